From an optimization exercise on the open Yosys and OpenROAD flow, aimed at small area and a short achievable clock period; shortcuts taken in it are not production practice. Where RTL was checked, it was by simulation tests only, not by an equivalence proof against the original. Runs are listed by start time; runs that overlapped did not see each other's results, and the first one shown may already differ from the original design. Some runs may be left out. An edit can pass the tests and still lose a function that they never use. The RTL of runs 2 to 10 was laid out without a check of its function. Power and IR drop assume default switching activity.

[design/flow/design.v]
`default_nettype none
package tia_pkg;
    localparam int word_width = 16;
    localparam int tag_width = 2;
    localparam int num_in = 2;
    localparam int num_out = 2;
    localparam int num_regs = 4;
    localparam int num_preds = 4;
    localparam int num_slots = 8;
    localparam int slot_index_width = 3;
    localparam int reg_index_width = 2;
    localparam int chan_depth = 4;
    localparam int wb_addr_width = 5;
    localparam int wb_data_width = 32;
    localparam int addr_instr_base = 0;
    localparam int addr_reg_base = 16;
    localparam int addr_status = 20;
    typedef enum logic [3:0] {
        op_nop = 4'd0,
        op_mov = 4'd1,
        op_add = 4'd2,
        op_sub = 4'd3,
        op_and = 4'd4,
        op_or = 4'd5,
        op_xor = 4'd6,
        op_eq = 4'd7,
        op_lt = 4'd8,
        op_halt = 4'd9
    } op_t;
    typedef enum logic [1:0] {
        src_imm = 2'd0,
        src_reg = 2'd1,
        src_chan = 2'd2
    } src_t;
    typedef enum logic [1:0] {
        dst_none = 2'd0,
        dst_reg = 2'd1,
        dst_out = 2'd2,
        dst_pred = 2'd3
    } dst_t;
    typedef struct packed {
        logic [tag_width-1:0] tag;
        logic [word_width-1:0] data;
    } packet_t;
    typedef struct packed {
        logic vi;
        logic [num_preds-1:0] ptm;
        logic [num_preds-1:0] pfm;
        logic [num_in-1:0] icr;
        logic [num_in-1:0] ictm;
        logic [tag_width-1:0] ict;
        op_t op;
        src_t st0;
        logic [reg_index_width-1:0] si0;
        src_t st1;
        logic [reg_index_width-1:0] si1;
        dst_t dt;
        logic [reg_index_width-1:0] di;
        logic [tag_width-1:0] oct;
        logic [num_in-1:0] icd;
        logic [num_preds-1:0] pus;
        logic [num_preds-1:0] puc;
        logic [word_width-1:0] imm;
        logic [4:0] pad;
    } instr_t;
endpackage
`default_nettype wire
`default_nettype none
module channel_fifo
#(
    parameter int depth = tia_pkg::chan_depth
) (
    input wire logic clock,
    input wire logic rst,
    input wire logic push,
    input wire logic [tia_pkg::tag_width+tia_pkg::word_width-1:0] push_packet,
    input wire logic pop,
    output logic [tia_pkg::tag_width+tia_pkg::word_width-1:0] head,
    output logic empty,
    output logic full
);
    localparam int ptr_width = (depth > 1) ? $clog2(depth) : 1;
    localparam int count_width = $clog2(depth + 1);
    logic [depth-1:0][tia_pkg::tag_width+tia_pkg::word_width-1:0] mem;
    logic [ptr_width-1:0] rd_ptr;
    logic [ptr_width-1:0] wr_ptr;
    logic [count_width-1:0] count;
    assign head = mem[rd_ptr];
    assign empty = (count == '0);
    assign full = (count == count_width'(depth));
    always_ff @(posedge clock) begin
        if (push) begin
            mem[wr_ptr] <= push_packet;
        end
    end
    always_ff @(posedge clock) begin
        if (rst) begin
            rd_ptr <= '0;
            wr_ptr <= '0;
            count <= '0;
        end else begin
            if (push) begin
                wr_ptr <= (wr_ptr == ptr_width'(depth - 1)) ? '0 : wr_ptr + 1'b1;
            end
            if (pop) begin
                rd_ptr <= (rd_ptr == ptr_width'(depth - 1)) ? '0 : rd_ptr + 1'b1;
            end
            count <= count + count_width'(push) - count_width'(pop);
        end
    end
endmodule
`default_nettype wire
`default_nettype none
module host_port (
    input wire logic clock,
    input wire logic rst,
    input wire logic wb_cyc,
    input wire logic wb_stb,
    input wire logic wb_we,
    input wire logic [tia_pkg::wb_addr_width-1:0] wb_adr,
    input wire logic [tia_pkg::wb_data_width-1:0] wb_dat_w,
    input wire logic [tia_pkg::num_regs-1:0][tia_pkg::word_width-1:0] regs,
    input wire logic [tia_pkg::num_preds-1:0] preds,
    input wire logic halted,
    output logic [tia_pkg::wb_data_width-1:0] wb_dat_r,
    output logic wb_ack,
    output logic [tia_pkg::num_slots-1:0][63:0] slots
);
    localparam int wb_addr_width = tia_pkg::wb_addr_width;
    localparam int wb_data_width = tia_pkg::wb_data_width;
    localparam int word_width = tia_pkg::word_width;
    localparam int num_slots = tia_pkg::num_slots;
    localparam int slot_index_width = tia_pkg::slot_index_width;
    localparam int reg_index_width = tia_pkg::reg_index_width;
    localparam int addr_instr_base = tia_pkg::addr_instr_base;
    localparam int addr_reg_base = tia_pkg::addr_reg_base;
    localparam int addr_status = tia_pkg::addr_status;
    logic request;
    logic instr_sel;
    logic reg_sel;
    logic [wb_addr_width-1:0] instr_off;
    logic [wb_addr_width-1:0] reg_off;
    logic [slot_index_width-1:0] slot_idx;
    logic [reg_index_width-1:0] reg_idx;
    logic [wb_data_width-1:0] read_word;
    assign request = wb_cyc && wb_stb && !wb_ack;
    assign instr_off = wb_adr - wb_addr_width'(addr_instr_base);
    assign reg_off = wb_adr - wb_addr_width'(addr_reg_base);
    assign instr_sel = (wb_adr < addr_reg_base);
    assign reg_sel = (wb_adr >= addr_reg_base) && (wb_adr < addr_status);
    assign slot_idx = instr_off[slot_index_width:1];
    assign reg_idx = reg_off[reg_index_width-1:0];
    always_comb begin
        read_word = '0;
        if (instr_sel) begin
            read_word = instr_off[0] ? slots[slot_idx][2*wb_data_width-1:wb_data_width]
                                     : slots[slot_idx][wb_data_width-1:0];
        end else if (reg_sel) begin
            read_word = {{(wb_data_width - word_width){1'b0}}, regs[reg_idx]};
        end else if (wb_adr == addr_status) begin
            read_word = {23'd0, halted, 4'd0, preds};
        end
    end
    always_ff @(posedge clock) begin
        if (rst) begin
            wb_ack <= 1'b0;
        end else begin
            wb_ack <= request;
        end
        wb_dat_r <= read_word;
    end
    always_ff @(posedge clock) begin
        if (rst) begin
            for (int i = 0; i < num_slots; i++) begin
                slots[i] <= '0;
            end
        end else if (request && wb_we && instr_sel) begin
            if (instr_off[0]) begin
                slots[slot_idx][2*wb_data_width-1:wb_data_width] <= wb_dat_w;
            end else begin
                slots[slot_idx][wb_data_width-1:0] <= wb_dat_w;
            end
        end
    end
endmodule
`default_nettype wire
`default_nettype none
module trigger_unit (
    input wire logic clock,
    input wire logic rst,
    input wire logic execute,
    input wire logic halted,
    input wire logic [tia_pkg::num_slots-1:0][63:0] slots,
    input wire logic [tia_pkg::num_in-1:0] in_empty,
    input wire logic [tia_pkg::num_in-1:0][tia_pkg::tag_width-1:0] in_head_tags,
    input wire logic [tia_pkg::num_out-1:0] out_full,
    input wire logic [63:0] x_instr_w,
    input wire logic pred_we,
    input wire logic [tia_pkg::reg_index_width-1:0] pred_idx,
    input wire logic pred_val,
    output logic fire,
    output logic [63:0] fire_instr_w,
    output logic [tia_pkg::num_preds-1:0] preds
);
    localparam int num_in = tia_pkg::num_in;
    localparam int num_out = tia_pkg::num_out;
    localparam int num_preds = tia_pkg::num_preds;
    localparam int num_slots = tia_pkg::num_slots;
    localparam int slot_index_width = tia_pkg::slot_index_width;
    logic [num_in-1:0] eff_empty;
    logic [num_out-1:0] eff_full;
    logic hazard;
    logic [num_slots-1:0] qual;
    logic [slot_index_width-1:0] sel_idx;
    logic [num_preds-1:0] preds_next;
    tia_pkg::instr_t cand;
    tia_pkg::instr_t x_instr;
    tia_pkg::instr_t fire_instr;
    assign x_instr = x_instr_w;
    assign fire_instr_w = fire_instr;
    always_comb begin
        eff_empty = in_empty | (x_instr.vi ? x_instr.icd : '0);
        for (int c = 0; c < num_out; c++) begin
            eff_full[c] = out_full[c]
                || (x_instr.vi && x_instr.dt == tia_pkg::dst_out && x_instr.di == c);
        end
    end
    assign hazard = x_instr.vi
        && (x_instr.dt == tia_pkg::dst_pred || x_instr.op == tia_pkg::op_halt);
    always_comb begin
        cand = '0;
        for (int s = 0; s < num_slots; s++) begin
            cand = slots[s];
            qual[s] = cand.vi
                && ((preds & cand.ptm) == cand.ptm)
                && ((preds & cand.pfm) == '0)
                && (((cand.icr | cand.ictm) & eff_empty) == '0);
            for (int c = 0; c < num_in; c++) begin
                if (cand.ictm[c] && in_head_tags[c] != cand.ict) begin
                    qual[s] = 1'b0;
                end
            end
            for (int c = 0; c < num_out; c++) begin
                if (cand.dt == tia_pkg::dst_out && cand.di == c && eff_full[c]) begin
                    qual[s] = 1'b0;
                end
            end
        end
    end
    always_comb begin
        sel_idx = '0;
        for (int s = num_slots - 1; s >= 0; s--) begin
            if (qual[s]) begin
                sel_idx = slot_index_width'(s);
            end
        end
    end
    assign fire = execute && !halted && !hazard && (qual != '0);
    assign fire_instr = fire ? slots[sel_idx] : '0;
    always_comb begin
        preds_next = preds;
        if (pred_we) begin
            preds_next[pred_idx] = pred_val;
        end
        if (fire) begin
            preds_next = (preds_next & ~fire_instr.puc) | fire_instr.pus;
        end
    end
    always_ff @(posedge clock) begin
        if (rst) begin
            preds <= '0;
        end else begin
            preds <= preds_next;
        end
    end
endmodule
`default_nettype wire
`default_nettype none
module integer_alu (
    input wire logic [3:0] op,
    input wire logic [tia_pkg::word_width-1:0] a,
    input wire logic [tia_pkg::word_width-1:0] b,
    output logic [tia_pkg::word_width-1:0] result
);
    localparam int word_width = tia_pkg::word_width;
    always_comb begin
        case (op)
            tia_pkg::op_mov: result = a;
            tia_pkg::op_add: result = a + b;
            tia_pkg::op_sub: result = a - b;
            tia_pkg::op_and: result = a & b;
            tia_pkg::op_or: result = a | b;
            tia_pkg::op_xor: result = a ^ b;
            tia_pkg::op_eq: result = word_width'(a == b);
            tia_pkg::op_lt: result = word_width'(a < b);
            tia_pkg::op_nop: result = '0;
            tia_pkg::op_halt: result = '0;
            default: result = '0;
        endcase
    end
endmodule
`default_nettype wire
`default_nettype none
module execute_stage (
    input wire logic clock,
    input wire logic rst,
    input wire logic fire,
    input wire logic [63:0] fire_instr,
    input wire logic [tia_pkg::num_in-1:0][tia_pkg::tag_width+tia_pkg::word_width-1:0] in_heads,
    output logic [63:0] x_instr_w,
    output logic [tia_pkg::num_in-1:0] pop,
    output logic [tia_pkg::num_out-1:0] push,
    output logic [tia_pkg::tag_width+tia_pkg::word_width-1:0] push_packet,
    output logic pred_we,
    output logic [tia_pkg::reg_index_width-1:0] pred_idx,
    output logic pred_val,
    output logic [tia_pkg::num_regs-1:0][tia_pkg::word_width-1:0] regs,
    output logic halted
);
    localparam int word_width = tia_pkg::word_width;
    localparam int num_in = tia_pkg::num_in;
    localparam int num_out = tia_pkg::num_out;
    localparam int num_regs = tia_pkg::num_regs;
    logic [word_width-1:0] operand_a;
    logic [word_width-1:0] operand_b;
    logic [word_width-1:0] result;
    tia_pkg::packet_t head_a;
    tia_pkg::packet_t head_b;
    tia_pkg::instr_t x_instr;
    assign x_instr_w = x_instr;
    assign head_a = in_heads[x_instr.si0[0]];
    assign head_b = in_heads[x_instr.si1[0]];
    always_ff @(posedge clock) begin
        if (rst) begin
            x_instr <= '0;
        end else begin
            x_instr <= fire ? fire_instr : '0;
        end
    end
    always_comb begin
        case (x_instr.st0)
            tia_pkg::src_imm: operand_a = x_instr.imm;
            tia_pkg::src_reg: operand_a = regs[x_instr.si0];
            tia_pkg::src_chan: operand_a = head_a.data;
            default: operand_a = '0;
        endcase
        case (x_instr.st1)
            tia_pkg::src_imm: operand_b = x_instr.imm;
            tia_pkg::src_reg: operand_b = regs[x_instr.si1];
            tia_pkg::src_chan: operand_b = head_b.data;
            default: operand_b = '0;
        endcase
    end
    integer_alu u_alu (
        .op(x_instr.op),
        .a(operand_a),
        .b(operand_b),
        .result(result)
    );
    always_comb begin
        pred_we = 1'b0;
        push = '0;
        case (x_instr.dt)
            tia_pkg::dst_pred: pred_we = x_instr.vi;
            tia_pkg::dst_out: begin
                for (int c = 0; c < num_out; c++) begin
                    push[c] = x_instr.vi && (x_instr.di == c);
                end
            end
            default: begin
            end
        endcase
    end
    assign pred_idx = x_instr.di;
    assign pred_val = result[0];
    assign push_packet = {x_instr.oct, result};
    assign pop = x_instr.vi ? x_instr.icd : '0;
    always_ff @(posedge clock) begin
        if (rst) begin
            for (int r = 0; r < num_regs; r++) begin
                regs[r] <= '0;
            end
        end else if (x_instr.vi && x_instr.dt == tia_pkg::dst_reg) begin
            regs[x_instr.di] <= result;
        end
    end
    always_ff @(posedge clock) begin
        if (rst) begin
            halted <= 1'b0;
        end else if (x_instr.vi && x_instr.op == tia_pkg::op_halt) begin
            halted <= 1'b1;
        end
    end
endmodule
`default_nettype wire
`default_nettype none
module tia_core (
    input wire logic clock,
    input wire logic rst,
    input wire logic execute,
    output logic halted,
    output logic channels_quiescent,
    input wire logic wb_cyc,
    input wire logic wb_stb,
    input wire logic wb_we,
    input wire logic [4:0] wb_adr,
    input wire logic [31:0] wb_dat_w,
    output logic [31:0] wb_dat_r,
    output logic wb_ack,
    input wire logic [1:0] in_valid,
    output logic [1:0] in_ready,
    input wire logic [3:0] in_tag,
    input wire logic [31:0] in_data,
    output logic [1:0] out_valid,
    input wire logic [1:0] out_ready,
    output logic [3:0] out_tag,
    output logic [31:0] out_data
);
    localparam int num_in = tia_pkg::num_in;
    localparam int num_out = tia_pkg::num_out;
    localparam int tag_width = tia_pkg::tag_width;
    localparam int word_width = tia_pkg::word_width;
    logic [tia_pkg::num_slots-1:0][63:0] slots;
    logic [63:0] fire_instr;
    logic [63:0] x_instr;
    logic fire;
    logic [tia_pkg::num_preds-1:0] preds;
    logic pred_we;
    logic [tia_pkg::reg_index_width-1:0] pred_idx;
    logic pred_val;
    logic [tia_pkg::num_regs-1:0][word_width-1:0] regs;
    logic [num_in-1:0][tag_width+word_width-1:0] in_heads;
    logic [num_in-1:0][tag_width-1:0] in_head_tags;
    logic [num_in-1:0] in_empty;
    logic [num_in-1:0] in_full;
    logic [num_in-1:0] pop;
    logic [num_out-1:0][tag_width+word_width-1:0] out_heads;
    logic [num_out-1:0] out_empty;
    logic [num_out-1:0] out_full;
    logic [num_out-1:0] push;
    logic [tag_width+word_width-1:0] push_packet;
    for (genvar c = 0; c < num_in; c++) begin : g_in
        channel_fifo u_fifo (
            .clock(clock), .rst(rst),
            .push(in_valid[c] && !in_full[c]),
            .push_packet({in_tag[c*tag_width +: tag_width], in_data[c*word_width +: word_width]}),
            .pop(pop[c]), .head(in_heads[c]), .empty(in_empty[c]), .full(in_full[c])
        );
        assign in_ready[c] = !in_full[c];
        assign in_head_tags[c] = in_heads[c][tag_width+word_width-1:word_width];
    end
    for (genvar c = 0; c < num_out; c++) begin : g_out
        channel_fifo u_fifo (
            .clock(clock), .rst(rst), .push(push[c]), .push_packet(push_packet),
            .pop(out_ready[c] && !out_empty[c]),
            .head(out_heads[c]), .empty(out_empty[c]), .full(out_full[c])
        );
        assign out_valid[c] = !out_empty[c];
        assign out_tag[c*tag_width +: tag_width] = out_heads[c][tag_width+word_width-1:word_width];
        assign out_data[c*word_width +: word_width] = out_heads[c][word_width-1:0];
    end
    host_port u_host (
        .clock(clock), .rst(rst), .wb_cyc(wb_cyc), .wb_stb(wb_stb), .wb_we(wb_we),
        .wb_adr(wb_adr), .wb_dat_w(wb_dat_w), .regs(regs), .preds(preds), .halted(halted),
        .wb_dat_r(wb_dat_r), .wb_ack(wb_ack), .slots(slots)
    );
    trigger_unit u_trigger (
        .clock(clock), .rst(rst), .execute(execute), .halted(halted), .slots(slots),
        .in_empty(in_empty), .in_head_tags(in_head_tags), .out_full(out_full),
        .x_instr_w(x_instr), .pred_we(pred_we), .pred_idx(pred_idx), .pred_val(pred_val),
        .fire(fire), .fire_instr_w(fire_instr), .preds(preds)
    );
    execute_stage u_execute (
        .clock(clock), .rst(rst), .fire(fire), .fire_instr(fire_instr), .in_heads(in_heads),
        .x_instr_w(x_instr), .pop(pop), .push(push), .push_packet(push_packet),
        .pred_we(pred_we), .pred_idx(pred_idx), .pred_val(pred_val), .regs(regs),
        .halted(halted)
    );
    assign channels_quiescent = (&in_empty) && (&out_empty);
endmodule
`default_nettype wire
[design/flow/run.sh]
#!/bin/bash
# synth_recipe.tcl (not shown) runs the flow's synth.tcl, then flattens the netlist and writes it again
# the make line also repeats each setting of config.mk as NAME=value (left out here)
make -C /OpenROAD-flow-scripts/flow DESIGN_CONFIG=/design/flow/config.mk WORK_HOME=/design/flow/orfs CLKGATE_MAP_FILE= SYNTH_SCRIPT=/design/flow/synth_recipe.tcl finish
[design/flow/config.mk]
export PLATFORM = sky130hd
export DESIGN_NAME = tia_core
export DESIGN_NICKNAME = tia_core
export VERILOG_FILES = /design/flow/design.v
export SDC_FILE = /design/flow/constraint.sdc
export NUM_CORES = 4
export LEC_CHECK = 0
export CAP_MARGIN = 20
export CORE_MARGIN = 2
export CORE_UTILIZATION = 40
export SLEW_MARGIN = 20
[design/flow/constraint.sdc]
create_clock -name core_clock -period 6.0 [get_ports {clock}]
set_input_delay 1.2000 -clock core_clock [delete_from_list [all_inputs] [get_ports {clock}]]
set_output_delay 1.2000 -clock core_clock [all_outputs]
set_load 0.01 [all_outputs]
==> run notes, run 1 <==
hold buffers post-CTS=0; FF-to-FF setup slack=0.26 ns; Synthesized Nets=5,667; status=no timing/DRC/antenna violations; Routed WL per cell=29.1 um; period utilization=0.956; P&R area growth vs syn=12.8%; drt pass-1 iters=6; I/O Pins=158; Synth Instances=5,485; HP Class=flip-flop to flip-flop; vias in the first global route=44,500; Inserted Clock Buffers=104; Leak=20.6 nW; Final GP Congestion=0.997; clk_skew=0.0389 ns; Critical Path End Type=flip-flop; worst-path fanout max=8; WP data arrival=6.17 ns; Ys Warns=5; Die Wd=370 um; initial antenna violation count=14; Core Box Area=0.133 mm2; DP Worst Slack=0.156 ns; VDD IR-drop max=0.216 mV; unrepaired setup endpoints after global routing=no; number of synthesized flops with an enable pin=288; Netlist cell types=104; full die area=0.137 mm2; min cycle time layout=5.74 ns; H-tree levels=3; Mapped Area=0.0537 mm2; dpl hpwl=142,000 um; Residual DRC=0; clock root cell=clkbuf_16; Routed Antenna Nets=0; sequential share of the synthesized area=0.414; first-pass GRT wire length=308,000 um; Starting Density=0.403; Bufs on Longest Clock Path=3; power per cell area=275 mW/mm2; # setup viols final=0; Clock Sinks=967; Syn Area/Cell=9.78 um2; layout net count=5,557; largest net degree at the start of global routing=186; ys async rst share=0; Worst-path clk slew=0.06 ns; CP Class=flip-flop to flip-flop; fmax=174 MHz; most common cell after layout, fill and taps aside=nor2_1; final number of hold-violating endpoints=0; worst slew pin tran=1.15 ns; ys flop type=dfxtp_1; Worst-Skew Late Latency=0.74 ns; worst hold slack=0.488 ns; grt ovf=0; Site Rows=134; commonest non-fill, non-tap cells in the layout=743 x nor2_1, 677 x dfxtp_1, 486 x a22oi_1; I/O Buffers=157; setup TNS=0 ns; Worst Setup Slack, final=0.261 ns; gr usage total=0.297; Yosys reg bits=967; die height=370 um; final wirelength=210,000 um; via density per instance=6.67; Vias=48,200; Max-cap violations=0; Worst EP required=6.43 ns; total chip power=0.0166 W; CTS tree=done; Slew Viols, Final=0; DRT iter0 DRCs=7,429; share of cells above drive strength 1=0.136; startpoint types=flip-flop; Slew headroom=0.232
## worst paths after layout
path	to	start	depth (start not counted)
hold reg to reg	u_host.slots[449]$_SDFFE_PP0P_	u_host.slots[449]$_SDFFE_PP0P_	2
setup reg to reg	g_out[0].u_fifo.mem[13]$_DFFE_PP_	g_in[1].u_fifo.rd_ptr[0]$_SDFFE_PP0P_	16
hold / removal	u_host.slots[449]$_SDFFE_PP0P_	u_host.slots[449]$_SDFFE_PP0P_	2
setup / recovery	g_out[0].u_fifo.mem[13]$_DFFE_PP_	g_in[1].u_fifo.rd_ptr[0]$_SDFFE_PP0P_	16
## kinds of logic (layout without fill, tap and decap cells)
group | after synthesis | count (layout) | synth area share
flip-flops | 967 | 967 | 0.414
other | 0 | 4 | 0
AO/OA/AOI/OAI | 1471 | 1471 | 0.204
adder cells (fa/ha/maj) | 99 | 99 | 0.0239
AND/OR/NAND/NOR | 1628 | 1628 | 0.134
multiplexers | 509 | 509 | 0.161
buffers and inverters | 768 | 739 | 0.0552
XOR/XNOR | 43 | 43 | 0.00702
## registers in the layout, summed over array words and instances, names as in the netlist
| name | count |
|---|---|
| g_out.u_fifo.rd_ptr | 4 |
| u_host.wb_ack | 1 |
| u_execute.regs | 64 |
| g_out.u_fifo.count | 6 |
| g_in.u_fifo.count | 6 |
| u_host.slots | 512 |
| g_in.u_fifo.wr_ptr | 4 |
| g_out.u_fifo.wr_ptr | 4 |
| g_in.u_fifo.rd_ptr | 4 |
| u_execute.x_instr | 37 |
| u_trigger.preds | 4 |
| u_execute.halted | 1 |
| g_in.u_fifo.mem | 144 |
| u_host.wb_dat_r | 32 |
| g_out.u_fifo.mem | 144 |
## critical path: stages (launching register included)
cell,delay [ns]
dfxtp_1,0.52
buf_4,0.26
mux4_2,0.58
mux2i_1,0.16
o22a_1,0.33
ha_1,0.33
nor2b_1,0.16
o311ai_0,0.43
buf_4,0.22
a211oi_1,0.12
nor2_1,0.31
mux2_2,0.38
a2111oi_2,0.41
buf_4,0.23
nand2_1,0.33
o221ai_2,0.51
o211ai_1,0.15
## final cells by class
type	count	area, um2
Antenna cell	4	10.0
Clock buffer	146	3030
Clock inverter	41	524
Fill cell	12600	72800
Inverter	230	865
Multi-Input combinational cell	3750	28700
Sequential cell	967	22200
Tap cell	1768	2210
Timing Repair Buffer	322	2970
## synth_stat cells, drive strengths merged (17+ instances only)
cell type / count / share of area
nor2: 750 / 0.053
dfxtp: 679 / 0.25
a22oi: 487 / 0.068
clkbuf: 431 / 0.030
nand2: 396 / 0.028
edfxtp: 288 / 0.16
mux4: 278 / 0.12
inv: 220 / 0.015
mux2i: 196 / 0.037
a32oi: 165 / 0.027
o22ai: 158 / 0.019
nand3: 118 / 0.011
a21oi: 117 / 0.011
o21ai: 109 / 0.010
buf: 107 / 0.0089
ha: 93 / 0.022
nor2b: 65 / 0.0076
a31oi: 62 / 0.0072
nor3: 62 / 0.0058
o2bb2ai: 57 / 0.0093
and3: 49 / 0.0057
nand2b: 48 / 0.0056
o221ai: 40 / 0.0066
xor2: 37 / 0.0060
mux2: 35 / 0.0074
or2: 25 / 0.0029
a211oi: 23 / 0.0032
o211ai: 23 / 0.0033
nand4: 21 / 0.0024
a311oi: 20 / 0.0033
nor3b: 17 / 0.0024
or3: 17 / 0.0020
## report_power, final
| part | switching [W] | total, W | internal [W] | leakage (nW) |
|---|---|---|---|---|
| sequential | 0.000250 | 0.00739 | 0.00714 | 8.19 |
| clock | 0.00282 | 0.00677 | 0.00395 | 1.74 |
| combinational | 0.00151 | 0.00248 | 0.000974 | 10.6 |
## repair_timing
action,CTS,global route
endpoints found under the setup margin,0,30
setup buffers,0,3
gates resized for setup,0,4
## per-layer routing
metal / GRT usage / share of wire / vias to the layer above / wire length (um)
li1: - / - / 20600 / -
met1: 0.430 / 0.42 / 24000 / 87600
met2: 0.426 / 0.42 / 3177 / 89300
met3: 0.0591 / 0.11 / 473 / 24000
met4: 0.132 / 0.044 / 18 / 9340
met5: 0 / 0.00059 / - / 124
## stage by stage
stage | cell area, um2 | utilization | std cells
5_1_grt | 60500 | 0.454 | 7226
6_report | 60500 | 0.454 | 7228
2_1_floorplan | 53700 | - | 5485
4_1_cts | 60500 | 0.454 | 7221
3_3_place_gp | 56900 | 0.427 | 7034
3_5_place_dp | 56900 | 0.427 | 7034
==> run 2, diff against run 1 <==
==> design/flow/design.v (replaced) <==
`default_nettype none
package tia_pkg;
    localparam int word_width = 16;
    localparam int tag_width = 2;
    localparam int num_in = 2;
    localparam int num_out = 2;
    localparam int num_regs = 4;
    localparam int num_preds = 4;
    localparam int num_slots = 8;
    localparam int slot_index_width = 3;
    localparam int reg_index_width = 2;
    localparam int chan_depth = 4;
    localparam int wb_addr_width = 5;
    localparam int wb_data_width = 32;
    localparam int addr_instr_base = 0;
    localparam int addr_reg_base = 16;
    localparam int addr_status = 20;
    typedef enum logic [3:0] {
        op_nop = 4'd0,
        op_mov = 4'd1,
        op_add = 4'd2,
        op_sub = 4'd3,
        op_and = 4'd4,
        op_or = 4'd5,
        op_xor = 4'd6,
        op_eq = 4'd7,
        op_lt = 4'd8,
        op_halt = 4'd9
    } op_t;
    typedef enum logic [1:0] {
        src_imm = 2'd0,
        src_reg = 2'd1,
        src_chan = 2'd2
    } src_t;
    typedef enum logic [1:0] {
        dst_none = 2'd0,
        dst_reg = 2'd1,
        dst_out = 2'd2,
        dst_pred = 2'd3
    } dst_t;
    typedef struct packed {
        logic [tag_width-1:0] tag;
        logic [word_width-1:0] data;
    } packet_t;
    typedef struct packed {
        logic vi;
        logic [num_preds-1:0] ptm;
        logic [num_preds-1:0] pfm;
        logic [num_in-1:0] icr;
        logic [num_in-1:0] ictm;
        logic [tag_width-1:0] ict;
        op_t op;
        src_t st0;
        logic [reg_index_width-1:0] si0;
        src_t st1;
        logic [reg_index_width-1:0] si1;
        dst_t dt;
        logic [reg_index_width-1:0] di;
        logic [tag_width-1:0] oct;
        logic [num_in-1:0] icd;
        logic [num_preds-1:0] pus;
        logic [num_preds-1:0] puc;
        logic [word_width-1:0] imm;
        logic [4:0] pad;
    } instr_t;
endpackage
`default_nettype wire
`default_nettype none
module channel_fifo (
    input wire logic clock,
    input wire logic rst,
    input wire logic push,
    input wire logic [17:0] push_packet,
    input wire logic pop,
    output logic [17:0] head,
    output logic empty,
    output logic full
);
    logic [3:0][17:0] mem;
    logic [1:0] rd_ptr;
    logic [1:0] wr_ptr;
    assign head = mem[rd_ptr];
    always_ff @(posedge clock) begin
        if (push) begin
            mem[wr_ptr] <= push_packet;
        end
    end
    always_ff @(posedge clock) begin
        if (rst) begin
            rd_ptr <= '0;
            wr_ptr <= '0;
            empty <= 1'b1;
            full <= 1'b0;
        end else begin
            if (push) begin
                wr_ptr <= wr_ptr + 2'd1;
            end
            if (pop) begin
                rd_ptr <= rd_ptr + 2'd1;
            end
            if (push && !pop) begin
                empty <= 1'b0;
                full <= (wr_ptr + 2'd1 == rd_ptr);
            end else if (pop && !push) begin
                full <= 1'b0;
                empty <= (rd_ptr + 2'd1 == wr_ptr);
            end
        end
    end
endmodule
`default_nettype wire
`default_nettype none
module host_port (
    input wire logic clock,
    input wire logic rst,
    input wire logic wb_cyc,
    input wire logic wb_stb,
    input wire logic wb_we,
    input wire logic [4:0] wb_adr,
    input wire logic [31:0] wb_dat_w,
    input wire logic [3:0][15:0] regs,
    input wire logic [3:0] preds,
    input wire logic halted,
    output logic [31:0] wb_dat_r,
    output logic wb_ack,
    output logic [7:0][63:0] slots
);
    logic [15:0][31:0] half;
    logic request;
    logic wr;
    logic [31:0] wdata;
    logic [31:0] read_word;
    assign request = wb_cyc && wb_stb && !wb_ack;
    assign wr = request && wb_we && !wb_adr[4];
    assign wdata = wb_dat_w & {32{!rst}};
    for (genvar h = 0; h < 16; h++) begin : g_half
        always_ff @(posedge clock) begin
            if (rst || (wr && wb_adr[3:0] == h)) begin
                half[h] <= wdata;
            end
        end
    end
    for (genvar s = 0; s < 8; s++) begin : g_slot
        assign slots[s] = {half[2*s+1], half[2*s]};
    end
    always_comb begin
        if (!wb_adr[4]) begin
            read_word = half[wb_adr[3:0]];
        end else if (wb_adr[3:2] == 2'b00) begin
            read_word = {16'd0, regs[wb_adr[1:0]]};
        end else if (wb_adr[3:0] == 4'd4) begin
            read_word = {23'd0, halted, 4'd0, preds};
        end else begin
            read_word = '0;
        end
    end
    always_ff @(posedge clock) begin
        if (rst) begin
            wb_ack <= 1'b0;
        end else begin
            wb_ack <= request;
        end
        wb_dat_r <= read_word;
    end
endmodule
`default_nettype wire
`default_nettype none
module trigger_unit (
    input wire logic clock,
    input wire logic rst,
    input wire logic execute,
    input wire logic halted,
    input wire logic [7:0][63:0] slots,
    input wire logic [1:0] in_empty,
    input wire logic [1:0][1:0] in_head_tags,
    input wire logic [1:0] out_full,
    input wire logic [1:0] x_pop,
    input wire logic [1:0] x_push,
    input wire logic x_hazard,
    input wire logic pred_we,
    input wire logic [1:0] pred_idx,
    input wire logic pred_val,
    output logic [1:0] f_pop,
    output logic [1:0] f_push,
    output logic f_regwe,
    output logic f_predwe,
    output logic f_halt,
    output logic [3:0] f_op,
    output logic [1:0] f_st0,
    output logic [1:0] f_si0,
    output logic [1:0] f_st1,
    output logic [1:0] f_si1,
    output logic [1:0] f_di,
    output logic [1:0] f_oct,
    output logic [15:0] f_imm,
    output logic [3:0] preds
);
    localparam int FW = 47;
    logic [1:0] eff_empty;
    logic [1:0] eff_full;
    logic [7:0] qual;
    logic [7:0] sel;
    logic [7:0][FW-1:0] fld;
    logic [FW-1:0] m;
    logic go;
    logic [1:0] m_pop;
    logic m_out0, m_out1, m_reg, m_pred, m_halt;
    logic [3:0] m_pus, m_puc;
    assign eff_empty = in_empty | x_pop;
    assign eff_full = out_full | x_push;
    for (genvar s = 0; s < 8; s++) begin : g_slot
        logic vi;
        logic [3:0] ptm, pfm, pus, puc, op;
        logic [1:0] icr, ictm, ict, dt, di, icd;
        assign vi = slots[s][63];
        assign ptm = slots[s][62:59];
        assign pfm = slots[s][58:55];
        assign icr = slots[s][54:53];
        assign ictm = slots[s][52:51];
        assign ict = slots[s][50:49];
        assign op = slots[s][48:45];
        assign dt = slots[s][36:35];
        assign di = slots[s][34:33];
        assign icd = slots[s][30:29];
        assign pus = slots[s][28:25];
        assign puc = slots[s][24:21];
        assign qual[s] = vi
            && ((~ptm | preds) == 4'hf)
            && ((pfm & preds) == 4'h0)
            && (((icr | ictm) & eff_empty) == 2'b00)
            && !(ictm[0] && in_head_tags[0] != ict)
            && !(ictm[1] && in_head_tags[1] != ict)
            && !(dt == 2'd2 && di == 2'd0 && eff_full[0])
            && !(dt == 2'd2 && di == 2'd1 && eff_full[1]);
        assign fld[s] = {icd,
                         dt == 2'd2 && di == 2'd0,
                         dt == 2'd2 && di == 2'd1,
                         dt == 2'd1,
                         dt == 2'd3,
                         op == 4'd9,
                         pus, puc, op,
                         slots[s][44:37], di, slots[s][32:31], slots[s][20:5]};
    end
    always_comb begin
        for (int s = 0; s < 8; s++) begin
            sel[s] = qual[s];
            for (int t = 0; t < s; t++) begin
                if (qual[t]) sel[s] = 1'b0;
            end
        end
    end
    always_comb begin
        m = '0;
        for (int s = 0; s < 8; s++) begin
            m = m | ({FW{sel[s]}} & fld[s]);
        end
    end
    assign {m_pop, m_out0, m_out1, m_reg, m_pred, m_halt, m_pus, m_puc,
            f_op, f_st0, f_si0, f_st1, f_si1, f_di, f_oct, f_imm} = m;
    assign go = execute && !halted && !x_hazard && !rst;
    assign f_pop = m_pop & {2{go}};
    assign f_push = {m_out1, m_out0} & {2{go}};
    assign f_regwe = m_reg && go;
    assign f_predwe = m_pred && go;
    assign f_halt = m_halt && go;
    always_ff @(posedge clock) begin
        for (int i = 0; i < 4; i++) begin
            if (rst) begin
                preds[i] <= 1'b0;
            end else if (pred_we && pred_idx == i) begin
                preds[i] <= pred_val;
            end else begin
                preds[i] <= (preds[i] && !(go && m_puc[i])) || (go && m_pus[i]);
            end
        end
    end
endmodule
`default_nettype wire
`default_nettype none
module integer_alu (
    input wire logic [3:0] op,
    input wire logic [15:0] a,
    input wire logic [15:0] b,
    output logic [15:0] result
);
    logic sub;
    logic [15:0] bx;
    logic [16:0] sum;
    logic [15:0] x;
    assign sub = (op == 4'd3) || (op == 4'd8);
    assign bx = b ^ {16{sub}};
    assign sum = {1'b0, a} + {1'b0, bx} + {16'd0, sub};
    assign x = a ^ b;
    always_comb begin
        case (op)
            4'd1: result = a;
            4'd2: result = sum[15:0];
            4'd3: result = sum[15:0];
            4'd4: result = a & b;
            4'd5: result = a | b;
            4'd6: result = x;
            4'd7: result = {15'd0, x == 16'd0};
            4'd8: result = {15'd0, !sum[16]};
            default: result = '0;
        endcase
    end
endmodule
`default_nettype wire
`default_nettype none
module execute_stage (
    input wire logic clock,
    input wire logic rst,
    input wire logic [1:0] f_pop,
    input wire logic [1:0] f_push,
    input wire logic f_regwe,
    input wire logic f_predwe,
    input wire logic f_halt,
    input wire logic [3:0] f_op,
    input wire logic [1:0] f_st0,
    input wire logic [1:0] f_si0,
    input wire logic [1:0] f_st1,
    input wire logic [1:0] f_si1,
    input wire logic [1:0] f_di,
    input wire logic [1:0] f_oct,
    input wire logic [15:0] f_imm,
    input wire logic [1:0][15:0] in_data,
    output logic [1:0] pop,
    output logic [1:0] push,
    output logic [17:0] push_packet,
    output logic x_hazard,
    output logic pred_we,
    output logic [1:0] pred_idx,
    output logic pred_val,
    output logic [3:0][15:0] regs,
    output logic halted
);
    logic x_regwe;
    logic x_halt;
    logic [3:0] x_op;
    logic [1:0] x_st0, x_si0, x_st1, x_si1, x_di, x_oct;
    logic [15:0] x_imm;
    logic [15:0] operand_a;
    logic [15:0] operand_b;
    logic [15:0] result;
    logic [15:0] rdata;
    always_ff @(posedge clock) begin
        pop <= f_pop;
        push <= f_push;
        x_regwe <= f_regwe;
        pred_we <= f_predwe;
        x_halt <= f_halt;
        x_op <= f_op;
        x_st0 <= f_st0;
        x_si0 <= f_si0;
        x_st1 <= f_st1;
        x_si1 <= f_si1;
        x_di <= f_di;
        x_oct <= f_oct;
        x_imm <= f_imm;
    end
    assign x_hazard = pred_we || x_halt;
    always_comb begin
        case (x_st0)
            2'd0: operand_a = x_imm;
            2'd1: operand_a = regs[x_si0];
            2'd2: operand_a = in_data[x_si0[0]];
            default: operand_a = '0;
        endcase
        case (x_st1)
            2'd0: operand_b = x_imm;
            2'd1: operand_b = regs[x_si1];
            2'd2: operand_b = in_data[x_si1[0]];
            default: operand_b = '0;
        endcase
    end
    integer_alu u_alu (.op(x_op), .a(operand_a), .b(operand_b), .result(result));
    assign pred_idx = x_di;
    assign pred_val = result[0];
    assign push_packet = {x_oct, result};
    assign rdata = result & {16{!rst}};
    for (genvar r = 0; r < 4; r++) begin : g_reg
        always_ff @(posedge clock) begin
            if (rst || (x_regwe && x_di == r)) begin
                regs[r] <= rdata;
            end
        end
    end
    always_ff @(posedge clock) begin
        if (rst) begin
            halted <= 1'b0;
        end else if (x_halt) begin
            halted <= 1'b1;
        end
    end
endmodule
`default_nettype wire
`default_nettype none
module tia_core (
    input wire logic clock,
    input wire logic rst,
    input wire logic execute,
    output logic halted,
    output logic channels_quiescent,
    input wire logic wb_cyc,
    input wire logic wb_stb,
    input wire logic wb_we,
    input wire logic [4:0] wb_adr,
    input wire logic [31:0] wb_dat_w,
    output logic [31:0] wb_dat_r,
    output logic wb_ack,
    input wire logic [1:0] in_valid,
    output logic [1:0] in_ready,
    input wire logic [3:0] in_tag,
    input wire logic [31:0] in_data,
    output logic [1:0] out_valid,
    input wire logic [1:0] out_ready,
    output logic [3:0] out_tag,
    output logic [31:0] out_data
);
    logic [7:0][63:0] slots;
    logic [3:0] preds;
    logic [3:0][15:0] regs;
    logic [1:0][17:0] in_heads;
    logic [1:0][1:0] in_head_tags;
    logic [1:0][15:0] in_head_data;
    logic [1:0] in_empty;
    logic [1:0] in_full;
    logic [1:0] out_empty;
    logic [1:0] out_full;
    logic [1:0][17:0] out_heads;
    logic [1:0] pop;
    logic [1:0] push;
    logic [17:0] push_packet;
    logic x_hazard;
    logic pred_we;
    logic [1:0] pred_idx;
    logic pred_val;
    logic [1:0] f_pop;
    logic [1:0] f_push;
    logic f_regwe;
    logic f_predwe;
    logic f_halt;
    logic [3:0] f_op;
    logic [1:0] f_st0, f_si0, f_st1, f_si1, f_di, f_oct;
    logic [15:0] f_imm;
    for (genvar c = 0; c < 2; c++) begin : g_in
        channel_fifo u_fifo (
            .clock(clock), .rst(rst),
            .push(in_valid[c] && !in_full[c]),
            .push_packet({in_tag[2*c +: 2], in_data[16*c +: 16]}),
            .pop(pop[c]), .head(in_heads[c]), .empty(in_empty[c]), .full(in_full[c])
        );
        assign in_ready[c] = !in_full[c];
        assign in_head_tags[c] = in_heads[c][17:16];
        assign in_head_data[c] = in_heads[c][15:0];
    end
    for (genvar c = 0; c < 2; c++) begin : g_out
        channel_fifo u_fifo (
            .clock(clock), .rst(rst), .push(push[c]), .push_packet(push_packet),
            .pop(out_ready[c] && !out_empty[c]),
            .head(out_heads[c]), .empty(out_empty[c]), .full(out_full[c])
        );
        assign out_valid[c] = !out_empty[c];
        assign out_tag[2*c +: 2] = out_heads[c][17:16];
        assign out_data[16*c +: 16] = out_heads[c][15:0];
    end
    host_port u_host (
        .clock(clock), .rst(rst), .wb_cyc(wb_cyc), .wb_stb(wb_stb), .wb_we(wb_we),
        .wb_adr(wb_adr), .wb_dat_w(wb_dat_w), .regs(regs), .preds(preds), .halted(halted),
        .wb_dat_r(wb_dat_r), .wb_ack(wb_ack), .slots(slots)
    );
    trigger_unit u_trigger (
        .clock(clock), .rst(rst), .execute(execute), .halted(halted), .slots(slots),
        .in_empty(in_empty), .in_head_tags(in_head_tags), .out_full(out_full),
        .x_pop(pop), .x_push(push), .x_hazard(x_hazard),
        .pred_we(pred_we), .pred_idx(pred_idx), .pred_val(pred_val),
        .f_pop(f_pop), .f_push(f_push), .f_regwe(f_regwe), .f_predwe(f_predwe),
        .f_halt(f_halt), .f_op(f_op), .f_st0(f_st0), .f_si0(f_si0), .f_st1(f_st1),
        .f_si1(f_si1), .f_di(f_di), .f_oct(f_oct), .f_imm(f_imm), .preds(preds)
    );
    execute_stage u_execute (
        .clock(clock), .rst(rst), .f_pop(f_pop), .f_push(f_push), .f_regwe(f_regwe),
        .f_predwe(f_predwe), .f_halt(f_halt), .f_op(f_op), .f_st0(f_st0), .f_si0(f_si0),
        .f_st1(f_st1), .f_si1(f_si1), .f_di(f_di), .f_oct(f_oct), .f_imm(f_imm),
        .in_data(in_head_data), .pop(pop), .push(push), .push_packet(push_packet),
        .x_hazard(x_hazard), .pred_we(pred_we), .pred_idx(pred_idx), .pred_val(pred_val),
        .regs(regs), .halted(halted)
    );
    assign channels_quiescent = (&in_empty) && (&out_empty);
endmodule
`default_nettype wire
==> run 2 against run 1 <==
Net effect: non-clock buffer count shrank 55; sequential power up 11%; largest power group unchanged; combinational power decreased by 17%.
==> run notes, run 2 <==
Starting Density=0.403; Hold Crit Depth=2; DRT iter0 DRCs=5,463; Inserted Clock Buffers=102; status=no timing/DRC/antenna violations; commonest cells in the netlist=864 x edfxtp_1, 282 x mux4_2, 216 x inv_1, 216 x nor2_1, 194 x clkbuf_1; CP Class=flip-flop to flip-flop; met3 Resource Use GR=0.0460; Routed Antenna Nets=0; Final GP Congestion=0.924; grt peak-use layer=met2; Worst path max stage delay=0.61 ns; gr usage total=0.249; HP Class=flip-flop to flip-flop; I/O Buffers=157; final number of hold-violating endpoints=0; WP data arrival=5.74 ns; count leader, synth=edfxtp_1; I/O Pins=158; max reg flops=512; CP Buf/Inv Count=1; worst slew pin tran=1.16 ns; Slew Viols, Final=0; VDD IR-drop max=0.230 mV; Netlist cell types=89; startpoint types=flip-flop; Routed WL per cell=29.2 um; GR met2 Demand/Resource=0.394; commonest non-fill, non-tap cells in the layout=864 x edfxtp_1, 282 x mux4_2, 216 x inv_1, 216 x nor2_1, 180 x nand2_1; CTS tree=done; number of synthesized flops with an enable pin=864; drt pass-1 iters=9; Worst R2R Start=g_in[0].u_fifo.rd_ptr[0]$_SDFFE_PP0P_; period utilization=0.887; Residual DRC=0; Mapped Area=0.0498 mm2; vias in the first global route=34,100; ys flop type=edfxtp_1; die height=357 um; Area contributors post-synth=edfxtp_1 52%, mux4_2 13%, dfxtp_1 4.1%; worst path cell trace=buf_4 > mux4_2 > mux2i_1 > o22ai_1 > xor2_1 > ha_1 > a21oi_1 > o21ai_0 > a311oi_2 > o31ai_1 > xor2_1 > a221oi_4 > mux2i_1 > mux2i_2 > o221ai_1; ys async rst share=0; fmax=188 MHz; Synth Instances=3,745; Bufs on Longest Clock Path=3; layout net count=4,000; clk_skew=0.0592 ns; Worst-path clk slew=0.06 ns; Reg2Reg Depth=15; hold buffers post-CTS=0; power per cell area=292 mW/mm2; min cycle time layout=5.32 ns; grt ovf=0; unrepaired setup endpoints after global routing=no; H-tree levels=3; # setup viols final=0; Slew headroom=0.227; HP Start=u_host.half[13]$_DFFE_PP_; initial antenna violation count=3; sequential share of the synthesized area=0.562; setup TNS=0 ns; P&R area growth vs syn=14.1%; worst-path fanout max=20; via density per instance=6.36; Worst-Skew Late Latency=0.72 ns; largest register by flop count=u_host.half; share of cells above drive strength 1=0.166; post-synth top area share=0.521; grt met1 use=0.345; most common cell after layout, fill and taps aside=edfxtp_1; biggest regs=u_host.half (512), g_in.u_fifo.mem (144), g_out.u_fifo.mem (144); Die Wd=357 um; Syn Area/Cell=13.3 um2; total chip power=0.0166 W; Core Box Area=0.124 mm2; leading area contributor after synthesis=edfxtp_1; post-CTS setup buffer count=0; first-pass GRT wire length=235,000 um; Levels on crit path=15; CTS-repair resized insts=0; Ys Warns=5; CP max-delay cell=mux4_2; full die area=0.127 mm2; Synthesized Nets=3,902; Yosys reg bits=965; crit-path leading delay family=compound AO/OA/AOI/OAI gates; final wirelength=162,000 um; dpl hpwl=110,000 um; Site Rows=129; clock root cell=clkbuf_16; Worst EP required=6.41 ns; Leak=19.1 nW; Clock Sinks=965; crit path launch=g_in[0].u_fifo.rd_ptr[0]$_SDFFE_PP0P_; Max-cap violations=0; largest net degree at the start of global routing=78; Vias=35,400; Critical Path End Type=flip-flop
[run 2: worst paths after layout]
| path | endpoint | slack, ns |
|---|---|---|
| max reg2reg | g_out[1].u_fifo.mem[35]$_DFFE_PP_ | 0.68 |
| min reg2reg | u_execute.x_imm[8]$_DFF_P_ | 0.51 |
| min | u_execute.x_imm[8]$_DFF_P_ | 0.51 |
| max | g_out[1].u_fifo.mem[35]$_DFFE_PP_ | 0.68 |
[run 2: logic make-up (layout without fill, tap and decap cells)]
kind of cell	Yosys count	count (layout)	synth area share
buffers and inverters	496	682	0.0382
xor gates and xnor gates	77	77	0.0135
muxes	451	451	0.162
other	0	1	0
DFF	965	965	0.562
AOI/OAI and AO/OA	882	882	0.126
adders and majority gates	74	74	0.0187
and+or+nand+nor	800	800	0.0800
[run 2: worst register-to-register path, delay by kind of cell (launching register included)]
kind            cells  cell delay (ns)
mux                 4             1.58
flops               1             0.44
buf+inv             1             0.41
xor+xnor            2             0.38
fa+ha+maj           1             0.37
compound gates      7             1.90
[run 2: area by class of cell]
class                   count  area [um2]
fillers                 11000       66800
clock buffers             136        2810
clock inverters            56         534
repair buffers            267        2490
flip-flops and latches    965       28000
inverters                 223         837
multi-input cells        2284       20100
well taps                1637        2050
diodes                      1        2.50
[run 2: per-layer routing]
layer  routed length, um  share of wire
met1               65500           0.40
met2               75700           0.47
met3               15400          0.095
met4                5840          0.036
met5                  13       0.000080
[run 2: where the power goes]
part	switching [W]	leakage, nW	internal, W
Clock	0.00278	1.63	0.00354
Combinational	0.00122	8.32	0.000836
Sequential	0.000318	9.16	0.00788
[run 2: through the flow]
| stage | setup slack, ns | cell area, um2 | hold WS, ns | util | cells |
|---|---|---|---|---|---|
| 6_report | 0.675 | 56800 | 0.506 | 0.460 | 5569 |
| 3_5_place_dp | 0.738 | 53400 | 0.489 | 0.432 | 5375 |
| 3_3_place_gp | 0.781 | 53400 | 0.478 | 0.432 | 5375 |
| 2_1_floorplan | 0.429 | 49800 | 0.422 | - | 3745 |
| 4_1_cts | 0.739 | 56800 | 0.504 | 0.459 | 5567 |
| 5_1_grt | 0.269 | 56800 | 0.548 | 0.460 | 5568 |
==> run 3, diff against run 2 <==
--- a/design/flow/design.v
+++ b/design/flow/design.v
@@ -80,9 +80,11 @@
     logic [1:0] rd_ptr;
     logic [1:0] wr_ptr;
     assign head = mem[rd_ptr];
-    always_ff @(posedge clock) begin
-        if (push) begin
-            mem[wr_ptr] <= push_packet;
+    for (genvar i = 0; i < 4; i++) begin : g_entry
+        always_ff @(posedge clock) begin
+            if (push && wr_ptr == i) begin
+                mem[i] <= push_packet;
+            end
         end
     end
     always_ff @(posedge clock) begin
--- a/design/flow/config.mk
+++ b/design/flow/config.mk
@@ -5,7 +5,9 @@
 export SDC_FILE = /design/flow/constraint.sdc
 export NUM_CORES = 4
 export LEC_CHECK = 0
+export ABC_CLOCK_PERIOD_IN_PS = 2500
 export CAP_MARGIN = 20
 export CORE_MARGIN = 2
 export CORE_UTILIZATION = 40
+export SETUP_SLACK_MARGIN = 3.0
 export SLEW_MARGIN = 20
==> run 3 against run 2 <==
Net effect: design area shrank 4.4%; critical path depth shrank 2; global-route usage is essentially flat; clock skew shrank 0.022 ns; die area shrank 13%; sequential share of layout area grew 2.3 points; flip-flop and latch count is the same; routed wire length shrank 13%; power shrank 6.2%; sequential power shrank 2%; critical endpoint is now g_out[0].u_fifo.mem[68]$_DFFE_PP_; largest cell class unchanged.
==> run notes, run 3 <==
dpl hpwl=85,300 um; sw power=0.00366 W; Ys Warns=5; Reg2Reg Depth=13; I/O Pins=158; Slew Viols, Final=0; VDD IR-drop max=0.241 mV; Hold Crit Depth=2; worst slew pin tran=1.16 ns; # setup viols final=0; grt ovf=0; most common cell after layout, fill and taps aside=edfxtp_1; max reg flops=512; Bufs on Longest Clock Path=3; post-synth top area share=0.599; unrepaired setup endpoints after global routing=yes; WP data arrival=4.39 ns; via density per instance=6.19; H-tree levels=3; biggest regs=u_host.half (512), g_in.u_fifo.mem (144), g_out.u_fifo.mem (144); Area contributors post-synth=edfxtp_1 60%, mux4_2 15%, dfxtp_1 4.7%; ys flop type=edfxtp_1; startpoint types=flip-flop; Yosys reg bits=965; largest net degree at the start of global routing=79; FF-to-FF setup slack=2.08 ns; number of synthesized flops with an enable pin=864; fmax=255 MHz; total chip power=0.0156 W; Inserted Clock Buffers=100; layout net count=3,143; Mapped Area=0.0433 mm2; final design utilization=0.507; largest register by flop count=u_host.half; leading area contributor after synthesis=edfxtp_1; I/O Buffers=157; die height=333 um; Leak=18.3 nW; CTS tree=done; CP Class=flip-flop to flip-flop; Core Box Area=0.107 mm2; Routed Antenna Nets=0; Synth Instances=2,637; Netlist cell types=76; sequential share of power=0.515; Site Rows=120; Sw Ratio=0.235; vias in the first global route=28,100; full die area=0.111 mm2; ys async rst share=0; Residual DRC=0; Worst-path clk slew=0.06 ns; Diodes inserted=0; hold buffers post-CTS=0; Worst-Skew Late Latency=0.70 ns; commonest non-fill, non-tap cells in the layout=864 x edfxtp_1, 280 x mux4_2, 131 x buf_4; setup TNS=0 ns; initial antenna violation count=6; Synthesized Nets=2,788; sequential share of the synthesized area=0.645; HP Class=flip-flop to flip-flop; clock power share=0.396; first-pass GRT wire length=200,000 um; P&R area growth vs syn=25.4%; Clock Sinks=965; clk_skew=0.0371 ns; Critical Path End Type=flip-flop; final number of hold-violating endpoints=0; Die Wd=333 um; DRT iter0 DRCs=3,646; Starting Density=0.404; worst hold slack=0.488 ns; power per cell area=286 mW/mm2; Final GP Congestion=0.920; period utilization=0.653; min cycle time layout=3.92 ns; Worst EP required=6.47 ns; gr usage total=0.249; status=no timing/DRC/antenna violations; Logic pwr share=0.089; Vias=27,700; worst-path fanout max=8; final wirelength=141,000 um; count leader, synth=edfxtp_1; Internal=0.0119 W; Slew headroom=0.223; Max-cap violations=0; share of cells above drive strength 1=0.340; Routed WL per cell=31.5 um; clock root cell=clkbuf_16; drt pass-1 iters=6; Syn Area/Cell=16.4 um2; commonest cells in the netlist=864 x edfxtp_1, 280 x mux4_2, 117 x a22oi_1
-- run 3: cell count changes after synthesis, sizes merged, moves of 49 or more --
cell	change
mux2i	-49
nand2	-92
o221ai	-57
nor2	-116
a21oi	-89
o22ai	-107
o2bb2ai	-68
inv	-134
clkbuf	-108
-- run 3: metal layers --
layer | track usage | up-vias | wire (um)
met5 | 0 | - | 57
met3 | 0.0440 | 376 | 12300
met4 | 0.107 | 8 | 6760
met1 | 0.327 | 14300 | 54600
met2 | 0.408 | 1602 | 67600
li1 | - | 11400 | -
-- run 3: final cells by class --
class | count | area, um2
clock buffers | 125 | 2640
repair buffers | 424 | 4840
inverters | 83 | 312
fillers | 8737 | 52900
flip-flops and latches | 965 | 28000
well taps | 1403 | 1760
clock inverters | 64 | 622
multi-input cells | 1418 | 16100
-- run 3: repair_timing --
item	CTS	global route
setup buffers	153	31
setup endpoints to repair	782	313
gates resized for setup	528	97
pin swaps	119	41
cloned	19	3
-- run 3: worst max-delay path: stages, from the launching register on --
cell and delay [ns]:
dfxtp_4 0.43, buf_4 0.16, mux4_2 0.52, mux2i_4 0.22, o22ai_2 0.15, xor2_1 0.17, ha_1 0.42, a21boi_2 0.20
o21ai_2 0.17, a21oi_2 0.09, o21a_4 0.23, o41a_1 0.39, mux2_4 0.33, o21ai_4 0.22
-- run 3: logic make-up after synthesis --
group           share of synthesized area
flops                               0.645
compound gates                     0.0683
mux                                 0.169
simple gates                       0.0565
xor+xnor                           0.0150
buf+inv                            0.0258
fa+ha+maj                          0.0198
-- run 3: through the flow --
step | setup slack [ns] | area, um2 | cells
2_1_floorplan | 2.15 | 43900 | 2637
4_1_cts | 2.07 | 53600 | 4448
5_1_grt | 1.95 | 54300 | 4482
3_5_place_dp | 1.15 | 46900 | 4087
3_3_place_gp | 1.30 | 46900 | 4086
6_report | 2.08 | 54300 | 4482
-- run 3: worst paths after layout --
path	from	endpoint
worst min register to register	u_execute.x_halt$_DFF_P_	u_execute.halted$_SDFFE_PP0P_
worst max register to register	u_execute.x_si1[0]$_DFF_P_	g_out[0].u_fifo.mem[68]$_DFFE_PP_
worst min-delay path	u_execute.x_halt$_DFF_P_	u_execute.halted$_SDFFE_PP0P_
worst max-delay path	u_execute.x_si1[0]$_DFF_P_	g_out[0].u_fifo.mem[68]$_DFFE_PP_
-- run 3: power groups by stage --
stage | Combinational [W] | Clock (W) | Sequential [W]
2_1_floorplan | 0.000760 | 0 | 0.00802
3_3_place_gp | 0.00124 | 0 | 0.00810
3_5_place_dp | 0.00125 | 0 | 0.00812
4_1_cts | 0.00136 | 0.00623 | 0.00799
5_1_grt | 0.00145 | 0.00649 | 0.00804
6_report | 0.00139 | 0.00616 | 0.00801
==> run 4, diff against run 3 <==
==> design/flow/config.mk (replaced) <==
export PLATFORM = sky130hd
export DESIGN_NAME = tia_core
export DESIGN_NICKNAME = tia_core
export VERILOG_FILES = /design/flow/design.v
export SDC_FILE = /design/flow/constraint.sdc
export NUM_CORES = 4
export LEC_CHECK = 0
export ABC_CLOCK_PERIOD_IN_PS = 3000
export CAP_MARGIN = 20
export CORE_MARGIN = 2
export CORE_UTILIZATION = 40
export SETUP_SLACK_MARGIN = 2.5
export SLEW_MARGIN = 20
==> run 4 against run 3 <==
Net effect: largest cell class unchanged; hold slack gained 0.017 ns; design area shrank 3.2%; combinational power shrank 4%; core utilization shrank 1.6 points; clock skew grew 0.0037 ns.
==> run notes, run 4 <==
status=no timing/DRC/antenna violations; worst slew pin tran=1.15 ns; HP Class=flip-flop to flip-flop; CP max-delay cell=mux4_2; post-synthesis compound-gate area fraction=0.0683; Worst EP required=6.49 ns; CTS tree=done; Worst-path clk slew=0.06 ns; Slew Viols, Final=0; placed cell areas=0.0468 mm2; CP Buf/Inv Count=2; placed cell count=4,093; VDD IR-drop max=0.240 mV; grt ovf=0; share of cells above drive strength 1=0.289; Ys Warns=5; min cycle time layout=3.95 ns; reg-to-reg endpoint=u_execute.regs[11]$_DFFE_PP_; clk_skew=0.0409 ns; largest family of logic cells by synthesized area=multiplexers; Die Wd=333 um; Reg2Reg Depth=12; Diodes inserted=0; post-synth top area share=0.599; Finished Layout Cells=4,403; number of synthesized flops with an enable pin=864; ys flop type=edfxtp_1; Critical Path End Type=flip-flop; WP data arrival=4.44 ns; fmax=253 MHz; CP Class=flip-flop to flip-flop; Starting Density=0.404; layout net count=3,065; Bufs on Longest Clock Path=3; final number of hold-violating endpoints=0; vias in the first global route=27,300; Worst-Skew Late Latency=0.69 ns; Slew headroom=0.235; max reg flops=512; leading area contributor after synthesis=edfxtp_1; Inserted Clock Buffers=100; fin area=0.0526 mm2; Vias=27,000; commonest non-fill, non-tap cells in the layout=864 x edfxtp_1, 280 x mux4_2, 138 x buf_4; FF-to-FF setup slack=2.05 ns; Area contributors post-synth=edfxtp_1 60%, mux4_2 15%, dfxtp_1 4.7%; Routed WL per cell=30.8 um; Worst R2R Start=g_in[1].u_fifo.rd_ptr[0]$_SDFFE_PP0P_; H-tree levels=3; Final GP Congestion=0.894; full die area=0.111 mm2; total chip power=0.0157 W; worst path cell trace=buf_12 > buf_4 > mux4_2 > mux2i_1 > o22ai_1 > ha_1 > nand4_1 > or4_4 > a21oi_4 > nor2_2 > or3_4 > a31oi_4; setup TNS=0 ns; Netlist cell types=76; P&R area growth vs syn=21.4%; dpl hpwl=87,300 um; initial antenna violation count=9; Max-cap violations=0; most common cell after layout, fill and taps aside=edfxtp_1; period utilization=0.659; count leader, synth=edfxtp_1; commonest cells in the netlist=864 x edfxtp_1, 280 x mux4_2, 117 x a22oi_1; Hold Crit Depth=2; clock root cell=clkbuf_16; crit-path leading delay family=simple AND/OR/NAND/NOR gates; Leak=17.7 nW; worst hold slack=0.506 ns; I/O Buffers=157; I/O Pins=158; largest net degree at the start of global routing=77; power per cell area=299 mW/mm2; HP Start=u_host.half[415]$_DFFE_PP_; worst-path fanout max=7; post-synthesis adder-cell area fraction=0.0198; Site Rows=120; DRT iter0 DRCs=3,068; XOR/XNOR Fraction of Synth Area=0.0150; ys async rst share=0; hold buffers post-CTS=0; # setup viols final=0; Routed Antenna Nets=0; unrepaired setup endpoints after global routing=yes; Core Box Area=0.107 mm2; final wirelength=135,000 um; drt pass-1 iters=6; Synthesized Nets=2,788; Residual DRC=0; sequential share of the synthesized area=0.645; first-pass GRT wire length=193,000 um; Mapped Area=0.0433 mm2; Worst path max stage delay=0.58 ns; Synth Instances=2,637; largest register by flop count=u_host.half; Syn Area/Cell=16.4 um2; via density per instance=6.13; startpoint types=flip-flop; gr usage total=0.240; Yosys reg bits=965; Simple-Gate Fraction of Synth Area=0.0565; die height=333 um; Endpoint, Worst Hold=u_execute.x_oct[0]$_DFF_P_; Clock Sinks=965; mux contribution to synthesized area=0.169; biggest regs=u_host.half (512), g_in.u_fifo.mem (144), g_out.u_fifo.mem (144)
## run 4: final cells by class
type / instances / area (um2)
tap: 1403 / 1760
inverter: 83 / 312
clock buffer: 133 / 2840
timing repair buffer: 350 / 3530
sequential: 965 / 28000
multi-input combinational: 1414 / 15600
fill: 8961 / 54600
clock inverter: 55 / 573
## run 4: per-stage QoR
| stage | setup WS, ns | utilization |
|---|---|---|
| floorplan | 2.15 | - |
| global placement | 1.07 | 0.437 |
| CTS | 2.01 | 0.482 |
| finish | 2.05 | 0.491 |
| detailed placement | 0.962 | 0.437 |
| global route | 1.93 | 0.491 |
## run 4: cell families (layout without fill, tap and decap cells)
logic type      count (synthesis)  count (layout)
xor+xnor                       74              74
flops                         965             965
simple gates                  464             467
fa+ha+maj                      68              68
compound gates                423             423
buf+inv                       261             621
mux                           382             382
## run 4: worst max path at each step
stage                     depth (start not counted)                           endpoint                             startpoint
after floorplan                                  17  g_out[0].u_fifo.mem[14]$_DFFE_PP_  g_in[1].u_fifo.rd_ptr[0]$_SDFFE_PP0P_
after CTS                                        15  g_out[0].u_fifo.mem[32]$_DFFE_PP_  g_in[1].u_fifo.rd_ptr[0]$_SDFFE_PP0P_
after global placement                           14       u_execute.regs[32]$_DFFE_PP_  g_in[0].u_fifo.rd_ptr[0]$_SDFFE_PP0P_
after global routing                             11       u_execute.regs[27]$_DFFE_PP_             u_execute.x_si0[0]$_DFF_P_
after detailed placement                         14       u_execute.regs[32]$_DFFE_PP_             u_execute.x_si1[1]$_DFF_P_
final                                            12       u_execute.regs[11]$_DFFE_PP_  g_in[1].u_fifo.rd_ptr[0]$_SDFFE_PP0P_
## run 4: where the power goes
| part | internal (W) | total [W] | switching (W) |
|---|---|---|---|
| clock | 0.00376 | 0.00639 | 0.00263 |
| combinational | 0.000597 | 0.00133 | 0.000735 |
| sequential | 0.00774 | 0.00800 | 0.000254 |
## run 4: what timing repair did
item | in CTS | in global routing
setup endpoints to repair | 272 | 194
pin swaps | 45 | 56
setup buffers | 75 | 37
gates cloned | 8 | 1
gates resized for setup | 193 | 116
## run 4: worst reg2reg max path: cells and delay by family (launching register included)
family / cells / cell delay [ns]
multiplexers: 2 / 0.92
buffers and inverters: 2 / 0.26
AND/OR/NAND/NOR: 4 / 1.13
flip-flops: 1 / 0.37
adder cells (fa/ha/maj): 1 / 0.42
AO/OA/AOI/OAI: 3 / 0.69
## run 4: routing by layer
| layer | vias to the layer above | wire length [um] | global-route usage |
|---|---|---|---|
| met5 | - | 36 | 0 |
| met4 | 6 | 5320 | 0.0916 |
| met3 | 280 | 11300 | 0.0449 |
| met2 | 1359 | 66200 | 0.395 |
| met1 | 14100 | 52500 | 0.316 |
| li1 | 11300 | - | - |
==> run 5, diff against run 4 <==
--- a/design/flow/design.v
+++ b/design/flow/design.v
@@ -112,6 +112,64 @@
 endmodule
 `default_nettype wire
 `default_nettype none
+module head_fifo (
+    input wire logic clock,
+    input wire logic rst,
+    input wire logic push,
+    input wire logic [17:0] push_packet,
+    input wire logic pop,
+    output logic [17:0] head,
+    output logic empty,
+    output logic full
+);
+    logic [2:0][17:0] mem;
+    logic [1:0] rd_ptr;
+    logic [1:0] wr_ptr;
+    logic [1:0] stored;
+    logic store;
+    logic take;
+    logic load_head;
+    logic [1:0] stored_next;
+    logic empty_next;
+    assign store = push && !empty && !(pop && stored == 2'd0);
+    assign take = pop && stored != 2'd0;
+    assign load_head = pop || (push && empty);
+    for (genvar i = 0; i < 3; i++) begin : g_entry
+        always_ff @(posedge clock) begin
+            if (store && wr_ptr == i) begin
+                mem[i] <= push_packet;
+            end
+        end
+    end
+    always_ff @(posedge clock) begin
+        if (load_head) begin
+            head <= (stored == 2'd0) ? push_packet : mem[rd_ptr];
+        end
+    end
+    assign stored_next = stored + {1'b0, store} - {1'b0, take};
+    assign empty_next = empty ? !push : (pop && !push && stored == 2'd0);
+    always_ff @(posedge clock) begin
+        if (rst) begin
+            rd_ptr <= '0;
+            wr_ptr <= '0;
+            stored <= '0;
+            empty <= 1'b1;
+            full <= 1'b0;
+        end else begin
+            if (store) begin
+                wr_ptr <= (wr_ptr == 2'd2) ? 2'd0 : wr_ptr + 2'd1;
+            end
+            if (take) begin
+                rd_ptr <= (rd_ptr == 2'd2) ? 2'd0 : rd_ptr + 2'd1;
+            end
+            stored <= stored_next;
+            empty <= empty_next;
+            full <= !empty_next && stored_next == 2'd3;
+        end
+    end
+endmodule
+`default_nettype wire
+`default_nettype none
 module host_port (
     input wire logic clock,
     input wire logic rst,
@@ -201,7 +259,6 @@
     logic [1:0] eff_empty;
     logic [1:0] eff_full;
     logic [7:0] qual;
-    logic [7:0] sel;
     logic [7:0][FW-1:0] fld;
     logic [FW-1:0] m;
     logic go;
@@ -243,23 +300,26 @@
                          pus, puc, op,
                          slots[s][44:37], di, slots[s][32:31], slots[s][20:5]};
     end
+    logic [3:0] a1;
+    logic [3:0][FW-1:0] m1;
+    logic [1:0] a2;
+    logic [1:0][FW-1:0] m2;
+    logic any;
     always_comb begin
-        for (int s = 0; s < 8; s++) begin
-            sel[s] = qual[s];
-            for (int t = 0; t < s; t++) begin
-                if (qual[t]) sel[s] = 1'b0;
-            end
+        for (int p = 0; p < 4; p++) begin
+            a1[p] = qual[2*p] || qual[2*p+1];
+            m1[p] = qual[2*p] ? fld[2*p] : fld[2*p+1];
         end
-    end
-    always_comb begin
-        m = '0;
-        for (int s = 0; s < 8; s++) begin
-            m = m | ({FW{sel[s]}} & fld[s]);
+        for (int k = 0; k < 2; k++) begin
+            a2[k] = a1[2*k] || a1[2*k+1];
+            m2[k] = a1[2*k] ? m1[2*k] : m1[2*k+1];
         end
+        any = a2[0] || a2[1];
+        m = a2[0] ? m2[0] : m2[1];
     end
     assign {m_pop, m_out0, m_out1, m_reg, m_pred, m_halt, m_pus, m_puc,
             f_op, f_st0, f_si0, f_st1, f_si1, f_di, f_oct, f_imm} = m;
-    assign go = execute && !halted && !x_hazard && !rst;
+    assign go = execute && !halted && !x_hazard && !rst && any;
     assign f_pop = m_pop & {2{go}};
     assign f_push = {m_out1, m_out0} & {2{go}};
     assign f_regwe = m_reg && go;
@@ -446,7 +506,7 @@
     logic [1:0] f_st0, f_si0, f_st1, f_si1, f_di, f_oct;
     logic [15:0] f_imm;
     for (genvar c = 0; c < 2; c++) begin : g_in
-        channel_fifo u_fifo (
+        head_fifo u_fifo (
             .clock(clock), .rst(rst),
             .push(in_valid[c] && !in_full[c]),
             .push_packet({in_tag[2*c +: 2], in_data[16*c +: 16]}),
==> run 5 against run 4 <==
Net effect: hold slack got worse by 0.063 ns; sequential share of layout area up 0.11 points; via count increased by 3.7%; synthesized cell count is 7.1% higher; register-to-register slack improved by 0.08 ns; die area is 1.7% higher; critical path depth up 5; design area about the same; routed wire length increased by 1.7%; first-iteration DRC count increased by 9.8%.
==> run notes, run 5 <==
final design utilization=0.482; Vias=28,000; hold buffers post-CTS=0; most common cell after layout, fill and taps aside=edfxtp_1; Top Metal Used=met5; I/O Buffers=157; max reg flops=512; I/O Pins=158; CTS tree=done; dpl hpwl=89,800 um; min cycle time layout=3.87 ns; Worst-Skew Late Latency=0.71 ns; worst slew pin tran=1.19 ns; commonest cells in the netlist=864 x edfxtp_1, 244 x mux4_2, 188 x nor2_1; ys async rst share=0; unrepaired setup endpoints after global routing=yes; full die area=0.113 mm2; fmax=258 MHz; met2 WL=66,800 um; Die Wd=336 um; Worst path max stage delay=0.51 ns; Slew headroom=0.202; Syn Area/Cell=15.6 um2; Clock Sinks=969; Netlist cell types=88; Reg2Reg Depth=17; power per cell area=332 mW/mm2; placed cell count=4,348; Inserted Clock Buffers=105; met3 WL post-DR=12,200 um; Worst EP required=6.43 ns; status=no timing/DRC/antenna violations; leading area contributor after synthesis=edfxtp_1; Leak=18.2 nW; period utilization=0.646; commonest non-fill, non-tap cells in the layout=864 x edfxtp_1, 244 x mux4_2, 184 x nor2_1; Core Box Area=0.109 mm2; placed cell areas=0.0475 mm2; final wirelength=138,000 um; HP Class=flip-flop to flip-flop; DRT iter0 DRCs=3,370; Starting Density=0.404; DRT met1 WL=53,000 um; first-pass GRT wire length=195,000 um; WP data arrival=4.30 ns; gr usage total=0.238; Site Rows=121; clk_skew=0.0653 ns; Hold Crit Depth=2; layout net count=3,201; # setup viols final=0; Critical Path End Type=flip-flop; Final GP Congestion=0.930; VDD IR-drop max=0.252 mV; Area contributors post-synth=edfxtp_1 59%, mux4_2 12%, dfxtp_1 4.8%; Routed WL per cell=29.8 um; H-tree levels=3; die height=336 um; total chip power=0.0175 W; final number of hold-violating endpoints=0; setup TNS=0 ns; worst-path fanout max=8; drt pass-1 iters=8; worst path cell trace=buf_12 > mux4_2 > mux2i_4 > o21ai_4 > mux2i_4 > inv_2 > fa_2 > nor2b_4 > o21a_1 > o21ai_2 > a21oi_4 > a21o_1 > nor2_4 > or3_4 > a21oi_4 > buf_6 > inv_6; fin area=0.0526 mm2; largest register by flop count=u_host.half; Ys Warns=6; P&R area growth vs syn=19.3%; ys flop type=edfxtp_1; sequential share of the synthesized area=0.636; share of cells above drive strength 1=0.243; startpoint types=flip-flop; Residual DRC=0; clock root cell=clkbuf_16; via density per instance=6.05; Worst-path clk slew=0.06 ns; vias in the first global route=27,800; post-synth top area share=0.588; Finished Layout Cells=4,626; number of synthesized flops with an enable pin=864; Slew Viols, Final=0; initial antenna violation count=9; Bufs on Longest Clock Path=3; Routed Antenna Nets=0; Max-cap violations=0; Mapped Area=0.0441 mm2; # fillers=9,181; Yosys reg bits=969; count leader, synth=edfxtp_1; Synthesized Nets=2,968; CP max-delay cell=mux4_2; biggest regs=u_host.half (512), g_out.u_fifo.mem (144), g_in.u_fifo.mem (108); grt ovf=0; largest net degree at the start of global routing=83; CP Class=flip-flop to flip-flop; Synth Instances=2,823
run 5: cell types whose count changed after synthesis, sizes merged, moves of 25 or more:
cell    before  now
a22oi      118   10
a21oi       43  133
nor2       101  189
mux2i      101  177
a211oi      10   54
nand3       73   34
mux4       280  244
o21ai       61   86
o221ai       2   27
o22ai       51   26
run 5: layout make-up:
class / instances / area [um2] / share of cell area
Sequential cell: 969 / 28100 / 0.534
Multi-Input combinational cell: 1593 / 15800 / 0.301
Timing Repair Buffer: 307 / 2910 / 0.0552
Clock buffer: 136 / 2850 / 0.0541
Tap cell: 1476 / 1850 / 0.0351
Clock inverter: 63 / 763 / 0.0145
Inverter: 80 / 305 / 0.00580
Antenna cell: 2 / 5.00 / 0.0000952
run 5: routing by layer:
layer | vias up | GRT usage
met1 | 14400 | 0.309
met4 | 2 | 0.0889
li1 | 11700 | -
met5 | - | 0
met3 | 319 | 0.0479
met2 | 1543 | 0.396
run 5: timing repair:
| item | CTS | global route |
|---|---|---|
| pin swaps | 39 | 32 |
| endpoints found under the hold margin | 0 | 0 |
| setup endpoints to repair | 344 | 232 |
| gates resized for setup | 142 | 60 |
| cloned | 5 | 2 |
| setup buffers | 49 | 21 |
run 5: metrics by stage:
step,setup slack (ns),hold WS (ns)
after floorplan,2.45,0.418
after global placement,1.46,0.455
after detailed placement,1.36,0.458
after CTS,2.20,0.447
after global routing,2.00,0.485
final,2.13,0.442
run 5: power by group:
| group | internal [W] | leakage (nW) | total, W | switching (W) |
|---|---|---|---|---|
| registers | 0.00790 | 9.12 | 0.00822 | 0.000326 |
| logic | 0.00113 | 7.37 | 0.00252 | 0.00139 |
| clock network | 0.00398 | 1.74 | 0.00671 | 0.00273 |
run 5: logic make-up after synthesis:
| logic type | share of synthesized area |
|---|---|
| muxes | 0.167 |
| DFF | 0.636 |
| xor gates and xnor gates | 0.0143 |
| AOI/OAI and AO/OA | 0.0820 |
| and+or+nand+nor | 0.0581 |
| adders and majority gates | 0.0178 |
| buffers and inverters | 0.0250 |
run 5: critical path, delay by kind of cell, from the launching register on:
family,cells,cell delay [ns]
and+or+nand+nor,3,0.55
buffers and inverters,4,0.38
AOI/OAI and AO/OA,6,0.96
muxes,3,0.89
adders and majority gates,1,0.41
DFF,1,0.42
run 5: worst paths after layout:
kind / from / endpoint / slack (ns)
worst min register to register: u_execute.x_halt$_DFF_P_ / u_execute.halted$_SDFFE_PP0P_ / 0.44
worst max register to register: u_execute.x_si1[0]$_DFF_P_ / g_out[0].u_fifo.mem[0]$_DFFE_PP_ / 2.13
worst min-delay path: u_execute.x_halt$_DFF_P_ / u_execute.halted$_SDFFE_PP0P_ / 0.44
worst max-delay path: u_execute.x_si1[0]$_DFF_P_ / g_out[0].u_fifo.mem[0]$_DFFE_PP_ / 2.13
==> run 6, diff against run 5 <==
--- a/design/flow/design.v
+++ b/design/flow/design.v
@@ -341,15 +341,14 @@
 `default_nettype none
 module integer_alu (
     input wire logic [3:0] op,
+    input wire logic sub,
     input wire logic [15:0] a,
     input wire logic [15:0] b,
     output logic [15:0] result
 );
-    logic sub;
     logic [15:0] bx;
     logic [16:0] sum;
     logic [15:0] x;
-    assign sub = (op == 4'd3) || (op == 4'd8);
     assign bx = b ^ {16{sub}};
     assign sum = {1'b0, a} + {1'b0, bx} + {16'd0, sub};
     assign x = a ^ b;
@@ -399,7 +398,12 @@
     logic x_regwe;
     logic x_halt;
     logic [3:0] x_op;
-    logic [1:0] x_st0, x_si0, x_st1, x_si1, x_di, x_oct;
+    logic [1:0] x_di, x_oct;
+    logic x_sub;
+    logic [6:0] x_sa;
+    logic [6:0] x_sb;
+    logic [6:0] f_sa;
+    logic [6:0] f_sb;
     logic [15:0] x_imm;
     logic [15:0] operand_a;
     logic [15:0] operand_b;
@@ -412,30 +416,36 @@
         pred_we <= f_predwe;
         x_halt <= f_halt;
         x_op <= f_op;
-        x_st0 <= f_st0;
-        x_si0 <= f_si0;
-        x_st1 <= f_st1;
-        x_si1 <= f_si1;
+        x_sub <= (f_op == 4'd3) || (f_op == 4'd8);
+        x_sa <= f_sa;
+        x_sb <= f_sb;
         x_di <= f_di;
         x_oct <= f_oct;
         x_imm <= f_imm;
     end
     assign x_hazard = pred_we || x_halt;
-    always_comb begin
-        case (x_st0)
-            2'd0: operand_a = x_imm;
-            2'd1: operand_a = regs[x_si0];
-            2'd2: operand_a = in_data[x_si0[0]];
-            default: operand_a = '0;
-        endcase
-        case (x_st1)
-            2'd0: operand_b = x_imm;
-            2'd1: operand_b = regs[x_si1];
-            2'd2: operand_b = in_data[x_si1[0]];
-            default: operand_b = '0;
+    function automatic logic [6:0] src_decode(input logic [1:0] st, input logic [1:0] si);
+        src_decode = '0;
+        case (st)
+            2'd0: src_decode[0] = 1'b1;
+            2'd1: src_decode[1 + si] = 1'b1;
+            2'd2: src_decode[5 + si[0]] = 1'b1;
+            default: ;
         endcase
-    end
-    integer_alu u_alu (.op(x_op), .a(operand_a), .b(operand_b), .result(result));
+    endfunction
+    assign f_sa = src_decode(f_st0, f_si0);
+    assign f_sb = src_decode(f_st1, f_si1);
+    function automatic logic [15:0] src_mux(input logic [6:0] sel, input logic [15:0] imm,
+                                            input logic [3:0][15:0] r,
+                                            input logic [1:0][15:0] ch);
+        src_mux = ({16{sel[0]}} & imm)
+            | ({16{sel[1]}} & r[0]) | ({16{sel[2]}} & r[1])
+            | ({16{sel[3]}} & r[2]) | ({16{sel[4]}} & r[3])
+            | ({16{sel[5]}} & ch[0]) | ({16{sel[6]}} & ch[1]);
+    endfunction
+    assign operand_a = src_mux(x_sa, x_imm, regs, in_data);
+    assign operand_b = src_mux(x_sb, x_imm, regs, in_data);
+    integer_alu u_alu (.op(x_op), .sub(x_sub), .a(operand_a), .b(operand_b), .result(result));
     assign pred_idx = x_di;
     assign pred_val = result[0];
     assign push_packet = {x_oct, result};
==> run 6 against run 5 <==
Net effect: synthesized area shrank 0.27%; worst setup slack gained 0.060 ns; design area grew 2.0%; fmax grew 1.6%; register-to-register slack gained 0.06 ns; non-clock buffer count grew 111; critical path depth shrank 4; via count grew 7.7%; critical path type unchanged; flip-flop and latch count grew 7; global-route usage grew 2.1 points.
==> run notes, run 6 <==
Routed WL per cell=31.4 um; Simple-Gate Fraction of Synth Area=0.0683; ys async rst share=0; unrepaired setup endpoints after global routing=yes; # setup viols final=0; die height=336 um; ys flop type=edfxtp_1; I/O Buffers=157; Core Box Area=0.109 mm2; Syn Area/Cell=14.9 um2; P&R area growth vs syn=22.0%; fin area=0.0536 mm2; CP max-delay cell=edfxtp_1; mux contribution to synthesized area=0.125; hold buffers post-CTS=0; setup TNS=0 ns; Bufs on Longest Clock Path=3; largest family of logic cells by synthesized area=multiplexers; Sw Ratio=0.258; Slew headroom=0.224; Routed Antenna Nets=0; full die area=0.113 mm2; layout net count=3,451; sequential share of power=0.481; XOR/XNOR Fraction of Synth Area=0.0149; grt ovf=0; Finished Layout Cells=4,787; Starting Density=0.403; Residual DRC=0; Clock Sinks=976; post-synthesis adder-cell area fraction=0.0244; post-synthesis compound-gate area fraction=0.101; via density per instance=6.30; largest register by flop count=u_host.half; worst-path fanout max=4; Netlist cell types=94; Area contributors post-synth=edfxtp_1 59%, mux4_2 11%, dfxtp_1 5.1%; first-pass GRT wire length=210,000 um; post-synth top area share=0.590; Worst-Skew Late Latency=0.70 ns; clk_skew=0.0215 ns; sw power=0.00444 W; biggest regs=u_host.half (512), g_out.u_fifo.mem (144), g_in.u_fifo.mem (108); largest net degree at the start of global routing=74; WP data arrival=4.22 ns; DRT iter0 DRCs=3,919; clock root cell=clkbuf_16; commonest cells in the netlist=864 x edfxtp_1, 212 x mux4_2, 194 x nor2_1; CP Buf/Inv Count=0; worst path cell trace=a222oi_1 > nand3_1 > xnor2_1 > ha_1 > nor2b_1 > o21a_1 > o21ai_2 > a21oi_2 > a221o_1 > o31a_1 > mux2i_1 > a221o_2 > nor2b_4; Logic pwr share=0.136; VDD IR-drop max=0.241 mV; leading area contributor after synthesis=edfxtp_1; count leader, synth=edfxtp_1; final wirelength=150,000 um; drt pass-1 iters=7; worst slew pin tran=1.16 ns; number of synthesized flops with an enable pin=864; Ys Warns=6; H-tree levels=3; Yosys reg bits=976; most common cell after layout, fill and taps aside=edfxtp_1; Synthesized Nets=3,115; Die Wd=336 um; gr usage total=0.259; Max-cap violations=0; Inserted Clock Buffers=103; initial antenna violation count=7; Site Rows=121; dpl hpwl=97,400 um; I/O Pins=158; Worst path max stage delay=0.42 ns; power per cell area=321 mW/mm2; max reg flops=512; Vias=30,100; Critical Path End Type=flip-flop; commonest non-fill, non-tap cells in the layout=864 x edfxtp_1, 213 x buf_4, 212 x mux4_2; crit-path leading delay family=compound AO/OA/AOI/OAI gates; CP Class=flip-flop to flip-flop; Leak=18.7 nW; clock power share=0.383; Final GP Congestion=0.959; Slew Viols, Final=0; fmax=262 MHz; Worst EP required=6.40 ns; status=no timing/DRC/antenna violations; CTS tree=done; Mapped Area=0.0440 mm2; share of cells above drive strength 1=0.266; HP Class=flip-flop to flip-flop; period utilization=0.636; FF-to-FF setup slack=2.18 ns; Worst-path clk slew=0.06 ns; Internal=0.0128 W; sequential share of the synthesized area=0.641; placed cell areas=0.0474 mm2; Synth Instances=2,947; placed cell count=4,412; startpoint types=flip-flop; final number of hold-violating endpoints=0; min cycle time layout=3.82 ns; vias in the first global route=29,400
## run 6: changes by cell type after synthesis, sizes merged, moves of 23 or more
cell and change:
a22oi +69, ha +23, nand3 +25, mux4 -32, nand2 +70, a211oi -27
mux2i -106, o22a -25, a311oi +31, a222oi +31, a21oi +26
## run 6: final cells by class
cell class                 count  area [um2]
fill                        9129       55400
sequential                   976       28300
multi-input combinational   1694       15800
timing repair buffer         418        3950
clock buffer                 125        2770
tap                         1414        1770
clock inverter                68         742
inverter                      90         343
antenna                        2        5.00
## run 6: routing by layer
| metal | part of all wire | global-route usage | vias to the layer above |
|---|---|---|---|
| li1 | - | - | 12400 |
| met3 | 0.098 | 0.0544 | 415 |
| met5 | 0.00024 | 0 | - |
| met2 | 0.47 | 0.418 | 1973 |
| met1 | 0.38 | 0.337 | 15300 |
| met4 | 0.054 | 0.116 | 6 |
## run 6: final timing paths
path,from,to,cells past startpoint
max,u_execute.regs[34]$_DFFE_PP_,u_execute.regs[30]$_DFFE_PP_,13
min,u_execute.x_halt$_DFF_P_,u_execute.halted$_SDFFE_PP0P_,2
max reg2reg,u_execute.regs[34]$_DFFE_PP_,u_execute.regs[30]$_DFFE_PP_,13
min reg2reg,u_execute.x_halt$_DFF_P_,u_execute.halted$_SDFFE_PP0P_,2
## run 6: logic make-up after synthesis
family                     after synthesis
muxes                                  284
DFF                                    976
xor gates and xnor gates                75
adders and majority gates               85
and+or+nand+nor                        617
buffers and inverters                  283
AOI/OAI and AO/OA                      627
## run 6: stage by stage
step | setup WS (ns) | hold WS, ns | power [W] | utilization
global placement | 1.28 | 0.452 | 0.0103 | 0.435
detailed placement | 1.17 | 0.459 | 0.0104 | 0.435
CTS | 2.33 | 0.474 | 0.0171 | 0.480
global route | 2.02 | 0.526 | 0.0177 | 0.492
finish | 2.18 | 0.485 | 0.0172 | 0.492
floorplan | 2.42 | 0.431 | 0.00944 | -
## run 6: what timing repair did
item,4_1_cts,5_1_grt
pin swaps,56,67
gates resized for setup,199,141
setup endpoints to repair,219,143
setup buffers,85,83
cloned,6,5
## run 6: power groups by stage
stage / sequential [W] / combinational (W) / clock [W]
after floorplan: 0.00823 / 0.00121 / 0
final: 0.00827 / 0.00233 / 0.00659
after detailed placement: 0.00841 / 0.00196 / 0
after CTS: 0.00826 / 0.00216 / 0.00668
after global routing: 0.00830 / 0.00246 / 0.00694
after global placement: 0.00839 / 0.00194 / 0
## run 6: worst min-delay path: cells and delay by family (launching register included)
family	cells	cell delay, ns
flops	1	0.31
simple gates	2	0.15
==> run 7, diff against run 6 <==
--- a/design/flow/design.v
+++ b/design/flow/design.v
@@ -341,27 +341,26 @@
 `default_nettype none
 module integer_alu (
     input wire logic [3:0] op,
-    input wire logic sub,
     input wire logic [15:0] a,
     input wire logic [15:0] b,
     output logic [15:0] result
 );
-    logic [15:0] bx;
-    logic [16:0] sum;
+    logic [15:0] sum;
+    logic [16:0] diff;
     logic [15:0] x;
-    assign bx = b ^ {16{sub}};
-    assign sum = {1'b0, a} + {1'b0, bx} + {16'd0, sub};
+    assign sum = a + b;
+    assign diff = {1'b0, a} + {1'b0, ~b} + 17'd1;
     assign x = a ^ b;
     always_comb begin
         case (op)
             4'd1: result = a;
-            4'd2: result = sum[15:0];
-            4'd3: result = sum[15:0];
+            4'd2: result = sum;
+            4'd3: result = diff[15:0];
             4'd4: result = a & b;
             4'd5: result = a | b;
             4'd6: result = x;
             4'd7: result = {15'd0, x == 16'd0};
-            4'd8: result = {15'd0, !sum[16]};
+            4'd8: result = {15'd0, !diff[16]};
             default: result = '0;
         endcase
     end
@@ -399,7 +398,6 @@
     logic x_halt;
     logic [3:0] x_op;
     logic [1:0] x_di, x_oct;
-    logic x_sub;
     logic [6:0] x_sa;
     logic [6:0] x_sb;
     logic [6:0] f_sa;
@@ -416,7 +414,6 @@
         pred_we <= f_predwe;
         x_halt <= f_halt;
         x_op <= f_op;
-        x_sub <= (f_op == 4'd3) || (f_op == 4'd8);
         x_sa <= f_sa;
         x_sb <= f_sb;
         x_di <= f_di;
@@ -425,13 +422,13 @@
     end
     assign x_hazard = pred_we || x_halt;
     function automatic logic [6:0] src_decode(input logic [1:0] st, input logic [1:0] si);
-        src_decode = '0;
-        case (st)
-            2'd0: src_decode[0] = 1'b1;
-            2'd1: src_decode[1 + si] = 1'b1;
-            2'd2: src_decode[5 + si[0]] = 1'b1;
-            default: ;
-        endcase
+        src_decode[0] = (st == 2'd0);
+        src_decode[1] = (st == 2'd1) && (si == 2'd0);
+        src_decode[2] = (st == 2'd1) && (si == 2'd1);
+        src_decode[3] = (st == 2'd1) && (si == 2'd2);
+        src_decode[4] = (st == 2'd1) && (si == 2'd3);
+        src_decode[5] = (st == 2'd2) && !si[0];
+        src_decode[6] = (st == 2'd2) && si[0];
     endfunction
     assign f_sa = src_decode(f_st0, f_si0);
     assign f_sb = src_decode(f_st1, f_si1);
@@ -445,7 +442,7 @@
     endfunction
     assign operand_a = src_mux(x_sa, x_imm, regs, in_data);
     assign operand_b = src_mux(x_sb, x_imm, regs, in_data);
-    integer_alu u_alu (.op(x_op), .sub(x_sub), .a(operand_a), .b(operand_b), .result(result));
+    integer_alu u_alu (.op(x_op), .a(operand_a), .b(operand_b), .result(result));
     assign pred_idx = x_di;
     assign pred_val = result[0];
     assign push_packet = {x_oct, result};
==> run 7 against run 6 <==
Net effect: still clean on timing, DRC and antenna; design area fell by 1.9%; worst setup slack got worse by 0.064 ns; flip-flop and latch count fell by 1; via count fell by 2.0%; sequential share of layout area rose by 0.95 points; clock power fell by 2%; register-to-register slack got worse by 0.06 ns; hold slack improved by 0.028 ns; critical path depth rose by 4; critical path type unchanged; critical endpoint unchanged.
==> run notes, run 7 <==
FF-to-FF setup slack=2.12 ns; Mapped Area=0.0440 mm2; Die Wd=336 um; # setup viols final=0; biggest regs=u_host.half (512), g_out.u_fifo.mem (144), g_in.u_fifo.mem (108); final number of hold-violating endpoints=0; I/O Buffers=157; CP Buf/Inv Count=4; Final GP Congestion=0.935; Slew Viols, Final=0; Area contributors post-synth=edfxtp_1 59%, mux4_2 11%, dfxtp_1 5.0%; Levels on crit path=17; Slew headroom=0.278; min cycle time layout=3.88 ns; CTS tree=done; Yosys reg bits=975; Hold Crit Depth=1; period utilization=0.647; HP Start=u_host.half[73]$_DFFE_PP_; post-synth top area share=0.589; reg-to-reg endpoint=u_execute.regs[30]$_DFFE_PP_; worst slew pin tran=1.08 ns; crit-path most repeated cell=buf_6; leading area contributor after synthesis=edfxtp_1; Syn Area/Cell=14.7 um2; setup TNS=0 ns; Synthesized Nets=3,133; final design utilization=0.483; hold buffers post-CTS=0; gr usage total=0.257; vias in the first global route=29,200; most common cell after layout, fill and taps aside=edfxtp_1; DRT iter0 DRCs=4,500; post-synthesis adder-cell area fraction=0.0188; crit-path leading delay family=compound AO/OA/AOI/OAI gates; XOR/XNOR Fraction of Synth Area=0.0111; worst-path fanout max=4; HP Class=flip-flop to flip-flop; Worst path max stage delay=0.44 ns; unrepaired setup endpoints after global routing=yes; Worst-Skew Late Latency=0.71 ns; clock root cell=clkbuf_16; final wirelength=147,000 um; VDD IR-drop max=0.250 mV; first-pass GRT wire length=210,000 um; ys flop type=edfxtp_1; Leak=17.8 nW; Routed WL per cell=31.1 um; share of cells above drive strength 1=0.231; dpl hpwl=95,600 um; clk_skew=0.0316 ns; initial antenna violation count=12; Critical Path End Type=flip-flop; Synth Instances=2,985; max reg flops=512; Reg2Reg Depth=17; Max-cap violations=0; P&R area growth vs syn=19.6%; drt pass-1 iters=11; commonest non-fill, non-tap cells in the layout=864 x edfxtp_1, 212 x mux4_2, 181 x nor2_1; Site Rows=121; Simple-Gate Fraction of Synth Area=0.0728; H-tree levels=3; Worst-path clk slew=0.07 ns; die height=336 um; full die area=0.113 mm2; Clock Sinks=975; Endpoint, Worst Hold=u_execute.x_imm[4]$_DFF_P_; startpoint types=flip-flop; sequential share of the synthesized area=0.640; worst path cell trace=a222oi_1 > nand3_1 > buf_4 > buf_6 > buf_6 > ha_4 > inv_2 > fa_2 > nor2b_2 > o21a_1 > o2111ai_2 > nand2_2 > o211ai_1 > a21oi_2 > o311ai_4 > o2111ai_4 > a31oi_4; post-synthesis compound-gate area fraction=0.102; Inserted Clock Buffers=103; grt ovf=0; Bufs on Longest Clock Path=3; Ys Warns=6; WP data arrival=4.36 ns; fmax=258 MHz; Routed Antenna Nets=0; number of synthesized flops with an enable pin=864; Vias=29,500; layout net count=3,362; status=no timing/DRC/antenna violations; commonest cells in the netlist=864 x edfxtp_1, 212 x mux4_2, 186 x a21oi_1; Starting Density=0.404; count leader, synth=edfxtp_1; power per cell area=328 mW/mm2; I/O Pins=158; fin area=0.0526 mm2; CP max-delay cell=edfxtp_1; Netlist cell types=82; mux contribution to synthesized area=0.127; largest register by flop count=u_host.half; placed cell areas=0.0473 mm2; Worst R2R Start=u_execute.regs[32]$_DFFE_PP_; largest family of logic cells by synthesized area=multiplexers; CP Class=flip-flop to flip-flop; Residual DRC=0; ys async rst share=0; Worst EP required=6.48 ns; largest net degree at the start of global routing=73; worst hold slack=0.513 ns; via density per instance=6.26; Core Box Area=0.109 mm2
-- run 7: cell types whose count changed after synthesis, moves of 11 or more --
cell | previous run | this run
a211o_1 | 30 | 8
a21oi_1 | 158 | 186
clkbuf_1 | 109 | 120
ha_1 | 84 | 63
nor3_1 | 21 | 41
o221ai_1 | 23 | 37
o22ai_1 | 37 | 15
xnor2_1 | 57 | 22
xor2_1 | 18 | 34
-- run 7: logic make-up after synthesis --
group	after synthesis
buffers and inverters	301
AND/OR/NAND/NOR	652
multiplexers	292
adder cells (fa/ha/maj)	65
flip-flops	975
XOR/XNOR	56
AO/OA/AOI/OAI	644
-- run 7: worst max-delay path by stage --
stage                                 startpoint                             to  slack (ns)
finish              u_execute.regs[32]$_DFFE_PP_   u_execute.regs[30]$_DFFE_PP_        2.12
global route        u_execute.regs[32]$_DFFE_PP_  u_trigger.preds[2]$_SDFF_PP0_        1.97
CTS                 u_execute.regs[32]$_DFFE_PP_  u_trigger.preds[1]$_SDFF_PP0_        2.22
detailed placement     u_execute.x_sa[3]$_DFF_P_   u_execute.regs[32]$_DFFE_PP_        1.41
global placement       u_execute.x_sa[3]$_DFF_P_    u_execute.regs[0]$_DFFE_PP_        1.48
floorplan              u_execute.x_sa[2]$_DFF_P_    u_execute.regs[0]$_DFFE_PP_        2.50
-- run 7: per-layer routing --
metal,wire length [um],GRT usage,part of all wire
met1,56200,0.339,0.38
met2,69900,0.419,0.48
met3,14200,0.0473,0.097
met4,6390,0.103,0.044
met5,23,0,0.00016
-- run 7: area by class of cell --
class / count / area (um2)
diodes: 3 / 7.51
clock buffers: 131 / 2770
clock inverters: 61 / 624
fillers: 9236 / 56400
inverters: 96 / 369
multi-input cells: 1713 / 15700
flip-flops and latches: 975 / 28200
well taps: 1414 / 1770
repair buffers: 325 / 3180
-- run 7: where the power goes --
group	switching (W)	internal (W)
Sequential	0.000336	0.00794
Combinational	0.00150	0.00106
Clock	0.00272	0.00371
Total	0.00456	0.0127
-- run 7: repair_timing --
item	in CTS	in global routing
gates resized for setup	197	79
endpoints found under the setup margin	400	285
gates cloned	6	1
setup buffers	56	33
pin swaps	49	39
-- run 7: metrics by stage --
step	power (W)	setup slack, ns	instances
6_report	0.0173	2.12	4718
5_1_grt	0.0178	1.97	4716
4_1_cts	0.0172	2.22	4680
3_5_place_dp	0.0105	1.41	4426
3_3_place_gp	0.0105	1.48	4426
2_1_floorplan	0.00955	2.50	2985
-- run 7: worst register-to-register path, cell delays in order, from the launching register on --
cell	delay (ns)
edfxtp_1	0.44
a222oi_1	0.35
nand3_1	0.23
buf_4	0.19
buf_6	0.10
buf_6	0.11
ha_4	0.16
inv_2	0.05
fa_2	0.21
nor2b_2	0.05
o21a_1	0.21
o2111ai_2	0.19
nand2_2	0.10
o211ai_1	0.30
a21oi_2	0.15
o311ai_4	0.27
o2111ai_4	0.18
a31oi_4	0.38
==> run 8, diff against run 7 <==
==> design/flow/config.mk (replaced) <==
export PLATFORM = sky130hd
export DESIGN_NAME = tia_core
export DESIGN_NICKNAME = tia_core
export VERILOG_FILES = /design/flow/design.v
export SDC_FILE = /design/flow/constraint.sdc
export NUM_CORES = 4
export LEC_CHECK = 0
export ABC_CLOCK_PERIOD_IN_PS = 2000
export CAP_MARGIN = 20
export CORE_MARGIN = 2
export CORE_UTILIZATION = 40
export SETUP_SLACK_MARGIN = 3.0
export SLEW_MARGIN = 20
==> run 8 against run 7 <==
Net effect: hold slack got worse by 0.020 ns; non-clock buffer count rose by 77; worst setup slack improved by 0.056 ns; flip-flop and latch count did not move; clock skew rose by 0.022 ns; synthesized cell count did not move; die area did not move; via count rose by 2.2%; routed wire length rose by 5.6%; design area rose by 3.1%; count of clock-buffer cells in the layout rose by 10.
==> run notes, run 8 <==
status=no timing/DRC/antenna violations; Leak=18.5 nW; Worst R2R Start=u_execute.x_imm[0]$_DFF_P_; Slew headroom=0.249; Die Wd=336 um; unrepaired setup endpoints after global routing=yes; Synthesized Nets=3,133; worst hold slack=0.493 ns; Clock Sinks=975; Bufs on Longest Clock Path=3; Final GP Congestion=0.938; I/O Pins=158; number of synthesized flops with an enable pin=864; Mapped Area=0.0440 mm2; leading area contributor after synthesis=edfxtp_1; full die area=0.113 mm2; Max-cap violations=0; Endpoint, Worst Hold=u_execute.x_imm[10]$_DFF_P_; HP Class=flip-flop to flip-flop; Netlist cell types=82; Vias=30,200; met3 Resource Use GR=0.0623; count leader, synth=edfxtp_1; final number of hold-violating endpoints=0; clk_skew=0.0534 ns; HP Start=u_host.half[79]$_DFFE_PP_; # setup viols final=0; Hold Crit Depth=1; Syn Area/Cell=14.7 um2; # fillers=9,092; Starting Density=0.404; sequential share of the synthesized area=0.640; WP data arrival=4.37 ns; Finished Layout Cells=4,797; dpl hpwl=96,500 um; post-synth top area share=0.589; via density per instance=6.29; Diodes inserted=0; die height=336 um; ys async rst share=0; worst path cell trace=a222oi_1 > nand3_1 > ha_2 > fa_2 > o21bai_4 > a21oi_2 > o21a_2 > nor3_4 > nor3_2 > o31a_1 > o311a_1 > a2111oi_4 > buf_6 > buf_12 > a211oi_2; worst-path fanout max=4; CP max-delay cell=a222oi_1; setup TNS=0 ns; grt met1 use=0.349; gr usage total=0.272; Area contributors post-synth=edfxtp_1 59%, mux4_2 11%, dfxtp_1 5.0%; power per cell area=319 mW/mm2; FF-to-FF setup slack=2.18 ns; Inserted Clock Buffers=103; Worst-path clk slew=0.06 ns; placed cell count=4,422; vias in the first global route=30,200; drt pass-1 iters=9; Synth Instances=2,985; grt peak-use layer=met2; VDD IR-drop max=0.233 mV; initial antenna violation count=12; CP Buf/Inv Count=2; P&R area growth vs syn=23.3%; max reg flops=512; Routed Antenna Nets=0; Worst path max stage delay=0.40 ns; Residual DRC=0; CP Class=flip-flop to flip-flop; DRT iter0 DRCs=4,095; Core Box Area=0.109 mm2; hold buffers post-CTS=0; I/O Buffers=157; Reg2Reg Depth=15; commonest cells in the netlist=864 x edfxtp_1, 212 x mux4_2, 186 x a21oi_1; ys flop type=edfxtp_1; Worst-Skew Late Latency=0.72 ns; area of the multi-input gates=0.0163 mm2; Yosys reg bits=975; register area=0.0283 mm2; CTS tree=done; worst slew pin tran=1.12 ns; GR met2 Demand/Resource=0.438; most common cell after layout, fill and taps aside=edfxtp_1; share of cells above drive strength 1=0.280; min cycle time layout=3.82 ns; Worst EP required=6.54 ns; Ys Warns=6; final wirelength=155,000 um; reg-to-reg endpoint=u_trigger.preds[1]$_SDFF_PP0_; Routed WL per cell=32.3 um; fmax=262 MHz; startpoint types=flip-flop; Critical Path End Type=flip-flop; largest register by flop count=u_host.half; period utilization=0.637; grt ovf=0; Slew Viols, Final=0; H-tree levels=3; Site Rows=121; layout net count=3,444; clock root cell=clkbuf_16; first-pass GRT wire length=220,000 um; commonest non-fill, non-tap cells in the layout=864 x edfxtp_1, 212 x mux4_2, 173 x a21oi_1; crit-path leading delay family=compound AO/OA/AOI/OAI gates; biggest regs=u_host.half (512), g_out.u_fifo.mem (144), g_in.u_fifo.mem (108); largest net degree at the start of global routing=74
==> run 8: changes by cell type in the layout (fill, tap and decap cells not counted), sizes merged, moves of 3 or more <==
cell | before | now
a21o | 16 | 21
buf | 170 | 284
bufinv | 10 | 5
clkbuf | 134 | 143
clkinv | 42 | 36
diode | 3 | 0
dlygate4sd2 | 36 | 1
==> run 8: final cells by class <==
cell class / instances / area share
clock buffer: 141 / 0.0531
inverter: 96 / 0.00678
sequential: 975 / 0.521
clock inverter: 51 / 0.00857
multi-input combinational: 1718 / 0.301
tap: 1414 / 0.0326
timing repair buffer: 402 / 0.0776
==> run 8: how the worst max path moves through the flow <==
| stage | startpoint | depth (start not counted) | to | slack [ns] |
|---|---|---|---|---|
| after floorplan | u_execute.x_sa[5]$_DFF_P_ | 16 | u_execute.regs[0]$_DFFE_PP_ | 2.58 |
| after global placement | u_execute.x_sa[0]$_DFF_P_ | 13 | u_execute.regs[32]$_DFFE_PP_ | 1.43 |
| after detailed placement | u_execute.x_sa[3]$_DFF_P_ | 13 | u_execute.regs[48]$_DFFE_PP_ | 1.36 |
| after CTS | u_execute.regs[32]$_DFFE_PP_ | 15 | u_trigger.preds[1]$_SDFF_PP0_ | 2.24 |
| after global routing | u_execute.regs[32]$_DFFE_PP_ | 16 | u_execute.regs[62]$_DFFE_PP_ | 2.07 |
| final | u_execute.x_imm[0]$_DFF_P_ | 15 | u_trigger.preds[1]$_SDFF_PP0_ | 2.18 |
==> run 8: logic make-up after synthesis <==
kind of cell | synth area share
mux | 0.127
flops | 0.640
compound gates | 0.102
simple gates | 0.0728
fa+ha+maj | 0.0188
buf+inv | 0.0285
xor+xnor | 0.0111
==> run 8: per-stage QoR <==
| step | utilization | worst slack (ns) | instance area, um2 | power (W) |
|---|---|---|---|---|
| finish | 0.498 | 2.18 | 54300 | 0.0173 |
| global route | 0.498 | 2.07 | 54300 | 0.0178 |
| CTS | 0.490 | 2.24 | 53400 | 0.0172 |
| detailed placement | 0.435 | 1.36 | 47400 | 0.0106 |
| global placement | 0.435 | 1.43 | 47400 | 0.0106 |
| floorplan | - | 2.58 | 44700 | 0.00964 |
==> run 8: where the power goes <==
part	switching [W]	internal, W	leakage [nW]
sequential	0.000363	0.00794	9.17
clock	0.00272	0.00359	1.63
combinational	0.00157	0.00113	7.72
==> run 8: worst register-to-register path, stage by stage (launching register included) <==
cell       delay, ns
dfxtp_1         0.39
a222oi_1        0.40
nand3_1         0.21
ha_2            0.26
fa_2            0.39
o21bai_4        0.18
a21oi_2         0.08
o21a_2          0.23
nor3_4          0.16
nor3_2          0.07
o31a_1          0.27
o311a_1         0.38
a2111oi_4       0.24
buf_6           0.19
buf_12          0.14
a211oi_2        0.07
==> run 8: layer usage <==
metal  up-vias  share of wire
li1      12500              -
met1     15400           0.38
met2      1868           0.47
met3       389           0.10
met4         4          0.053
met5         -        0.00017
==> run 8: repair_timing <==
item,4_1_cts,5_1_grt
endpoints found under the hold margin,0,0
gates cloned,13,2
setup buffers,127,40
pin swaps,107,31
resized for setup,482,111
setup endpoints to repair,903,533
==> run 9, diff against run 8 <==
==> design/flow/config.mk (replaced) <==
export PLATFORM = sky130hd
export DESIGN_NAME = tia_core
export DESIGN_NICKNAME = tia_core
export VERILOG_FILES = /design/flow/design.v
export SDC_FILE = /design/flow/constraint.sdc
export NUM_CORES = 4
export LEC_CHECK = 0
export ABC_CLOCK_PERIOD_IN_PS = 3000
export CAP_MARGIN = 20
export CORE_MARGIN = 2
export CORE_UTILIZATION = 40
export SETUP_SLACK_MARGIN = 4.0
export SLEW_MARGIN = 20
==> run 9 against run 8 <==
Net effect: die area is the same; routed wire length rose by 3.5%; largest cell class unchanged; synthesized cell count is the same; clock power up 0.6%; count of clock-buffer cells in the layout decreased by 5; cell count increased by 4.6%; global-route usage rose by 0.26 points; first-iteration DRC count increased by 8.9%.
==> run notes, run 9 <==
Bufs on Longest Clock Path=3; share of cells above drive strength 1=0.396; Residual DRC=0; HP Class=flip-flop to flip-flop; Internal=0.0130 W; Die Wd=336 um; Starting Density=0.404; vias in the first global route=31,300; worst hold slack=0.514 ns; gr usage total=0.274; Worst-path clk slew=0.07 ns; fmax=265 MHz; die height=336 um; full die area=0.113 mm2; power per cell area=298 mW/mm2; CP Class=flip-flop to flip-flop; Critical Path End Type=flip-flop; H-tree levels=3; drt pass-1 iters=9; clk_skew=0.0252 ns; commonest cells in the netlist=864 x edfxtp_1, 212 x mux4_2, 186 x a21oi_1; Netlist cell types=82; number of synthesized flops with an enable pin=864; Synth Instances=2,985; ys async rst share=0; Core Box Area=0.109 mm2; Max-cap violations=0; initial antenna violation count=4; clock power share=0.359; Routed Antenna Nets=0; CTS tree=done; Final GP Congestion=0.901; sequential share of the synthesized area=0.640; Worst EP required=6.55 ns; layout net count=3,668; final wirelength=160,000 um; count leader, synth=edfxtp_1; total chip power=0.0177 W; setup TNS=0 ns; DRT iter0 DRCs=4,458; Site Rows=121; WP data arrival=4.32 ns; VDD IR-drop max=0.229 mV; worst-path fanout max=4; Slew headroom=0.351; first-pass GRT wire length=222,000 um; via density per instance=6.28; largest register by flop count=u_host.half; dpl hpwl=94,500 um; CP Buf/Inv Count=2; Worst Setup Slack, final=2.23 ns; P&R area growth vs syn=34.9%; max reg flops=512; min cycle time layout=3.77 ns; Diodes inserted=0; ys flop type=edfxtp_1; Ys Warns=6; Worst R2R Start=u_execute.regs[32]$_DFFE_PP_; Clock Sinks=975; Mapped Area=0.0440 mm2; Worst path max stage delay=0.45 ns; clock root cell=clkbuf_16; most common cell after layout, fill and taps aside=edfxtp_1; DP Worst Slack=1.50 ns; Routed WL per cell=31.9 um; Slew Viols, Final=0; leading area contributor after synthesis=edfxtp_1; Yosys reg bits=975; Syn Area/Cell=14.7 um2; worst path cell trace=a222oi_1 > nand3_2 > ha_4 > fa_2 > o21bai_4 > a21oi_2 > o21a_1 > nor3_2 > nor3_1 > o31a_1 > o311a_1 > a2111oi_4 > buf_4 > buf_6 > a211oi_2; I/O Pins=158; Vias=31,500; post-synth top area share=0.589; final design utilization=0.545; worst slew pin tran=0.974 ns; crit-path leading delay family=compound AO/OA/AOI/OAI gates; hold buffers post-CTS=0; biggest regs=u_host.half (512), g_out.u_fifo.mem (144), g_in.u_fifo.mem (108); Synthesized Nets=3,133; period utilization=0.628; Leak=20.8 nW; CP max-delay cell=a222oi_1; Area contributors post-synth=edfxtp_1 59%, mux4_2 11%, dfxtp_1 5.0%; crit path launch=u_execute.regs[32]$_DFFE_PP_; # setup viols final=0; startpoint types=flip-flop; final number of hold-violating endpoints=0; Inserted Clock Buffers=102; Worst-Skew Late Latency=0.70 ns; grt ovf=0; status=no timing/DRC/antenna violations; sequential share of power=0.468; unrepaired setup endpoints after global routing=yes; commonest non-fill, non-tap cells in the layout=864 x edfxtp_1, 212 x mux4_2, 188 x buf_4; Logic pwr share=0.173; largest net degree at the start of global routing=43; I/O Buffers=157; sw power=0.00474 W; Sw Ratio=0.267; HP Start=u_execute.x_halt$_DFF_P_
## run 9: cell counts after synthesis
No cell type changed its count.
## run 9: worst min-delay path: cells and delay by family, from the launching register on
family	cells	cell delay, ns
DFF	1	0.30
and+or+nand+nor	2	0.17
## run 9: repair_timing
item / 4_1_cts / 5_1_grt
pin swaps: 101 / 107
gates cloned: 37 / 13
hold endpoints to repair: 0 / 0
setup buffers: 249 / 116
gates resized for setup: 882 / 284
setup endpoints to repair: 1645 / 1489
## run 9: worst paths after layout
check / endpoint / slack (ns) / depth (start not counted)
setup reg to reg: u_trigger.preds[0]$_SDFF_PP0_ / 2.23 / 15
hold / removal: u_execute.halted$_SDFFE_PP0P_ / 0.51 / 2
setup / recovery: u_trigger.preds[0]$_SDFF_PP0_ / 2.23 / 15
hold reg to reg: u_execute.halted$_SDFFE_PP0P_ / 0.51 / 2
## run 9: kinds of logic after synthesis
| kind of cell | count (synthesis) | share of synthesized area |
|---|---|---|
| AOI/OAI and AO/OA | 644 | 0.102 |
| DFF | 975 | 0.640 |
| xor gates and xnor gates | 56 | 0.0111 |
| muxes | 292 | 0.127 |
| adders and majority gates | 65 | 0.0188 |
| buffers and inverters | 301 | 0.0285 |
| and+or+nand+nor | 652 | 0.0728 |
## run 9: cell type report
| class | instances | area (um2) |
|---|---|---|
| fillers | 8480 | 49600 |
| clock inverters | 54 | 523 |
| repair buffers | 629 | 7870 |
| well taps | 1414 | 1770 |
| inverters | 96 | 398 |
| multi-input cells | 1716 | 17700 |
| clock buffers | 136 | 2800 |
| flip-flops and latches | 975 | 28300 |
## run 9: power by group through the flow
stage	logic [W]	clock network [W]	registers (W)
6_report	0.00306	0.00636	0.00829
5_1_grt	0.00320	0.00669	0.00832
4_1_cts	0.00269	0.00641	0.00826
3_5_place_dp	0.00218	0	0.00841
3_3_place_gp	0.00215	0	0.00839
2_1_floorplan	0.00148	0	0.00824
## run 9: routing by layer
metal  global-route usage  routed length [um]
met5                    0                  22
met3               0.0585               16700
met1                0.355               58800
met4                0.130                9090
met2                0.440               75600
## run 9: metrics by stage
| stage | std cells | instance area, um2 |
|---|---|---|
| detailed placement | 4411 | 48100 |
| global placement | 4411 | 48100 |
| global route | 5020 | 59400 |
| floorplan | 2985 | 46100 |
| finish | 5020 | 59400 |
| CTS | 4887 | 56700 |
==> run 10, diff against run 9 <==
--- a/design/flow/config.mk
+++ b/design/flow/config.mk
@@ -9,5 +9,5 @@
 export CAP_MARGIN = 20
 export CORE_MARGIN = 2
 export CORE_UTILIZATION = 40
-export SETUP_SLACK_MARGIN = 4.0
+export SETUP_SLACK_MARGIN = 1.5
 export SLEW_MARGIN = 20
==> run 10 against run 9 <==
Net effect: still clean; hold slack worse by 0.021 ns; register-to-register slack worse by 0.68 ns; sequential share of layout area rose by 7.7 points; fmax down 15%.
==> run notes, run 10 <==
Worst Setup Slack, final=1.55 ns; Vias=28,700; Synthesized Nets=3,133; startpoint types=flip-flop; vias in the first global route=27,800; sw power=0.00438 W; setup TNS=0 ns; DP Worst Slack=1.55 ns; I/O Buffers=157; worst slew pin tran=1.19 ns; die height=336 um; commonest cells in the netlist=864 x edfxtp_1, 212 x mux4_2, 186 x a21oi_1; Core Box Area=0.109 mm2; Logic pwr share=0.126; Netlist cell types=82; Area contributors post-synth=edfxtp_1 59%, mux4_2 11%, dfxtp_1 5.0%; Routed WL per cell=30.1 um; Worst-path clk slew=0.06 ns; H-tree levels=3; gr usage total=0.246; fmax=225 MHz; dpl hpwl=95,400 um; Max-cap violations=0; post-synth top area share=0.589; worst hold slack=0.493 ns; DRT iter0 DRCs=4,513; period utilization=0.741; commonest non-fill, non-tap cells in the layout=864 x edfxtp_1, 212 x mux4_2, 186 x a21oi_1; Internal=0.0123 W; P&R area growth vs syn=15.7%; Syn Area/Cell=14.7 um2; Ys Warns=6; Site Rows=121; Clock Sinks=975; Synth Instances=2,985; final wirelength=140,000 um; sequential share of power=0.497; I/O Pins=158; power per cell area=328 mW/mm2; status=no timing/DRC/antenna violations; CTS tree=done; clock power share=0.377; Inserted Clock Buffers=102; Final GP Congestion=0.932; worst-path fanout max=16; largest register by flop count=u_host.half; WP data arrival=4.84 ns; Sw Ratio=0.262; leading area contributor after synthesis=edfxtp_1; Die Wd=336 um; min cycle time layout=4.45 ns; first-pass GRT wire length=201,000 um; # setup viols final=0; clock root cell=clkbuf_16; Starting Density=0.404; final number of hold-violating endpoints=0; CP Class=flip-flop to flip-flop; number of synthesized flops with an enable pin=864; share of cells above drive strength 1=0.176; area of the multi-input gates=0.0148 mm2; VDD IR-drop max=0.223 mV; grt ovf=0; largest net degree at the start of global routing=81; HP Class=flip-flop to flip-flop; full die area=0.113 mm2; clk_skew=0.0431 ns; ys flop type=edfxtp_1; drt pass-1 iters=12; unrepaired setup endpoints after global routing=no; Yosys reg bits=975; Worst EP required=6.40 ns; most common cell after layout, fill and taps aside=edfxtp_1; initial antenna violation count=6; total chip power=0.0167 W; Slew headroom=0.207; Residual DRC=0; # fillers=9,441; Critical Path End Type=flip-flop; Leak=17.2 nW; count leader, synth=edfxtp_1; Routed Antenna Nets=0; via density per instance=6.18; Worst-Skew Late Latency=0.72 ns; Mapped Area=0.0440 mm2; max reg flops=512; sequential share of the synthesized area=0.640; Slew Viols, Final=0; register area=0.0282 mm2; layout net count=3,289; Bufs on Longest Clock Path=3; biggest regs=u_host.half (512), g_out.u_fifo.mem (144), g_in.u_fifo.mem (108); ys async rst share=0
run 10: cell count changes in the layout (fill, tap and decap cells not counted), moves of 51 or more:
cell	change
buf_12	-77
nor2b_4	-56
clkdlybuf4s50_1	+80
buf_4	-96
buf_6	-182
nor2b_1	+51
run 10: power by group through the flow:
stage / clock, W / sequential, W / combinational, W
after global placement: 0 / 0.00842 / 0.00206
after global routing: 0.00665 / 0.00833 / 0.00225
after detailed placement: 0 / 0.00842 / 0.00208
after floorplan: 0 / 0.00824 / 0.00129
final: 0.00630 / 0.00830 / 0.00211
after CTS: 0.00639 / 0.00828 / 0.00209
run 10: cell families (layout without fill, tap and decap cells):
family	Yosys count	in the layout	synth area share
AND/OR/NAND/NOR	652	652	0.0728
buffers and inverters	301	546	0.0285
XOR/XNOR	56	56	0.0111
other	0	1	0
flip-flops	975	975	0.640
adder cells (fa/ha/maj)	65	65	0.0188
AO/OA/AOI/OAI	644	644	0.102
multiplexers	292	292	0.127
run 10: timing repair:
| item | 4_1_cts | 5_1_grt |
|---|---|---|
| setup endpoints to repair | 0 | 36 |
| setup buffers | 0 | 1 |
| hold buffers | 0 | 0 |
| gates resized for setup | 0 | 14 |
run 10: critical path, cell delays in order, from the launching register on:
cell      delay, ns
dfxtp_1        0.53
a222oi_1       0.37
and3_1         0.29
inv_1          0.08
ha_1           0.37
inv_1          0.19
nand3_1        0.17
o221a_2        0.28
o21ai_0        0.40
a311oi_1       0.18
o21ai_0        0.28
and3_1         0.20
o21ai_0        0.11
a21oi_1        0.66
run 10: path summary, 6_finish.rpt:
kind	start	to	slack [ns]	depth (start not counted)
max	u_execute.x_sa[5]$_DFF_P_	u_execute.regs[47]$_DFFE_PP_	1.55	13
min	u_host.half[78]$_DFFE_PP_	u_execute.x_imm[9]$_DFF_P_	0.49	1
max reg2reg	u_execute.x_sa[5]$_DFF_P_	u_execute.regs[47]$_DFFE_PP_	1.55	13
min reg2reg	u_host.half[78]$_DFFE_PP_	u_execute.x_imm[9]$_DFF_P_	0.49	1
run 10: final cells by class:
cell class                 instances  share of cell area
antenna                            1           0.0000492
timing repair buffer             257              0.0483
clock buffer                     138              0.0552
tap                             1414              0.0348
inverter                          96             0.00708
clock inverter                    55              0.0101
sequential                       975               0.554
multi-input combinational       1709               0.291
run 10: metrics by stage:
step,cell area (um2),cells,utilization
finish,50900,4645,0.467
detailed placement,47500,4449,0.436
global placement,47400,4443,0.434
floorplan,44000,2985,-
CTS,50800,4642,0.466
global route,50900,4644,0.467
run 10: layer usage:
layer,track usage,up-vias,routed length (um)
li1,-,12200,-
met4,0.0819,0,4770
met1,0.337,14600,56000
met5,0,-,0
met3,0.0454,253,13200
met2,0.396,1628,65800
==> run 11, diff against run 10 <==
--- a/design/flow/design.v
+++ b/design/flow/design.v
@@ -77,35 +77,40 @@
     output logic full
 );
     logic [3:0][17:0] mem;
-    logic [1:0] rd_ptr;
-    logic [1:0] wr_ptr;
-    assign head = mem[rd_ptr];
+    logic [3:0] rd_oh;
+    logic [3:0] wr_oh;
+    always_comb begin
+        head = '0;
+        for (int i = 0; i < 4; i++) begin
+            head = head | ({18{rd_oh[i]}} & mem[i]);
+        end
+    end
     for (genvar i = 0; i < 4; i++) begin : g_entry
         always_ff @(posedge clock) begin
-            if (push && wr_ptr == i) begin
+            if (push && wr_oh[i]) begin
                 mem[i] <= push_packet;
             end
         end
     end
     always_ff @(posedge clock) begin
         if (rst) begin
-            rd_ptr <= '0;
-            wr_ptr <= '0;
+            rd_oh <= 4'b0001;
+            wr_oh <= 4'b0001;
             empty <= 1'b1;
             full <= 1'b0;
         end else begin
             if (push) begin
-                wr_ptr <= wr_ptr + 2'd1;
+                wr_oh <= {wr_oh[2:0], wr_oh[3]};
             end
             if (pop) begin
-                rd_ptr <= rd_ptr + 2'd1;
+                rd_oh <= {rd_oh[2:0], rd_oh[3]};
             end
             if (push && !pop) begin
                 empty <= 1'b0;
-                full <= (wr_ptr + 2'd1 == rd_ptr);
+                full <= ({wr_oh[2:0], wr_oh[3]} == rd_oh);
             end else if (pop && !push) begin
                 full <= 1'b0;
-                empty <= (rd_ptr + 2'd1 == wr_ptr);
+                empty <= ({rd_oh[2:0], rd_oh[3]} == wr_oh);
             end
         end
     end
==> design/flow/flow/run.sh (new file) <==
#!/bin/bash
# The standard layout, with Yosys's adder extraction to full/half-adder cells turned off so
# that ABC maps the adders itself. Output of the whole run goes to standard.log.
set -euo pipefail
bash standard.sh ADDER_MAP_FILE= finish > standard.log 2>&1
==> design/flow/standard.sh (new file) <==
#!/bin/bash
# synth_recipe.tcl (not shown) runs the flow's synth.tcl, then flattens the netlist and writes it again
# the make line also repeats each setting of config.mk as NAME=value (left out here)
make -C /OpenROAD-flow-scripts/flow DESIGN_CONFIG=/design/flow/config.mk WORK_HOME=/design/flow/orfs CLKGATE_MAP_FILE= SYNTH_SCRIPT=/design/flow/synth_recipe.tcl "${@:-finish}"
--- a/design/flow/config.mk
+++ b/design/flow/config.mk
@@ -9,5 +9,5 @@
 export CAP_MARGIN = 20
 export CORE_MARGIN = 2
 export CORE_UTILIZATION = 40
-export SETUP_SLACK_MARGIN = 1.5
+export SETUP_SLACK_MARGIN = 2.5
 export SLEW_MARGIN = 20
removed: design/flow/run.sh
==> run 11 against run 10 <==
Net effect: via count up 6.3%; synthesized area up 0.81%; count of clock-buffer cells in the layout up 5; clock skew down 0.016 ns; largest cell class unchanged; worst setup slack better by 0.88 ns; register-to-register slack better by 0.88 ns; cell count up 7.0%; die area up 0.80%; design area up 4.0%; fmax up 25%; clock power up 7.1%.
==> run notes, run 11 <==
Bufs on Longest Clock Path=3; HP Class=flip-flop to flip-flop; max reg flops=512; Sw Ratio=0.262; sequential share of the synthesized area=0.638; share of cells above drive strength 1=0.212; biggest regs=u_host.half (512), g_out.u_fifo.mem (144), g_in.u_fifo.mem (108); largest register by flop count=u_host.half; Hold Crit Depth=1; XOR/XNOR Fraction of Synth Area=0.0150; hold buffers post-CTS=0; min cycle time layout=3.57 ns; Worst EP required=6.53 ns; dpl hpwl=93,700 um; Site Rows=122; # setup viols final=0; Ys Warns=6; Worst-Skew Late Latency=0.70 ns; worst hold slack=0.481 ns; count leader, synth=edfxtp_1; grt ovf=0; full die area=0.114 mm2; Slew Viols, Final=0; Worst path max stage delay=0.53 ns; vias in the first global route=28,800; Synth Instances=3,213; met3 WL post-DR=14,400 um; leading area contributor after synthesis=edfxtp_1; Simple-Gate Fraction of Synth Area=0.0900; Vias=30,500; layout net count=3,477; via density per instance=6.13; clock root cell=clkbuf_16; final number of hold-violating endpoints=0; Clock Sinks=983; DRT met1 WL=57,200 um; period utilization=0.594; post-synthesis adder-cell area fraction=0.00316; post-synth top area share=0.585; clock power share=0.380; CP max-delay cell=dfxtp_4; gr usage total=0.243; DRT iter0 DRCs=4,308; worst slew pin tran=1.11 ns; status=no timing/DRC/antenna violations; DP Worst Slack=1.45 ns; Slew headroom=0.257; die height=337 um; startpoint types=flip-flop; Reg2Reg Depth=11; Critical Path End Type=flip-flop; CP Buf/Inv Count=1; unrepaired setup endpoints after global routing=yes; final design utilization=0.480; most common cell after layout, fill and taps aside=edfxtp_1; Syn Area/Cell=13.8 um2; first-pass GRT wire length=203,000 um; ys flop type=edfxtp_1; WP data arrival=4.10 ns; ys async rst share=0; initial antenna violation count=2; commonest cells in the netlist=864 x edfxtp_1, 267 x nor2_1, 263 x nand2_1; clk_skew=0.0269 ns; CTS tree=done; Top Metal Used=met4; Worst Setup Slack, final=2.43 ns; met2 WL=64,000 um; Core Box Area=0.110 mm2; setup TNS=0 ns; fmax=280 MHz; Starting Density=0.402; Internal=0.0131 W; Logic pwr share=0.151; Synthesized Nets=3,296; Final GP Congestion=0.950; post-synthesis compound-gate area fraction=0.122; crit-path leading delay family=compound AO/OA/AOI/OAI gates; fin area=0.0530 mm2; largest net degree at the start of global routing=83; worst-path fanout max=40; FF-to-FF setup slack=2.43 ns; Routed WL per cell=28.2 um; worst path cell trace=mux2i_1 > nand4_1 > nor2_1 > nand4_1 > buf_4 > nand2_1 > o22a_1 > o22ai_1 > o41ai_2 > o311a_1 > a311oi_2; Mapped Area=0.0444 mm2; Leak=17.8 nW; drt pass-1 iters=14; mux contribution to synthesized area=0.106; largest family of logic cells by synthesized area=compound AO/OA/AOI/OAI gates; P&R area growth vs syn=19.4%; I/O Pins=158; Max-cap violations=0; Die Wd=337 um; Residual DRC=0; Diodes inserted=0; VDD IR-drop max=0.219 mV; CP Class=flip-flop to flip-flop; power per cell area=336 mW/mm2; Inserted Clock Buffers=102; Area contributors post-synth=edfxtp_1 58%, mux4_2 8.9%, dfxtp_1 5.4%; commonest non-fill, non-tap cells in the layout=864 x edfxtp_1, 264 x nor2_1, 257 x nand2_1; placed cell areas=0.0477 mm2; Worst-path clk slew=0.06 ns; final wirelength=140,000 um; number of synthesized flops with an enable pin=864; I/O Buffers=157; Routed Antenna Nets=0; crit-path most repeated cell=nand4_1; Netlist cell types=83; sw power=0.00466 W; H-tree levels=3; Levels on crit path=11; Yosys reg bits=983; sequential share of power=0.469
## run 11: cell types whose count changed after synthesis, sizes merged, moves of 20 or more
cell	change
nand2	+105
o221ai	-31
a21o	+20
clkbuf	+41
a311o	+29
o21ai	+28
inv	-53
nor2	+79
a22oi	+69
mux4	-36
ha	-63
## run 11: repair_timing
action | CTS | global route
resized for setup | 139 | 90
setup buffers | 51 | 33
gates cloned | 3 | 0
pin swaps | 32 | 52
setup endpoints to repair | 595 | 255
## run 11: per-stage QoR
stage	std cells	power, W
after floorplan	3213	0.00975
after global placement	4684	0.0107
after detailed placement	4690	0.0107
after CTS	4938	0.0176
after global routing	4972	0.0183
final	4972	0.0178
## run 11: cells by family after synthesis
kind of cell,Yosys count
adders and majority gates,14
muxes,252
and+or+nand+nor,847
xor gates and xnor gates,75
buffers and inverters,276
DFF,983
AOI/OAI and AO/OA,766
## run 11: worst paths after layout
kind,start,endpoint
max,u_trigger.preds[0]$_SDFF_PP0_,u_trigger.preds[0]$_SDFF_PP0_
min,u_host.half[17]$_DFFE_PP_,u_execute.x_imm[12]$_DFF_P_
min reg2reg,u_host.half[17]$_DFFE_PP_,u_execute.x_imm[12]$_DFF_P_
max reg2reg,u_trigger.preds[0]$_SDFF_PP0_,u_trigger.preds[0]$_SDFF_PP0_
## run 11: routing by layer
layer | vias to the layer above | GRT usage
met3 | 254 | 0.0561
met1 | 15400 | 0.342
li1 | 13100 | -
met4 | 0 | 0.0712
met5 | - | 0
met2 | 1790 | 0.377
## run 11: layout make-up
cell class / instances / area, um2
Multi-Input combinational cell: 1956 / 15900
Inverter: 43 / 166
Sequential cell: 983 / 28400
Tap cell: 1488 / 1860
Fill cell: 9515 / 57400
Timing Repair Buffer: 308 / 2990
Clock inverter: 51 / 612
Clock buffer: 143 / 3040
## run 11: power groups by stage
stage	clock network, W	logic [W]	registers [W]
finish	0.00675	0.00268	0.00834
global route	0.00710	0.00284	0.00836
CTS	0.00685	0.00245	0.00833
detailed placement	0	0.00223	0.00847
global placement	0	0.00222	0.00847
floorplan	0	0.00146	0.00830
==> run 12, diff against run 11 <==
--- a/design/flow/design.v
+++ b/design/flow/design.v
@@ -70,41 +70,53 @@
     input wire logic clock,
     input wire logic rst,
     input wire logic push,
-    input wire logic [17:0] push_packet,
+    input wire logic [1:0] push_tag,
+    input wire logic wdata_valid,
+    input wire logic [15:0] wdata,
     input wire logic pop,
     output logic [17:0] head,
     output logic empty,
     output logic full
 );
-    logic [3:0][17:0] mem;
+    logic [3:0][1:0] mem_tag;
+    logic [3:0][15:0] mem_data;
     logic [3:0] rd_oh;
     logic [3:0] wr_oh;
+    logic [3:0] last_oh;
+    logic [3:0] rd_next;
+    logic head_late;
+    assign last_oh = {wr_oh[0], wr_oh[3:1]};
     always_comb begin
-        head = '0;
+        head[17:16] = '0;
+        head[15:0] = {16{head_late}} & wdata;
         for (int i = 0; i < 4; i++) begin
-            head = head | ({18{rd_oh[i]}} & mem[i]);
+            head[17:16] = head[17:16] | ({2{rd_oh[i]}} & mem_tag[i]);
+            head[15:0] = head[15:0] | ({16{rd_oh[i] && !head_late}} & mem_data[i]);
         end
     end
     for (genvar i = 0; i < 4; i++) begin : g_entry
         always_ff @(posedge clock) begin
             if (push && wr_oh[i]) begin
-                mem[i] <= push_packet;
+                mem_tag[i] <= push_tag;
+            end
+            if (wdata_valid && last_oh[i]) begin
+                mem_data[i] <= wdata;
             end
         end
     end
+    assign rd_next = pop ? {rd_oh[2:0], rd_oh[3]} : rd_oh;
     always_ff @(posedge clock) begin
         if (rst) begin
             rd_oh <= 4'b0001;
             wr_oh <= 4'b0001;
             empty <= 1'b1;
             full <= 1'b0;
+            head_late <= 1'b0;
         end else begin
             if (push) begin
                 wr_oh <= {wr_oh[2:0], wr_oh[3]};
             end
-            if (pop) begin
-                rd_oh <= {rd_oh[2:0], rd_oh[3]};
-            end
+            rd_oh <= rd_next;
             if (push && !pop) begin
                 empty <= 1'b0;
                 full <= ({wr_oh[2:0], wr_oh[3]} == rd_oh);
@@ -112,6 +124,7 @@
                 full <= 1'b0;
                 empty <= ({rd_oh[2:0], rd_oh[3]} == wr_oh);
             end
+            head_late <= push && (rd_next == wr_oh);
         end
     end
 endmodule
@@ -184,6 +197,9 @@
     input wire logic [4:0] wb_adr,
     input wire logic [31:0] wb_dat_w,
     input wire logic [3:0][15:0] regs,
+    input wire logic [15:0] r_q,
+    input wire logic w_regwe,
+    input wire logic [1:0] w_di,
     input wire logic [3:0] preds,
     input wire logic halted,
     output logic [31:0] wb_dat_r,
@@ -209,15 +225,17 @@
         assign slots[s] = {half[2*s+1], half[2*s]};
     end
     always_comb begin
-        if (!wb_adr[4]) begin
-            read_word = half[wb_adr[3:0]];
-        end else if (wb_adr[3:2] == 2'b00) begin
-            read_word = {16'd0, regs[wb_adr[1:0]]};
-        end else if (wb_adr[3:0] == 4'd4) begin
-            read_word = {23'd0, halted, 4'd0, preds};
-        end else begin
-            read_word = '0;
-        end
+        read_word = '0;
+        for (int h = 0; h < 16; h++) begin
+            read_word = read_word | ({32{wb_adr == 5'(h)}} & half[h]);
+        end
+        for (int r = 0; r < 4; r++) begin
+            read_word = read_word
+                | {16'd0, {16{wb_adr == 5'(16 + r) && !(w_regwe && w_di == r)}} & regs[r]};
+        end
+        read_word = read_word
+            | {16'd0, {16{wb_adr[4:2] == 3'b100 && w_regwe && wb_adr[1:0] == w_di}} & r_q};
+        read_word = read_word | ({32{wb_adr == 5'd20}} & {23'd0, halted, 4'd0, preds});
     end
     always_ff @(posedge clock) begin
         if (rst) begin
@@ -260,7 +278,7 @@
     output logic [15:0] f_imm,
     output logic [3:0] preds
 );
-    localparam int FW = 47;
+    localparam int FW = 43;
     logic [1:0] eff_empty;
     logic [1:0] eff_full;
     logic [7:0] qual;
@@ -269,7 +287,7 @@
     logic go;
     logic [1:0] m_pop;
     logic m_out0, m_out1, m_reg, m_pred, m_halt;
-    logic [3:0] m_pus, m_puc;
+    logic [3:0] m_upd;
     assign eff_empty = in_empty | x_pop;
     assign eff_full = out_full | x_push;
     for (genvar s = 0; s < 8; s++) begin : g_slot
@@ -302,27 +320,25 @@
                          dt == 2'd1,
                          dt == 2'd3,
                          op == 4'd9,
-                         pus, puc, op,
+                         (preds & ~puc) | pus, op,
                          slots[s][44:37], di, slots[s][32:31], slots[s][20:5]};
     end
-    logic [3:0] a1;
-    logic [3:0][FW-1:0] m1;
-    logic [1:0] a2;
-    logic [1:0][FW-1:0] m2;
+    logic [7:0] sel;
     logic any;
     always_comb begin
-        for (int p = 0; p < 4; p++) begin
-            a1[p] = qual[2*p] || qual[2*p+1];
-            m1[p] = qual[2*p] ? fld[2*p] : fld[2*p+1];
-        end
-        for (int k = 0; k < 2; k++) begin
-            a2[k] = a1[2*k] || a1[2*k+1];
-            m2[k] = a1[2*k] ? m1[2*k] : m1[2*k+1];
+        for (int k = 0; k < 8; k++) begin
+            sel[k] = qual[k];
+            for (int j = 0; j < k; j++) begin
+                if (qual[j]) sel[k] = 1'b0;
+            end
+        end
+        any = qual != 8'd0;
+        m = '0;
+        for (int k = 0; k < 8; k++) begin
+            m = m | ({FW{sel[k]}} & fld[k]);
         end
-        any = a2[0] || a2[1];
-        m = a2[0] ? m2[0] : m2[1];
     end
-    assign {m_pop, m_out0, m_out1, m_reg, m_pred, m_halt, m_pus, m_puc,
+    assign {m_pop, m_out0, m_out1, m_reg, m_pred, m_halt, m_upd,
             f_op, f_st0, f_si0, f_st1, f_si1, f_di, f_oct, f_imm} = m;
     assign go = execute && !halted && !x_hazard && !rst && any;
     assign f_pop = m_pop & {2{go}};
@@ -337,7 +353,7 @@
             end else if (pred_we && pred_idx == i) begin
                 preds[i] <= pred_val;
             end else begin
-                preds[i] <= (preds[i] && !(go && m_puc[i])) || (go && m_pus[i]);
+                preds[i] <= go ? m_upd[i] : preds[i];
             end
         end
     end
@@ -345,7 +361,7 @@
 `default_nettype wire
 `default_nettype none
 module integer_alu (
-    input wire logic [3:0] op,
+    input wire logic [7:0] sel,
     input wire logic [15:0] a,
     input wire logic [15:0] b,
     output logic [15:0] result
@@ -353,22 +369,20 @@
     logic [15:0] sum;
     logic [16:0] diff;
     logic [15:0] x;
+    logic eq;
+    logic lt;
     assign sum = a + b;
     assign diff = {1'b0, a} + {1'b0, ~b} + 17'd1;
     assign x = a ^ b;
-    always_comb begin
-        case (op)
-            4'd1: result = a;
-            4'd2: result = sum;
-            4'd3: result = diff[15:0];
-            4'd4: result = a & b;
-            4'd5: result = a | b;
-            4'd6: result = x;
-            4'd7: result = {15'd0, x == 16'd0};
-            4'd8: result = {15'd0, !diff[16]};
-            default: result = '0;
-        endcase
-    end
+    assign eq = (x == 16'd0);
+    assign lt = !diff[16];
+    assign result = ({16{sel[0]}} & a)
+        | ({16{sel[1]}} & sum)
+        | ({16{sel[2]}} & diff[15:0])
+        | ({16{sel[3]}} & (a & b))
+        | ({16{sel[4]}} & (a | b))
+        | ({16{sel[5]}} & x)
+        | {15'd0, (sel[6] && eq) || (sel[7] && lt)};
 endmodule
 `default_nettype wire
 `default_nettype none
@@ -391,34 +405,58 @@
     input wire logic [1:0][15:0] in_data,
     output logic [1:0] pop,
     output logic [1:0] push,
-    output logic [17:0] push_packet,
+    output logic [1:0] push_tag,
+    output logic [1:0] w_push,
+    output logic [15:0] r_q,
     output logic x_hazard,
     output logic pred_we,
     output logic [1:0] pred_idx,
     output logic pred_val,
     output logic [3:0][15:0] regs,
+    output logic w_regwe,
+    output logic [1:0] w_di,
     output logic halted
 );
     logic x_regwe;
     logic x_halt;
-    logic [3:0] x_op;
+    logic [7:0] x_osel;
+    logic [7:0] osel;
     logic [1:0] x_di, x_oct;
-    logic [6:0] x_sa;
-    logic [6:0] x_sb;
-    logic [6:0] f_sa;
-    logic [6:0] f_sb;
+    logic [7:0] x_sa;
+    logic [7:0] x_sb;
+    logic [7:0] f_sa;
+    logic [7:0] f_sb;
+    logic [3:0] byp;
     logic [15:0] x_imm;
     logic [15:0] operand_a;
     logic [15:0] operand_b;
     logic [15:0] result;
-    logic [15:0] rdata;
+    function automatic logic [6:0] src_decode(input logic [1:0] st, input logic [1:0] si);
+        src_decode[0] = (st == 2'd0);
+        src_decode[1] = (st == 2'd1) && (si == 2'd0);
+        src_decode[2] = (st == 2'd1) && (si == 2'd1);
+        src_decode[3] = (st == 2'd1) && (si == 2'd2);
+        src_decode[4] = (st == 2'd1) && (si == 2'd3);
+        src_decode[5] = (st == 2'd2) && !si[0];
+        src_decode[6] = (st == 2'd2) && si[0];
+    endfunction
+    function automatic logic [7:0] src_bypass(input logic [6:0] d, input logic [3:0] b);
+        src_bypass = {(d[4:1] & b) != 4'd0, d[6:5], d[4:1] & ~b, d[0]};
+    endfunction
+    for (genvar k = 0; k < 4; k++) begin : g_byp
+        assign byp[k] = x_regwe && x_di == k;
+    end
+    assign f_sa = src_bypass(src_decode(f_st0, f_si0), byp);
+    assign f_sb = src_bypass(src_decode(f_st1, f_si1), byp);
     always_ff @(posedge clock) begin
         pop <= f_pop;
         push <= f_push;
         x_regwe <= f_regwe;
         pred_we <= f_predwe;
         x_halt <= f_halt;
-        x_op <= f_op;
+        for (int k = 0; k < 8; k++) begin
+            x_osel[k] <= (f_op == 4'(k + 1));
+        end
         x_sa <= f_sa;
         x_sb <= f_sb;
         x_di <= f_di;
@@ -426,36 +464,38 @@
         x_imm <= f_imm;
     end
     assign x_hazard = pred_we || x_halt;
-    function automatic logic [6:0] src_decode(input logic [1:0] st, input logic [1:0] si);
-        src_decode[0] = (st == 2'd0);
-        src_decode[1] = (st == 2'd1) && (si == 2'd0);
-        src_decode[2] = (st == 2'd1) && (si == 2'd1);
-        src_decode[3] = (st == 2'd1) && (si == 2'd2);
-        src_decode[4] = (st == 2'd1) && (si == 2'd3);
-        src_decode[5] = (st == 2'd2) && !si[0];
-        src_decode[6] = (st == 2'd2) && si[0];
-    endfunction
-    assign f_sa = src_decode(f_st0, f_si0);
-    assign f_sb = src_decode(f_st1, f_si1);
-    function automatic logic [15:0] src_mux(input logic [6:0] sel, input logic [15:0] imm,
+    function automatic logic [15:0] src_mux(input logic [7:0] sel, input logic [15:0] imm,
                                             input logic [3:0][15:0] r,
-                                            input logic [1:0][15:0] ch);
+                                            input logic [1:0][15:0] ch,
+                                            input logic [15:0] wb);
         src_mux = ({16{sel[0]}} & imm)
             | ({16{sel[1]}} & r[0]) | ({16{sel[2]}} & r[1])
             | ({16{sel[3]}} & r[2]) | ({16{sel[4]}} & r[3])
-            | ({16{sel[5]}} & ch[0]) | ({16{sel[6]}} & ch[1]);
+            | ({16{sel[5]}} & ch[0]) | ({16{sel[6]}} & ch[1])
+            | ({16{sel[7]}} & wb);
     endfunction
-    assign operand_a = src_mux(x_sa, x_imm, regs, in_data);
-    assign operand_b = src_mux(x_sb, x_imm, regs, in_data);
-    integer_alu u_alu (.op(x_op), .a(operand_a), .b(operand_b), .result(result));
+    assign operand_a = src_mux(x_sa, x_imm, regs, in_data, r_q);
+    assign operand_b = src_mux(x_sb, x_imm, regs, in_data, r_q);
+    assign osel = x_osel & {8{!rst}};
+    integer_alu u_alu (.sel(osel), .a(operand_a), .b(operand_b), .result(result));
     assign pred_idx = x_di;
     assign pred_val = result[0];
-    assign push_packet = {x_oct, result};
-    assign rdata = result & {16{!rst}};
+    assign push_tag = x_oct;
+    always_ff @(posedge clock) begin
+        r_q <= result;
+        if (rst) begin
+            w_regwe <= 1'b0;
+            w_push <= 2'b00;
+        end else begin
+            w_regwe <= x_regwe;
+            w_push <= push;
+        end
+        w_di <= x_di;
+    end
     for (genvar r = 0; r < 4; r++) begin : g_reg
         always_ff @(posedge clock) begin
-            if (rst || (x_regwe && x_di == r)) begin
-                regs[r] <= rdata;
+            if (rst || (w_regwe && w_di == r)) begin
+                regs[r] <= r_q & {16{!rst}};
             end
         end
     end
@@ -504,7 +544,11 @@
     logic [1:0][17:0] out_heads;
     logic [1:0] pop;
     logic [1:0] push;
-    logic [17:0] push_packet;
+    logic [1:0] push_tag;
+    logic [1:0] w_push;
+    logic [15:0] r_q;
+    logic w_regwe;
+    logic [1:0] w_di;
     logic x_hazard;
     logic pred_we;
     logic [1:0] pred_idx;
@@ -530,7 +574,8 @@
     end
     for (genvar c = 0; c < 2; c++) begin : g_out
         channel_fifo u_fifo (
-            .clock(clock), .rst(rst), .push(push[c]), .push_packet(push_packet),
+            .clock(clock), .rst(rst), .push(push[c]), .push_tag(push_tag),
+            .wdata_valid(w_push[c]), .wdata(r_q),
             .pop(out_ready[c] && !out_empty[c]),
             .head(out_heads[c]), .empty(out_empty[c]), .full(out_full[c])
         );
@@ -540,7 +585,8 @@
     end
     host_port u_host (
         .clock(clock), .rst(rst), .wb_cyc(wb_cyc), .wb_stb(wb_stb), .wb_we(wb_we),
-        .wb_adr(wb_adr), .wb_dat_w(wb_dat_w), .regs(regs), .preds(preds), .halted(halted),
+        .wb_adr(wb_adr), .wb_dat_w(wb_dat_w), .regs(regs), .r_q(r_q), .w_regwe(w_regwe),
+        .w_di(w_di), .preds(preds), .halted(halted),
         .wb_dat_r(wb_dat_r), .wb_ack(wb_ack), .slots(slots)
     );
     trigger_unit u_trigger (
@@ -556,7 +602,8 @@
         .clock(clock), .rst(rst), .f_pop(f_pop), .f_push(f_push), .f_regwe(f_regwe),
         .f_predwe(f_predwe), .f_halt(f_halt), .f_op(f_op), .f_st0(f_st0), .f_si0(f_si0),
         .f_st1(f_st1), .f_si1(f_si1), .f_di(f_di), .f_oct(f_oct), .f_imm(f_imm),
-        .in_data(in_head_data), .pop(pop), .push(push), .push_packet(push_packet),
+        .in_data(in_head_data), .pop(pop), .push(push), .push_tag(push_tag), .w_push(w_push),
+        .r_q(r_q), .w_regwe(w_regwe), .w_di(w_di),
         .x_hazard(x_hazard), .pred_we(pred_we), .pred_idx(pred_idx), .pred_val(pred_val),
         .regs(regs), .halted(halted)
     );
--- a/design/flow/config.mk
+++ b/design/flow/config.mk
@@ -9,5 +9,8 @@
 export CAP_MARGIN = 20
 export CORE_MARGIN = 2
 export CORE_UTILIZATION = 40
+export CTS_BUF_LIST = sky130_fd_sc_hd__clkbuf_16
+export CTS_CLUSTER_DIAMETER = 100
+export CTS_CLUSTER_SIZE = 24
 export SETUP_SLACK_MARGIN = 2.5
 export SLEW_MARGIN = 20
==> run 12 against run 11 <==
Net effect: still clean; design area fell by 5.7%; fmax increased by 0.65%; critical path depth shrank 5; via count increased by 5.8%; power down 25%; combinational power shrank 62%; global-route usage is 2.8 points higher; synthesized cell count up 2.8%; worst setup slack gained 0.023 ns; hold slack got worse by 0.0093 ns; sequential share of layout area is 4.4 points higher; highest routed layer is now met5.
==> run notes, run 12 <==
worst slew pin tran=1.19 ns; Routed Antenna Nets=0; unrepaired setup endpoints after global routing=yes; DP Worst Slack=1.47 ns; Critical Path End Type=flip-flop; clock root cell=clkbuf_16; Yosys reg bits=1,012; Synth Instances=3,303; Reg2Reg Depth=11; commonest cells in the netlist=864 x edfxtp_1, 266 x a22oi_1, 199 x nor2_1; via density per instance=6.55; VDD IR-drop max=0.242 mV; drt pass-1 iters=9; setup TNS=0 ns; die height=334 um; first-pass GRT wire length=221,000 um; FF-to-FF setup slack=2.57 ns; Core Box Area=0.109 mm2; H-tree levels=2; fmax=282 MHz; sequential share of the synthesized area=0.663; Max-cap violations=0; Mapped Area=0.0436 mm2; final number of hold-violating endpoints=0; CTS tree=done; Starting Density=0.402; Hold Crit Depth=2; grt ovf=0; biggest regs=u_host.half (512), g_out.u_fifo.mem_data (128), g_in.u_fifo.mem (108); largest register by flop count=u_host.half; worst-path fanout max=16; Residual DRC=0; Die Wd=334 um; initial antenna violation count=8; share of cells above drive strength 1=0.123; Final GP Congestion=0.965; Area contributors post-synth=edfxtp_1 59%, dfxtp_1 6.8%, a22oi_1 4.6%; post-synth top area share=0.595; power per cell area=268 mW/mm2; full die area=0.112 mm2; max reg flops=512; gr usage total=0.271; Worst Setup Slack, final=2.46 ns; ys async rst share=0; status=no timing/DRC/antenna violations; # setup viols final=0; DRT iter0 DRCs=5,204; ys flop type=edfxtp_1; WP data arrival=4.03 ns; Ys Warns=5; most common cell after layout, fill and taps aside=edfxtp_1; final design utilization=0.460; Slew Viols, Final=0; placed cell count=4,731; min cycle time layout=3.54 ns; I/O Pins=158; dpl hpwl=101,000 um; commonest non-fill, non-tap cells in the layout=864 x edfxtp_1, 264 x a22oi_1, 184 x nor2_1; count leader, synth=edfxtp_1; largest net degree at the start of global routing=53; clk_skew=0.0814 ns; Syn Area/Cell=13.2 um2; vias in the first global route=30,000; HP Class=flip-flop to flip-flop; Site Rows=121; leading area contributor after synthesis=edfxtp_1; layout net count=3,552; number of synthesized flops with an enable pin=864; Worst-Skew Late Latency=0.73 ns; startpoint types=input pin; Netlist cell types=81; final wirelength=157,000 um; Inserted Clock Buffers=51; Bufs on Longest Clock Path=3; Slew headroom=0.207; Worst-path clk slew=0.10 ns; Routed WL per cell=31.9 um; period utilization=0.591; P&R area growth vs syn=14.4%; CP Class=input pin to flip-flop; Finished Layout Cells=4,925; Synthesized Nets=3,386; Clock Sinks=1,012; Leak=16.6 nW; Vias=32,300; I/O Buffers=157; worst hold slack=0.472 ns; Worst EP required=6.48 ns
==> run 12: cell families (layout without fill, tap and decap cells) <==
| family | after synthesis | after routing | share of synthesized area |
|---|---|---|---|
| other | 0 | 3 | 0 |
| and+or+nand+nor | 845 | 849 | 0.100 |
| adders and majority gates | 10 | 10 | 0.00238 |
| muxes | 77 | 77 | 0.0177 |
| xor gates and xnor gates | 102 | 102 | 0.0205 |
| buffers and inverters | 270 | 471 | 0.0283 |
| AOI/OAI and AO/OA | 987 | 987 | 0.168 |
| DFF | 1012 | 1012 | 0.663 |
==> run 12: routing by layer <==
metal	global-route usage	part of all wire	wire, um
met5	0	0.00043	68
met4	0.118	0.056	8770
met3	0.0670	0.11	17600
met2	0.431	0.45	71300
met1	0.353	0.38	59100
==> run 12: per-stage QoR <==
step	area [um2]	power, W
floorplan	43600	0.00888
global placement	46900	0.00951
detailed placement	46900	0.00950
CTS	49400	0.0134
global route	49900	0.0138
finish	49900	0.0134
==> run 12: repair_timing <==
action | in CTS | in global routing
gates resized for setup | 123 | 54
gates cloned | 10 | 3
setup endpoints to repair | 133 | 94
setup buffers | 56 | 30
endpoints found under the hold margin | 0 | 0
hold buffers | 0 | 0
pin swaps | 18 | 20
==> run 12: area by class of cell <==
| type | count | area [um2] |
|---|---|---|
| multi-input combinational | 2025 | 14100 |
| inverter | 36 | 135 |
| clock buffer | 51 | 1280 |
| fill | 9587 | 58600 |
| sequential | 1012 | 29000 |
| clock inverter | 41 | 310 |
| antenna | 3 | 7.51 |
| timing repair buffer | 343 | 3290 |
| tap | 1414 | 1770 |
==> run 12: worst max-delay path, stage by stage <==
cell             delay, ns
clkdlybuf4s50_1       0.60
nand2_2               0.45
nor3_1                0.12
and3_2                0.44
a222oi_1              0.96
nand4_1               0.23
==> run 12: power breakdown <==
group / switching (W) / total [W] / internal (W)
Combinational: 0.000671 / 0.00103 / 0.000364
Sequential: 0.000361 / 0.00841 / 0.00805
Clock: 0.00234 / 0.00395 / 0.00161
Total: 0.00337 / 0.0134 / 0.0100
==> run 12: path summary, 6_finish.rpt <==
check                                       start                     endpoint
setup / recovery                        wb_adr[0]  u_host.wb_dat_r[14]$_DFF_P_
hold reg to reg        u_host.half[332]$_DFFE_PP_   u_execute.x_imm[7]$_DFF_P_
hold / removal         u_host.half[332]$_DFFE_PP_   u_execute.x_imm[7]$_DFF_P_
setup reg to reg  u_trigger.preds[1]$_SDFFE_PP0P_    u_execute.x_sb[7]$_DFF_P_
==> run 13, diff against run 12 <==
--- a/design/flow/config.mk
+++ b/design/flow/config.mk
@@ -12,5 +12,5 @@
 export CTS_BUF_LIST = sky130_fd_sc_hd__clkbuf_16
 export CTS_CLUSTER_DIAMETER = 100
 export CTS_CLUSTER_SIZE = 24
-export SETUP_SLACK_MARGIN = 2.5
+export SETUP_SLACK_MARGIN = 3.0
 export SLEW_MARGIN = 20
==> run 13 against run 12 <==
Net effect: sequential share of layout area decreased by 3.2 points; fmax increased by 9.2%; flip-flop and latch count unchanged; sequential power about the same; critical path type is now flip-flop to flip-flop; highest routed layer unchanged.
==> run notes, run 13 <==
status=no timing/DRC/antenna violations; count leader, synth=edfxtp_1; number of synthesized flops with an enable pin=864; worst-path fanout max=8; vias in the first global route=31,700; Synthesized Nets=3,386; post-synth top area share=0.595; ys async rst share=0; Routed WL per cell=32.1 um; largest net degree at the start of global routing=38; most common cell after layout, fill and taps aside=edfxtp_1; sequential share of the synthesized area=0.663; worst path cell trace=or3b_4 > a211oi_4 > a221oi_2 > nand2_1 > nand4_4 > nor4_4 > buf_12 > buf_12 > a222oi_1 > and3_4 > xnor2_1 > nor4_1; # setup viols final=0; Sw Ratio=0.254; drt pass-1 iters=9; period utilization=0.541; FF-to-FF setup slack=2.76 ns; Endpoint, Worst Hold=u_host.wb_dat_r[1]$_DFF_P_; startpoint types=flip-flop; Max-cap violations=0; hold buffers post-CTS=0; largest register by flop count=u_host.half; H-tree levels=2; Bufs on Longest Clock Path=3; Worst path max stage delay=0.46 ns; Internal=0.0101 W; Clock Sinks=1,012; HP Start=u_host.half[257]$_DFFE_PP_; clock power share=0.295; sequential share of power=0.618; Hold Crit Depth=2; Worst-Skew Late Latency=0.72 ns; Ys Warns=5; crit-path most repeated cell=buf_12; initial antenna violation count=3; Worst R2R Start=u_host.half[98]$_DFFE_PP_; leading area contributor after synthesis=edfxtp_1; via density per instance=6.56; CP Buf/Inv Count=2; CP Class=flip-flop to flip-flop; Reg2Reg Depth=12; CP max-delay cell=or3b_4; commonest cells in the netlist=864 x edfxtp_1, 266 x a22oi_1, 199 x nor2_1; Slew headroom=0.213; max reg flops=512; dpl hpwl=101,000 um; Final GP Congestion=0.967; Mapped Area=0.0436 mm2; clock root cell=clkbuf_16; Area contributors post-synth=edfxtp_1 59%, dfxtp_1 6.8%, a22oi_1 4.6%; Logic pwr share=0.087; grt ovf=0; clk_skew=0.0686 ns; sw power=0.00346 W; unrepaired setup endpoints after global routing=yes; Yosys reg bits=1,012; Netlist cell types=81; crit-path leading delay family=simple AND/OR/NAND/NOR gates; reg-to-reg endpoint=u_execute.x_sb[7]$_DFF_P_; Site Rows=121; CTS tree=done; fmax=308 MHz; DRT iter0 DRCs=5,275; Slew Viols, Final=0; VDD IR-drop max=0.265 mV; final wirelength=164,000 um; I/O Pins=158; ys flop type=edfxtp_1; Vias=33,600; worst slew pin tran=1.18 ns; Core Box Area=0.109 mm2; Syn Area/Cell=13.2 um2; Synth Instances=3,303; gr usage total=0.284; layout net count=3,743; final number of hold-violating endpoints=0; full die area=0.112 mm2; die height=334 um; Routed Antenna Nets=0; setup TNS=0 ns; P&R area growth vs syn=21.4%; Worst EP required=6.56 ns; commonest non-fill, non-tap cells in the layout=864 x edfxtp_1, 269 x buf_4, 191 x a22oi_1; Critical Path End Type=flip-flop; Leak=18.0 nW; Residual DRC=0; power per cell area=257 mW/mm2; Starting Density=0.402; Die Wd=334 um; first-pass GRT wire length=230,000 um; WP data arrival=3.81 ns; total chip power=0.0136 W; biggest regs=u_host.half (512), g_out.u_fifo.mem_data (128), g_in.u_fifo.mem (108); Inserted Clock Buffers=51; HP Class=flip-flop to flip-flop; min cycle time layout=3.24 ns; share of cells above drive strength 1=0.234; Worst-path clk slew=0.10 ns; I/O Buffers=157
==> run 13: cell counts after synthesis <==
No cell type changed its count.
==> run 13: power by group through the flow <==
stage	clock, W	sequential, W	combinational (W)
final	0.00401	0.00840	0.00118
after CTS	0.00404	0.00838	0.00109
after detailed placement	0	0.00856	0.000939
after floorplan	0	0.00837	0.000513
after global placement	0	0.00857	0.000934
after global routing	0.00427	0.00842	0.00124
==> run 13: layout make-up <==
type                       count  area [um2]
fill                        9333       55600
sequential                  1012       29100
multi-input combinational   2027       15400
timing repair buffer         532        5050
tap                         1414        1770
clock buffer                  52        1300
clock inverter                44         295
inverter                      36         135
antenna                        1        2.50
==> run 13: cell families (layout without fill, tap and decap cells) <==
family / Yosys count / in the layout / synth area share
other: 0 / 1 / 0
AO/OA/AOI/OAI: 987 / 987 / 0.168
AND/OR/NAND/NOR: 845 / 851 / 0.100
multiplexers: 77 / 77 / 0.0177
buffers and inverters: 270 / 664 / 0.0283
adder cells (fa/ha/maj): 10 / 10 / 0.00238
XOR/XNOR: 102 / 102 / 0.0205
flip-flops: 1012 / 1012 / 0.663
==> run 13: how the worst max path moves through the flow <==
stage / startpoint / endpoint / depth (start not counted)
CTS: g_out[1].u_fifo.head_late$_SDFF_PP0_ / out_data[18] / 6
detailed placement: wb_adr[2] / u_host.wb_dat_r[4]$_DFF_P_ / 8
global placement: wb_adr[2] / u_host.wb_dat_r[4]$_DFF_P_ / 8
global route: u_host.half[98]$_DFFE_PP_ / u_execute.x_sa[4]$_DFF_P_ / 12
floorplan: rst / u_host.half[224]$_DFFE_PP_ / 4
finish: u_host.half[98]$_DFFE_PP_ / u_execute.x_sb[7]$_DFF_P_ / 12
==> run 13: metrics by stage <==
| stage | area (um2) | cells | util | worst slack (ns) | hold WS [ns] |
|---|---|---|---|---|---|
| 6_report | 53000 | 5118 | 0.488 | 2.76 | 0.478 |
| 3_5_place_dp | 46900 | 4735 | 0.432 | 1.41 | 0.455 |
| 2_1_floorplan | 43800 | 3303 | - | 2.74 | 0.329 |
| 3_3_place_gp | 46900 | 4735 | 0.432 | 1.52 | 0.447 |
| 5_1_grt | 53000 | 5117 | 0.488 | 2.71 | 0.528 |
| 4_1_cts | 51800 | 5056 | 0.477 | 2.87 | 0.478 |
==> run 13: layer usage <==
layer / part of all wire / GRT usage / wire length (um)
met5: 0.00032 / 0 / 53
met4: 0.057 / 0.138 / 9320
met3: 0.12 / 0.0674 / 19900
met2: 0.45 / 0.448 / 74600
met1: 0.37 / 0.368 / 60600
==> run 13: timing repair <==
item | in CTS | in global routing
setup buffers | 210 | 59
pin swaps | 143 | 105
resized for setup | 549 | 137
cloned | 15 | 2
setup endpoints to repair | 606 | 268
==> run 13: tightest hold or removal path, delay by kind of cell, from the launching register on <==
family,cells,cell delay [ns]
compound gates,1,0.07
flops,1,0.34
simple gates,1,0.08
==> run 14, diff against run 13 <==
==> design/flow/flow/run.sh (replaced) <==
#!/bin/bash
# The standard layout with two changes to how it is made: Yosys's adder extraction to
# full/half-adder cells is off so that ABC maps the adders itself, and the port buffers
# that the standard flow puts on every input and output are buf_1 cells. Output of the
# whole run goes to standard.log.
set -euo pipefail
bash standard.sh ADDER_MAP_FILE= "BUFFER_PORTS_ARGS=-buffer_cell sky130_fd_sc_hd__buf_1" finish > standard.log 2>&1
==> run 14 against run 13 <==
Net effect: critical endpoint is now u_trigger.preds[1]$_SDFFE_PP0P_; worst setup slack worse by 0.035 ns; critical path depth shrank 2; routed wire length decreased by 0.85%; hold slack improved by 0.030 ns; synthesized cell count is the same; sequential power about the same; synthesized area is the same; fmax down 1.1%; cell count is 1.2% lower; sequential share of layout area up 1.5 points; largest power group unchanged; combinational power down 8%; critical path type unchanged.
==> run notes, run 14 <==
Starting Density=0.402; biggest regs=u_host.half (512), g_out.u_fifo.mem_data (128), g_in.u_fifo.mem (108); Netlist cell types=81; Inserted Clock Buffers=50; layout net count=3,682; post-synth top area share=0.595; power per cell area=259 mW/mm2; DRT iter0 DRCs=6,122; count leader, synth=edfxtp_1; Clock Sinks=1,012; Core Box Area=0.109 mm2; commonest non-fill, non-tap cells in the layout=864 x edfxtp_1, 239 x buf_4, 188 x a22oi_1; P&R area growth vs syn=18.1%; fmax=305 MHz; reg-to-reg endpoint=u_trigger.preds[1]$_SDFFE_PP0P_; Routed WL per cell=32.3 um; DP Worst Slack=1.51 ns; Area contributors post-synth=edfxtp_1 59%, dfxtp_1 6.8%, a22oi_1 4.6%; via density per instance=6.60; CP Class=flip-flop to flip-flop; hold buffers post-CTS=0; drt pass-1 iters=10; I/O Buffers=157; H-tree levels=2; # setup viols final=0; Synth Instances=3,303; first-pass GRT wire length=227,000 um; startpoint types=flip-flop; ys flop type=edfxtp_1; Final GP Congestion=0.960; worst slew pin tran=1.17 ns; vias in the first global route=31,100; Leak=17.3 nW; max reg flops=512; Worst R2R Start=u_execute.x_sb[7]$_DFF_P_; unrepaired setup endpoints after global routing=yes; Yosys reg bits=1,012; dpl hpwl=100,000 um; final number of hold-violating endpoints=0; min cycle time layout=3.28 ns; clock root cell=clkbuf_16; Syn Area/Cell=13.2 um2; HP Class=flip-flop to flip-flop; most common cell after layout, fill and taps aside=edfxtp_1; WP data arrival=3.81 ns; Slew Viols, Final=0; VDD IR-drop max=0.217 mV; Synthesized Nets=3,386; Slew headroom=0.220; total chip power=0.0134 W; Worst EP required=6.54 ns; Die Wd=334 um; fin area=0.0515 mm2; Mapped Area=0.0436 mm2; CTS tree=done; status=no timing/DRC/antenna violations; Worst Setup Slack, final=2.72 ns; initial antenna violation count=6; Vias=33,300; number of synthesized flops with an enable pin=864; largest register by flop count=u_host.half; sequential share of the synthesized area=0.663; gr usage total=0.280; placed cell areas=0.0459 mm2; Endpoint, Worst Hold=u_execute.x_imm[6]$_DFF_P_; Hold Crit Depth=2; setup TNS=0 ns; commonest cells in the netlist=864 x edfxtp_1, 266 x a22oi_1, 199 x nor2_1; Reg2Reg Depth=10; I/O Pins=158; Ys Warns=5; Site Rows=121; worst-path fanout max=16; full die area=0.112 mm2; Bufs on Longest Clock Path=3; Worst-path clk slew=0.10 ns; Max-cap violations=0; final wirelength=163,000 um; Critical Path End Type=flip-flop; FF-to-FF setup slack=2.72 ns; largest net degree at the start of global routing=50; Residual DRC=0; period utilization=0.547; Routed Antenna Nets=0; ys async rst share=0; HP Start=u_host.half[203]$_DFFE_PP_; leading area contributor after synthesis=edfxtp_1; clk_skew=0.0506 ns; Worst-Skew Late Latency=0.70 ns; share of cells above drive strength 1=0.220; die height=334 um; grt ovf=0
## run 14: how the worst max path moves through the flow
stage / slack [ns] / startpoint / to
2_1_floorplan: 2.74 / rst / u_host.half[224]$_DFFE_PP_
3_3_place_gp: 1.59 / u_execute.x_sa[4]$_DFF_P_ / u_trigger.preds[1]$_SDFFE_PP0P_
3_5_place_dp: 1.51 / u_execute.x_sa[4]$_DFF_P_ / u_trigger.preds[2]$_SDFFE_PP0P_
4_1_cts: 2.90 / g_in[1].u_fifo.head[8]$_DFFE_PP_ / u_trigger.preds[2]$_SDFFE_PP0P_
5_1_grt: 2.64 / g_in[0].u_fifo.head[17]$_DFFE_PP_ / u_execute.x_sa[2]$_DFF_P_
6_report: 2.72 / u_execute.x_sb[7]$_DFF_P_ / u_trigger.preds[1]$_SDFFE_PP0P_
## run 14: worst max-delay path, cell delays in order (launching register included)
cell	delay (ns)
dfxtp_4	0.46
a22oi_1	0.30
and4_2	0.38
xnor2_1	0.19
or2_2	0.33
or3_1	0.42
nor3_4	0.28
nand3_2	0.10
buf_6	0.17
a21oi_4	0.33
a221oi_1	0.15
## run 14: stage by stage
stage | utilization | instances | hold slack [ns]
2_1_floorplan | - | 3303 | 0.329
3_3_place_gp | 0.423 | 4730 | 0.474
3_5_place_dp | 0.423 | 4732 | 0.482
4_1_cts | 0.460 | 4992 | 0.506
5_1_grt | 0.475 | 5054 | 0.529
6_report | 0.475 | 5056 | 0.508
## run 14: metal layers
| layer | part of all wire | vias to the layer above | track usage | routed length, um |
|---|---|---|---|---|
| met3 | 0.12 | 528 | 0.0645 | 20300 |
| met1 | 0.36 | 16400 | 0.366 | 59300 |
| met4 | 0.057 | 6 | 0.123 | 9260 |
| met5 | 0.00028 | - | 0 | 46 |
| met2 | 0.46 | 2586 | 0.448 | 74200 |
| li1 | - | 13800 | - | - |
## run 14: cell type report
class,count,area (um2)
repair buffers,472,3700
flip-flops and latches,1012,29000
fillers,9402,57000
clock buffers,50,1250
well taps,1414,1770
clock inverters,43,241
inverters,36,135
diodes,2,5.00
multi-input cells,2027,15400
## run 14: where the power goes
part / internal (W) / leakage, nW / total, W / switching, W
logic: 0.000359 / 7.00 / 0.00109 / 0.000731
clock network: 0.00157 / 0.857 / 0.00389 / 0.00232
registers: 0.00804 / 9.49 / 0.00839 / 0.000350
## run 14: timing repair
action	CTS	global route
endpoints found under the hold margin	0	0
gates resized for setup	314	255
setup buffers	153	58
gates cloned	14	3
pin swaps	83	112
setup endpoints to repair	192	117
## run 14: cell families (layout without fill, tap and decap cells)
kind of cell    count (synthesis)  after routing  share of synthesized area
simple gates                  845            851                      0.100
flops                        1012           1012                      0.663
compound gates                987            987                      0.168
other cells                     0              2                          0
fa+ha+maj                      10             10                    0.00238
buf+inv                       270            601                     0.0283
xor+xnor                      102            102                     0.0205
mux                            77             77                     0.0177
==> run 15, diff against run 14 <==
--- a/design/flow/config.mk
+++ b/design/flow/config.mk
@@ -12,5 +12,6 @@
 export CTS_BUF_LIST = sky130_fd_sc_hd__clkbuf_16
 export CTS_CLUSTER_DIAMETER = 100
 export CTS_CLUSTER_SIZE = 24
+export PLACE_DENSITY = 0.65
 export SETUP_SLACK_MARGIN = 3.0
 export SLEW_MARGIN = 20
==> run 15 against run 14 <==
Net effect: largest cell class unchanged; non-clock buffer count is 6 higher; sequential share of layout area up 0.17 points; synthesized area unchanged; register-to-register slack improved by 0.08 ns; via count is 1.4% higher; critical path depth increased by 1; design area is 0.25% lower; power about the same; synthesized cell count is the same.
==> run notes, run 15 <==
status=no timing/DRC/antenna violations; unrepaired setup endpoints after global routing=yes; Slew Viols, Final=0; CTS tree=done; Synth Instances=3,303; Starting Density=0.402; Critical Path End Type=flip-flop; Worst-path clk slew=0.10 ns; DP Worst Slack=1.70 ns; H-tree levels=2; number of synthesized flops with an enable pin=864; WP data arrival=3.77 ns; dpl hpwl=97,000 um; worst path cell trace=a22oi_2 > buf_4 > nand4_1 > a31oi_1 > o21ai_0 > a222oi_1 > buf_4 > nor3_4 > or3_1 > a32o_2 > o2bb2a_4; Ys Warns=5; DRT iter0 DRCs=6,512; initial antenna violation count=5; max reg flops=512; Clock Sinks=1,012; Worst path max stage delay=0.55 ns; biggest regs=u_host.half (512), g_out.u_fifo.mem_data (128), g_in.u_fifo.mem (108); FF-to-FF setup slack=2.80 ns; setup TNS=0 ns; # fillers=9,358; Routed WL per cell=31.7 um; count leader, synth=edfxtp_1; power per cell area=260 mW/mm2; HP Class=flip-flop to flip-flop; Residual DRC=0; Worst Setup Slack, final=2.80 ns; share of cells above drive strength 1=0.215; most common cell after layout, fill and taps aside=edfxtp_1; full die area=0.112 mm2; clk_skew=0.0395 ns; gr usage total=0.273; Bufs on Longest Clock Path=3; ys flop type=edfxtp_1; largest net degree at the start of global routing=42; leading area contributor after synthesis=edfxtp_1; Vias=33,800; sequential share of the synthesized area=0.663; Mapped Area=0.0436 mm2; I/O Buffers=157; Worst EP required=6.57 ns; fin area=0.0514 mm2; commonest cells in the netlist=864 x edfxtp_1, 266 x a22oi_1, 199 x nor2_1; Final GP Congestion=0.989; layout net count=3,688; Max-cap violations=0; I/O Pins=158; Worst-Skew Late Latency=0.68 ns; final design utilization=0.473; Yosys reg bits=1,012; Leak=17.2 nW; Netlist cell types=81; drt pass-1 iters=13; final number of hold-violating endpoints=0; placed cell areas=0.0459 mm2; startpoint types=flip-flop; VDD IR-drop max=0.217 mV; commonest non-fill, non-tap cells in the layout=864 x edfxtp_1, 259 x buf_4, 189 x a22oi_1; via density per instance=6.69; Die Wd=334 um; worst-path fanout max=6; period utilization=0.533; post-synth top area share=0.595; min cycle time layout=3.20 ns; worst slew pin tran=1.18 ns; Area contributors post-synth=edfxtp_1 59%, dfxtp_1 6.8%, a22oi_1 4.6%; final wirelength=160,000 um; P&R area growth vs syn=17.8%; total chip power=0.0134 W; ys async rst share=0; vias in the first global route=31,500; Synthesized Nets=3,386; clock root cell=clkbuf_16; Routed Antenna Nets=0; CP max-delay cell=edfxtp_1; Slew headroom=0.211; crit-path most repeated cell=buf_4; die height=334 um; fmax=313 MHz; CP Class=flip-flop to flip-flop; largest register by flop count=u_host.half; grt ovf=0; Core Box Area=0.109 mm2; first-pass GRT wire length=223,000 um; # setup viols final=0; Site Rows=121; Syn Area/Cell=13.2 um2; Inserted Clock Buffers=50
run 15: cell counts after synthesis:
Identical to the previous run, type by type.
run 15: path summary, 6_finish.rpt:
path	depth (start not counted)	startpoint	end
worst max-delay path	11	g_in[1].u_fifo.head[2]$_DFFE_PP_	u_execute.r_q[13]$_DFF_P_
worst min-delay path	2	u_execute.x_halt$_DFF_P_	u_execute.halted$_SDFFE_PP0P_
worst max register to register	11	g_in[1].u_fifo.head[2]$_DFFE_PP_	u_execute.r_q[13]$_DFF_P_
worst min register to register	2	u_execute.x_halt$_DFF_P_	u_execute.halted$_SDFFE_PP0P_
run 15: per-stage QoR:
| stage | hold slack, ns | cells |
|---|---|---|
| 2_1_floorplan | 0.329 | 3303 |
| 4_1_cts | 0.485 | 5003 |
| 3_3_place_gp | 0.435 | 4724 |
| 3_5_place_dp | 0.463 | 4724 |
| 6_report | 0.495 | 5059 |
| 5_1_grt | 0.528 | 5058 |
run 15: repair_timing:
item / in CTS / in global routing
gates resized for setup: 276 / 214
pin swaps: 92 / 83
setup buffers: 173 / 50
gates cloned: 16 / 4
setup endpoints to repair: 165 / 152
hold buffers: 0 / 0
run 15: layout make-up:
| type | count | area [um2] | area share |
|---|---|---|---|
| Sequential cell | 1012 | 29100 | 0.566 |
| Inverter | 36 | 135 | 0.00263 |
| Timing Repair Buffer | 478 | 3660 | 0.0712 |
| Multi-Input combinational cell | 2027 | 15200 | 0.297 |
| Antenna cell | 2 | 5.00 | 0.0000974 |
| Clock buffer | 51 | 1280 | 0.0248 |
| Clock inverter | 39 | 238 | 0.00463 |
| Tap cell | 1414 | 1770 | 0.0344 |
run 15: cell families after synthesis:
family / Yosys count / share of synthesized area
and+or+nand+nor: 845 / 0.100
muxes: 77 / 0.0177
DFF: 1012 / 0.663
AOI/OAI and AO/OA: 987 / 0.168
adders and majority gates: 10 / 0.00238
buffers and inverters: 270 / 0.0283
xor gates and xnor gates: 102 / 0.0205
run 15: per-layer routing:
metal / up-vias / global-route usage / part of all wire
li1: 13800 / - / -
met5: - / 0 / 0.00014
met1: 16500 / 0.358 / 0.37
met4: 4 / 0.135 / 0.062
met2: 2897 / 0.424 / 0.44
met3: 634 / 0.0652 / 0.13
run 15: worst max-delay path, delay by kind of cell, from the launching register on:
family | cells | cell delay [ns]
and+or+nand+nor | 3 | 0.63
DFF | 1 | 0.55
AOI/OAI and AO/OA | 6 | 1.57
buffers and inverters | 2 | 0.37
run 15: where the power goes:
group          total [W]  internal [W]  switching [W]
combinational    0.00109      0.000360       0.000726
clock            0.00390       0.00162        0.00227
sequential       0.00840       0.00804       0.000355
total             0.0134        0.0100        0.00335
==> run 16, diff against run 15 <==
--- a/design/flow/config.mk
+++ b/design/flow/config.mk
@@ -12,6 +12,6 @@
 export CTS_BUF_LIST = sky130_fd_sc_hd__clkbuf_16
 export CTS_CLUSTER_DIAMETER = 100
 export CTS_CLUSTER_SIZE = 24
-export PLACE_DENSITY = 0.65
+export PLACE_DENSITY = 0.7
 export SETUP_SLACK_MARGIN = 3.0
 export SLEW_MARGIN = 20
==> run 16 against run 15 <==
Net effect: highest routed layer unchanged; core utilization rose by 0.50 points; design area rose by 1.1%; power rose by 0.92%; critical endpoint is now u_trigger.preds[3]$_SDFFE_PP0P_.
==> run notes, run 16 <==
hold buffers post-CTS=0; worst slew pin tran=1.18 ns; Inserted Clock Buffers=51; grt ovf=0; Leak=17.5 nW; Clock Sinks=1,012; Residual DRC=0; Max-cap violations=0; Starting Density=0.402; Ys Warns=5; clock power share=0.295; layout net count=3,697; clk_skew=0.0448 ns; min cycle time layout=3.28 ns; VDD IR-drop max=0.286 mV; Worst EP required=6.57 ns; Synthesized Nets=3,386; leading area contributor after synthesis=edfxtp_1; gr usage total=0.282; XOR/XNOR Fraction of Synth Area=0.0205; P&R area growth vs syn=19.0%; WP data arrival=3.84 ns; Area contributors post-synth=edfxtp_1 59%, dfxtp_1 6.8%, a22oi_1 4.6%; via density per instance=6.75; Worst-path clk slew=0.10 ns; ys flop type=edfxtp_1; final wirelength=166,000 um; commonest non-fill, non-tap cells in the layout=864 x edfxtp_1, 243 x buf_4, 181 x a22oi_1; Bufs on Longest Clock Path=3; total chip power=0.0135 W; Site Rows=121; largest family of logic cells by synthesized area=compound AO/OA/AOI/OAI gates; power per cell area=260 mW/mm2; Slew Viols, Final=0; HP Class=flip-flop to flip-flop; initial antenna violation count=3; full die area=0.112 mm2; drt pass-1 iters=9; status=no timing/DRC/antenna violations; I/O Pins=158; max reg flops=512; most common cell after layout, fill and taps aside=edfxtp_1; final design utilization=0.478; Mapped Area=0.0436 mm2; post-synthesis adder-cell area fraction=0.00238; # setup viols final=0; final number of hold-violating endpoints=0; worst path cell trace=buf_6 > a22oi_2 > and4_4 > a211oi_4 > o311ai_2 > nand3_1 > maj3_2 > buf_6 > o211ai_1 > nand3_2 > a211oi_4 > a311oi_1; DRT iter0 DRCs=6,436; unrepaired setup endpoints after global routing=yes; CP Class=flip-flop to flip-flop; Worst path max stage delay=0.51 ns; Yosys reg bits=1,012; number of synthesized flops with an enable pin=864; worst-path fanout max=13; sequential share of the synthesized area=0.663; placed cell count=4,721; sequential share of power=0.623; sw power=0.00345 W; Simple-Gate Fraction of Synth Area=0.100; post-synth top area share=0.595; fmax=305 MHz; Die Wd=334 um; post-synthesis compound-gate area fraction=0.168; H-tree levels=2; Worst-Skew Late Latency=0.71 ns; biggest regs=u_host.half (512), g_out.u_fifo.mem_data (128), g_in.u_fifo.mem (108); share of cells above drive strength 1=0.227; Core Box Area=0.109 mm2; CTS tree=done; Synth Instances=3,303; I/O Buffers=157; vias in the first global route=31,700; die height=334 um; Logic pwr share=0.082; CP max-delay cell=a211oi_4; period utilization=0.546; Sw Ratio=0.256; first-pass GRT wire length=228,000 um; Syn Area/Cell=13.2 um2; Slew headroom=0.215; ys async rst share=0; count leader, synth=edfxtp_1; commonest cells in the netlist=864 x edfxtp_1, 266 x a22oi_1, 199 x nor2_1; setup TNS=0 ns; Vias=34,300; dpl hpwl=102,000 um; largest net degree at the start of global routing=47; Critical Path End Type=flip-flop; Final GP Congestion=1.00; largest register by flop count=u_host.half; mux contribution to synthesized area=0.0177; Routed Antenna Nets=0; Internal=0.0100 W; Routed WL per cell=32.7 um; startpoint types=flip-flop; Netlist cell types=81; clock root cell=clkbuf_16; Finished Layout Cells=5,073
run 16: cell counts after synthesis:
No cell type changed its count.
run 16: worst paths after layout:
| path | from | to | slack (ns) | cells after the start |
|---|---|---|---|---|
| worst max-delay path | u_execute.r_q[1]$_DFF_P_ | u_trigger.preds[3]$_SDFFE_PP0P_ | 2.72 | 12 |
| worst min-delay path | u_host.half[271]$_DFFE_PP_ | u_execute.x_imm[10]$_DFF_P_ | 0.51 | 2 |
| worst max register to register | u_execute.r_q[1]$_DFF_P_ | u_trigger.preds[3]$_SDFFE_PP0P_ | 2.72 | 12 |
| worst min register to register | u_host.half[271]$_DFFE_PP_ | u_execute.x_imm[10]$_DFF_P_ | 0.51 | 2 |
run 16: metrics by stage:
step / instance area [um2] / worst slack, ns / hold slack [ns]
5_1_grt: 51900 / 2.68 / 0.519
2_1_floorplan: 43800 / 2.74 / 0.329
6_report: 51900 / 2.72 / 0.513
4_1_cts: 50400 / 2.87 / 0.516
3_5_place_dp: 45900 / 1.34 / 0.503
3_3_place_gp: 45800 / 1.43 / 0.488
run 16: worst max-delay path: cells and delay by family, from the launching register on:
| family | cells | cell delay, ns |
|---|---|---|
| compound gates | 6 | 1.42 |
| fa+ha+maj | 1 | 0.38 |
| buf+inv | 2 | 0.33 |
| flops | 1 | 0.38 |
| simple gates | 3 | 0.65 |
run 16: area by class of cell:
type	count	area (um2)
Multi-Input combinational cell	2026	15500
Clock buffer	52	1300
Fill cell	9174	56600
Tap cell	1414	1770
Timing Repair Buffer	487	3920
Sequential cell	1012	29000
Clock inverter	44	294
Inverter	36	135
Antenna cell	2	5.00
run 16: cell families (layout without fill, tap and decap cells):
family          count (synthesis)  after routing
compound gates                987            987
xor+xnor                      102            102
fa+ha+maj                      10             10
buf+inv                       270            619
flops                        1012           1012
mux                            77             77
other cells                     0              2
simple gates                  845            850
run 16: layer usage:
metal / part of all wire / wire (um) / track usage
met1: 0.34 / 57100 / 0.353
met3: 0.13 / 22300 / 0.0790
met4: 0.082 / 13600 / 0.180
met2: 0.44 / 72700 / 0.432
met5: 0.00016 / 26 / 0.00217
run 16: power groups by stage:
stage / clock network [W] / logic, W / registers, W
after detailed placement: 0 / 0.000884 / 0.00854
after global routing: 0.00423 / 0.00115 / 0.00842
final: 0.00398 / 0.00111 / 0.00841
after global placement: 0 / 0.000874 / 0.00854
after floorplan: 0 / 0.000513 / 0.00837
after CTS: 0.00399 / 0.00103 / 0.00837
run 16: repair_timing:
action                                  CTS  global route
pin swaps                               114           119
gates cloned                             15             5
endpoints found under the setup margin  341           245
resized for setup                       353           230
setup buffers                           180            53

separate check: timing with driven ports:
How much do the figures lean on ideal ports? The routed layouts below were timed once more, with nothing changed but the port constraints.
Step 1: set_driving_cell puts a clkbuf_16 on clock and a buf_2 on each other input, an assumption about the parent block.
Step 2 also shifts input and output timing later by t, the mid clock arrival at the registers, as if the neighbouring blocks saw the same clock.
a / b / c = no drivers / after step 1 / after step 2; a / b = the first two.
run	shift t [ns]	setup WS [ns]	worst data-port slew with drivers (ns)	pins driven straight from the clock port
run 1	0.789	0.261 / 0.261 / 0.261	0.17	1
run 2	0.768	0.675 / 0.675 / 0.675	0.05	1
run 3	0.760	2.080 / 2.080 / 2.080	0.20	1
run 4	0.742	2.046 / 2.046 / 1.832	0.08	1
run 5	0.754	2.125 / 2.125 / 1.859	0.06	1
run 6	0.758	2.185 / 2.185 / 1.862	0.15	1
run 7	0.762	2.121 / 2.121 / 1.823	0.07	1
run 8	0.760	2.177 / 2.177 / 1.872	0.08	1
run 9	0.765	2.231 / 2.231 / 2.082	0.35	1
run 10	0.768	1.553 / 1.553 / 1.512	0.07	1
run 11	0.754	2.434 / 2.434 / 1.894	0.07	1
run 12	0.767	2.457 / 2.486 / 1.737	0.09	1
run 13	0.764	2.756 / 2.756 / 2.214	0.06	1
run 14	0.750	2.721 / 2.721 / 2.206	0.06	1
run 15	0.734	2.801 / 2.801 / 2.287	0.09	1
run 16	0.763	2.724 / 2.724 / 2.096	0.13	1
After both steps setup and hold are still met in every run listed. For run 12, which loses most, drivers alone change the setup slack by +0.029 ns; drivers and shift together by -0.720 ns.
